What follows belongs to an exercise in optimizing a design on an open flow for small area and a short achievable clock period; a production flow would make more cautious choices.
In this exercise RTL edits were held to simulation tests only and were not proved equivalent to the original.
The runs stand in the order in which they began. Some may have run side by side, so a run need not build on the results above it, and the first need not be the original design.
Some runs may be left out. An edit can pass the tests and still lose a function that they never use.

**run.sh**
```bash
#!/bin/bash
# synth_recipe.tcl (not shown) runs the flow's synth.tcl, then flattens the netlist and writes it again
# the make line also repeats each setting of config.mk as NAME=value (left out here)
make -C /OpenROAD-flow-scripts/flow DESIGN_CONFIG=/design/flow/config.mk WORK_HOME=/design/flow/orfs CLKGATE_MAP_FILE= SYNTH_SCRIPT=/design/flow/synth_recipe.tcl finish
```
**config.mk**
```make
export PLATFORM = sky130hd
export DESIGN_NAME = mem_stall_resp
export DESIGN_NICKNAME = mem_stall_resp
export VERILOG_FILES = /design/flow/design.v
export SDC_FILE = /design/flow/constraint.sdc
export NUM_CORES = 4
export LEC_CHECK = 0
export CAP_MARGIN = 20
export CORE_MARGIN = 2
export CORE_UTILIZATION = 50
export SLEW_MARGIN = 20
export SYNTH_MEMORY_MAX_BITS = 8192
```
**constraint.sdc**
```tcl
create_clock -name core_clock -period 5.0 [get_ports {clk}]
set_input_delay 1.0000 -clock core_clock [delete_from_list [all_inputs] [get_ports {clk}]]
set_output_delay 1.0000 -clock core_clock [all_outputs]
set_load 0.01 [all_outputs]
```
**design.v**
```verilog
package mem_resp_pkg;
  localparam int unsigned DATA_W      = 16;
  localparam int unsigned ADDR_W      = 16;
  localparam int unsigned CNT_W       = 4;
  localparam int unsigned LATENCY_MAX = 15;
  typedef enum logic [1:0] {
    IDLE = 2'b00,
    BUSY = 2'b01,
    DONE = 2'b10
  } state_t;
  typedef enum logic {
    OP_RD = 1'b0,
    OP_WR = 1'b1
  } op_t;
  function automatic logic [CNT_W-1:0] lat_init(input int unsigned lat);
    if (lat < 1) lat_init = {CNT_W{1'b0}};
    else if (lat > LATENCY_MAX) lat_init = CNT_W'(LATENCY_MAX - 1);
    else lat_init = CNT_W'(lat - 1);
  endfunction
endpackage
module mem_resp_array
#(
  parameter int unsigned DEPTH_LOG2 = 8
) (
  input  logic                  clk,
  input  logic                  we,
  input  logic [DEPTH_LOG2-1:0] idx,
  input  logic [mem_resp_pkg::DATA_W-1:0]     wdata,
  output logic [mem_resp_pkg::DATA_W-1:0]     rdata
);
  localparam int unsigned DEPTH = 1 << DEPTH_LOG2;
  logic [mem_resp_pkg::DATA_W-1:0] mem [DEPTH];
  always_ff @(posedge clk) begin
    if (we) mem[idx] <= wdata;
    rdata <= mem[idx];
  end
endmodule
module mem_stall_resp
#(
  parameter int unsigned DEPTH_LOG2 = 8,
  parameter int unsigned LATENCY    = 4
) (
  input  logic              clk,
  input  logic              rst,
  input  logic [mem_resp_pkg::ADDR_W-1:0] Addr,
  input  logic [mem_resp_pkg::DATA_W-1:0] DataIn,
  input  logic              Rd,
  input  logic              Wr,
  output logic [mem_resp_pkg::DATA_W-1:0] DataOut,
  output logic              Done,
  output logic              Stall,
  output logic              err
);
  localparam logic [mem_resp_pkg::CNT_W-1:0] CNT_INIT = mem_resp_pkg::lat_init(LATENCY);
  mem_resp_pkg::state_t                state_q, state_d;
  logic [mem_resp_pkg::CNT_W-1:0]      cnt_q, cnt_d;
  mem_resp_pkg::op_t                   op_q, op_d;
  logic [DEPTH_LOG2-1:0] idx_q, idx_d;
  logic [DEPTH_LOG2-1:0] arr_idx;
  logic [mem_resp_pkg::DATA_W-1:0]     wdata_q, wdata_d;
  logic [mem_resp_pkg::DATA_W-1:0]     dout_q, dout_d;
  logic [mem_resp_pkg::DATA_W-1:0]     rdata;
  logic                  done_q, done_d;
  logic                  err_q, err_d;
  logic                  we;
  logic                  req;
  logic                  legal;
  logic                  unused_addr;
  assign req   = Rd | Wr;
  assign legal = (Rd ^ Wr) & ~Addr[0];
  assign unused_addr = ^Addr[mem_resp_pkg::ADDR_W-1:DEPTH_LOG2+1];
  mem_resp_array #(
    .DEPTH_LOG2(DEPTH_LOG2)
  ) u_array (
    .clk  (clk),
    .we   (we),
    .idx  (arr_idx),
    .wdata(wdata_q),
    .rdata(rdata)
  );
  always_ff @(posedge clk or posedge rst) begin
    if (rst) begin
      state_q <= mem_resp_pkg::IDLE;
      cnt_q   <= '0;
      op_q    <= mem_resp_pkg::OP_RD;
      idx_q   <= '0;
      wdata_q <= '0;
      dout_q  <= '0;
      done_q  <= 1'b0;
      err_q   <= 1'b0;
    end else begin
      state_q <= state_d;
      cnt_q   <= cnt_d;
      op_q    <= op_d;
      idx_q   <= idx_d;
      wdata_q <= wdata_d;
      dout_q  <= dout_d;
      done_q  <= done_d;
      err_q   <= err_d;
    end
  end
  always_comb begin
    state_d = state_q;
    cnt_d   = cnt_q;
    op_d    = op_q;
    idx_d   = idx_q;
    wdata_d = wdata_q;
    dout_d  = dout_q;
    done_d  = 1'b0;
    err_d   = 1'b0;
    we      = 1'b0;
    arr_idx = idx_q;
    case (state_q)
      mem_resp_pkg::IDLE: begin
        arr_idx = Addr[DEPTH_LOG2:1];
        if (legal) begin
          state_d = mem_resp_pkg::BUSY;
          cnt_d   = CNT_INIT;
          op_d    = Wr ? mem_resp_pkg::OP_WR : mem_resp_pkg::OP_RD;
          idx_d   = Addr[DEPTH_LOG2:1];
          wdata_d = DataIn;
        end else if (req) begin
          err_d = 1'b1;
        end
      end
      mem_resp_pkg::BUSY: begin
        if (cnt_q != '0) begin
          cnt_d = cnt_q - mem_resp_pkg::CNT_W'(1);
        end else begin
          state_d = mem_resp_pkg::DONE;
          done_d  = 1'b1;
          we      = (op_q == mem_resp_pkg::OP_WR);
          if (op_q == mem_resp_pkg::OP_RD) dout_d = rdata;
        end
      end
      mem_resp_pkg::DONE: begin
        state_d = mem_resp_pkg::IDLE;
      end
      default: begin
        state_d = mem_resp_pkg::IDLE;
      end
    endcase
  end
  assign Stall   = (state_q == mem_resp_pkg::BUSY) | ((state_q == mem_resp_pkg::IDLE) & legal);
  assign Done    = done_q;
  assign err     = err_q;
  assign DataOut = dout_q;
endmodule
```
==> run notes, run 1 <==
* Status: no timing/DRC/antenna violations
* CORE AREA at approximately 300000 µm²
* CTS Buffer Depth at 4
* Grt ovf at 0
* RSZ-0062 raised after global routing: false
* Routed len/inst at 32.1 µm
* Vias post-DR at 88.4k
* Final hold vios at 0
* Fin. max-slew vios at 0
* Post-synth top area cell: edfxtp_1
* Area Overhead vs Synth at 16.1%
* Worst hold slack at 0.497 ns
* Count of max-cap constraint violations at 0
* CTS Root Cell: clkbuf_16
* Number of synthesized flops with an enable pin at 4096
* HPWL Detailed at between 200 and 300 mm
* Met2 WL post-DR at 205 mm
* Routed Antenna Nets at 0
* H-tree levels at 5
* Ratio of cells with drive above 1 in the final layout at 16.2%
* Top layer in use: met5
* Post-Syn Nets at 8679
* Flop and latch count out of synthesis at ~4.2k
* Clk_skew at between 0.08 and 0.09 ns
* Met3 Wirelength at between 40 and 50 mm
* Worst slew pin tran at 1.30 ns
* Post-Route WL at 438 mm
* Fmax at about 0.22 GHz
* Final critical-path share of the clock period at around 90%
* Post-layout util at 58.4%
* Row count at 202
* Inserted Clock Buffers at slightly above 400
* Crit path max fanout at 19
* Synth area leaders: edfxtp_1 81%, a22oi_1 10%, a21oi_1 3.4%, o41ai_1 1.5%, clkbuf_1 1.2%
* CTS tree: built
* Startpoint Class: flip-flop
* Number of port buffers at 47
* Asr flop ratio synth at 1.18%
* Hold buffers post-CTS at 0
* Setup Buffers After CTS at 0
* Post-layout min period at 4.57 ns
* Drt drc at 0
* Clock Pin Slew Worst Setup and Hold Paths at approximately 0.060 ns
* Crit Path Category: reg -> reg
* Routability cong. at 0.856
* Syn Area/Cell at between 15 and 20 µm²
* Top cell type's share of synthesized area at between 80% and 90%
* Sink Count at 4161
* First drt pass iteration count at 6
* Count of cell types in the netlist at 43
* Worst rel slew slack at 12.3%
* Hold WC Path Type: reg -> reg
* Metal-1 WL at 174 mm
* Predominant post-synthesis flop cell: edfxtp_1
* Mapped Cells at 8640
* CTS resizes at 0
* Cell Area, Placed at 164000 µm²
* Clock latency at the later pin of the worst-skew pair at 0.99 ns
* Initial antenna violation count at 31
* Layout Nets at 9351
* Vias in the first global route at 85.1k
* Vias per cell at 6.48
* Die footprint at 310000 µm²
* Mapped cell area at between 150000 and 200000 µm²
* Post-synthesis sequential area ratio at between 80% and 90%
* Die H at 557 µm
* Final-layout fill cell count at 22.4k
* Crit end category: flip-flop
* Synthesis Warnings at 2
* Gr usage total at 27.7%
* Final Setup Violations at 0
* First-pass GRT wire length at 619 mm
* # IOs at 55
* DRT iter0 DRCs at 11.5k
* Required @ worst endpoint at about 5.8 ns
* Largest net degree at the start of global routing at 188
* Post-route cell area at 177000 µm²
* Initial core utilization at 50.3%
* Die Wd at approximately 560 µm
* Crit path arrival time at 5.40 ns
==> registers in the layout, indices dropped and copies added (netlist names) <==
signal / flops
u_array.rdata: 16
idx_q: 8
done_q: 1
u_array.mem: 4096
state_q: 2
op_q: 1
err_q: 1
cnt_q: 4
wdata_q: 16
dout_q: 16
==> worst paths after layout <==
kind	from	slack, ns	cells past startpoint	end
worst max-delay path	state_q[1]	0.43	10	u_array.rdata[8]
max in group asynchronous	rst	3.88	3	wdata_q[14]
worst min register to register	cnt_q[0]	0.50	1	cnt_q[0]
worst min-delay path	cnt_q[0]	0.50	1	cnt_q[0]
worst max register to register	state_q[1]	0.43	10	u_array.rdata[8]
min in group asynchronous	rst	0.56	3	dout_q[1]
==> per-stage QoR <==
| stage | TNS (ns) | worst slack [ns] | cells |
|---|---|---|---|
| 2_1_floorplan | 0 | 1.02 | 8640 |
| 3_3_place_gp | -0.0842 | -0.0842 | 12900 |
| 3_5_place_dp | -0.181 | -0.0868 | 12900 |
| 4_1_cts | 0 | 0.488 | 13600 |
| 5_1_grt | 0 | 0.381 | 13600 |
| 6_report | 0 | 0.426 | 13600 |
==> cell usage in the layout, fill, tap and decap left out, types with 10 or more instances in the layout <==
cell type,netlist,layout
dfrtp_1,49,33
buf_12,0,103
o41ai_1,256,239
a21oi_1,1026,1026
dfrtp_4,0,16
edfxtp_1,4096,4096
clkinv_1,0,84
mux2_2,41,41
a41oi_1,64,64
o41ai_2,0,17
clkdlybuf4s50_1,0,47
clkbuf_16,0,419
buf_4,4,755
dfxtp_1,16,16
nand2b_1,10,10
clkinv_16,0,11
nand2_1,28,17
clkinv_2,0,83
clkinvlp_4,0,15
a22oi_1,2048,2048
clkbuf_1,498,87
or4_1,17,17
diode_2,0,11
nor2_1,267,267
bufinv_16,0,41
==> layer usage <==
layer,vias to the layer above,track usage (%)
li1,37600,-
met1,45500,38.8
met2,4551,43.3
met3,781,5.31
met4,14,10.4
met5,-,0
==> cell usage after synthesis (all sizes together), types with 2 or more instances <==
library cell,number
or4b,2
dfxtp,16
a22oi,2048
mux2,41
o21ai,6
edfxtp,4096
buf,152
o21a,6
nor3,3
nor3b,2
nor2,268
o31ai,4
o41ai,256
nand3b,4
dfrtp,49
or3,9
or4,17
nand3,7
ha,3
nand2,28
clkbuf,498
nand2b,10
nor2b,2
a31oi,4
o31a,3
inv,9
a41oi,64
a21oi,1026
or2,2
==> critical path, cell delays in order, from the launching register on <==
cell and delay [ns]:
dfrtp_1 0.52, nor2_4 0.50, o21ai_4 0.40, buf_12 0.32, buf_12 0.19, buf_4 0.22, a22oi_1 0.25, a21oi_1 0.19
o41ai_1 0.87, a41oi_1 0.41, or4_1 0.50
==> kinds of logic after synthesis <==
group | synth area share (%)
xor+xnor | 0.0115
mux | 0.302
compound gates | 15.4
flops | 81.6
simple gates | 0.992
buf+inv | 1.70
fa+ha+maj | 0.0246
==> cell type report <==
| class | instances | area [µm²] | area share (%) |
|---|---|---|---|
| well taps | 3978 | 4980 | 2.81 |
| flip-flops and latches | 4161 | 125000 | 70.3 |
| diodes | 11 | 27.5 | 0.0155 |
| inverters | 9 | 33.8 | 0.0191 |
| clock inverters | 251 | 2620 | 1.48 |
| clock buffers | 514 | 10900 | 6.16 |
| repair buffers | 905 | 8200 | 4.63 |
| multi-input cells | 3820 | 25800 | 14.6 |
Power of run 1 is not shown: the default activity estimate is doubtful for this run.
==> inputs of run 2 (changes only) <==
==> design.v (replaced) <==
package mem_resp_pkg;
  localparam int unsigned DATA_W = 16;
  localparam int unsigned ADDR_W = 16;
  localparam int unsigned LOOP_LEN_LOG2 = 2;
  localparam int unsigned LOOP_LEN      = 1 << LOOP_LEN_LOG2;
endpackage
module mem_resp_array
#(
  parameter int unsigned DEPTH_LOG2 = 8
) (
  input  logic                                clk,
  input  logic                                wb_valid,
  input  logic [DEPTH_LOG2-1:0]               wb_idx,
  input  logic [mem_resp_pkg::DATA_W-1:0]     wb_data,
  output logic                                wb_drain,
  input  logic [DEPTH_LOG2-1:0]               rd_idx,
  output logic                                rd_here,
  output logic [mem_resp_pkg::DATA_W-1:0]     rd_data
);
  localparam int unsigned W      = mem_resp_pkg::DATA_W;
  localparam int unsigned LL2    = mem_resp_pkg::LOOP_LEN_LOG2;
  localparam int unsigned LEN    = mem_resp_pkg::LOOP_LEN;
  localparam int unsigned GL2    = DEPTH_LOG2 - LL2;
  localparam int unsigned GROUPS = 1 << GL2;
  logic [LL2-1:0] phase;
  always_ff @(posedge clk) phase <= phase + LL2'(1);
  assign wb_drain = wb_valid & (wb_idx[LL2-1:0] == phase);
  assign rd_here  = (rd_idx[LL2-1:0] == LL2'(phase - LL2'(1)));
  logic [W-1:0] loop_q [GROUPS][LEN];
  logic [W-1:0] head   [GROUPS];
  logic [GROUPS-1:0] gsel;
  for (genvar g = 0; g < GROUPS; g++) begin : g_loop
    assign gsel[g] = (rd_idx[DEPTH_LOG2-1:LL2] == GL2'(g));
    assign head[g] = (wb_drain && wb_idx[DEPTH_LOG2-1:LL2] == GL2'(g)) ? wb_data
                                                                     : loop_q[g][LEN-1];
    always_ff @(posedge clk) begin
      loop_q[g][0] <= head[g];
      for (int k = 1; k < LEN; k++) loop_q[g][k] <= loop_q[g][k-1];
    end
  end
  always_comb begin
    rd_data = '0;
    for (int g = 0; g < GROUPS; g++) rd_data = rd_data | (loop_q[g][0] & {W{gsel[g]}});
  end
endmodule
module mem_stall_resp
#(
  parameter int unsigned DEPTH_LOG2 = 8,
  parameter int unsigned LATENCY    = 4
) (
  input  logic              clk,
  input  logic              rst,
  input  logic [mem_resp_pkg::ADDR_W-1:0] Addr,
  input  logic [mem_resp_pkg::DATA_W-1:0] DataIn,
  input  logic              Rd,
  input  logic              Wr,
  output logic [mem_resp_pkg::DATA_W-1:0] DataOut,
  output logic              Done,
  output logic              Stall,
  output logic              err
);
  localparam int unsigned W = mem_resp_pkg::DATA_W;
  logic       busy_q, done_q, err_q;
  logic [1:0] cnt_q;
  logic       legal, accept, last, commit;
  logic                  op_wr_q;
  logic [DEPTH_LOG2-1:0] idx_q;
  logic [W-1:0]          wdata_q;
  logic                  wb_valid_q;
  logic [DEPTH_LOG2-1:0] wb_idx_q;
  logic [W-1:0]          wb_data_q;
  logic                  wb_drain;
  logic                  rd_here;
  logic [W-1:0]          rd_data, rcap_q, rd_word, dout_q;
  assign legal  = (Rd ^ Wr) & ~Addr[0];
  assign accept = ~busy_q & ~done_q & legal;
  assign last   = busy_q & (cnt_q == 2'd3);
  assign commit = last & op_wr_q;
  always_ff @(posedge clk or posedge rst) begin
    if (rst) begin
      busy_q <= 1'b0;
      cnt_q  <= 2'd0;
      done_q <= 1'b0;
      err_q  <= 1'b0;
      dout_q <= '0;
    end else begin
      busy_q <= accept | (busy_q & ~last);
      cnt_q  <= busy_q ? cnt_q + 2'd1 : 2'd0;
      done_q <= last;
      err_q  <= ~busy_q & ~done_q & (Rd | Wr) & ~legal;
      if (last & ~op_wr_q) dout_q <= rd_word;
    end
  end
  always_ff @(posedge clk) begin
    if (accept) begin
      op_wr_q <= Wr;
      idx_q   <= Addr[DEPTH_LOG2:1];
      wdata_q <= DataIn;
    end
    if (commit) begin
      wb_idx_q  <= idx_q;
      wb_data_q <= wdata_q;
    end
    wb_valid_q <= commit | (wb_valid_q & ~wb_drain);
    if (rd_here) rcap_q <= rd_data;
  end
  assign rd_word = rd_here ? rd_data : rcap_q;
  mem_resp_array #(
    .DEPTH_LOG2(DEPTH_LOG2)
  ) u_array (
    .clk     (clk),
    .wb_valid(wb_valid_q),
    .wb_idx  (wb_idx_q),
    .wb_data (wb_data_q),
    .wb_drain(wb_drain),
    .rd_idx  (idx_q),
    .rd_here (rd_here),
    .rd_data (rd_data)
  );
  assign Stall   = busy_q | (~done_q & legal);
  assign Done    = done_q;
  assign err     = err_q;
  assign DataOut = dout_q;
endmodule
==> run notes, run 2 <==
* First drt pass iteration count at 6 (unchanged)
* Count of cell types in the netlist at 70 (+63%)
* Die Wd at 462 µm (-17%)
* Gr usage total at 30.1% (+2.4 points)
* Post-layout min period at 4.77 ns (+0.192 ns)
* FF-to-FF Start: idx_q[3]
* Synth area leaders: dfxtp_1 79%, mux2_2 11%, a22oi_1 1.7%, edfxtp_1 1.4%, a32oi_1 0.79%
* Grt ovf at 0 (unchanged)
* Most flop-heavy register: u_array.loop_q
* Crit Path Category: reg -> reg
* Mapped Cells at 6632 (-23%)
* Clk_skew at 0.0486 ns (-0.0338 ns)
* Count of max-cap constraint violations at 0 (unchanged)
* CORE AREA at 209000 µm² (-31%)
* Asr flop ratio synth at 0.502% (-0.68 points)
* CP max stage delay at 0.89 ns (+0.02 ns)
* Layout Nets at 7024 (-25%)
* Ratio of cells with drive above 1 in the final layout at 27.9% (+12 points)
* Initial core utilization at 50.2% (-0.17 points)
* Number of port buffers at 47 (unchanged)
* Buffers & Inverters on Critical Path at 3 (unchanged)
* Worst hold start: u_array.loop_q[65][12]
* Final TNS setup at 0 ns (unchanged)
* Worst rel slew slack at 15.2% (+2.8 points)
* Routed Antenna Nets at 0 (unchanged)
* CTS tree: built
* Crit path max fanout at 12 (-7)
* DRT iter0 DRCs at 5909 (-49%)
* Row count at 168 (-17%)
* # IOs at 55 (unchanged)
* Most frequent cells in the layout: 4115 x dfxtp_1, 1047 x mux2_2, 399 x clkbuf_16, 235 x a22oi_1, 223 x buf_4
* Routed len/inst at 32.1 µm (+0.17%)
* Most common cell after layout, fill and taps aside: dfxtp_1
* Post-synth top area cell: dfxtp_1
* Vias post-DR at 54.7k (-38%)
* Max reg flops at 4096 (unchanged)
* CTS Buffer Depth at 4 (unchanged)
* Largest net degree at the start of global routing at 65 (-65%)
* Drt drc at 0 (unchanged)
* First-pass GRT wire length at 441 mm (-29%)
* Post-Route WL at 325 mm (-26%)
* Die footprint at 214000 µm² (-31%)
* Hold buffers post-CTS at 0 (unchanged)
* CTS resizes at 0 (unchanged)
* Mapped cell area at 105000 µm² (-31%)
* Top delay family on crit path: simple AND/OR/NAND/NOR gates
* RSZ-0062 raised after global routing: false
* Inserted Clock Buffers at 390 (-6.0%)
* Final critical-path share of the clock period at 95.3% (+3.8 points)
* Setup Buffers After CTS at 0 (unchanged)
* Crit path arrival time at 5.62 ns (+0.22 ns)
* CTS Root Cell: clkbuf_16
* Crit end category: flip-flop
* Vias per cell at 5.42 (-16%)
* Number of synthesized flops with an enable pin at 49 (-99%)
* Slowest library cell on the worst path: a2111oi_1
* Worst path cell trace: nand2b_1, buf_4, nor2_2, buf_4, a2111oi_1, nand3_1, nor4_1, buf_4, a21oi_1, mux2_2
* Worst slew pin tran at 1.27 ns (-0.0282 ns)
* Clock latency at the later pin of the worst-skew pair at 0.98 ns (about the same)
* Area Overhead vs Synth at 17.3%
* Syn Area/Cell at 15.8 µm² (-10%)
* Final hold vios at 0 (unchanged)
* Required @ worst endpoint at 5.85 ns (+0.03 ns)
* Sink Count at 4185 (+0.58%)
* Most common cell in the netlist: dfxtp_1
* H-tree levels at 5 (unchanged)
* Synthesis Warnings at 4 (+2)
* Worst setup path startpoint: idx_q[3]
* Flop and latch count out of synthesis at 4185 (+0.58%)
* Vias in the first global route at 54.0k (-36%)
* Hold WC Path Type: reg -> reg
* Clock Pin Slew Worst Setup and Hold Paths at 0.07 ns (about the same)
* HPWL Detailed at 200 mm (-21%)
* Die H at 462 µm (-17%)
* Startpoint Class: flip-flop
* Fin. max-slew vios at 0 (unchanged)
* Routability cong. at 0.894 (+4.4%)
* Most common library cells after synthesis: 4115 x dfxtp_1, 1047 x mux2_2, 235 x a22oi_1, 214 x clkbuf_1, 104 x nor2_1
* Status: no timing/DRC/antenna violations
* Predominant post-synthesis flop cell: dfxtp_1
* Final Setup Violations at 0 (unchanged)
* Critical path's most frequent cell: buf_4
* Initial antenna violation count at 32 (+3.2%)
* Fmax at 0.210 GHz (-4.0%)
* Post-synthesis sequential area ratio at 80.4% (-1.2 points)
* Top cell type's share of synthesized area at 78.5% (-2.1 points)
* Post-Syn Nets at 6670 (-23%)
[run 2: cell types whose count changed in the layout (fill, tap and decap cells not counted), sizes merged, moves of 74 or more]
| cell | previous run | this run |
|---|---|---|
| dfxtp | 16 | 4115 |
| edfxtp | 4096 | 49 |
| a22oi | 2048 | 235 |
| mux2 | 41 | 1047 |
| a21oi | 1026 | 28 |
| buf | 858 | 240 |
| o41ai | 256 | 0 |
| nor2 | 268 | 113 |
| clkinv | 182 | 61 |
| and3 | 0 | 98 |
| a32oi | 0 | 95 |
| nand3 | 7 | 93 |
| nand4 | 0 | 74 |
[run 2: final cells by class]
| class | count | area [µm²] |
|---|---|---|
| multi-input cells | 2115 | 19700 |
| flip-flops and latches | 4185 | 84400 |
| clock buffers | 571 | 11500 |
| fillers | 15900 | 86100 |
| repair buffers | 288 | 2490 |
| inverters | 6 | 22.5 |
| diodes | 18 | 45.0 |
| well taps | 2805 | 3510 |
| clock inverters | 114 | 1420 |
[run 2: kinds of logic (layout without fill, tap and decap cells)]
kind of cell | after synthesis | after routing | synth area share, %
simple gates | 547 | 547 | 2.96
flops | 4185 | 4185 | 80.4
compound gates | 488 | 488 | 3.71
other cells | 0 | 18 | 0
mux | 1074 | 1074 | 11.5
buf+inv | 332 | 979 | 1.37
xor+xnor | 4 | 4 | 0.0334
fa+ha+maj | 2 | 2 | 0.0238
[run 2: worst paths after layout]
kind / slack [ns] / depth (start not counted) / to
max in group asynchronous: 3.94 / 3 / dout_q[7]
max: 0.23 / 10 / dout_q[8]
min reg2reg: 0.29 / 0 / u_array.loop_q[66][12]
min: 0.29 / 0 / u_array.loop_q[66][12]
min in group asynchronous: 0.51 / 3 / cnt_q[1]
max reg2reg: 0.23 / 10 / dout_q[8]
[run 2: routing by layer]
layer  share of wire, %  wire, µm  up-vias  GRT usage [%]
met5              0.010        33        -              0
met4                4.4     14200        4           12.6
met3                6.9     22300      603           5.69
met2                 45    146000     2305           46.5
met1                 44    142000    28200           41.4
li1                   -         -    23600              -
[run 2: metrics by stage]
stage,instances,instance area (µm²),util (%),setup slack [ns],hold WS (ns)
3_5_place_dp,9399,110000,52.6,0.278,0.312
4_1_cts,10100,123000,58.8,0.262,0.288
5_1_grt,10100,123000,58.8,0.267,0.292
2_1_floorplan,6632,105000,-,1.46,0.310
6_report,10100,123000,58.9,0.235,0.293
3_3_place_gp,9397,110000,52.6,0.183,0.310
Power of run 2 is not shown: the default activity estimate is doubtful for this run.
==> inputs of run 3 (changes only) <==
==> design.v (replaced) <==
package mem_resp_pkg;
  localparam int unsigned DATA_W = 16;
  localparam int unsigned ADDR_W = 16;
  localparam int unsigned LOOP_LEN_LOG2 = 2;
  localparam int unsigned LOOP_LEN      = 1 << LOOP_LEN_LOG2;
endpackage
module mem_resp_head (
  input  logic tail,
  input  logic ins,
  input  logic wcol,
  input  logic ins_n,
  output logic head
);
  assign head = ~((tail | ins) & (wcol | ins_n));
endmodule
module mem_resp_aoi3 (
  input  logic d0, s0,
  input  logic d1, s1,
  input  logic d2, s2,
  output logic y_n
);
  assign y_n = ~((d0 & s0) | (d1 & s1) | (d2 & s2));
endmodule
module mem_resp_aoi2 (
  input  logic d0, s0,
  input  logic d1, s1,
  output logic y_n
);
  assign y_n = ~((d0 & s0) | (d1 & s1));
endmodule
module mem_resp_nand4 (
  input  logic a, b, c, d,
  output logic y
);
  assign y = ~(a & b & c & d);
endmodule
module mem_resp_nand3 (
  input  logic a, b, c,
  output logic y
);
  assign y = ~(a & b & c);
endmodule
module mem_resp_nor3 (
  input  logic a, b, c,
  output logic y
);
  assign y = ~(a | b | c);
endmodule
module mem_resp_array
#(
  parameter int unsigned DEPTH_LOG2 = 8
) (
  input  logic                                clk,
  input  logic                                wr_pend,
  input  logic [mem_resp_pkg::LOOP_LEN_LOG2-1:0] wr_word,
  input  logic [7:0]                          wr_hi,
  input  logic [7:0]                          wr_lo,
  input  logic [mem_resp_pkg::DATA_W-1:0]     wr_data,
  output logic                                wr_drain,
  input  logic [mem_resp_pkg::LOOP_LEN_LOG2-1:0] rd_word,
  input  logic [7:0]                          rd_hi,
  input  logic [7:0]                          rd_lo,
  output logic                                rd_here,
  output logic [mem_resp_pkg::DATA_W-1:0]     rd_data
);
  localparam int unsigned W      = mem_resp_pkg::DATA_W;
  localparam int unsigned LL2    = mem_resp_pkg::LOOP_LEN_LOG2;
  localparam int unsigned LEN    = mem_resp_pkg::LOOP_LEN;
  localparam int unsigned GL2    = DEPTH_LOG2 - LL2;
  localparam int unsigned GROUPS = 1 << GL2;
  localparam int unsigned HALF   = GROUPS / 2;
  logic [LL2:0] phase;
  always_ff @(posedge clk) phase <= phase + (LL2+1)'(1);
  logic [LL2:0] phase_m1;
  assign phase_m1 = phase - (LL2+1)'(1);
  assign wr_drain = wr_pend & (wr_word == phase[LL2-1:0]);
  assign rd_here  = (rd_word == phase_m1[LL2-1:0]);
  logic [W-1:0] wcol;
  assign wcol = wr_data ^ {W{~phase[LL2]}};
  logic [W-1:0] loop_q [GROUPS][LEN];
  logic [W-1:0] head   [GROUPS];
  logic [GROUPS-1:0] gsel, ins;
  for (genvar g = 0; g < GROUPS; g++) begin : g_loop
    assign gsel[g] = rd_hi[g/8] & rd_lo[g%8];
    assign ins[g]  = wr_drain & wr_hi[g/8] & wr_lo[g%8];
    for (genvar b = 0; b < W; b++) begin : g_bit
      mem_resp_head u_head (
        .tail (loop_q[g][LEN-1][b]),
        .ins  (ins[g]),
        .wcol (wcol[b]),
        .ins_n(~ins[g]),
        .head (head[g][b])
      );
    end
    always_ff @(posedge clk) begin
      loop_q[g][0] <= head[g];
      for (int k = 1; k < LEN; k++) loop_q[g][k] <= loop_q[g][k-1];
    end
  end
  logic [W-1:0] part_n [2];
  logic [W-1:0] part_n_q [2];
  logic         pol_q;
  for (genvar h = 0; h < 2; h++) begin : g_half
    for (genvar b = 0; b < W; b++) begin : g_rd
      logic [10:0] aoi_n;
      logic [2:0]  or3;
      for (genvar i = 0; i < 10; i++) begin : g_aoi
        mem_resp_aoi3 u_aoi (
          .d0(loop_q[h*HALF+3*i][0][b]),   .s0(gsel[h*HALF+3*i]),
          .d1(loop_q[h*HALF+3*i+1][0][b]), .s1(gsel[h*HALF+3*i+1]),
          .d2(loop_q[h*HALF+3*i+2][0][b]), .s2(gsel[h*HALF+3*i+2]),
          .y_n(aoi_n[i])
        );
      end
      mem_resp_aoi2 u_aoi2 (
        .d0(loop_q[h*HALF+30][0][b]), .s0(gsel[h*HALF+30]),
        .d1(loop_q[h*HALF+31][0][b]), .s1(gsel[h*HALF+31]),
        .y_n(aoi_n[10])
      );
      mem_resp_nand4 u_n0 (.a(aoi_n[0]), .b(aoi_n[1]), .c(aoi_n[2]), .d(aoi_n[3]), .y(or3[0]));
      mem_resp_nand4 u_n1 (.a(aoi_n[4]), .b(aoi_n[5]), .c(aoi_n[6]), .d(aoi_n[7]), .y(or3[1]));
      mem_resp_nand3 u_n2 (.a(aoi_n[8]), .b(aoi_n[9]), .c(aoi_n[10]), .y(or3[2]));
      mem_resp_nor3  u_nr (.a(or3[0]), .b(or3[1]), .c(or3[2]), .y(part_n[h][b]));
    end
  end
  always_ff @(posedge clk) begin
    if (rd_here) begin
      part_n_q[0] <= part_n[0];
      part_n_q[1] <= part_n[1];
      pol_q       <= phase_m1[LL2];
    end
  end
  assign rd_data = ~(part_n_q[0] & part_n_q[1]) ^ {W{pol_q}};
endmodule
module mem_stall_resp
#(
  parameter int unsigned DEPTH_LOG2 = 8,
  parameter int unsigned LATENCY    = 4
) (
  input  logic              clk,
  input  logic              rst,
  input  logic [mem_resp_pkg::ADDR_W-1:0] Addr,
  input  logic [mem_resp_pkg::DATA_W-1:0] DataIn,
  input  logic              Rd,
  input  logic              Wr,
  output logic [mem_resp_pkg::DATA_W-1:0] DataOut,
  output logic              Done,
  output logic              Stall,
  output logic              err
);
  localparam int unsigned W   = mem_resp_pkg::DATA_W;
  localparam int unsigned LL2 = mem_resp_pkg::LOOP_LEN_LOG2;
  logic       busy_q, last_q, done_q, err_q;
  logic [1:0] cnt_q;   
  logic       legal, accept, commit;
  logic                  op_wr_q;
  logic [LL2-1:0]        word_q, word_x;
  logic [7:0]            hi_q, lo_q, hi_a, lo_a, hi_x, lo_x;
  logic [W-1:0]          wdata_q;
  logic                  wb_load, wb_valid_q;
  logic [LL2-1:0]        wb_word_q;
  logic [7:0]            wb_hi_q, wb_lo_q;
  logic [W-1:0]          wb_data_q;
  logic                  wr_drain;
  logic                  rd_here;
  logic [W-1:0]          rd_data, dout_q;
  assign legal  = (Rd ^ Wr) & ~Addr[0];
  assign accept = ~busy_q & ~done_q & legal;
  assign commit = last_q & op_wr_q;
  assign wb_load = busy_q & (cnt_q == 2'd2) & op_wr_q;
  always_comb begin
    for (int i = 0; i < 8; i++) begin
      hi_a[i] = (Addr[DEPTH_LOG2:DEPTH_LOG2-2] == 3'(i));
      lo_a[i] = (Addr[DEPTH_LOG2-3:LL2+1] == 3'(i));
    end
  end
  assign hi_x   = hi_q | (hi_a & {8{~busy_q}});
  assign lo_x   = lo_q | (lo_a & {8{~busy_q}});
  assign word_x = busy_q ? word_q : Addr[LL2:1];
  always_ff @(posedge clk or posedge rst) begin
    if (rst) begin
      busy_q <= 1'b0;
      last_q <= 1'b0;
      done_q <= 1'b0;
      err_q  <= 1'b0;
      dout_q <= '0;
      hi_q   <= '0;
      lo_q   <= '0;
    end else begin
      busy_q <= accept | (busy_q & ~last_q);
      last_q <= busy_q & (cnt_q == 2'd2);
      done_q <= last_q;
      err_q  <= ~busy_q & ~done_q & (Rd | Wr) & ~legal;
      if (last_q & ~op_wr_q) dout_q <= rd_data;
      hi_q   <= (hi_a & {8{accept}}) | (hi_q & {8{busy_q & ~last_q}});
      lo_q   <= (lo_a & {8{accept}}) | (lo_q & {8{busy_q & ~last_q}});
    end
  end
  always_ff @(posedge clk) begin
    cnt_q  <= busy_q ? cnt_q + 2'd1 : 2'd0;
    word_q <= word_x;
    if (accept) begin
      op_wr_q <= Wr;
      wdata_q <= DataIn;
    end
    if (wb_load) begin
      wb_word_q <= word_q;
      wb_hi_q   <= hi_q;
      wb_lo_q   <= lo_q;
      wb_data_q <= wdata_q;
    end
    wb_valid_q <= (commit | wb_valid_q) & ~wr_drain;
  end
  mem_resp_array #(
    .DEPTH_LOG2(DEPTH_LOG2)
  ) u_array (
    .clk     (clk),
    .wr_pend (commit | wb_valid_q),
    .wr_word (wb_word_q),
    .wr_hi   (wb_hi_q),
    .wr_lo   (wb_lo_q),
    .wr_data (wb_data_q),
    .wr_drain(wr_drain),
    .rd_word (word_x),
    .rd_hi   (hi_x),
    .rd_lo   (lo_x),
    .rd_here (rd_here),
    .rd_data (rd_data)
  );
  assign Stall   = busy_q | (~done_q & legal);
  assign Done    = done_q;
  assign err     = err_q;
  assign DataOut = dout_q;
endmodule
--- a/config.mk
+++ b/config.mk
@@ -7,6 +7,12 @@
 export LEC_CHECK = 0
 export CAP_MARGIN = 20
 export CORE_MARGIN = 2
-export CORE_UTILIZATION = 50
+export CORE_UTILIZATION = 60
+export CTS_BUF_LIST = sky130_fd_sc_hd__clkbuf_8 sky130_fd_sc_hd__clkbuf_16
+export CTS_CLUSTER_DIAMETER = 60
+export CTS_CLUSTER_SIZE = 30
+export SETUP_SLACK_MARGIN = 2.3
 export SLEW_MARGIN = 20
+export SYNTH_HIERARCHICAL = 1
 export SYNTH_MEMORY_MAX_BITS = 8192
+export SYNTH_MINIMUM_KEEP_SIZE = 0
==> run notes, run 3 <==
* Clk_skew at 0.0310 ns (-0.0176 ns)
* Count of max-cap constraint violations at 0 (unchanged)
* Most common cell in the netlist: dfxtp_1
* Syn Area/Cell at 16.2 µm² (+2.4%)
* Hold buffers post-CTS at 0 (unchanged)
* Final critical-path share of the clock period at 59.8% (-36 points)
* Worst reg2reg path depth at 7 (-3)
* Clock latency at the later pin of the worst-skew pair at 0.84 ns (-0.14 ns)
* Crit path arrival time at 3.67 ns (-1.95 ns)
* Crit end category: flip-flop
* Post-Syn Nets at 6170 (-7.5%)
* Row count at 149 (-11%)
* CTS Root Cell: clkbuf_16
* Number of port buffers at 47 (unchanged)
* Predominant post-synthesis flop cell: dfxtp_1
* # IOs at 55 (unchanged)
* HPWL Detailed at 140 mm (-30%)
* CTS Buffer Depth at 3 (-1)
* Post-synthesis xor/xnor area fraction at 0.342% (+0.31 points)
* Worst slew pin tran at 0.973 ns (-0.297 ns)
* Mapped cell area at 99400 µm² (-5.3%)
* Post-Route WL at 240 mm (-26%)
* Gr usage total at 27.8% (-2.3 points)
* Max reg flops at 4096 (unchanged)
* Count of cell types in the netlist at 38 (-46%)
* Post-synthesis sequential area ratio at 86.1% (+5.7 points)
* DRT iter0 DRCs at 5614 (-5.0%)
* Setup crit end: u_array.part_n_q[0][8]
* Die footprint at 169000 µm² (-21%)
* Biggest regs: u_array.loop_q: 4096 flops, u_array.part_n_q: 32 flops
* Vias post-DR at 51.6k (-5.8%)
* Layout Nets at 6566 (-6.5%)
* Startpoint Class: flip-flop
* Most common library cells after synthesis: 4104 x dfxtp_1, 1024 x o22ai_1, 320 x a222oi_1, 128 x nand4_1, 84 x edfxtp_1
* Post-synthesis adder-cell area fraction at 0.0504% (+0.027 points)
* Area Overhead vs Synth at 11.4%
* Ratio of cells with drive above 1 in the final layout at 11.0% (-17 points)
* Largest net degree at the start of global routing at 130 (+100%)
* Mapped Cells at 6130 (-7.6%)
* Die H at 411 µm (-11%)
* Compound-gate portion of the synthesized area at 10.4% (+6.7 points)
* Die Wd at 411 µm (-11%)
* Most frequent cells in the layout: 4103 x dfxtp_1, 1024 x o22ai_1, 320 x a222oi_1, 187 x clkbuf_16, 167 x buf_4
* Top cell type's share of synthesized area at 82.7% (+4.2 points)
* Post-layout min period at 2.99 ns (-1.78 ns)
* Mux cell area share after synthesis at 0.204% (-11 points)
* Number of synthesized flops with an enable pin at 84 (+71%)
* Crit path max fanout at 16 (+4)
* RR Endpoint: u_array.part_n_q[0][8]
* Synth area leaders: dfxtp_1 83%, o22ai_1 6.4%, a222oi_1 3.2%, edfxtp_1 2.5%, dfrtp_1 0.91%
* Worst setup path startpoint: busy_q
* Synthesis Warnings at 14 (+10)
* Fin. max-slew vios at 0 (unchanged)
* Vias in the first global route at 49.9k (-7.6%)
* Asr flop ratio synth at 0.852% (+0.35 points)
* RSZ-0062 raised after global routing: true
* Most common cell after layout, fill and taps aside: dfxtp_1
* Flop and latch count out of synthesis at 4224 (+0.93%)
* R2R Setup Slk at 2.01 ns (+1.78 ns)
* Final TNS setup at 0 ns (unchanged)
* Routability cong. at 0.813 (-9.1%)
* Routed Antenna Nets at 0 (unchanged)
* Routed len/inst at 27.1 µm (-16%)
* Main combinational cell family by area after synthesis: compound AO/OA/AOI/OAI gates
* Post-synth top area cell: dfxtp_1
* Simple-Gate Fraction of Synth Area at 2.54% (-0.42 points)
* Fmax at 0.335 GHz (+59%)
* FF-to-FF Start: busy_q
* CORE AREA at 165000 µm² (-21%)
* First drt pass iteration count at 9 (+3)
* First-pass GRT wire length at 345 mm (-22%)
* Hold WC Path Type: reg -> reg
* Initial antenna violation count at 9 (-72%)
* CTS tree: built
* Final hold vios at 0 (unchanged)
* Required @ worst endpoint at 5.68 ns (-0.17 ns)
* Drt drc at 0 (unchanged)
* Status: no timing/DRC/antenna violations
* Initial core utilization at 60.3% (+10 points)
* Clock Pin Slew Worst Setup and Hold Paths at 0.10 ns (+0.03 ns)
* Vias per cell at 5.84 (+7.7%)
* Crit Path Category: reg -> reg
* Worst rel slew slack at 35.1% (+20 points)
* Final Setup Violations at 0 (unchanged)
* Inserted Clock Buffers at 180 (-54%)
* Grt ovf at 0 (unchanged)
* H-tree levels at 4 (-1)
* Most flop-heavy register: u_array.loop_q
* Sink Count at 4224 (+0.93%)
[run 3: changes by cell type after synthesis, moves of 99 or more]
| cell | before | now |
|---|---|---|
| clkbuf_1 | 214 | 12 |
| nor2_1 | 104 | 5 |
| o22ai_1 | 3 | 1024 |
| mux2_2 | 1047 | 18 |
| a222oi_1 | 4 | 320 |
| a22oi_1 | 235 | 0 |
[run 3: how the worst min path moves through the flow]
stage                                       start                 endpoint  slack, ns  depth (start not counted)
final                       u_array.loop_q[94][9]    u_array.loop_q[95][9]       0.31                          0
after global routing        u_array.loop_q[89][4]    u_array.loop_q[90][4]       0.32                          0
after CTS                  u_array.loop_q[253][1]   u_array.loop_q[254][1]       0.32                          0
after detailed placement   u_array.loop_q[106][1]   u_array.loop_q[107][1]       0.31                          0
after global placement    u_array.loop_q[182][15]  u_array.loop_q[183][15]       0.31                          0
after floorplan            u_array.loop_q[101][0]   u_array.loop_q[102][0]       0.31                          0
[run 3: logic make-up (layout without fill, tap and decap cells)]
logic type / count (synthesis) / in the layout
AO/OA/AOI/OAI: 1410 / 1410
AND/OR/NAND/NOR: 372 / 379
other: 0 / 5
XOR/XNOR: 38 / 38
buffers and inverters: 64 / 570
flip-flops: 4224 / 4224
adder cells (fa/ha/maj): 4 / 4
multiplexers: 18 / 18
[run 3: critical path, stage by stage (launching register included)]
cell and delay [ns]:
dfrtp_2 0.45, buf_4 0.14, nor2_1 0.08, a21o_4 0.28, and2_4 0.25, a222oi_1 0.75, nand4_1 0.56, nor3_2 0.30
[run 3: timing repair]
action / 4_1_cts / 5_1_grt
pin swaps: 127 / 68
setup buffers: 83 / 12
resized for setup: 190 / 41
endpoints found under the setup margin: 931 / 328
cloned: 8 / 0
[run 3: layer usage]
layer	GRT usage (%)	up-vias	wire [µm]
met4	7.60	2	6290
met5	0	-	13
met3	3.64	321	12900
li1	-	23600	-
met1	42.9	26200	117000
met2	41.3	1468	104000
[run 3: cell type report]
class / count / area (µm²)
flip-flops and latches: 4224 / 85600
fillers: 11700 / 54200
multi-input cells: 1849 / 13900
clock buffers: 196 / 4800
well taps: 2189 / 2740
repair buffers: 261 / 2430
clock inverters: 103 / 1160
inverters: 10 / 42.5
diodes: 5 / 12.5
[run 3: Yosys stat by module (local to each module, per instance), excerpt]
module          cells  flops+latches  times used  area [µm²]
mem_stall_resp    185             92           1        3280
mem_resp_aoi2       1              0          32        12.5
mem_resp_aoi3       1              0         320        10.0
mem_resp_nor3       1              0          32        10.0
mem_resp_head       1              0        1024        6.26
mem_resp_nand4      1              0          64        6.26
mem_resp_nand3      1              0          32        5.00
[run 3: stage by stage]
step | hold WS [ns] | area (µm²) | util [%] | cells | setup slack, ns
floorplan | 0.310 | 99400 | - | 6130 | 1.50
finish | 0.314 | 111000 | 67.1 | 8837 | 2.01
global placement | 0.310 | 103000 | 62.8 | 8429 | 0.357
CTS | 0.316 | 110000 | 67.0 | 8820 | 2.07
detailed placement | 0.312 | 103000 | 62.8 | 8430 | 0.295
global route | 0.316 | 111000 | 67.1 | 8833 | 2.02
Power of run 3 is not shown: the default activity estimate is doubtful for this run.
==> inputs of run 4 (changes only) <==
--- a/design.v
+++ b/design.v
@@ -46,21 +46,33 @@
 );
   assign y = ~(a | b | c);
 endmodule
+module mem_resp_xnor2 (
+  input  logic a, b,
+  output logic y
+);
+  assign y = ~(a ^ b);
+endmodule
+module mem_resp_o31ai (
+  input  logic a1, a2, a3, b1,
+  output logic y
+);
+  assign y = ~((a1 | a2 | a3) & b1);
+endmodule
 module mem_resp_array
 #(
   parameter int unsigned DEPTH_LOG2 = 8
 ) (
   input  logic                                clk,
-  input  logic                                wr_pend,
-  input  logic [mem_resp_pkg::LOOP_LEN_LOG2-1:0] wr_word,
+  input  logic [mem_resp_pkg::LOOP_LEN_LOG2:0] phase,
+  input  logic                                wr_drain,
   input  logic [7:0]                          wr_hi,
   input  logic [7:0]                          wr_lo,
   input  logic [mem_resp_pkg::DATA_W-1:0]     wr_data,
-  output logic                                wr_drain,
-  input  logic [mem_resp_pkg::LOOP_LEN_LOG2-1:0] rd_word,
-  input  logic [7:0]                          rd_hi,
-  input  logic [7:0]                          rd_lo,
-  output logic                                rd_here,
+  input  logic [7:0]                          rd_hq,
+  input  logic [7:0]                          rd_lq,
+  input  logic [7:0]                          rd_ha,
+  input  logic [7:0]                          rd_la,
+  input  logic                                rd_here,
   output logic [mem_resp_pkg::DATA_W-1:0]     rd_data
 );
   localparam int unsigned W      = mem_resp_pkg::DATA_W;
@@ -69,19 +81,15 @@
   localparam int unsigned GL2    = DEPTH_LOG2 - LL2;
   localparam int unsigned GROUPS = 1 << GL2;
   localparam int unsigned HALF   = GROUPS / 2;
-  logic [LL2:0] phase;
-  always_ff @(posedge clk) phase <= phase + (LL2+1)'(1);
   logic [LL2:0] phase_m1;
   assign phase_m1 = phase - (LL2+1)'(1);
-  assign wr_drain = wr_pend & (wr_word == phase[LL2-1:0]);
-  assign rd_here  = (rd_word == phase_m1[LL2-1:0]);
   logic [W-1:0] wcol;
   assign wcol = wr_data ^ {W{~phase[LL2]}};
   logic [W-1:0] loop_q [GROUPS][LEN];
   logic [W-1:0] head   [GROUPS];
   logic [GROUPS-1:0] gsel, ins;
   for (genvar g = 0; g < GROUPS; g++) begin : g_loop
-    assign gsel[g] = rd_hi[g/8] & rd_lo[g%8];
+    assign gsel[g] = (rd_hq[g/8] & rd_lq[g%8]) | (rd_ha[g/8] & rd_la[g%8]);
     assign ins[g]  = wr_drain & wr_hi[g/8] & wr_lo[g%8];
     for (genvar b = 0; b < W; b++) begin : g_bit
       mem_resp_head u_head (
@@ -150,50 +158,64 @@
 );
   localparam int unsigned W   = mem_resp_pkg::DATA_W;
   localparam int unsigned LL2 = mem_resp_pkg::LOOP_LEN_LOG2;
-  logic       busy_q, last_q, done_q, err_q;
+  logic [LL2:0] phase, phase_p1, phase_m1;
+  always_ff @(posedge clk) phase <= phase_p1;
+  assign phase_p1 = phase + (LL2+1)'(1);
+  assign phase_m1 = phase - (LL2+1)'(1);
+  logic       busy_q, last_q, done_q, err_q, busy_d;
   logic [1:0] cnt_q;   
   logic       legal, accept, commit;
+  logic       busy_s_n_q, done_s_q, busy_r_q;
   logic                  op_wr_q;
   logic [LL2-1:0]        word_q, word_x;
-  logic [7:0]            hi_q, lo_q, hi_a, lo_a, hi_x, lo_x;
+  logic [7:0]            hi_q, lo_q, hi_a, lo_a;
   logic [W-1:0]          wdata_q;
-  logic                  wb_load, wb_valid_q;
+  logic                  wb_load, wb_valid_q, wr_drain;
+  logic                  drain_c_q, drain_v_q;
   logic [LL2-1:0]        wb_word_q;
   logic [7:0]            wb_hi_q, wb_lo_q;
   logic [W-1:0]          wb_data_q;
-  logic                  wr_drain;
   logic                  rd_here;
   logic [W-1:0]          rd_data, dout_q;
-  assign legal  = (Rd ^ Wr) & ~Addr[0];
-  assign accept = ~busy_q & ~done_q & legal;
-  assign commit = last_q & op_wr_q;
+  assign legal   = (Rd ^ Wr) & ~Addr[0];
+  assign accept  = ~busy_q & ~done_q & legal;
+  assign busy_d  = accept | (busy_q & ~last_q);
+  assign commit  = last_q & op_wr_q;
   assign wb_load = busy_q & (cnt_q == 2'd2) & op_wr_q;
+  assign wr_drain = drain_c_q | drain_v_q;
   always_comb begin
     for (int i = 0; i < 8; i++) begin
       hi_a[i] = (Addr[DEPTH_LOG2:DEPTH_LOG2-2] == 3'(i));
       lo_a[i] = (Addr[DEPTH_LOG2-3:LL2+1] == 3'(i));
     end
   end
-  assign hi_x   = hi_q | (hi_a & {8{~busy_q}});
-  assign lo_x   = lo_q | (lo_a & {8{~busy_q}});
-  assign word_x = busy_q ? word_q : Addr[LL2:1];
+  assign word_x  = busy_r_q ? word_q : Addr[LL2:1];
+  assign rd_here = (word_x == phase_m1[LL2-1:0]);
   always_ff @(posedge clk or posedge rst) begin
     if (rst) begin
-      busy_q <= 1'b0;
-      last_q <= 1'b0;
-      done_q <= 1'b0;
-      err_q  <= 1'b0;
-      dout_q <= '0;
-      hi_q   <= '0;
-      lo_q   <= '0;
+      busy_q     <= 1'b0;
+      last_q     <= 1'b0;
+      done_q     <= 1'b0;
+      err_q      <= 1'b0;
+      dout_q     <= '0;
+      hi_q       <= '0;
+      lo_q       <= '0;
+      busy_s_n_q <= 1'b1;
+      done_s_q   <= 1'b0;
+      busy_r_q   <= 1'b0;
+      drain_c_q  <= 1'b0;
     end else begin
-      busy_q <= accept | (busy_q & ~last_q);
-      last_q <= busy_q & (cnt_q == 2'd2);
-      done_q <= last_q;
-      err_q  <= ~busy_q & ~done_q & (Rd | Wr) & ~legal;
+      busy_q     <= busy_d;
+      last_q     <= busy_q & (cnt_q == 2'd2);
+      done_q     <= last_q;
+      err_q      <= ~busy_q & ~done_q & (Rd | Wr) & ~legal;
       if (last_q & ~op_wr_q) dout_q <= rd_data;
-      hi_q   <= (hi_a & {8{accept}}) | (hi_q & {8{busy_q & ~last_q}});
-      lo_q   <= (lo_a & {8{accept}}) | (lo_q & {8{busy_q & ~last_q}});
+      hi_q       <= (hi_a & {8{accept}}) | (hi_q & {8{busy_q & ~last_q}});
+      lo_q       <= (lo_a & {8{accept}}) | (lo_q & {8{busy_q & ~last_q}});
+      busy_s_n_q <= ~(accept | (~busy_s_n_q & ~last_q));
+      done_s_q   <= ~busy_s_n_q & last_q;
+      busy_r_q   <= accept | (busy_r_q & ~last_q);
+      drain_c_q  <= wb_load & (word_q == phase_p1[LL2-1:0]);
     end
   end
   always_ff @(posedge clk) begin
@@ -210,24 +232,37 @@
       wb_data_q <= wdata_q;
     end
     wb_valid_q <= (commit | wb_valid_q) & ~wr_drain;
+    drain_v_q  <= (commit | wb_valid_q) & ~wr_drain & (wb_word_q == phase_p1[LL2-1:0]);
   end
   mem_resp_array #(
     .DEPTH_LOG2(DEPTH_LOG2)
   ) u_array (
     .clk     (clk),
-    .wr_pend (commit | wb_valid_q),
-    .wr_word (wb_word_q),
+    .phase   (phase),
+    .wr_drain(wr_drain),
     .wr_hi   (wb_hi_q),
     .wr_lo   (wb_lo_q),
     .wr_data (wb_data_q),
-    .wr_drain(wr_drain),
-    .rd_word (word_x),
-    .rd_hi   (hi_x),
-    .rd_lo   (lo_x),
+    .rd_hq   (hi_q),
+    .rd_lq   (lo_q),
+    .rd_ha   (hi_a & {8{~busy_r_q}}),
+    .rd_la   (lo_a & {8{~busy_r_q}}),
     .rd_here (rd_here),
     .rd_data (rd_data)
   );
-  assign Stall   = busy_q | (~done_q & legal);
+  logic rw_same;
+  mem_resp_xnor2 u_stall_x (
+    .a(Rd),
+    .b(Wr),
+    .y(rw_same)
+  );
+  mem_resp_o31ai u_stall (
+    .a1(Addr[0]),
+    .a2(rw_same),
+    .a3(done_s_q),
+    .b1(busy_s_n_q),
+    .y (Stall)
+  );
   assign Done    = done_q;
   assign err     = err_q;
   assign DataOut = dout_q;
--- a/config.mk
+++ b/config.mk
@@ -7,10 +7,11 @@
 export LEC_CHECK = 0
 export CAP_MARGIN = 20
 export CORE_MARGIN = 2
-export CORE_UTILIZATION = 60
+export CORE_UTILIZATION = 70
 export CTS_BUF_LIST = sky130_fd_sc_hd__clkbuf_8 sky130_fd_sc_hd__clkbuf_16
 export CTS_CLUSTER_DIAMETER = 60
 export CTS_CLUSTER_SIZE = 30
+export PLACE_DENSITY = 0.74
 export SETUP_SLACK_MARGIN = 2.3
 export SLEW_MARGIN = 20
 export SYNTH_HIERARCHICAL = 1
==> run notes, run 4 <==
* Status: no timing/DRC/antenna violations
* Vias per cell at 6.15 (+5.3%)
* Inserted Clock Buffers at 170 (-5.6%)
* Most common library cells after synthesis: 4105 x dfxtp_1, 1024 x o22ai_1, 320 x a222oi_1, 84 x edfxtp_1, 74 x inv_1
* Asr flop ratio synth at 0.946% (+0.094 points)
* Crit Path Category: in -> reg
* Gr usage total at 30.9% (+3.1 points)
* Grt ovf at 0 (unchanged)
* First drt pass iteration count at 10 (+1)
* Routability cong. at 0.894 (+10%)
* CTS Root Cell: clkbuf_16
* Vias in the first global route at 50.6k (+1.3%)
* Clock Pin Slew Worst Setup and Hold Paths at 0.11 ns (about the same)
* Final worst slack at 2.07 ns (+0.0569 ns)
* Most common cell after layout, fill and taps aside: dfxtp_1
* Setup WS pre-CTS at 0.597 ns (+0.302 ns)
* Synth area leaders: dfxtp_1 83%, o22ai_1 6.5%, a222oi_1 3.2%, edfxtp_1 2.5%, dfrtp_1 0.98%
* Number of port buffers at 47 (unchanged)
* Required @ worst endpoint at 5.66 ns (-0.02 ns)
* Crit path arrival time at 3.59 ns (-0.08 ns)
* Largest net degree at the start of global routing at 65 (-50%)
* Syn Area/Cell at 16.2 µm² (-0.37%)
* Met3 Wirelength at 17.8 mm (+38%)
* Post-layout util at 77.2% (+10 points)
* Post-synthesis sequential area ratio at 86.4% (+0.30 points)
* Max reg flops at 4096 (unchanged)
* First-pass GRT wire length at 332 mm (-3.6%)
* RSZ-0062 raised after global routing: true
* DRT iter0 DRCs at 6357 (+13%)
* CORE AREA at 141000 µm² (-14%)
* Initial antenna violation count at 9 (unchanged)
* Final TNS setup at 0 ns (unchanged)
* Clk_skew at 0.0283 ns (-0.00272 ns)
* Met2 WL post-DR at 101 mm (-2.9%)
* Hold WC Path Type: reg -> reg
* CTS Buffer Depth at 3 (unchanged)
* Initial core utilization at 70.3% (+10 points)
* Crit end category: flip-flop
* Startpoint Class: primary input
* Ratio of cells with drive above 1 in the final layout at 9.40% (-1.7 points)
* Top cell type's share of synthesized area at 82.9% (+0.19 points)
* Die H at 380 µm (-7.4%)
* Fin. max-slew vios at 0 (unchanged)
* Die footprint at 145000 µm² (-14%)
* Count of max-cap constraint violations at 0 (unchanged)
* Mapped Cells at 6140 (+0.16%)
* Most frequent cells in the layout: 4104 x dfxtp_1, 1024 x o22ai_1, 320 x a222oi_1, 177 x clkbuf_16, 123 x buf_4
* Hold buffers post-CTS at 0 (unchanged)
* Predominant post-synthesis flop cell: dfxtp_1
* Most flop-heavy register: u_array.loop_q
* Flop and latch count out of synthesis at 4229 (+0.12%)
* Final Setup Violations at 0 (unchanged)
* HPWL Detailed at 138 mm (-1.3%)
* Post-Syn Nets at 6179 (+0.15%)
* H-tree levels at 4 (unchanged)
* Top layer in use: met5
* Most common cell in the netlist: dfxtp_1
* Routed Antenna Nets at 0 (unchanged)
* Routed len/inst at 27.1 µm (about the same)
* Mapped cell area at 99200 µm² (-0.20%)
* Metal-1 WL at 102 mm (-12%)
* Post-Route WL at 229 mm (-4.6%)
* Area Overhead vs Synth at 9.75%
* Biggest regs: u_array.loop_q: 4096 flops, u_array.part_n_q: 32 flops
* Clock latency at the later pin of the worst-skew pair at 0.83 ns (about the same)
* CTS tree: built
* Drt drc at 0 (unchanged)
* Vias post-DR at 51.9k (+0.60%)
* Worst slew pin tran at 1.09 ns (+0.121 ns)
* Number of synthesized flops with an enable pin at 84 (unchanged)
* Post-layout min period at 2.93 ns (-0.0569 ns)
* Synthesis Warnings at 14 (unchanged)
* Crit path max fanout at 7 (-9)
* Count of cell types in the netlist at 40 (+5.3%)
* Die Wd at 380 µm (-7.4%)
* Row count at 138 (-7.4%)
* Final critical-path share of the clock period at 58.6% (-1.1 points)
* Worst rel slew slack at 27.0% (-8.1 points)
* # IOs at 55 (unchanged)
* Final hold vios at 0 (unchanged)
* Layout Nets at 6493 (-1.1%)
* Post-synth top area cell: dfxtp_1
* Sink Count at 4229 (+0.12%)
* Fmax at 0.341 GHz (+1.9%)
==> run 4: worst max-delay path: stages <==
cell,delay (ns)
dlygate4sd2_1,0.45
nor4_2,0.12
buf_4,0.25
a22o_4,0.26
buf_12,0.15
buf_4,0.14
a222oi_1,0.74
nand3_2,0.30
nor3_2,0.17
==> run 4: modules after synthesis (local to each module, per instance), a selection <==
module | cell area (µm²) | flops+latches | cells inside
mem_stall_resp | 3500 | 100 | 221
mem_resp_aoi2 | 12.5 | 0 | 1
mem_resp_o31ai | 12.5 | 0 | 1
mem_resp_aoi3 | 10.0 | 0 | 1
mem_resp_nor3 | 10.0 | 0 | 1
mem_resp_xnor2 | 8.76 | 0 | 1
mem_resp_head | 6.26 | 0 | 1
mem_resp_nand4 | 6.26 | 0 | 1
mem_resp_nand3 | 5.00 | 0 | 1
==> run 4: layout make-up <==
cell class,count,area (µm²)
diodes,7,17.5
clock buffers,187,4570
clock inverters,75,679
fillers,8243,32200
inverters,76,294
multi-input cells,1785,13500
flip-flops and latches,4229,85700
well taps,1890,2360
repair buffers,192,1680
==> run 4: per-stage QoR <==
stage / instances / area, µm² / hold WS (ns)
6_report: 8441 / 109000 / 0.315
5_1_grt: 8434 / 109000 / 0.318
4_1_cts: 8429 / 109000 / 0.318
3_5_place_dp: 8142 / 103000 / 0.312
3_3_place_gp: 8142 / 103000 / 0.309
2_1_floorplan: 6140 / 99200 / 0.310
==> run 4: cells by family (layout without fill, tap and decap cells) <==
family / after synthesis / in the layout / share of synthesized area, %
other: 0 / 7 / 0
flip-flops: 4229 / 4229 / 86.4
adder cells (fa/ha/maj): 3 / 3 / 0.0379
AO/OA/AOI/OAI: 1460 / 1461 / 10.8
AND/OR/NAND/NOR: 263 / 263 / 1.64
buffers and inverters: 127 / 530 / 0.516
XOR/XNOR: 40 / 40 / 0.353
multiplexers: 18 / 18 / 0.204
==> run 4: worst paths after layout <==
kind / start / to / slack (ns) / cells after the start
setup reg to reg: busy_r_q / u_array.part_n_q[0][2] / 2.07 / 9
hold reg to reg: u_array.loop_q[233][4] / u_array.loop_q[234][4] / 0.31 / 0
hold / removal: u_array.loop_q[233][4] / u_array.loop_q[234][4] / 0.31 / 0
max in group asynchronous: rst / busy_r_q / 3.60 / 2
setup / recovery: Addr[3] / u_array.part_n_q[1][5] / 2.07 / 9
min in group asynchronous: rst / dout_q[0] / 0.68 / 2
==> run 4: layer usage <==
metal	vias up	track usage (%)
met2	2262	46.0
met4	4	10.7
met5	-	0
li1	23200	-
met1	26000	45.6
met3	425	5.98
==> run 4: repair_timing <==
action                     4_1_cts  5_1_grt
setup endpoints to repair      225      104
setup buffers                   23        5
resized for setup              144       23
cloned                           2        0
pin swaps                       97       58
Power of run 4 is not shown: the default activity estimate is doubtful for this run.
==> inputs of run 5 (changes only) <==
--- a/design.v
+++ b/design.v
@@ -40,11 +40,17 @@
 );
   assign y = ~(a & b & c);
 endmodule
-module mem_resp_nor3 (
-  input  logic a, b, c,
-  output logic y
-);
-  assign y = ~(a | b | c);
+module mem_resp_o21a (
+  input  logic a1, a2, b1,
+  output logic x
+);
+  assign x = (a1 | a2) & b1;
+endmodule
+module mem_resp_o21ai (
+  input  logic a1, a2, b1,
+  output logic y
+);
+  assign y = ~((a1 | a2) & b1);
 endmodule
 module mem_resp_xnor2 (
   input  logic a, b,
@@ -64,8 +70,8 @@
 ) (
   input  logic                                clk,
   input  logic [mem_resp_pkg::LOOP_LEN_LOG2:0] phase,
-  input  logic                                wr_drain,
-  input  logic [7:0]                          wr_hi,
+  input  logic [7:0]                          wr_hi_c,
+  input  logic [7:0]                          wr_hi_v,
   input  logic [7:0]                          wr_lo,
   input  logic [mem_resp_pkg::DATA_W-1:0]     wr_data,
   input  logic [7:0]                          rd_hq,
@@ -80,23 +86,23 @@
   localparam int unsigned LEN    = mem_resp_pkg::LOOP_LEN;
   localparam int unsigned GL2    = DEPTH_LOG2 - LL2;
   localparam int unsigned GROUPS = 1 << GL2;
-  localparam int unsigned HALF   = GROUPS / 2;
   logic [LL2:0] phase_m1;
   assign phase_m1 = phase - (LL2+1)'(1);
   logic [W-1:0] wcol;
   assign wcol = wr_data ^ {W{~phase[LL2]}};
   logic [W-1:0] loop_q [GROUPS][LEN];
   logic [W-1:0] head   [GROUPS];
-  logic [GROUPS-1:0] gsel, ins;
+  logic [GROUPS-1:0] gsel, ins, ins_n;
   for (genvar g = 0; g < GROUPS; g++) begin : g_loop
     assign gsel[g] = (rd_hq[g/8] & rd_lq[g%8]) | (rd_ha[g/8] & rd_la[g%8]);
-    assign ins[g]  = wr_drain & wr_hi[g/8] & wr_lo[g%8];
+    mem_resp_o21a  u_ins   (.a1(wr_hi_c[g/8]), .a2(wr_hi_v[g/8]), .b1(wr_lo[g%8]), .x(ins[g]));
+    mem_resp_o21ai u_ins_n (.a1(wr_hi_c[g/8]), .a2(wr_hi_v[g/8]), .b1(wr_lo[g%8]), .y(ins_n[g]));
     for (genvar b = 0; b < W; b++) begin : g_bit
       mem_resp_head u_head (
         .tail (loop_q[g][LEN-1][b]),
         .ins  (ins[g]),
         .wcol (wcol[b]),
-        .ins_n(~ins[g]),
+        .ins_n(ins_n[g]),
         .head (head[g][b])
       );
     end
@@ -105,40 +111,54 @@
       for (int k = 1; k < LEN; k++) loop_q[g][k] <= loop_q[g][k-1];
     end
   end
-  logic [W-1:0] part_n [2];
-  logic [W-1:0] part_n_q [2];
-  logic         pol_q;
-  for (genvar h = 0; h < 2; h++) begin : g_half
-    for (genvar b = 0; b < W; b++) begin : g_rd
-      logic [10:0] aoi_n;
-      logic [2:0]  or3;
-      for (genvar i = 0; i < 10; i++) begin : g_aoi
+  logic [W-1:0][5:0] part;
+  logic [W-1:0][5:0] part_q;
+  logic       hit_q, pol_q;
+  for (genvar b = 0; b < W; b++) begin : g_rd
+    for (genvar k = 0; k < 4; k++) begin : g_p12
+      logic [3:0] aoi_n;
+      for (genvar i = 0; i < 4; i++) begin : g_aoi
         mem_resp_aoi3 u_aoi (
-          .d0(loop_q[h*HALF+3*i][0][b]),   .s0(gsel[h*HALF+3*i]),
-          .d1(loop_q[h*HALF+3*i+1][0][b]), .s1(gsel[h*HALF+3*i+1]),
-          .d2(loop_q[h*HALF+3*i+2][0][b]), .s2(gsel[h*HALF+3*i+2]),
+          .d0(loop_q[12*k+3*i][0][b]),   .s0(gsel[12*k+3*i]),
+          .d1(loop_q[12*k+3*i+1][0][b]), .s1(gsel[12*k+3*i+1]),
+          .d2(loop_q[12*k+3*i+2][0][b]), .s2(gsel[12*k+3*i+2]),
+          .y_n(aoi_n[i])
+        );
+      end
+      mem_resp_nand4 u_n (.a(aoi_n[0]), .b(aoi_n[1]), .c(aoi_n[2]), .d(aoi_n[3]), .y(part[b][k]));
+    end
+    for (genvar k = 0; k < 2; k++) begin : g_p8
+      localparam int unsigned G0 = 48 + 8*k;
+      logic [2:0] aoi_n;
+      for (genvar i = 0; i < 2; i++) begin : g_aoi
+        mem_resp_aoi3 u_aoi (
+          .d0(loop_q[G0+3*i][0][b]),   .s0(gsel[G0+3*i]),
+          .d1(loop_q[G0+3*i+1][0][b]), .s1(gsel[G0+3*i+1]),
+          .d2(loop_q[G0+3*i+2][0][b]), .s2(gsel[G0+3*i+2]),
           .y_n(aoi_n[i])
         );
       end
       mem_resp_aoi2 u_aoi2 (
-        .d0(loop_q[h*HALF+30][0][b]), .s0(gsel[h*HALF+30]),
-        .d1(loop_q[h*HALF+31][0][b]), .s1(gsel[h*HALF+31]),
-        .y_n(aoi_n[10])
+        .d0(loop_q[G0+6][0][b]), .s0(gsel[G0+6]),
+        .d1(loop_q[G0+7][0][b]), .s1(gsel[G0+7]),
+        .y_n(aoi_n[2])
       );
-      mem_resp_nand4 u_n0 (.a(aoi_n[0]), .b(aoi_n[1]), .c(aoi_n[2]), .d(aoi_n[3]), .y(or3[0]));
-      mem_resp_nand4 u_n1 (.a(aoi_n[4]), .b(aoi_n[5]), .c(aoi_n[6]), .d(aoi_n[7]), .y(or3[1]));
-      mem_resp_nand3 u_n2 (.a(aoi_n[8]), .b(aoi_n[9]), .c(aoi_n[10]), .y(or3[2]));
-      mem_resp_nor3  u_nr (.a(or3[0]), .b(or3[1]), .c(or3[2]), .y(part_n[h][b]));
+      mem_resp_nand3 u_n (.a(aoi_n[0]), .b(aoi_n[1]), .c(aoi_n[2]), .y(part[b][4+k]));
     end
   end
   always_ff @(posedge clk) begin
-    if (rd_here) begin
-      part_n_q[0] <= part_n[0];
-      part_n_q[1] <= part_n[1];
-      pol_q       <= phase_m1[LL2];
-    end
-  end
-  assign rd_data = ~(part_n_q[0] & part_n_q[1]) ^ {W{pol_q}};
+    part_q <= part;
+    hit_q  <= rd_here;
+    pol_q  <= phase_m1[LL2];
+  end
+  logic [W-1:0] rd_val, rcap_q;
+  for (genvar b = 0; b < W; b++) begin : g_val
+    assign rd_val[b] = (|part_q[b]) ^ pol_q;
+  end
+  always_ff @(posedge clk) begin
+    if (hit_q) rcap_q <= rd_val;
+  end
+  assign rd_data = hit_q ? rd_val : rcap_q;
 endmodule
 module mem_stall_resp
 #(
@@ -171,7 +191,8 @@
   logic [7:0]            hi_q, lo_q, hi_a, lo_a;
   logic [W-1:0]          wdata_q;
   logic                  wb_load, wb_valid_q, wr_drain;
-  logic                  drain_c_q, drain_v_q;
+  logic                  drain_c_q, drain_v_q, drain_v_d;
+  logic [7:0]            drain_hc_q, drain_hv_q;
   logic [LL2-1:0]        wb_word_q;
   logic [7:0]            wb_hi_q, wb_lo_q;
   logic [W-1:0]          wb_data_q;
@@ -183,6 +204,7 @@
   assign commit  = last_q & op_wr_q;
   assign wb_load = busy_q & (cnt_q == 2'd2) & op_wr_q;
   assign wr_drain = drain_c_q | drain_v_q;
+  assign drain_v_d = (commit | wb_valid_q) & ~wr_drain & (wb_word_q == phase_p1[LL2-1:0]);
   always_comb begin
     for (int i = 0; i < 8; i++) begin
       hi_a[i] = (Addr[DEPTH_LOG2:DEPTH_LOG2-2] == 3'(i));
@@ -204,6 +226,7 @@
       done_s_q   <= 1'b0;
       busy_r_q   <= 1'b0;
       drain_c_q  <= 1'b0;
+      drain_hc_q <= '0;
     end else begin
       busy_q     <= busy_d;
       last_q     <= busy_q & (cnt_q == 2'd2);
@@ -216,6 +239,7 @@
       done_s_q   <= ~busy_s_n_q & last_q;
       busy_r_q   <= accept | (busy_r_q & ~last_q);
       drain_c_q  <= wb_load & (word_q == phase_p1[LL2-1:0]);
+      drain_hc_q <= hi_q & {8{wb_load & (word_q == phase_p1[LL2-1:0])}};
     end
   end
   always_ff @(posedge clk) begin
@@ -232,15 +256,16 @@
       wb_data_q <= wdata_q;
     end
     wb_valid_q <= (commit | wb_valid_q) & ~wr_drain;
-    drain_v_q  <= (commit | wb_valid_q) & ~wr_drain & (wb_word_q == phase_p1[LL2-1:0]);
+    drain_v_q  <= drain_v_d;
+    drain_hv_q <= wb_hi_q & {8{drain_v_d}};
   end
   mem_resp_array #(
     .DEPTH_LOG2(DEPTH_LOG2)
   ) u_array (
     .clk     (clk),
     .phase   (phase),
-    .wr_drain(wr_drain),
-    .wr_hi   (wb_hi_q),
+    .wr_hi_c (drain_hc_q),
+    .wr_hi_v (drain_hv_q),
     .wr_lo   (wb_lo_q),
     .wr_data (wb_data_q),
     .rd_hq   (hi_q),
--- a/config.mk
+++ b/config.mk
@@ -12,7 +12,7 @@
 export CTS_CLUSTER_DIAMETER = 60
 export CTS_CLUSTER_SIZE = 30
 export PLACE_DENSITY = 0.74
-export SETUP_SLACK_MARGIN = 2.3
+export SETUP_SLACK_MARGIN = 2.4
 export SLEW_MARGIN = 20
 export SYNTH_HIERARCHICAL = 1
 export SYNTH_MEMORY_MAX_BITS = 8192
==> run notes, run 5 <==
* Setup crit end: Stall
* Worst slew pin tran at 1.17 ns (+0.0734 ns)
* Gr usage total at 31.9% (+1.1 points)
* Most frequent cells in the layout: 4226 x dfxtp_1, 1024 x o22ai_1, 320 x a222oi_1, 184 x clkbuf_16, 107 x buf_4
* Final critical-path share of the clock period at 53.2% (-5.4 points)
* Drt drc at 0 (unchanged)
* Initial core utilization at 70.5% (+0.22 points)
* Worst rel slew slack at 22.2% (-4.9 points)
* WHS Path Cells at 0 (unchanged)
* RSZ-0062 raised after global routing: true
* Status: no timing/DRC/antenna violations
* Routed len/inst at 28.0 µm (+3.2%)
* Final Setup Violations at 0 (unchanged)
* Number of synthesized flops with an enable pin at 51 (-39%)
* Final worst slack at 2.34 ns (+0.272 ns)
* Inserted Clock Buffers at 175 (+2.9%)
* Vias per cell at 6.19 (+0.70%)
* Layout Nets at 6596 (+1.6%)
* Post-layout min period at 2.66 ns (-0.272 ns)
* Setup WS pre-CTS at 1.10 ns (+0.503 ns)
* Predominant post-synthesis flop cell: dfxtp_1
* FF-to-FF Start: lo_q[5]
* DRT iter0 DRCs at 6142 (-3.4%)
* H-tree levels at 4 (unchanged)
* Crit Path Category: in -> out
* First drt pass iteration count at 12 (+2)
* Synthesis Warnings at 11 (-3)
* Row count at 139 (+0.72%)
* Post-route cell area at 111000 µm² (+1.7%)
* Dpl cells at 8276 (+1.6%)
* Post-Route WL at 239 mm (+4.5%)
* Worst setup path startpoint: Wr
* CTS Buffer Depth at 3 (unchanged)
* Post-synth top area cell: dfxtp_1
* RR Endpoint: u_array.part_q[15]
* Mapped cell area at 101000 µm² (+2.0%)
* CTS tree: built
* Worst hold start: u_array.loop_q[69][9]
* Syn Area/Cell at 16.1 µm² (about the same)
* Top cell type's share of synthesized area at 83.6% (+0.76 points)
* First-pass GRT wire length at 346 mm (+4.2%)
* Routability cong. at 0.921 (+3.1%)
* Die Wd at 384 µm (+1.0%)
* Clock Pin Slew Worst Setup and Hold Paths at 0.11 ns (about the same)
* Max reg flops at 4096 (unchanged)
* Cell Area, Placed at 105000 µm² (+2.0%)
* Non-Filler Instances at 8552 (+1.3%)
* Count of max-cap constraint violations at 0 (unchanged)
* Ratio of cells with drive above 1 in the final layout at 8.03% (-1.4 points)
* Die H at 384 µm (+1.0%)
* R2R Setup Slk at 2.40 ns (+0.33 ns)
* Most common cell after layout, fill and taps aside: dfxtp_1
* Worst reg2reg path depth at 3 (-6)
* Startpoint Class: primary input
* Crit end category: output port
* Routed Antenna Nets at 0 (unchanged)
* Final hold vios at 0 (unchanged)
* Fin. max-slew vios at 0 (unchanged)
* Clock latency at the later pin of the worst-skew pair at 0.85 ns (+0.02 ns)
* Final-layout fill cell count at 8286 (+0.52%)
* Crit path max fanout at 3 (-4)
* Post-synthesis sequential area ratio at 86.3% (-0.092 points)
* CORE AREA at 143000 µm² (+1.7%)
* Grt ovf at 0 (unchanged)
* Synth area leaders: dfxtp_1 84%, o22ai_1 6.3%, a222oi_1 3.2%, edfxtp_1 1.5%, dfrtp_1 1.2%
* Vias in the first global route at 52.3k (+3.3%)
* Number of port buffers at 47 (unchanged)
* Post-Syn Nets at 6307 (+2.1%)
* Count of cell types in the netlist at 44 (+10%)
* Most flop-heavy register: u_array.loop_q
* Clk_skew at 0.0389 ns (+0.0106 ns)
* Mapped Cells at 6268 (+2.1%)
* Required @ worst endpoint at 4.00 ns (-1.66 ns)
* Multi-input logic area at 13900 µm² (+2.8%)
* Largest net degree at the start of global routing at 65 (unchanged)
* Final TNS setup at 0 ns (unchanged)
* Hold WC Path Type: reg -> reg
* Hold buffers post-CTS at 0 (unchanged)
* Biggest regs: u_array.loop_q: 4096 flops, u_array.part_q: 96 flops
* Die footprint at 148000 µm² (+2.0%)
* Crit path arrival time at 1.66 ns (-1.93 ns)
* Flop and latch count out of synthesis at 4326 (+2.3%)
* Most common cell in the netlist: dfxtp_1
* Fmax at 0.376 GHz (+10%)
* Area Overhead vs Synth at 9.43%
* CTS Root Cell: clkbuf_16
* Asr flop ratio synth at 1.11% (+0.16 points)
* Register Area at 87400 µm² (+1.9%)
* # IOs at 55 (unchanged)
* Initial antenna violation count at 11 (+2)
* Sink Count at 4326 (+2.3%)
* Vias post-DR at 52.9k (+2.0%)
* Most common library cells after synthesis: 4227 x dfxtp_1, 1024 x o22ai_1, 320 x a222oi_1, 70 x o21ai_1, 65 x a22o_1
* HPWL Detailed at 143 mm (+4.0%)
-- run 5: changes by cell type in the layout (fill, tap and decap cells not counted), moves of 33 or more --
cell | previous run | this run
dfxtp_1 | 4104 | 4226
inv_1 | 88 | 21
o21a_1 | 0 | 64
o21ai_1 | 0 | 52
and3_1 | 45 | 9
edfxtp_1 | 84 | 51
-- run 5: cell families (layout without fill, tap and decap cells) --
logic type	Yosys count	in the layout	share of synthesized area [%]
compound gates	1620	1620	11.7
xor+xnor	24	24	0.208
fa+ha+maj	3	3	0.0371
buf+inv	60	438	0.240
flops	4326	4326	86.3
mux	18	18	0.200
other cells	0	3	0
simple gates	217	217	1.33
-- run 5: area by class of cell --
cell class                 count  area share, %
antenna                        3        0.00678
clock buffer                 197           4.32
clock inverter                69          0.777
inverter                      10         0.0384
multi-input combinational   1882           12.6
sequential                  4326           78.9
tap                         1903           2.15
timing repair buffer         162           1.25
-- run 5: how the worst min path moves through the flow --
| stage | end | slack [ns] |
|---|---|---|
| after CTS | u_array.loop_q[110][7] | 0.31 |
| after global placement | u_array.loop_q[222][1] | 0.31 |
| after floorplan | u_array.loop_q[102][0] | 0.31 |
| final | u_array.loop_q[70][9] | 0.31 |
| after global routing | u_array.loop_q[103][0] | 0.31 |
| after detailed placement | u_array.loop_q[123][13] | 0.31 |
-- run 5: worst max-delay path: stages --
cell,delay (ns)
clkbuf_2,0.12
xnor2_2,0.15
o31ai_2,0.22
buf_2,0.16
-- run 5: modules after synthesis (local to each module, per instance), a selection --
module | cells | flops+latches
mem_resp_aoi2 | 1 | 0
mem_resp_aoi3 | 1 | 0
mem_resp_head | 1 | 0
mem_resp_nand4 | 1 | 0
mem_resp_o21a | 1 | 0
mem_resp_o21ai | 1 | 0
mem_resp_xnor2 | 1 | 0
-- run 5: what timing repair did --
item,CTS,global route
setup buffers,3,4
pin swaps,10,6
gates cloned,0,0
resized for setup,67,21
setup endpoints to repair,283,84
-- run 5: per-stage QoR --
stage               util [%]  hold slack, ns
floorplan                  -           0.310
global placement        73.1           0.310
detailed placement      73.1           0.312
CTS                     77.1           0.307
global route            77.2           0.312
finish                  77.2           0.306
-- run 5: metal layers --
| metal | vias to the layer above | track usage [%] | wire, µm |
|---|---|---|---|
| met5 | - | 0 | 79 |
| met1 | 26600 | 44.8 | 103000 |
| met2 | 2107 | 49.2 | 108000 |
| met4 | 12 | 12.5 | 9500 |
| met3 | 430 | 6.48 | 18600 |
| li1 | 23800 | - | - |
Power of run 5 is not shown: the default activity estimate is doubtful for this run.
==> inputs of run 6 (changes only) <==
==> flow/run.sh (new file) <==
#!/bin/bash
# Layout flow: the standard flow (standard.sh, unchanged synthesis and
# steps), with the port buffers inserted as buf_2 cells instead of the
# default delay-cell buffers. The make output goes to standard_flow.log; ORFS
# keeps each step's log under orfs/logs.
set -euo pipefail
cd "$(dirname "$0")/.."
bash standard.sh "BUFFER_PORTS_ARGS=-buffer_cell sky130_fd_sc_hd__buf_2" finish > standard_flow.log 2>&1
==> standard.sh (new file) <==
#!/bin/bash
# synth_recipe.tcl (not shown) runs the flow's synth.tcl, then flattens the netlist and writes it again
# the make line also repeats each setting of config.mk as NAME=value (left out here)
make -C /OpenROAD-flow-scripts/flow DESIGN_CONFIG=/design/flow/config.mk WORK_HOME=/design/flow/orfs CLKGATE_MAP_FILE= SYNTH_SCRIPT=/design/flow/synth_recipe.tcl "${@:-finish}"
removed: run.sh
==> run notes, run 6 <==
* RR Endpoint: u_array.part_q[0]
* Hold WC Path Type: reg -> reg
* Grt ovf at 0 (unchanged)
* Status: no timing/DRC/antenna violations
* Synthesis Warnings at 11 (unchanged)
* Final critical-path share of the clock period at 54.5% (+1.4 points)
* Crit path arrival time at 1.73 ns (+0.07 ns)
* Worst rel slew slack at 22.4% (+0.30 points)
* Biggest regs: u_array.loop_q: 4096 flops, u_array.part_q: 96 flops
* Post-synth top area cell: dfxtp_1
* # IOs at 55 (unchanged)
* Mapped Cells at 6268 (unchanged)
* Critical path's most frequent cell: buf_2
* Post-Route WL at 240 mm (+0.30%)
* Most frequent cells in the layout: 4225 x dfxtp_1, 1024 x o22ai_1, 320 x a222oi_1, 185 x clkbuf_16, 92 x buf_4
* Die H at 384 µm (unchanged)
* Routed len/inst at 28.1 µm (+0.34%)
* Fmax at 0.367 GHz (-2.5%)
* Startpoint Class: primary input
* Met2 WL post-DR at 108 mm (about the same)
* First-pass GRT wire length at 348 mm (+0.45%)
* Vias post-DR at 53.4k (+0.90%)
* Sink Count at 4326 (unchanged)
* Max reg flops at 4096 (unchanged)
* Worst setup path startpoint: Wr
* Fin. max-slew vios at 0 (unchanged)
* Worst path cell trace: buf_2, xnor2_2, o31ai_2, buf_2
* R2R Setup Slk at 2.34 ns (-0.06 ns)
* Layout Nets at 6584 (-0.18%)
* Mapped cell area at 101000 µm² (unchanged)
* Drt drc at 0 (unchanged)
* RSZ-0062 raised after global routing: true
* Crit Path Category: in -> out
* Final-layout fill cell count at 8198 (-1.1%)
* Initial core utilization at 70.5% (unchanged)
* CTS Buffer Depth at 3 (unchanged)
* Synth area leaders: dfxtp_1 84%, o22ai_1 6.3%, a222oi_1 3.2%, edfxtp_1 1.5%, dfrtp_1 1.2%
* Slowest library cell on the worst path: o31ai_2
* Count of cell types in the netlist at 44 (unchanged)
* FF-to-FF Start: busy_r_q
* Final hold vios at 0 (unchanged)
* HPWL Detailed at 142 mm (-1.3%)
* Post-Syn Nets at 6307 (unchanged)
* Routed Antenna Nets at 0 (unchanged)
* Flop and latch count out of synthesis at 4326 (unchanged)
* Count of max-cap constraint violations at 0 (unchanged)
* Most common library cells after synthesis: 4227 x dfxtp_1, 1024 x o22ai_1, 320 x a222oi_1, 70 x o21ai_1, 65 x a22o_1
* CTS tree: built
* Die Wd at 384 µm (unchanged)
* Gr usage total at 32.0% (+0.10 points)
* Worst reg2reg path depth at 6 (+3)
* Row count at 139 (unchanged)
* Post-layout min period at 2.73 ns (+0.0682 ns)
* Inserted Clock Buffers at 174 (-0.57%)
* H-tree levels at 4 (unchanged)
* Final Setup Violations at 0 (unchanged)
* Final TNS setup at 0 ns (unchanged)
* Clk_skew at 0.0338 ns (-0.00512 ns)
* Vias per cell at 6.25 (+0.93%)
* Worst slew pin tran at 1.16 ns (-0.00876 ns)
* Predominant post-synthesis flop cell: dfxtp_1
* Syn Area/Cell at 16.1 µm² (unchanged)
* Clock Pin Slew Worst Setup and Hold Paths at 0.10 ns (about the same)
* Most flop-heavy register: u_array.loop_q
* Top cell type's share of synthesized area at 83.6% (unchanged)
* DRT iter0 DRCs at 6190 (+0.78%)
* Top layer in use: met5
* Routability cong. at 0.924 (+0.35%)
* Setup crit end: Stall
* Ratio of cells with drive above 1 in the final layout at 8.60% (+0.57 points)
* Required @ worst endpoint at 4.00 ns (about the same)
* CP max stage delay at 0.22 ns (about the same)
* Die footprint at 148000 µm² (unchanged)
* Crit end category: output port
* Asr flop ratio synth at 1.11% (unchanged)
* Multi-input logic area at 13900 µm² (+0.15%)
* Number of port buffers at 47 (unchanged)
* Most common cell in the netlist: dfxtp_1
* Initial antenna violation count at 11 (unchanged)
* Vias in the first global route at 52.6k (+0.66%)
* Register Area at 87400 µm² (about the same)
* Met3 Wirelength at 19.1 mm (+2.7%)
* Clock latency at the later pin of the worst-skew pair at 0.83 ns (-0.02 ns)
* CTS Root Cell: clkbuf_16
* Largest net degree at the start of global routing at 65 (unchanged)
* Post-synthesis sequential area ratio at 86.3% (unchanged)
* CORE AREA at 143000 µm² (unchanged)
* Area Overhead vs Synth at 9.03%
* First drt pass iteration count at 10 (-2)
* Metal-1 WL at 102 mm (-0.61%)
* Crit path max fanout at 3 (unchanged)
* Most common cell after layout, fill and taps aside: dfxtp_1
* Number of synthesized flops with an enable pin at 51 (unchanged)
==> run 6: cell counts after synthesis <==
No cell type changed its count.
==> run 6: how the worst min path moves through the flow <==
stage	to	depth (start not counted)	from	slack [ns]
after floorplan	u_array.loop_q[102][0]	0	u_array.loop_q[101][0]	0.31
after global placement	u_array.loop_q[79][10]	0	u_array.loop_q[78][10]	0.31
after detailed placement	u_array.loop_q[171][3]	0	u_array.loop_q[170][3]	0.31
after CTS	wdata_q[6]	1	DataIn[6]	0.30
after global routing	wdata_q[6]	1	DataIn[6]	0.30
final	u_array.loop_q[175][6]	0	u_array.loop_q[174][6]	0.32
==> run 6: through the flow <==
| stage | util [%] | setup slack (ns) | instances | hold WS [ns] | instance area [µm²] |
|---|---|---|---|---|---|
| 2_1_floorplan | - | 1.41 | 6268 | 0.310 | 101000 |
| 4_1_cts | 76.8 | 2.28 | 8539 | 0.301 | 110000 |
| 3_5_place_dp | 72.9 | 1.30 | 8263 | 0.312 | 105000 |
| 5_1_grt | 76.9 | 2.23 | 8542 | 0.304 | 110000 |
| 6_report | 76.9 | 2.27 | 8549 | 0.315 | 110000 |
| 3_3_place_gp | 72.9 | 1.22 | 8262 | 0.310 | 105000 |
==> run 6: worst max-delay path, delay by kind of cell <==
family | cells | cell delay, ns
buffers and inverters | 2 | 0.33
xor gates and xnor gates | 1 | 0.17
AOI/OAI and AO/OA | 1 | 0.22
==> run 6: cell families after synthesis <==
| group | after synthesis | synth area share [%] |
|---|---|---|
| simple gates | 217 | 1.33 |
| flops | 4326 | 86.3 |
| mux | 18 | 0.200 |
| fa+ha+maj | 3 | 0.0371 |
| buf+inv | 60 | 0.240 |
| xor+xnor | 24 | 0.208 |
| compound gates | 1620 | 11.7 |
==> run 6: final cells by class <==
type                       count  share of cell area (%)
clock inverter                76                   0.693
tap                         1903                    2.16
sequential                  4326                    79.2
timing repair buffer         151                    1.00
antenna                       10                  0.0227
clock buffer                 191                    4.27
multi-input combinational   1882                    12.6
inverter                      10                  0.0386
==> run 6: per-layer routing <==
layer  global-route usage, %  vias up
met3                    6.58      445
met1                    45.1    27000
li1                        -    23700
met4                    13.6       10
met2                    48.7     2249
met5                       0        -
==> run 6: Yosys stat by module (local to each module, per instance), a selection <==
module          cells inside  cell area [µm²]  flip-flops and latches
mem_resp_aoi3              1             10.0                       0
mem_resp_o21a              1             7.51                       0
mem_resp_nand4             1             6.26                       0
mem_resp_nand3             1             5.00                       0
mem_stall_resp           254             3980                     116
mem_resp_xnor2             1             8.76                       0
mem_resp_head              1             6.26                       0
mem_resp_o31ai             1             12.5                       0
mem_resp_o21ai             1             5.00                       0
mem_resp_aoi2              1             12.5                       0
==> run 6: repair_timing <==
item                       CTS  global route
pin swaps                    8             4
hold buffers                 0             0
setup endpoints to repair  237            47
resized for setup           44            15
setup buffers                9             0
Power of run 6 is not shown: the default activity estimate is doubtful for this run.
==> inputs of run 7 (changes only) <==
--- a/design.v
+++ b/design.v
@@ -52,17 +52,17 @@
 );
   assign y = ~((a1 | a2) & b1);
 endmodule
-module mem_resp_xnor2 (
+module mem_resp_xor2 (
   input  logic a, b,
-  output logic y
-);
-  assign y = ~(a ^ b);
-endmodule
-module mem_resp_o31ai (
-  input  logic a1, a2, a3, b1,
-  output logic y
-);
-  assign y = ~((a1 | a2 | a3) & b1);
+  output logic x
+);
+  assign x = a ^ b;
+endmodule
+module mem_resp_nand2 (
+  input  logic a, b,
+  output logic y
+);
+  assign y = ~(a & b);
 endmodule
 module mem_resp_array
 #(
@@ -185,7 +185,7 @@
   logic       busy_q, last_q, done_q, err_q, busy_d;
   logic [1:0] cnt_q;   
   logic       legal, accept, commit;
-  logic       busy_s_n_q, done_s_q, busy_r_q;
+  logic       busy_s_n_q, ndone_s_q, busy_r_q;
   logic                  op_wr_q;
   logic [LL2-1:0]        word_q, word_x;
   logic [7:0]            hi_q, lo_q, hi_a, lo_a;
@@ -223,7 +223,7 @@
       hi_q       <= '0;
       lo_q       <= '0;
       busy_s_n_q <= 1'b1;
-      done_s_q   <= 1'b0;
+      ndone_s_q  <= 1'b1;
       busy_r_q   <= 1'b0;
       drain_c_q  <= 1'b0;
       drain_hc_q <= '0;
@@ -236,7 +236,7 @@
       hi_q       <= (hi_a & {8{accept}}) | (hi_q & {8{busy_q & ~last_q}});
       lo_q       <= (lo_a & {8{accept}}) | (lo_q & {8{busy_q & ~last_q}});
       busy_s_n_q <= ~(accept | (~busy_s_n_q & ~last_q));
-      done_s_q   <= ~busy_s_n_q & last_q;
+      ndone_s_q  <= ~(~busy_s_n_q & last_q);
       busy_r_q   <= accept | (busy_r_q & ~last_q);
       drain_c_q  <= wb_load & (word_q == phase_p1[LL2-1:0]);
       drain_hc_q <= hi_q & {8{wb_load & (word_q == phase_p1[LL2-1:0])}};
@@ -275,18 +275,22 @@
     .rd_here (rd_here),
     .rd_data (rd_data)
   );
-  logic rw_same;
-  mem_resp_xnor2 u_stall_x (
+  logic rw_diff, stall_idle_n;
+  mem_resp_xor2 u_stall_x (
     .a(Rd),
     .b(Wr),
-    .y(rw_same)
-  );
-  mem_resp_o31ai u_stall (
-    .a1(Addr[0]),
-    .a2(rw_same),
-    .a3(done_s_q),
-    .b1(busy_s_n_q),
-    .y (Stall)
+    .x(rw_diff)
+  );
+  mem_resp_nand3 u_stall_i (
+    .a(rw_diff),
+    .b(~Addr[0]),
+    .c(ndone_s_q),
+    .y(stall_idle_n)
+  );
+  mem_resp_nand2 u_stall (
+    .a(stall_idle_n),
+    .b(busy_s_n_q),
+    .y(Stall)
   );
   assign Done    = done_q;
   assign err     = err_q;
--- a/config.mk
+++ b/config.mk
@@ -9,8 +9,8 @@
 export CORE_MARGIN = 2
 export CORE_UTILIZATION = 70
 export CTS_BUF_LIST = sky130_fd_sc_hd__clkbuf_8 sky130_fd_sc_hd__clkbuf_16
-export CTS_CLUSTER_DIAMETER = 60
-export CTS_CLUSTER_SIZE = 30
+export CTS_CLUSTER_DIAMETER = 66
+export CTS_CLUSTER_SIZE = 33
 export PLACE_DENSITY = 0.74
 export SETUP_SLACK_MARGIN = 2.4
 export SLEW_MARGIN = 20
==> run notes, run 7 <==
* Status: no timing/DRC/antenna violations
* Syn Area/Cell at 16.1 µm² (about the same)
* Grt ovf at 0 (unchanged)
* First drt pass iteration count at 13 (+3)
* Gr usage total at 31.3% (-0.73 points)
* Vias per cell at 6.24 (about the same)
* CTS Buffer Depth at 3 (unchanged)
* Mapped Cells at 6269 (+0.016%)
* # IOs at 55 (unchanged)
* Post-Route WL at 235 mm (-1.9%)
* Post-Syn Nets at 6308 (+0.016%)
* Most flop-heavy register: u_array.loop_q
* Inserted Clock Buffers at 153 (-12%)
* Most frequent cells in the layout: 4225 x dfxtp_1, 1024 x o22ai_1, 320 x a222oi_1, 157 x clkbuf_16, 96 x buf_4
* Most common library cells after synthesis: 4227 x dfxtp_1, 1024 x o22ai_1, 320 x a222oi_1, 70 x o21ai_1, 65 x a22o_1
* Die footprint at 148000 µm² (about the same)
* Initial core utilization at 70.5% (about the same)
* Asr flop ratio synth at 1.11% (unchanged)
* Fin. max-slew vios at 0 (unchanged)
* Initial antenna violation count at 11 (unchanged)
* Fmax at 0.382 GHz (+4.2%)
* Final Setup Violations at 0 (unchanged)
* Predominant post-synthesis flop cell: dfxtp_1
* CTS tree: built
* Crit Path Category: reg -> reg
* Drt drc at 0 (unchanged)
* Hold buffers post-CTS at 0 (unchanged)
* Post-synth top area cell: dfxtp_1
* Top cell type's share of synthesized area at 83.6% (about the same)
* Crit path max fanout at 16 (+13)
* Post-synthesis sequential area ratio at 86.3% (about the same)
* Startpoint Class: flip-flop
* Crit path arrival time at 3.26 ns (+1.53 ns)
* Mapped cell area at 101000 µm² (about the same)
* Multi-input logic area at 13900 µm² (about the same)
* Worst rel slew slack at 20.2% (-2.2 points)
* CORE AREA at 143000 µm² (unchanged)
* Final critical-path share of the clock period at 52.4% (-2.2 points)
* Die H at 384 µm (about the same)
* Most common cell after layout, fill and taps aside: dfxtp_1
* Layout Nets at 6563 (-0.32%)
* Number of synthesized flops with an enable pin at 51 (unchanged)
* Largest net degree at the start of global routing at 65 (unchanged)
* Max reg flops at 4096 (unchanged)
* Count of cell types in the netlist at 44 (unchanged)
* Count of max-cap constraint violations at 0 (unchanged)
* Clock latency at the later pin of the worst-skew pair at 0.82 ns (about the same)
* Biggest regs: u_array.loop_q: 4096 flops, u_array.part_q: 96 flops
* Crit end category: flip-flop
* Flop and latch count out of synthesis at 4326 (unchanged)
* Die Wd at 384 µm (about the same)
* Ratio of cells with drive above 1 in the final layout at 7.87% (-0.74 points)
* Most common cell in the netlist: dfxtp_1
* RSZ-0062 raised after global routing: true
* CTS Root Cell: clkbuf_16
* Row count at 139 (unchanged)
* Sink Count at 4326 (unchanged)
* H-tree levels at 4 (unchanged)
* Required @ worst endpoint at 5.65 ns (+1.65 ns)
* Routed len/inst at 27.8 µm (-1.1%)
* HPWL Detailed at 142 mm (about the same)
* Synthesis Warnings at 11 (unchanged)
* Synth area leaders: dfxtp_1 84%, o22ai_1 6.3%, a222oi_1 3.2%, edfxtp_1 1.5%, dfrtp_1 1.1%
* First-pass GRT wire length at 341 mm (-1.9%)
* Number of port buffers at 47 (unchanged)
* DRT iter0 DRCs at 6665 (+7.7%)
* Post-layout min period at 2.62 ns (-0.110 ns)
* Final TNS setup at 0 ns (unchanged)
* Routability cong. at 0.874 (-5.5%)
* Routed Antenna Nets at 0 (unchanged)
* Clock Pin Slew Worst Setup and Hold Paths at 0.12 ns (+0.02 ns)
* Area Overhead vs Synth at 7.92%
* Worst slew pin tran at 1.19 ns (+0.0315 ns)
* Final hold vios at 0 (unchanged)
* Clk_skew at 0.0274 ns (-0.00635 ns)
* Vias post-DR at 52.9k (-0.87%)
* Vias in the first global route at 52.2k (-0.91%)
* Register Area at 87400 µm² (about the same)
* Hold WC Path Type: reg -> reg
* Final-layout fill cell count at 8459 (+3.2%)
[run 7: logic make-up after synthesis]
| family | after synthesis | share of synthesized area, % |
|---|---|---|
| buf+inv | 60 | 0.240 |
| xor+xnor | 24 | 0.208 |
| mux | 18 | 0.200 |
| compound gates | 1619 | 11.6 |
| simple gates | 219 | 1.34 |
| fa+ha+maj | 3 | 0.0371 |
| flops | 4326 | 86.3 |
[run 7: timing repair]
action,in CTS,in global routing
endpoints found under the setup margin,171,84
setup buffers,6,0
gates resized for setup,52,13
pin swaps,5,3
cloned,0,0
[run 7: worst paths after layout]
check                                       from                    end  slack, ns  depth (start not counted)
setup / recovery                         lo_q[4]     u_array.part_q[54]       2.38                          3
hold reg to reg            u_array.loop_q[1][11]  u_array.loop_q[2][11]       0.31                          0
max in group asynchronous                    rst               busy_r_q       4.02                          3
hold / removal             u_array.loop_q[1][11]  u_array.loop_q[2][11]       0.31                          0
setup reg to reg                         lo_q[4]     u_array.part_q[54]       2.38                          3
min in group asynchronous                    rst              dout_q[1]       0.39                          3
[run 7: layout make-up]
type	count	area share, %
Timing Repair Buffer	150	0.988
Clock buffer	162	3.66
Sequential cell	4326	80.0
Tap cell	1903	2.18
Inverter	10	0.0390
Clock inverter	41	0.359
Antenna cell	4	0.00917
Multi-Input combinational cell	1883	12.8
[run 7: through the flow]
step,instances,worst slack (ns),instance area (µm²),hold WS [ns],util (%)
2_1_floorplan,6269,1.41,101000,0.310,-
3_3_place_gp,8265,1.41,105000,0.310,72.9
3_5_place_dp,8266,1.35,105000,0.312,72.9
4_1_cts,8475,2.32,109000,0.301,76.1
5_1_grt,8476,2.33,109000,0.314,76.1
6_report,8479,2.38,109000,0.315,76.1
[run 7: metal layers]
metal | GRT usage, % | up-vias | share of wire, %
met1 | 44.4 | 26700 | 43
met5 | 0 | - | 0.037
met2 | 48.1 | 2209 | 45
met3 | 5.65 | 443 | 8.1
li1 | - | 23600 | -
met4 | 12.7 | 14 | 4.2
[run 7: worst max-delay path, cell delays in order, from the launching register on]
cell and delay, ns:
dfrtp_1 0.86, a22o_1 0.68, a222oi_1 0.74, nand4_1 0.16
[run 7: per-module statistics from Yosys (local to each module, per instance), excerpt]
| module | times used | flip-flops and latches |
|---|---|---|
| mem_stall_resp | 1 | 116 |
| mem_resp_o21ai | 64 | 0 |
| mem_resp_nand4 | 64 | 0 |
| mem_resp_o21a | 64 | 0 |
| mem_resp_head | 1024 | 0 |
| mem_resp_aoi2 | 32 | 0 |
| mem_resp_aoi3 | 320 | 0 |
| mem_resp_nand2 | 1 | 0 |
| mem_resp_nand3 | 33 | 0 |
| mem_resp_xor2 | 1 | 0 |
Power of run 7 is not shown: the default activity estimate is doubtful for this run.
==> inputs of run 8 (changes only) <==
--- a/design.v
+++ b/design.v
@@ -76,8 +76,8 @@
   input  logic [mem_resp_pkg::DATA_W-1:0]     wr_data,
   input  logic [7:0]                          rd_hq,
   input  logic [7:0]                          rd_lq,
-  input  logic [7:0]                          rd_ha,
-  input  logic [7:0]                          rd_la,
+  input  logic                                rd_live,
+  input  logic [DEPTH_LOG2-mem_resp_pkg::LOOP_LEN_LOG2-1:0] rd_addr,
   input  logic                                rd_here,
   output logic [mem_resp_pkg::DATA_W-1:0]     rd_data
 );
@@ -93,6 +93,13 @@
   logic [W-1:0] loop_q [GROUPS][LEN];
   logic [W-1:0] head   [GROUPS];
   logic [GROUPS-1:0] gsel, ins, ins_n;
+  logic [7:0]        rd_ha, rd_la;
+  always_comb begin
+    for (int i = 0; i < 8; i++) begin
+      rd_ha[i] = rd_live & (rd_addr[GL2-1:GL2-3] == 3'(i));
+      rd_la[i] = (rd_addr[GL2-4:0] == 3'(i));
+    end
+  end
   for (genvar g = 0; g < GROUPS; g++) begin : g_loop
     assign gsel[g] = (rd_hq[g/8] & rd_lq[g%8]) | (rd_ha[g/8] & rd_la[g%8]);
     mem_resp_o21a  u_ins   (.a1(wr_hi_c[g/8]), .a2(wr_hi_v[g/8]), .b1(wr_lo[g%8]), .x(ins[g]));
@@ -185,7 +192,7 @@
   logic       busy_q, last_q, done_q, err_q, busy_d;
   logic [1:0] cnt_q;   
   logic       legal, accept, commit;
-  logic       busy_s_n_q, ndone_s_q, busy_r_q;
+  logic       busy_s_q, done_s_q, busy_r_q;
   logic                  op_wr_q;
   logic [LL2-1:0]        word_q, word_x;
   logic [7:0]            hi_q, lo_q, hi_a, lo_a;
@@ -222,8 +229,8 @@
       dout_q     <= '0;
       hi_q       <= '0;
       lo_q       <= '0;
-      busy_s_n_q <= 1'b1;
-      ndone_s_q  <= 1'b1;
+      busy_s_q   <= 1'b0;
+      done_s_q   <= 1'b0;
       busy_r_q   <= 1'b0;
       drain_c_q  <= 1'b0;
       drain_hc_q <= '0;
@@ -235,8 +242,8 @@
       if (last_q & ~op_wr_q) dout_q <= rd_data;
       hi_q       <= (hi_a & {8{accept}}) | (hi_q & {8{busy_q & ~last_q}});
       lo_q       <= (lo_a & {8{accept}}) | (lo_q & {8{busy_q & ~last_q}});
-      busy_s_n_q <= ~(accept | (~busy_s_n_q & ~last_q));
-      ndone_s_q  <= ~(~busy_s_n_q & last_q);
+      busy_s_q   <= accept | (busy_s_q & ~last_q);
+      done_s_q   <= busy_s_q & last_q;
       busy_r_q   <= accept | (busy_r_q & ~last_q);
       drain_c_q  <= wb_load & (word_q == phase_p1[LL2-1:0]);
       drain_hc_q <= hi_q & {8{wb_load & (word_q == phase_p1[LL2-1:0])}};
@@ -270,8 +277,8 @@
     .wr_data (wb_data_q),
     .rd_hq   (hi_q),
     .rd_lq   (lo_q),
-    .rd_ha   (hi_a & {8{~busy_r_q}}),
-    .rd_la   (lo_a & {8{~busy_r_q}}),
+    .rd_live (~busy_r_q),
+    .rd_addr (Addr[DEPTH_LOG2:LL2+1]),
     .rd_here (rd_here),
     .rd_data (rd_data)
   );
@@ -284,12 +291,12 @@
   mem_resp_nand3 u_stall_i (
     .a(rw_diff),
     .b(~Addr[0]),
-    .c(ndone_s_q),
+    .c(~done_s_q),
     .y(stall_idle_n)
   );
   mem_resp_nand2 u_stall (
     .a(stall_idle_n),
-    .b(busy_s_n_q),
+    .b(~busy_s_q),
     .y(Stall)
   );
   assign Done    = done_q;
--- a/config.mk
+++ b/config.mk
@@ -12,7 +12,7 @@
 export CTS_CLUSTER_DIAMETER = 66
 export CTS_CLUSTER_SIZE = 33
 export PLACE_DENSITY = 0.74
-export SETUP_SLACK_MARGIN = 2.4
+export SETUP_SLACK_MARGIN = 2.45
 export SLEW_MARGIN = 20
 export SYNTH_HIERARCHICAL = 1
 export SYNTH_MEMORY_MAX_BITS = 8192
==> run notes, run 8 <==
* Status: no timing/DRC/antenna violations
* Post-layout min period at 2.65 ns (+0.0358 ns)
* Vias in the first global route at 52.6k (+0.76%)
* Sink Count at 4326 (unchanged)
* Routability cong. at 0.926 (+6.0%)
* Drt drc at 0 (unchanged)
* Inserted Clock Buffers at 154 (+0.65%)
* Clock latency at the later pin of the worst-skew pair at 0.83 ns (about the same)
* Crit path arrival time at 3.32 ns (+0.06 ns)
* Required @ worst endpoint at 5.66 ns (about the same)
* Post-synthesis sequential area ratio at 86.4% (about the same)
* H-tree levels at 4 (unchanged)
* HPWL Detailed at 140 mm (-1.1%)
* Crit Path Category: in -> reg
* Startpoint Class: primary input
* Asr flop ratio synth at 1.11% (unchanged)
* Die Wd at 384 µm (about the same)
* Row count at 139 (unchanged)
* Synth area leaders: dfxtp_1 84%, o22ai_1 6.3%, a222oi_1 3.2%, edfxtp_1 1.5%, dfrtp_1 1.2%
* Worst path cell trace: buf_2, or3b_2, o21ai_4, a222oi_1, nand4_1
* Most common cell in the netlist: dfxtp_1
* Most common cell after layout, fill and taps aside: dfxtp_1
* Most common library cells after synthesis: 4227 x dfxtp_1, 1024 x o22ai_1, 320 x a222oi_1, 80 x nand2_1, 66 x o21ai_0
* CTS tree: built
* Count of cell types in the netlist at 39 (-11%)
* # IOs at 55 (unchanged)
* Hold buffers post-CTS at 0 (unchanged)
* Number of synthesized flops with an enable pin at 51 (unchanged)
* Crit end category: flip-flop
* Max reg flops at 4096 (unchanged)
* Die H at 384 µm (about the same)
* Final TNS setup at 0 ns (unchanged)
* Area Overhead vs Synth at 8.60%
* Met2 WL post-DR at 107 mm (+0.71%)
* Post-Syn Nets at 6352 (+0.70%)
* Hold WC Path Type: reg -> reg
* Synthesis Warnings at 11 (unchanged)
* Layout Nets at 6664 (+1.5%)
* Most flop-heavy register: u_array.loop_q
* RSZ-0062 raised after global routing: true
* Clk_skew at 0.0282 ns (+0.000761 ns)
* Top layer in use: met5
* Gr usage total at 31.5% (+0.22 points)
* Final hold vios at 0 (unchanged)
* Ratio of cells with drive above 1 in the final layout at 7.96% (+0.095 points)
* Slowest library cell on the worst path: a222oi_1
* First drt pass iteration count at 13 (unchanged)
* CTS Root Cell: clkbuf_16
* Metal-1 WL at 101 mm (+0.73%)
* CORE AREA at 143000 µm² (unchanged)
* Fmax at 0.377 GHz (-1.3%)
* Worst rel slew slack at 19.7% (-0.53 points)
* Fin. max-slew vios at 0 (unchanged)
* Most frequent cells in the layout: 4226 x dfxtp_1, 1024 x o22ai_1, 320 x a222oi_1, 162 x clkbuf_16, 132 x buf_4
* Grt ovf at 0 (unchanged)
* Biggest regs: u_array.loop_q: 4096 flops, u_array.part_q: 96 flops
* Mapped Cells at 6313 (+0.70%)
* Number of port buffers at 47 (unchanged)
* Mapped cell area at 101000 µm² (about the same)
* Count of max-cap constraint violations at 0 (unchanged)
* Initial core utilization at 70.5% (about the same)
* CP max stage delay at 0.93 ns (+0.07 ns)
* Syn Area/Cell at 16.0 µm² (-0.76%)
* Flop and latch count out of synthesis at 4326 (unchanged)
* Crit path max fanout at 16 (unchanged)
* Routed len/inst at 27.6 µm (-0.68%)
* Routed Antenna Nets at 0 (unchanged)
* Die footprint at 148000 µm² (about the same)
* First-pass GRT wire length at 343 mm (+0.63%)
* Post-synth top area cell: dfxtp_1
* Initial antenna violation count at 9 (-2)
* Post-layout util at 76.5% (+0.43 points)
* Clock Pin Slew Worst Setup and Hold Paths at 0.11 ns (about the same)
* CTS Buffer Depth at 3 (unchanged)
* Final critical-path share of the clock period at 53.1% (+0.72 points)
* Met3 Wirelength at 18.5 mm (-2.6%)
* Post-Route WL at 237 mm (+0.61%)
* Predominant post-synthesis flop cell: dfxtp_1
* Vias post-DR at 53.1k (+0.33%)
* Top cell type's share of synthesized area at 83.7% (about the same)
* Largest net degree at the start of global routing at 65 (unchanged)
* Final Setup Violations at 0 (unchanged)
* Final-layout fill cell count at 8383 (-0.90%)
* Worst hold slack at 0.320 ns (+0.00487 ns)
* Worst slew pin tran at 1.20 ns (+0.0138 ns)
* Vias per cell at 6.18 (-0.96%)
* DRT iter0 DRCs at 5886 (-12%)
## run 8: cell count changes after synthesis, moves of 5 or more
cell	previous run	this run
a22o_1	65	0
clkbuf_1	44	13
o31ai_1	18	24
o21ai_1	70	64
buf_1	1	16
nor3_1	9	1
nand3_1	33	38
o21ai_0	1	66
nand2_1	18	80
nor2_1	13	7
## run 8: modules after synthesis (local to each module, per instance), a selection
module / cells inside / copies in the design / area, µm²
mem_resp_head: 1 / 1024 / 6.26
mem_stall_resp: 226 / 1 / 3850
mem_resp_aoi3: 1 / 320 / 10.0
mem_resp_nand2: 1 / 1 / 3.75
mem_resp_xor2: 1 / 1 / 8.76
mem_resp_o21a: 1 / 64 / 7.51
mem_resp_nand4: 1 / 64 / 6.26
mem_resp_nand3: 1 / 33 / 5.00
mem_resp_aoi2: 1 / 32 / 12.5
mem_resp_o21ai: 1 / 64 / 5.00
## run 8: worst paths after layout
| path | from | end | slack (ns) | cells after the start |
|---|---|---|---|---|
| min | u_array.loop_q[246][5] | u_array.loop_q[247][5] | 0.32 | 0 |
| max in group asynchronous | rst | drain_hc_q[0] | 4.11 | 3 |
| min reg2reg | u_array.loop_q[246][5] | u_array.loop_q[247][5] | 0.32 | 0 |
| min in group asynchronous | rst | dout_q[9] | 0.37 | 3 |
| max reg2reg | busy_r_q | u_array.part_q[90] | 2.40 | 6 |
| max | Addr[4] | u_array.part_q[90] | 2.35 | 5 |
## run 8: critical path, delay by kind of cell
kind	cells	cell delay (ns)
buffers and inverters	1	0.23
AND/OR/NAND/NOR	2	0.85
AO/OA/AOI/OAI	2	1.22
## run 8: timing repair
item	in CTS	in global routing
setup endpoints to repair	285	65
pin swaps	8	6
resized for setup	19	13
setup buffers	4	3
## run 8: final cells by class
type	instances	area (µm²)	share of cell area (%)
Clock buffer	167	4120	3.75
Antenna cell	4	10.0	0.00911
Sequential cell	4326	87400	79.5
Inverter	14	53.8	0.0490
Multi-Input combinational cell	1941	14000	12.8
Clock inverter	46	440	0.401
Timing Repair Buffer	188	1420	1.29
Tap cell	1903	2380	2.17
## run 8: layer usage
layer / track usage [%] / vias up
met1: 44.0 / 26700
met2: 48.5 / 2117
met5: 0 / -
met4: 13.3 / 10
met3: 6.38 / 457
li1: - / 23800
## run 8: kinds of logic (layout without fill, tap and decap cells)
family / count (synthesis) / in the layout / share of synthesized area [%]
flops: 4326 / 4326 / 86.4
mux: 18 / 18 / 0.200
xor+xnor: 24 / 24 / 0.208
other cells: 0 / 4 / 0
fa+ha+maj: 3 / 3 / 0.0371
simple gates: 276 / 276 / 1.56
buf+inv: 46 / 415 / 0.176
compound gates: 1620 / 1620 / 11.4
## run 8: through the flow
step | cell area, µm² | cells | worst slack, ns
2_1_floorplan | 101000 | 6313 | 1.41
3_3_place_gp | 105000 | 8364 | 1.55
3_5_place_dp | 105000 | 8364 | 1.46
4_1_cts | 110000 | 8581 | 2.37
5_1_grt | 110000 | 8585 | 2.39
6_report | 110000 | 8589 | 2.35
Power of run 8 is not shown: the default activity estimate is doubtful for this run.
==> inputs of run 9 (changes only) <==
--- a/design.v
+++ b/design.v
@@ -52,6 +52,12 @@
 );
   assign y = ~((a1 | a2) & b1);
 endmodule
+module mem_resp_a32o (
+  input  logic a1, a2, a3, b1, b2,
+  output logic x
+);
+  assign x = (a1 & a2 & a3) | (b1 & b2);
+endmodule
 module mem_resp_xor2 (
   input  logic a, b,
   output logic x
@@ -96,12 +102,16 @@
   logic [7:0]        rd_ha, rd_la;
   always_comb begin
     for (int i = 0; i < 8; i++) begin
-      rd_ha[i] = rd_live & (rd_addr[GL2-1:GL2-3] == 3'(i));
+      rd_ha[i] = (rd_addr[GL2-1:GL2-3] == 3'(i));
       rd_la[i] = (rd_addr[GL2-4:0] == 3'(i));
     end
   end
   for (genvar g = 0; g < GROUPS; g++) begin : g_loop
-    assign gsel[g] = (rd_hq[g/8] & rd_lq[g%8]) | (rd_ha[g/8] & rd_la[g%8]);
+    mem_resp_a32o u_gsel (
+      .a1(rd_live), .a2(rd_ha[g/8]), .a3(rd_la[g%8]),
+      .b1(rd_hq[g/8]), .b2(rd_lq[g%8]),
+      .x (gsel[g])
+    );
     mem_resp_o21a  u_ins   (.a1(wr_hi_c[g/8]), .a2(wr_hi_v[g/8]), .b1(wr_lo[g%8]), .x(ins[g]));
     mem_resp_o21ai u_ins_n (.a1(wr_hi_c[g/8]), .a2(wr_hi_v[g/8]), .b1(wr_lo[g%8]), .y(ins_n[g]));
     for (genvar b = 0; b < W; b++) begin : g_bit
==> run notes, run 9 <==
* Vias per cell at 6.28 (+1.6%)
* Met1 Use GR at 46.9% (+2.9 points)
* Syn Area/Cell at 16.2 µm² (+1.4%)
* Number of port buffers at 47 (unchanged)
* Die Wd at 384 µm (about the same)
* Sink Count at 4326 (unchanged)
* Biggest regs: u_array.loop_q: 4096 flops, u_array.part_q: 96 flops
* Count of cell types in the netlist at 36 (-7.7%)
* Post-Syn Nets at 6266 (-1.4%)
* Max reg flops at 4096 (unchanged)
* # IOs at 55 (unchanged)
* Predominant post-synthesis flop cell: dfxtp_1
* Most common cell after layout, fill and taps aside: dfxtp_1
* Vias in the first global route at 51.8k (-1.5%)
* Synth area leaders: dfxtp_1 84%, o22ai_1 6.3%, a222oi_1 3.2%, edfxtp_1 1.5%, dfrtp_1 1.2%
* Largest net degree at the start of global routing at 65 (unchanged)
* Final critical-path share of the clock period at 53.2% (+0.16 points)
* Post-layout min period at 2.66 ns (+0.00823 ns)
* H-tree levels at 4 (unchanged)
* Crit path max fanout at 16 (unchanged)
* Mapped cell area at 101000 µm² (about the same)
* CTS Root Cell: clkbuf_16
* Gr usage total at 31.5% (about the same)
* Inserted Clock Buffers at 154 (unchanged)
* Routability cong. at 0.885 (-4.4%)
* Crit Path Category: in -> reg
* CTS tree: built
* Dpl cells at 8265 (-1.2%)
* Die H at 384 µm (about the same)
* Most flop-heavy register: u_array.loop_q
* Required @ worst endpoint at 5.65 ns (about the same)
* Count of max-cap constraint violations at 0 (unchanged)
* Final Setup Violations at 0 (unchanged)
* Grt ovf at 0 (unchanged)
* Initial antenna violation count at 9 (unchanged)
* First drt pass iteration count at 10 (-3)
* Setup WS pre-CTS at 1.21 ns (-0.250 ns)
* Most common cell in the netlist: dfxtp_1
* Synthesis Warnings at 11 (unchanged)
* Mapped Cells at 6227 (-1.4%)
* Post-Route WL at 236 mm (-0.21%)
* Flop and latch count out of synthesis at 4326 (unchanged)
* Fmax at 0.376 GHz (-0.31%)
* Final worst slack at 2.34 ns (-0.00823 ns)
* Global-route met3 utilization at 6.27% (-0.11 points)
* Worst rel slew slack at 21.3% (+1.6 points)
* Die footprint at 148000 µm² (about the same)
* Hold WC Path Type: reg -> reg
* Startpoint Class: primary input
* Final TNS setup at 0 ns (unchanged)
* Crit end category: flip-flop
* Post-layout util at 76.2% (-0.33 points)
* Met2 Use GR at 46.5% (-2.0 points)
* Initial core utilization at 70.5% (about the same)
* RSZ-0062 raised after global routing: true
* Busiest grt layer: met1
* Ratio of cells with drive above 1 in the final layout at 7.52% (-0.44 points)
* Post-synth top area cell: dfxtp_1
* Clock Pin Slew Worst Setup and Hold Paths at 0.11 ns (about the same)
* HPWL Detailed at 144 mm (+3.1%)
* Final hold vios at 0 (unchanged)
* Non-Filler Instances at 8481 (-1.3%)
* Status: no timing/DRC/antenna violations
* CTS Buffer Depth at 3 (unchanged)
* Routed Antenna Nets at 0 (unchanged)
* Setup Buffers After CTS at 0 (-4)
* CORE AREA at 143000 µm² (unchanged)
* Crit path arrival time at 3.31 ns (about the same)
* DRT iter0 DRCs at 6976 (+19%)
* Number of synthesized flops with an enable pin at 51 (unchanged)
* Vias post-DR at 53.3k (+0.31%)
* Row count at 139 (unchanged)
* Worst slew pin tran at 1.18 ns (-0.0242 ns)
* Post-synthesis sequential area ratio at 86.4% (about the same)
* Drt drc at 0 (unchanged)
* First-pass GRT wire length at 343 mm (about the same)
* Clock latency at the later pin of the worst-skew pair at 0.84 ns (about the same)
* Most common library cells after synthesis: 4227 x dfxtp_1, 1024 x o22ai_1, 320 x a222oi_1, 72 x a32o_1
* Area Overhead vs Synth at 8.13%
* Asr flop ratio synth at 1.11% (unchanged)
* Routed len/inst at 27.9 µm (+1.1%)
* Most frequent cells in the layout: 4226 x dfxtp_1, 1024 x o22ai_1, 320 x a222oi_1, 161 x clkbuf_16, 93 x buf_4
* Top cell type's share of synthesized area at 83.7% (about the same)
* Clk_skew at 0.0361 ns (+0.00789 ns)
* Layout Nets at 6559 (-1.6%)
* Fin. max-slew vios at 0 (unchanged)
run 9: cell count changes after synthesis, sizes merged, moves of 4 or more:
cell / change
nand2: -66
o21ai: -64
and3b: +4
buf: -16
nor3b: +6
nand3: -5
a32o: +64
run 9: worst max-delay path: stages:
cell	delay, ns
buf_2	0.23
and3b_2	0.45
a32o_2	0.50
a222oi_1	0.89
nand4_1	0.21
run 9: worst paths after layout:
| path | from | end | slack, ns | depth (start not counted) |
|---|---|---|---|---|
| min reg2reg | u_array.loop_q[129][10] | u_array.loop_q[130][10] | 0.30 | 0 |
| min in group asynchronous | rst | drain_hc_q[0] | 0.56 | 3 |
| max reg2reg | busy_r_q | u_array.part_q[7] | 2.40 | 5 |
| max | Addr[5] | u_array.part_q[72] | 2.34 | 5 |
| min | u_array.loop_q[129][10] | u_array.loop_q[130][10] | 0.30 | 0 |
| max in group asynchronous | rst | last_q | 3.51 | 4 |
run 9: layer usage:
metal | wire length [µm] | part of all wire, % | vias up
met2 | 103000 | 43 | 2333
li1 | - | - | 23700
met1 | 104000 | 44 | 26800
met5 | 34 | 0.014 | -
met3 | 21600 | 9.1 | 452
met4 | 8260 | 3.5 | 6
run 9: what timing repair did:
item | in CTS | in global routing
resized for setup | 33 | 19
hold buffers | 1 | 0
pin swaps | 3 | 8
setup endpoints to repair | 284 | 101
cloned | 0 | 0
endpoints found under the hold margin | 1 | 0
run 9: per-module statistics from Yosys, one instance, submodules excluded, excerpt:
module	cells inside	flip-flops and latches	copies in the design	cell area, µm²
mem_resp_xor2	1	0	1	8.76
mem_resp_aoi2	1	0	32	12.5
mem_resp_o21a	1	0	64	7.51
mem_resp_aoi3	1	0	320	10.0
mem_resp_head	1	0	1024	6.26
mem_resp_a32o	1	0	64	10.0
mem_resp_nand3	1	0	33	5.00
mem_resp_o21ai	1	0	64	5.00
mem_resp_nand4	1	0	64	6.26
mem_stall_resp	226	116	1	3850
mem_resp_nand2	1	0	1	3.75
run 9: per-stage QoR:
| step | hold WS (ns) | instance area (µm²) |
|---|---|---|
| 2_1_floorplan | 0.310 | 101000 |
| 3_3_place_gp | 0.310 | 105000 |
| 3_5_place_dp | 0.312 | 105000 |
| 4_1_cts | 0.299 | 109000 |
| 5_1_grt | 0.291 | 109000 |
| 6_report | 0.299 | 109000 |
run 9: cells by family (layout without fill, tap and decap cells):
family / after synthesis / after routing / synth area share [%]
XOR/XNOR: 24 / 24 / 0.208
adder cells (fa/ha/maj): 3 / 3 / 0.0371
other: 0 / 6 / 0
multiplexers: 18 / 18 / 0.200
buffers and inverters: 27 / 372 / 0.105
AND/OR/NAND/NOR: 209 / 209 / 1.32
flip-flops: 4326 / 4326 / 86.4
AO/OA/AOI/OAI: 1620 / 1620 / 11.7
run 9: final cells by class:
class	count	area (µm²)
clock buffers	166	4100
multi-input cells	1874	14000
diodes	6	15.0
clock inverters	42	364
fillers	8447	34100
inverters	14	58.8
flip-flops and latches	4326	87400
well taps	1903	2380
repair buffers	150	1100
Power of run 9 is not shown: the default activity estimate is doubtful for this run.
==> inputs of run 10 (changes only) <==
--- a/design.v
+++ b/design.v
@@ -52,12 +52,6 @@
 );
   assign y = ~((a1 | a2) & b1);
 endmodule
-module mem_resp_a32o (
-  input  logic a1, a2, a3, b1, b2,
-  output logic x
-);
-  assign x = (a1 & a2 & a3) | (b1 & b2);
-endmodule
 module mem_resp_xor2 (
   input  logic a, b,
   output logic x
@@ -102,16 +96,12 @@
   logic [7:0]        rd_ha, rd_la;
   always_comb begin
     for (int i = 0; i < 8; i++) begin
-      rd_ha[i] = (rd_addr[GL2-1:GL2-3] == 3'(i));
+      rd_ha[i] = rd_live & (rd_addr[GL2-1:GL2-3] == 3'(i));
       rd_la[i] = (rd_addr[GL2-4:0] == 3'(i));
     end
   end
   for (genvar g = 0; g < GROUPS; g++) begin : g_loop
-    mem_resp_a32o u_gsel (
-      .a1(rd_live), .a2(rd_ha[g/8]), .a3(rd_la[g%8]),
-      .b1(rd_hq[g/8]), .b2(rd_lq[g%8]),
-      .x (gsel[g])
-    );
+    assign gsel[g] = (rd_hq[g/8] & rd_lq[g%8]) | (rd_ha[g/8] & rd_la[g%8]);
     mem_resp_o21a  u_ins   (.a1(wr_hi_c[g/8]), .a2(wr_hi_v[g/8]), .b1(wr_lo[g%8]), .x(ins[g]));
     mem_resp_o21ai u_ins_n (.a1(wr_hi_c[g/8]), .a2(wr_hi_v[g/8]), .b1(wr_lo[g%8]), .y(ins_n[g]));
     for (genvar b = 0; b < W; b++) begin : g_bit
--- a/config.mk
+++ b/config.mk
@@ -13,7 +13,7 @@
 export CTS_CLUSTER_SIZE = 33
 export PLACE_DENSITY = 0.74
 export SETUP_SLACK_MARGIN = 2.45
-export SLEW_MARGIN = 20
+export SLEW_MARGIN = 40
 export SYNTH_HIERARCHICAL = 1
 export SYNTH_MEMORY_MAX_BITS = 8192
 export SYNTH_MINIMUM_KEEP_SIZE = 0
==> run notes, run 10 <==
* Status: no timing/DRC/antenna violations
* Fmax at 0.373 GHz (-0.61%)
* Busiest grt layer: met2
* Routed Antenna Nets at 0 (unchanged)
* Post-Route WL at 236 mm (-0.13%)
* Met1 Use GR at 43.8% (-3.1 points)
* Setup crit end: u_array.part_q[82]
* Most flop-heavy register: u_array.loop_q
* Grt ovf at 0 (unchanged)
* Initial core utilization at 70.5% (about the same)
* Flop and latch count out of synthesis at 4326 (unchanged)
* Layout Nets at 6665 (+1.6%)
* Largest net degree at the start of global routing at 65 (unchanged)
* Area Overhead vs Synth at 8.83%
* Crit Path Category: reg -> reg
* Mapped Cells at 6313 (+1.4%)
* Crit end category: flip-flop
* Met2 Use GR at 48.7% (+2.2 points)
* Final hold vios at 0 (unchanged)
* R2R Setup Slk at 2.32 ns (-0.08 ns)
* RSZ-0062 raised after global routing: true
* First-pass GRT wire length at 342 mm (-0.33%)
* Clock Pin Slew Worst Setup and Hold Paths at 0.12 ns (about the same)
* Required @ worst endpoint at 5.70 ns (+0.05 ns)
* CTS Buffer Depth at 3 (unchanged)
* Gr usage total at 31.5% (-0.053 points)
* Die footprint at 148000 µm² (about the same)
* Post-synth top area cell: dfxtp_1
* Final critical-path share of the clock period at 53.6% (+0.33 points)
* Count of max-cap constraint violations at 0 (unchanged)
* Number of synthesized flops with an enable pin at 51 (unchanged)
* Post-synthesis sequential area ratio at 86.4% (about the same)
* Biggest regs: u_array.loop_q: 4096 flops, u_array.part_q: 96 flops
* RR Endpoint: u_array.part_q[82]
* Most frequent cells in the layout: 4220 x dfxtp_1, 1024 x o22ai_1, 320 x a222oi_1, 161 x clkbuf_16, 126 x buf_4
* Sink Count at 4326 (unchanged)
* FF-to-FF Start: busy_r_q
* Number of port buffers at 47 (unchanged)
* Asr flop ratio synth at 1.11% (unchanged)
* CTS Root Cell: clkbuf_16
* HPWL Detailed at 140 mm (-2.7%)
* Top cell type's share of synthesized area at 83.7% (about the same)
* Vias per cell at 6.17 (-1.8%)
* Drt drc at 0 (unchanged)
* Worst reg2reg path depth at 6 (+1)
* Clock latency at the later pin of the worst-skew pair at 0.85 ns (about the same)
* Startpoint Class: flip-flop
* Row count at 139 (unchanged)
* Crit path max fanout at 16 (unchanged)
* Global-route met3 utilization at 6.55% (+0.27 points)
* Syn Area/Cell at 16.0 µm² (-1.4%)
* Routed len/inst at 27.5 µm (-1.4%)
* Max reg flops at 4096 (unchanged)
* Clk_skew at 0.0292 ns (-0.00687 ns)
* Inserted Clock Buffers at 153 (-0.65%)
* Synth area leaders: dfxtp_1 84%, o22ai_1 6.3%, a222oi_1 3.2%, edfxtp_1 1.5%, dfrtp_1 1.2%
* Count of cell types in the netlist at 39 (+8.3%)
* Worst setup path startpoint: busy_r_q
* Crit path arrival time at 3.38 ns (+0.07 ns)
* Worst slew pin tran at 0.985 ns (-0.195 ns)
* Most common library cells after synthesis: 4227 x dfxtp_1, 1024 x o22ai_1, 320 x a222oi_1, 80 x nand2_1, 66 x o21ai_0
* H-tree levels at 4 (unchanged)
* Hold buffers post-CTS at 0 (-1)
* Worst rel slew slack at 34.3% (+13 points)
* CTS tree: built
* Die Wd at 384 µm (about the same)
* Final Setup Violations at 0 (unchanged)
* Mapped cell area at 101000 µm² (about the same)
* Vias in the first global route at 52.6k (+1.6%)
* DRT iter0 DRCs at 6145 (-12%)
* First drt pass iteration count at 10 (unchanged)
* Post-Syn Nets at 6352 (+1.4%)
* Final TNS setup at 0 ns (unchanged)
* Fin. max-slew vios at 0 (unchanged)
* Post-route cell area at 110000 µm² (+0.64%)
* Synthesis Warnings at 11 (unchanged)
* CORE AREA at 143000 µm² (unchanged)
* Initial antenna violation count at 11 (+2)
* Cell Area, Placed at 105000 µm² (+0.42%)
* Vias post-DR at 53.0k (-0.60%)
* Most common cell in the netlist: dfxtp_1
* Most common cell after layout, fill and taps aside: dfxtp_1
* Die H at 384 µm (about the same)
* Hold WC Path Type: reg -> reg
* Routability cong. at 0.926 (+4.6%)
* Ratio of cells with drive above 1 in the final layout at 8.11% (+0.60 points)
* Predominant post-synthesis flop cell: dfxtp_1
* # IOs at 55 (unchanged)
* Post-layout min period at 2.68 ns (+0.0164 ns)
==> run 10: Yosys stat by module (local to each module, per instance), a selection <==
module | cells inside | flip-flops and latches
mem_resp_aoi2 | 1 | 0
mem_resp_aoi3 | 1 | 0
mem_resp_head | 1 | 0
mem_resp_nand2 | 1 | 0
mem_resp_nand3 | 1 | 0
mem_resp_nand4 | 1 | 0
mem_resp_o21a | 1 | 0
mem_resp_o21ai | 1 | 0
mem_resp_xor2 | 1 | 0
mem_stall_resp | 226 | 116
==> run 10: worst max-delay path, cell delays in order, from the launching register on <==
cell and delay [ns]:
dfrtp_1 0.40, inv_1 0.23, nand3_1 0.56, o21ai_1 0.12, buf_4 0.26, a222oi_1 0.80, nand3_1 0.14
==> run 10: final cells by class <==
type | count | area (µm²)
Antenna cell | 4 | 10.0
Clock buffer | 167 | 4110
Clock inverter | 42 | 419
Fill cell | 8372 | 33400
Inverter | 14 | 53.8
Multi-Input combinational cell | 1941 | 14200
Sequential cell | 4326 | 87400
Tap cell | 1903 | 2380
Timing Repair Buffer | 190 | 1460
==> run 10: per-layer routing <==
metal  vias up  share of wire, %
met5         -             0.026
met4        12               4.2
met3       472               7.9
met2      2070                45
met1     26600                43
li1      23800                 -
==> run 10: repair_timing <==
| action | in CTS | in global routing |
|---|---|---|
| setup endpoints to repair | 37 | 85 |
| setup buffers | 3 | 6 |
| pin swaps | 6 | 12 |
| resized for setup | 12 | 12 |
==> run 10: worst min-delay path by stage <==
stage                                 startpoint                      to  cells after the start
final                      u_array.loop_q[82][6]   u_array.loop_q[83][6]                      0
after detailed placement  u_array.loop_q[157][5]  u_array.loop_q[158][5]                      0
after CTS                              DataIn[4]              wdata_q[4]                      1
after global routing                  DataIn[10]             wdata_q[10]                      1
after global placement    u_array.loop_q[102][1]  u_array.loop_q[103][1]                      0
after floorplan           u_array.loop_q[101][0]  u_array.loop_q[102][0]                      0
==> run 10: cell families after synthesis <==
group           after synthesis  synth area share (%)
xor+xnor                     24                 0.208
compound gates             1620                  11.4
mux                          18                 0.200
fa+ha+maj                     3                0.0371
buf+inv                      46                 0.176
simple gates                276                  1.56
flops                      4326                  86.4
==> run 10: stage by stage <==
step | worst slack [ns] | std cells | util (%) | hold slack (ns)
after floorplan | 1.41 | 6313 | - | 0.310
after global placement | 1.55 | 8364 | 73.1 | 0.310
after detailed placement | 1.59 | 8364 | 73.3 | 0.312
after CTS | 2.43 | 8576 | 76.5 | 0.297
after global routing | 2.37 | 8583 | 76.7 | 0.308
final | 2.32 | 8587 | 76.7 | 0.324
Power of run 10 is not shown: the default activity estimate is doubtful for this run.
==> inputs of run 11 (changes only) <==
--- a/config.mk
+++ b/config.mk
@@ -12,8 +12,8 @@
 export CTS_CLUSTER_DIAMETER = 66
 export CTS_CLUSTER_SIZE = 33
 export PLACE_DENSITY = 0.74
-export SETUP_SLACK_MARGIN = 2.45
-export SLEW_MARGIN = 40
+export SETUP_SLACK_MARGIN = 2.55
+export SLEW_MARGIN = 20
 export SYNTH_HIERARCHICAL = 1
 export SYNTH_MEMORY_MAX_BITS = 8192
 export SYNTH_MINIMUM_KEEP_SIZE = 0
==> run notes, run 11 <==
* Status: no timing/DRC/antenna violations
* Routed len/inst at 27.6 µm (+0.26%)
* Met2 Use GR at 49.2% (+0.54 points)
* Post-Syn Nets at 6352 (unchanged)
* Sink Count at 4326 (unchanged)
* Mapped Cells at 6313 (unchanged)
* Predominant post-synthesis flop cell: dfxtp_1
* Worst slew pin tran at 1.14 ns (+0.158 ns)
* Drt drc at 0 (unchanged)
* Setup crit end: Stall
* DRT iter0 DRCs at 5803 (-5.6%)
* Crit Path Category: in -> out
* Die footprint at 148000 µm² (unchanged)
* Crit path arrival time at 1.55 ns (-1.83 ns)
* Fin. max-slew vios at 0 (unchanged)
* Post-synth top area cell: dfxtp_1
* Count of cell types in the netlist at 39 (unchanged)
* Worst rel slew slack at 23.8% (-11 points)
* R2R Setup Slk at 2.50 ns (+0.18 ns)
* FF-to-FF Start: busy_r_q
* Number of synthesized flops with an enable pin at 51 (unchanged)
* Final hold vios at 0 (unchanged)
* Clk_skew at 0.0363 ns (+0.00713 ns)
* Startpoint Class: primary input
* Crit path max fanout at 3 (-13)
* Grt ovf at 0 (unchanged)
* First drt pass iteration count at 10 (unchanged)
* Number of port buffers at 47 (unchanged)
* Worst reg2reg path depth at 7 (+1)
* # IOs at 55 (unchanged)
* Hold buffers post-CTS at 0 (unchanged)
* Final critical-path share of the clock period at 51.0% (-2.5 points)
* CTS Buffer Depth at 3 (unchanged)
* Vias in the first global route at 53.0k (+0.82%)
* Vias per cell at 6.18 (+0.19%)
* Synth area leaders: dfxtp_1 84%, o22ai_1 6.3%, a222oi_1 3.2%, edfxtp_1 1.5%, dfrtp_1 1.2%
* Routability cong. at 0.885 (-4.4%)
* Final TNS setup at 0 ns (unchanged)
* Die Wd at 384 µm (unchanged)
* Clock Pin Slew Worst Setup and Hold Paths at 0.11 ns (about the same)
* Count of max-cap constraint violations at 0 (unchanged)
* Met1 Use GR at 44.0% (+0.28 points)
* H-tree levels at 4 (unchanged)
* Ratio of cells with drive above 1 in the final layout at 8.49% (+0.37 points)
* CTS Root Cell: clkbuf_16
* Most frequent cells in the layout: 4225 x dfxtp_1, 1024 x o22ai_1, 320 x a222oi_1, 161 x clkbuf_16, 132 x buf_4
* RR Endpoint: u_array.part_q[75]
* Most common library cells after synthesis: 4227 x dfxtp_1, 1024 x o22ai_1, 320 x a222oi_1, 80 x nand2_1, 66 x o21ai_0
* RSZ-0062 raised after global routing: true
* Largest net degree at the start of global routing at 65 (unchanged)
* Most flop-heavy register: u_array.loop_q
* Worst hold slack at 0.319 ns (-0.00548 ns)
* Biggest regs: u_array.loop_q: 4096 flops, u_array.part_q: 96 flops
* Setup WS pre-CTS at 1.34 ns (-0.253 ns)
* Initial antenna violation count at 9 (-2)
* Flop and latch count out of synthesis at 4326 (unchanged)
* Most common cell after layout, fill and taps aside: dfxtp_1
* Mapped cell area at 101000 µm² (unchanged)
* HPWL Detailed at 141 mm (+0.32%)
* Top cell type's share of synthesized area at 83.7% (unchanged)
* CORE AREA at 143000 µm² (unchanged)
* Post-synthesis sequential area ratio at 86.4% (unchanged)
* First-pass GRT wire length at 345 mm (+0.73%)
* Asr flop ratio synth at 1.11% (unchanged)
* Vias post-DR at 53.1k (+0.33%)
* Syn Area/Cell at 16.0 µm² (unchanged)
* Busiest grt layer: met2
* Gr usage total at 31.7% (+0.21 points)
* Synthesis Warnings at 11 (unchanged)
* Required @ worst endpoint at 4.00 ns (-1.70 ns)
* Most common cell in the netlist: dfxtp_1
* Routed Antenna Nets at 0 (unchanged)
* Hold WC Path Type: reg -> reg
* Area Overhead vs Synth at 9.13%
* Post-Route WL at 237 mm (+0.40%)
* Die H at 384 µm (unchanged)
* Fmax at 0.392 GHz (+5.0%)
* Final worst slack at 2.45 ns (+0.127 ns)
* Post-layout min period at 2.55 ns (-0.127 ns)
* Global-route met3 utilization at 5.85% (-0.70 points)
* Clock latency at the later pin of the worst-skew pair at 0.85 ns (about the same)
* Inserted Clock Buffers at 153 (unchanged)
* Worst setup path startpoint: Wr
* Crit end category: output port
* CTS tree: built
* Row count at 139 (unchanged)
* Layout Nets at 6679 (+0.21%)
* Initial core utilization at 70.5% (unchanged)
* Final Setup Violations at 0 (unchanged)
* Max reg flops at 4096 (unchanged)
run 11: cell counts after synthesis:
Identical to the previous run, type by type.
run 11: layout make-up:
class / instances / area [µm²]
sequential: 4326 / 87400
fill: 8362 / 33100
multi-input combinational: 1941 / 14400
clock buffer: 166 / 4100
tap: 1903 / 2380
timing repair buffer: 204 / 1710
clock inverter: 42 / 365
inverter: 14 / 57.6
antenna: 3 / 7.51
run 11: metal layers:
layer  vias to the layer above  routed length, µm  part of all wire (%)
li1                      23900                  -                     -
met1                     26800             101000                    43
met2                      2023             108000                    46
met3                       451              17500                   7.4
met4                        10              10300                   4.4
met5                         -                 63                 0.027
run 11: worst min path at each step:
stage,from,endpoint,slack [ns],depth (start not counted)
after floorplan,u_array.loop_q[101][0],u_array.loop_q[102][0],0.31,0
after global placement,u_array.loop_q[1][7],u_array.loop_q[2][7],0.31,0
after detailed placement,u_array.loop_q[117][1],u_array.loop_q[118][1],0.31,0
after CTS,DataIn[10],wdata_q[10],0.30,1
after global routing,DataIn[10],wdata_q[10],0.31,1
final,u_array.loop_q[226][14],u_array.loop_q[227][14],0.32,0
run 11: kinds of logic (layout without fill, tap and decap cells):
logic type,after synthesis,after routing,synth area share (%)
AO/OA/AOI/OAI,1620,1620,11.4
XOR/XNOR,24,24,0.208
adder cells (fa/ha/maj),3,3,0.0371
buffers and inverters,46,426,0.176
flip-flops,4326,4326,86.4
multiplexers,18,18,0.200
other,0,3,0
AND/OR/NAND/NOR,276,276,1.56
run 11: Yosys stat by module, one instance, submodules excluded, excerpt:
| module | flops+latches | copies in the design | area, µm² |
|---|---|---|---|
| mem_resp_nand4 | 0 | 64 | 6.26 |
| mem_resp_aoi3 | 0 | 320 | 10.0 |
| mem_stall_resp | 116 | 1 | 3850 |
| mem_resp_nand2 | 0 | 1 | 3.75 |
| mem_resp_o21a | 0 | 64 | 7.51 |
| mem_resp_head | 0 | 1024 | 6.26 |
| mem_resp_xor2 | 0 | 1 | 8.76 |
| mem_resp_o21ai | 0 | 64 | 5.00 |
| mem_resp_aoi2 | 0 | 32 | 12.5 |
| mem_resp_nand3 | 0 | 33 | 5.00 |
run 11: metrics by stage:
stage | util (%) | instances | instance area [µm²]
2_1_floorplan | - | 6313 | 101000
3_3_place_gp | 73.2 | 8351 | 105000
3_5_place_dp | 73.2 | 8351 | 105000
4_1_cts | 76.8 | 8587 | 110000
5_1_grt | 76.9 | 8597 | 110000
6_report | 76.9 | 8599 | 110000
run 11: critical path, stage by stage:
cell	delay, ns
buf_4	0.13
xor2_2	0.14
nand3_1	0.10
nand2_1	0.06
buf_2	0.12
run 11: timing repair:
| action | 4_1_cts | 5_1_grt |
|---|---|---|
| setup buffers | 28 | 9 |
| endpoints found under the setup margin | 447 | 114 |
| gates cloned | 0 | 0 |
| resized for setup | 43 | 16 |
| pin swaps | 27 | 8 |
Power of run 11 is not shown: the default activity estimate is doubtful for this run.
==> inputs of run 12 (changes only) <==
--- a/config.mk
+++ b/config.mk
@@ -9,8 +9,8 @@
 export CORE_MARGIN = 2
 export CORE_UTILIZATION = 70
 export CTS_BUF_LIST = sky130_fd_sc_hd__clkbuf_8 sky130_fd_sc_hd__clkbuf_16
-export CTS_CLUSTER_DIAMETER = 66
-export CTS_CLUSTER_SIZE = 33
+export CTS_CLUSTER_DIAMETER = 60
+export CTS_CLUSTER_SIZE = 30
 export PLACE_DENSITY = 0.74
 export SETUP_SLACK_MARGIN = 2.55
 export SLEW_MARGIN = 20
==> run notes, run 12 <==
* Count of cell types in the netlist at 39 (unchanged)
* Critical Path Stages at 5 (unchanged)
* Asr flop ratio synth at 1.11% (unchanged)
* First drt pass iteration count at 10 (unchanged)
* Initial antenna violation count at 10 (+1)
* Ratio of cells with drive above 1 in the final layout at 8.97% (+0.49 points)
* Post-synthesis sequential area ratio at 86.4% (unchanged)
* Vias post-DR at 53.5k (+0.61%)
* Drt drc at 0 (unchanged)
* Number of port buffers at 47 (unchanged)
* Post-Route WL at 240 mm (+1.2%)
* CTS tree: built
* CTS Root Cell: clkbuf_16
* Crit path max fanout at 3 (unchanged)
* Startpoint Class: primary input
* DRT iter0 DRCs at 6115 (+5.4%)
* Crit path arrival time at 1.54 ns (about the same)
* Dpl cells at 8351 (unchanged)
* Post-synthesis xor/xnor area fraction at 0.208% (unchanged)
* Grt ovf at 0 (unchanged)
* Worst hold start: u_array.loop_q[2][10]
* Non-Filler Instances at 8648 (+0.57%)
* Clock Pin Slew Worst Setup and Hold Paths at 0.11 ns (about the same)
* HPWL Detailed at 141 mm (unchanged)
* Synthesis Warnings at 11 (unchanged)
* Buffers & Inverters on Critical Path at 2 (unchanged)
* Simple-Gate Fraction of Synth Area at 1.56% (unchanged)
* First-pass GRT wire length at 348 mm (+1.0%)
* Worst reg2reg path depth at 7 (unchanged)
* Fmax at 0.394 GHz (+0.60%)
* Predominant post-synthesis flop cell: dfxtp_1
* RSZ-0062 raised after global routing: true
* Biggest regs: u_array.loop_q: 4096 flops, u_array.part_q: 96 flops
* Initial core utilization at 70.5% (unchanged)
* Most flop-heavy register: u_array.loop_q
* Hold WC Path Type: reg -> reg
* Synth area leaders: dfxtp_1 84%, o22ai_1 6.3%, a222oi_1 3.2%, edfxtp_1 1.5%, dfrtp_1 1.2%
* Die H at 384 µm (unchanged)
* Status: no timing/DRC/antenna violations
* Post-layout min period at 2.54 ns (-0.0153 ns)
* CORE AREA at 143000 µm² (unchanged)
* Final-layout fill cell count at 8198 (-2.0%)
* Routed Antenna Nets at 0 (unchanged)
* Worst slew pin tran at 1.15 ns (+0.00547 ns)
* Mapped Cells at 6313 (unchanged)
* Compound-gate portion of the synthesized area at 11.4% (unchanged)
* Vias in the first global route at 53.6k (+1.1%)
* Die Wd at 384 µm (unchanged)
* Vias per cell at 6.18 (about the same)
* Clock latency at the later pin of the worst-skew pair at 0.83 ns (-0.02 ns)
* Most frequent cells in the layout: 4225 x dfxtp_1, 1024 x o22ai_1, 320 x a222oi_1, 179 x clkbuf_16, 129 x buf_4
* Die footprint at 148000 µm² (unchanged)
* Worst rel slew slack at 23.4% (-0.36 points)
* WHS Path Cells at 0 (unchanged)
* Routed len/inst at 27.7 µm (+0.64%)
* # IOs at 55 (unchanged)
* Layout Nets at 6695 (+0.24%)
* Number of synthesized flops with an enable pin at 51 (unchanged)
* Flop and latch count out of synthesis at 4326 (unchanged)
* Top delay family on crit path: buffers and inverters
* Crit end category: output port
* H-tree levels at 4 (unchanged)
* Multi-input logic area at 14400 µm² (about the same)
* Most common cell in the netlist: dfxtp_1
* Inserted Clock Buffers at 172 (+12%)
* Max reg flops at 4096 (unchanged)
* CP max stage delay at 0.13 ns (about the same)
* Most common library cells after synthesis: 4227 x dfxtp_1, 1024 x o22ai_1, 320 x a222oi_1, 80 x nand2_1, 66 x o21ai_0
* Count of max-cap constraint violations at 0 (unchanged)
* Worst setup path startpoint: Wr
* Mapped cell area at 101000 µm² (unchanged)
* Largest net degree at the start of global routing at 65 (unchanged)
* Fin. max-slew vios at 0 (unchanged)
* Area Overhead vs Synth at 9.90%
* Required @ worst endpoint at 4.00 ns (about the same)
* Final TNS setup at 0 ns (unchanged)
* Post-synthesis adder-cell area fraction at 0.0371% (unchanged)
* Worst path cell trace: buf_4, xor2_2, nand3_1, nand2_1, buf_2
* Slowest library cell on the worst path: buf_4
* Final Setup Violations at 0 (unchanged)
* Sink Count at 4326 (unchanged)
* Routability cong. at 0.885 (unchanged)
* Post-synth top area cell: dfxtp_1
* Main combinational cell family by area after synthesis: compound AO/OA/AOI/OAI gates
* Final critical-path share of the clock period at 50.7% (-0.31 points)
* Clk_skew at 0.0271 ns (-0.00927 ns)
* Hold buffers post-CTS at 0 (unchanged)
* Syn Area/Cell at 16.0 µm² (unchanged)
* FF-to-FF Start: busy_r_q
* Post-Syn Nets at 6352 (unchanged)
* Mux cell area share after synthesis at 0.200% (unchanged)
* Crit Path Category: in -> out
* Register Area at 87400 µm² (about the same)
* Top cell type's share of synthesized area at 83.7% (unchanged)
* Row count at 139 (unchanged)
* Gr usage total at 32.0% (+0.32 points)
* Most common cell after layout, fill and taps aside: dfxtp_1
* Final hold vios at 0 (unchanged)
* CTS Buffer Depth at 3 (unchanged)
-- run 12: through the flow --
stage                     hold WS, ns  utilization [%]  area (µm²)  worst slack [ns]
after detailed placement        0.312             73.2      105000              1.34
after CTS                       0.316             77.4      111000              2.42
after floorplan                 0.310                -      101000              1.63
after global routing            0.320             77.4      111000              2.41
final                           0.319             77.4      111000              2.46
after global placement          0.310             73.2      105000              1.47
-- run 12: logic make-up after synthesis --
group,count (synthesis)
flip-flops,4326
AO/OA/AOI/OAI,1620
AND/OR/NAND/NOR,276
buffers and inverters,46
XOR/XNOR,24
multiplexers,18
adder cells (fa/ha/maj),3
-- run 12: Yosys stat by module, one instance, submodules excluded, excerpt --
module          cell area [µm²]  copies in the design
mem_resp_o21a              7.51                    64
mem_resp_aoi3              10.0                   320
mem_resp_head              6.26                  1024
mem_resp_nand3             5.00                    33
mem_resp_nand4             6.26                    64
mem_stall_resp             3850                     1
mem_resp_nand2             3.75                     1
mem_resp_xor2              8.76                     1
mem_resp_o21ai             5.00                    64
mem_resp_aoi2              12.5                    32
-- run 12: what timing repair did --
item                                    4_1_cts  5_1_grt
resized for setup                            43       11
setup buffers                                29        5
pin swaps                                    26        3
endpoints found under the setup margin      443       92
-- run 12: path summary, 6_finish.rpt --
kind,endpoint,slack (ns)
hold reg to reg,u_array.loop_q[3][10],0.32
hold / removal,u_array.loop_q[3][10],0.32
min in group asynchronous,err_q,0.37
setup reg to reg,u_array.part_q[19],2.53
max in group asynchronous,drain_hc_q[5],4.13
setup / recovery,Stall,2.46
-- run 12: layout make-up --
type | instances | share of cell area [%]
flip-flops and latches | 4326 | 78.6
multi-input cells | 1941 | 12.9
clock buffers | 187 | 4.13
well taps | 1903 | 2.14
repair buffers | 201 | 1.51
clock inverters | 73 | 0.619
inverters | 14 | 0.0484
diodes | 3 | 0.00676
-- run 12: metal layers --
layer  vias to the layer above  global-route usage [%]  share of wire (%)  wire, µm
met3                       507                    6.34                7.9     19000
met2                      2117                    50.3                 46    110000
met4                        12                    13.3                4.4     10600
li1                      23900                       -                  -         -
met1                     26900                    43.9                 42    101000
met5                         -                       0              0.034        82
-- run 12: worst register-to-register path, cell delays in order, from the launching register on --
cell	delay, ns
dfrtp_1	0.42
inv_1	0.22
nor2b_4	0.24
nand2_4	0.19
o21ai_1	0.16
buf_4	0.24
a222oi_1	0.71
nand4_1	0.16
Power of run 12 is not shown: the default activity estimate is doubtful for this run.
==> inputs of run 13 (changes only) <==
--- a/config.mk
+++ b/config.mk
@@ -7,11 +7,11 @@
 export LEC_CHECK = 0
 export CAP_MARGIN = 20
 export CORE_MARGIN = 2
-export CORE_UTILIZATION = 70
+export CORE_UTILIZATION = 75
 export CTS_BUF_LIST = sky130_fd_sc_hd__clkbuf_8 sky130_fd_sc_hd__clkbuf_16
-export CTS_CLUSTER_DIAMETER = 60
-export CTS_CLUSTER_SIZE = 30
-export PLACE_DENSITY = 0.74
+export CTS_CLUSTER_DIAMETER = 66
+export CTS_CLUSTER_SIZE = 33
+export PLACE_DENSITY = 0.79
 export SETUP_SLACK_MARGIN = 2.55
 export SLEW_MARGIN = 20
 export SYNTH_HIERARCHICAL = 1
==> run notes, run 13 <==
* Flop and latch count out of synthesis at 4326 (unchanged)
* Sink Count at 4326 (unchanged)
* Register Area at 87400 µm² (unchanged)
* Top cell type's share of synthesized area at 83.7% (unchanged)
* Die Wd at 371 µm (-3.4%)
* Worst slew pin tran at 1.21 ns (+0.0653 ns)
* First drt pass iteration count at 10 (unchanged)
* Number of synthesized flops with an enable pin at 51 (unchanged)
* CTS Root Cell: clkbuf_16
* Multi-input logic area at 14500 µm² (+0.65%)
* CP max stage delay at 0.91 ns (+0.78 ns)
* Vias post-DR at 54.4k (+1.8%)
* # IOs at 55 (unchanged)
* Most common cell in the netlist: dfxtp_1
* Hold WC Path Type: reg -> reg
* Post-synthesis sequential area ratio at 86.4% (unchanged)
* Post-synth top area cell: dfxtp_1
* Count of cell types in the netlist at 39 (unchanged)
* Count of max-cap constraint violations at 0 (unchanged)
* Final hold vios at 0 (unchanged)
* Vias in the first global route at 54.5k (+1.6%)
* Routed Antenna Nets at 0 (unchanged)
* Post-Syn Nets at 6352 (unchanged)
* HPWL Detailed at 141 mm (about the same)
* Mapped Cells at 6313 (unchanged)
* Most frequent cells in the layout: 4225 x dfxtp_1, 1024 x o22ai_1, 320 x a222oi_1, 158 x clkbuf_16, 114 x buf_4
* Max reg flops at 4096 (unchanged)
* Post-Route WL at 245 mm (+2.3%)
* Biggest regs: u_array.loop_q: 4096 flops, u_array.part_q: 96 flops
* Worst path cell trace: inv_2, nor2b_2, nand2_4, o21ai_4, a222oi_1, nand4_1
* Most common cell after layout, fill and taps aside: dfxtp_1
* Number of port buffers at 47 (unchanged)
* H-tree levels at 4 (unchanged)
* CORE AREA at 134000 µm² (-6.9%)
* Clk_skew at 0.0211 ns (-0.00600 ns)
* Crit path arrival time at 3.20 ns (+1.66 ns)
* Layout Nets at 6666 (-0.43%)
* Fin. max-slew vios at 0 (unchanged)
* Worst rel slew slack at 18.6% (-4.8 points)
* Synthesis Warnings at 11 (unchanged)
* Synth area leaders: dfxtp_1 84%, o22ai_1 6.3%, a222oi_1 3.2%, edfxtp_1 1.5%, dfrtp_1 1.2%
* Grt ovf at 0 (unchanged)
* Largest net degree at the start of global routing at 65 (unchanged)
* Die footprint at 138000 µm² (-6.6%)
* Final critical-path share of the clock period at 51.2% (+0.45 points)
* Routed len/inst at 29.1 µm (+4.9%)
* Non-Filler Instances at 8439 (-2.4%)
* Ratio of cells with drive above 1 in the final layout at 8.19% (-0.79 points)
* Crit Path Category: reg -> reg
* Required @ worst endpoint at 5.64 ns (+1.64 ns)
* Clock Pin Slew Worst Setup and Hold Paths at 0.11 ns (about the same)
* Most common library cells after synthesis: 4227 x dfxtp_1, 1024 x o22ai_1, 320 x a222oi_1, 80 x nand2_1, 66 x o21ai_0
* RSZ-0062 raised after global routing: true
* Inserted Clock Buffers at 153 (-11%)
* Area Overhead vs Synth at 8.74%
* Die H at 371 µm (-3.4%)
* Final-layout fill cell count at 6616 (-19%)
* Post-layout min period at 2.56 ns (+0.0224 ns)
* Startpoint Class: flip-flop
* Initial antenna violation count at 8 (-2)
* Most flop-heavy register: u_array.loop_q
* Post-layout util at 82.3% (+4.8 points)
* Mapped cell area at 101000 µm² (unchanged)
* CTS Buffer Depth at 3 (unchanged)
* Clock latency at the later pin of the worst-skew pair at 0.82 ns (about the same)
* Crit end category: flip-flop
* Final TNS setup at 0 ns (unchanged)
* CTS tree: built
* Hold buffers post-CTS at 0 (unchanged)
* DRT iter0 DRCs at 7247 (+19%)
* Predominant post-synthesis flop cell: dfxtp_1
* Slowest library cell on the worst path: a222oi_1
* Fmax at 0.391 GHz (-0.87%)
* Drt drc at 0 (unchanged)
* Crit path max fanout at 16 (+13)
* Row count at 134 (-3.6%)
* Routability cong. at 0.929 (+5.0%)
* Final Setup Violations at 0 (unchanged)
* Initial core utilization at 75.7% (+5.2 points)
* Vias per cell at 6.45 (+4.3%)
* First-pass GRT wire length at 354 mm (+1.7%)
* Gr usage total at 35.0% (+3.0 points)
* Syn Area/Cell at 16.0 µm² (unchanged)
* Status: no timing/DRC/antenna violations
* Asr flop ratio synth at 1.11% (unchanged)
* Dpl cells at 8195 (-1.9%)
[run 13: cell counts after synthesis]
Identical to the previous run, type by type.
[run 13: timing repair]
item,CTS,global route
cloned,1,0
pin swaps,24,8
setup buffers,21,22
endpoints found under the setup margin,602,88
gates resized for setup,61,12
[run 13: area by class of cell]
| cell class | instances | area share (%) |
|---|---|---|
| clock inverters | 34 | 0.228 |
| repair buffers | 190 | 1.45 |
| well taps | 1768 | 2.01 |
| diodes | 2 | 0.00455 |
| multi-input cells | 1942 | 13.1 |
| inverters | 14 | 0.0489 |
| flip-flops and latches | 4326 | 79.5 |
| clock buffers | 163 | 3.66 |
[run 13: through the flow]
stage | hold WS, ns | setup slack (ns) | cell area [µm²]
floorplan | 0.310 | 1.63 | 101000
global placement | 0.309 | 1.34 | 105000
detailed placement | 0.312 | 1.11 | 105000
CTS | 0.321 | 2.46 | 110000
global route | 0.320 | 2.45 | 110000
finish | 0.321 | 2.44 | 110000
[run 13: path summary, 6_finish.rpt]
check / endpoint / start / slack, ns / cells past startpoint
min reg2reg: u_array.loop_q[107][8] / u_array.loop_q[106][8] / 0.32 / 0
min in group asynchronous: busy_s_q / rst / 0.37 / 3
max reg2reg: u_array.part_q[67] / busy_r_q / 2.44 / 6
min: u_array.loop_q[107][8] / u_array.loop_q[106][8] / 0.32 / 0
max in group asynchronous: drain_hc_q[5] / rst / 4.09 / 3
max: u_array.part_q[67] / busy_r_q / 2.44 / 6
[run 13: Yosys stat by module, one instance, submodules excluded, a selection]
module          flops+latches  cells  copies in the design
mem_resp_aoi2               0      1                    32
mem_resp_aoi3               0      1                   320
mem_resp_head               0      1                  1024
mem_resp_nand2              0      1                     1
mem_resp_nand3              0      1                    33
mem_resp_nand4              0      1                    64
mem_resp_o21a               0      1                    64
mem_resp_o21ai              0      1                    64
mem_resp_xor2               0      1                     1
mem_stall_resp            116    226                     1
[run 13: kinds of logic after synthesis]
logic type | after synthesis | synth area share (%)
xor+xnor | 24 | 0.208
flops | 4326 | 86.4
buf+inv | 46 | 0.176
simple gates | 276 | 1.56
fa+ha+maj | 3 | 0.0371
mux | 18 | 0.200
compound gates | 1620 | 11.4
[run 13: worst max-delay path, delay by kind of cell, from the launching register on]
family | cells | cell delay, ns
AO/OA/AOI/OAI | 2 | 1.09
flip-flops | 1 | 0.42
buffers and inverters | 1 | 0.14
AND/OR/NAND/NOR | 3 | 0.71
[run 13: routing by layer]
layer	global-route usage, %	part of all wire (%)
met2	53.5	45
met1	47.8	41
met3	8.02	9.0
met5	0	0.040
met4	17.0	5.2
Power of run 13 is not shown: the default activity estimate is doubtful for this run.
==> inputs of run 14 (changes only) <==
--- a/config.mk
+++ b/config.mk
@@ -7,11 +7,12 @@
 export LEC_CHECK = 0
 export CAP_MARGIN = 20
 export CORE_MARGIN = 2
-export CORE_UTILIZATION = 75
+export CORE_UTILIZATION = 70
 export CTS_BUF_LIST = sky130_fd_sc_hd__clkbuf_8 sky130_fd_sc_hd__clkbuf_16
 export CTS_CLUSTER_DIAMETER = 66
 export CTS_CLUSTER_SIZE = 33
-export PLACE_DENSITY = 0.79
+export GPL_ROUTABILITY_DRIVEN = 0
+export PLACE_DENSITY = 0.74
 export SETUP_SLACK_MARGIN = 2.55
 export SLEW_MARGIN = 20
 export SYNTH_HIERARCHICAL = 1
==> run notes, run 14 <==
* Final hold vios at 0 (unchanged)
* Metal-1 WL at 101 mm (+0.70%)
* Fin. max-slew vios at 0 (unchanged)
* Crit path max fanout at 3 (-13)
* Most frequent cells in the layout: 4225 x dfxtp_1, 1024 x o22ai_1, 320 x a222oi_1, 161 x clkbuf_16, 132 x buf_4
* Final critical-path share of the clock period at 51.0% (-0.14 points)
* Flop and latch count out of synthesis at 4326 (unchanged)
* Top delay family on crit path: buffers and inverters
* Count of cell types in the netlist at 39 (unchanged)
* # IOs at 55 (unchanged)
* Final Setup Violations at 0 (unchanged)
* Buffers & Inverters on Critical Path at 2 (+1)
* Synthesis Warnings at 11 (unchanged)
* Clk_skew at 0.0363 ns (+0.0153 ns)
* Syn Area/Cell at 16.0 µm² (unchanged)
* Post-Route WL at 237 mm (-3.5%)
* Biggest regs: u_array.loop_q: 4096 flops, u_array.part_q: 96 flops
* FF-to-FF Start: busy_r_q
* Post-route cell area at 110000 µm² (+0.36%)
* RR Endpoint: u_array.part_q[75]
* Worst rel slew slack at 23.8% (+5.1 points)
* Hold WC Path Type: reg -> reg
* Most common library cells after synthesis: 4227 x dfxtp_1, 1024 x o22ai_1, 320 x a222oi_1, 80 x nand2_1, 66 x o21ai_0
* Fmax at 0.392 GHz (+0.28%)
* Number of port buffers at 47 (unchanged)
* Vias in the first global route at 53.0k (-2.7%)
* Predominant post-synthesis flop cell: dfxtp_1
* Mapped cell area at 101000 µm² (unchanged)
* Final TNS setup at 0 ns (unchanged)
* RSZ-0062 raised after global routing: true
* Die footprint at 148000 µm² (+7.1%)
* R2R Setup Slk at 2.50 ns (+0.06 ns)
* Mux cell area share after synthesis at 0.200% (unchanged)
* Layout Nets at 6679 (+0.20%)
* Asr flop ratio synth at 1.11% (unchanged)
* Count of max-cap constraint violations at 0 (unchanged)
* Top layer in use: met5
* Post-synthesis xor/xnor area fraction at 0.208% (unchanged)
* Crit Path Category: in -> out
* Vias post-DR at 53.1k (-2.4%)
* Post-synthesis adder-cell area fraction at 0.0371% (unchanged)
* Final-layout fill cell count at 8362 (+26%)
* Routed Antenna Nets at 0 (unchanged)
* CP max stage delay at 0.14 ns (-0.77 ns)
* HPWL Detailed at 141 mm (about the same)
* Simple-Gate Fraction of Synth Area at 1.56% (unchanged)
* Area Overhead vs Synth at 9.13%
* CTS Buffer Depth at 3 (unchanged)
* Slowest library cell on the worst path: xor2_2
* Die H at 384 µm (+3.5%)
* Worst hold start: u_array.loop_q[226][14]
* Most flop-heavy register: u_array.loop_q
* Post-synth top area cell: dfxtp_1
* CORE AREA at 143000 µm² (+7.4%)
* Drt drc at 0 (unchanged)
* Ratio of cells with drive above 1 in the final layout at 8.49% (+0.30 points)
* First drt pass iteration count at 10 (unchanged)
* Number of synthesized flops with an enable pin at 51 (unchanged)
* Synth area leaders: dfxtp_1 84%, o22ai_1 6.3%, a222oi_1 3.2%, edfxtp_1 1.5%, dfrtp_1 1.2%
* Grt ovf at 0 (unchanged)
* Max reg flops at 4096 (unchanged)
* First-pass GRT wire length at 345 mm (-2.7%)
* Post-synthesis sequential area ratio at 86.4% (unchanged)
* Worst slew pin tran at 1.14 ns (-0.0707 ns)
* Cell Area, Placed at 105000 µm² (+0.31%)
* Inserted Clock Buffers at 153 (unchanged)
* Post-Syn Nets at 6352 (unchanged)
* Compound-gate portion of the synthesized area at 11.4% (unchanged)
* Sink Count at 4326 (unchanged)
* Worst path cell trace: buf_4, xor2_2, nand3_1, nand2_1, buf_2
* Met3 Wirelength at 17.5 mm (-21%)
* Mapped Cells at 6313 (unchanged)
* Most common cell after layout, fill and taps aside: dfxtp_1
* Required @ worst endpoint at 4.00 ns (-1.64 ns)
* Gr usage total at 31.7% (-3.4 points)
* Worst reg2reg path depth at 7 (+1)
* Die Wd at 384 µm (+3.5%)
* Initial core utilization at 70.5% (-5.2 points)
* H-tree levels at 4 (unchanged)
* DRT iter0 DRCs at 5803 (-20%)
* Met2 WL post-DR at 108 mm (-1.9%)
* Top cell type's share of synthesized area at 83.7% (unchanged)
* Clock latency at the later pin of the worst-skew pair at 0.85 ns (+0.03 ns)
* Most common cell in the netlist: dfxtp_1
* Largest net degree at the start of global routing at 65 (unchanged)
* Hold buffers post-CTS at 0 (unchanged)
* CTS Root Cell: clkbuf_16
* Vias per cell at 6.18 (-4.2%)
* Crit end category: output port
* Main combinational cell family by area after synthesis: compound AO/OA/AOI/OAI gates
* Startpoint Class: primary input
* WHS Path Cells at 0 (unchanged)
* CTS tree: built
* Post-layout min period at 2.55 ns (-0.00709 ns)
* Row count at 139 (+3.7%)
* Crit path arrival time at 1.55 ns (-1.65 ns)
* Min-Delay Endpoint: u_array.loop_q[227][14]
* Status: no timing/DRC/antenna violations
* Initial antenna violation count at 9 (+1)
* Clock Pin Slew Worst Setup and Hold Paths at 0.11 ns (about the same)
* Routed len/inst at 27.6 µm (-5.2%)
## run 14: cell counts after synthesis
No cell type changed its count.
## run 14: Yosys stat by module (local to each module, per instance), excerpt
| module | flip-flops and latches | cells inside |
|---|---|---|
| mem_resp_o21ai | 0 | 1 |
| mem_resp_nand4 | 0 | 1 |
| mem_resp_nand2 | 0 | 1 |
| mem_resp_head | 0 | 1 |
| mem_resp_o21a | 0 | 1 |
| mem_resp_nand3 | 0 | 1 |
| mem_resp_aoi2 | 0 | 1 |
| mem_resp_aoi3 | 0 | 1 |
## run 14: worst max-delay path by stage
stage,start,endpoint,cells past startpoint
final,Wr,Stall,5
after global routing,done_s_q,Stall,4
after CTS,busy_r_q,u_array.part_q[86],5
after detailed placement,Addr[4],u_array.part_q[92],5
after global placement,Addr[3],u_array.part_q[92],5
after floorplan,phase[2],u_array.loop_q[0][0],3
## run 14: per-layer routing
layer  track usage, %  up-vias
met4             13.6       10
met5                0        -
met2             49.2     2023
li1                 -    23900
met3             5.85      451
met1             44.0    26800
## run 14: layout make-up
type,count,area (µm²),area share [%]
sequential,4326,87400,79.2
multi-input combinational,1941,14400,13.0
clock buffer,166,4100,3.71
tap,1903,2380,2.16
timing repair buffer,204,1710,1.55
clock inverter,42,365,0.331
inverter,14,57.6,0.0522
antenna,3,7.51,0.00680
## run 14: cells by family (layout without fill, tap and decap cells)
group           after synthesis  after routing
simple gates                276            276
buf+inv                      46            426
flops                      4326           4326
fa+ha+maj                     3              3
compound gates             1620           1620
mux                          18             18
other cells                   0              3
xor+xnor                     24             24
## run 14: per-stage QoR
stage	hold slack (ns)	util, %	setup WS, ns	std cells
floorplan	0.310	-	1.63	6313
global route	0.311	76.9	2.41	8597
finish	0.319	76.9	2.45	8599
CTS	0.299	76.8	2.40	8587
global placement	0.310	73.2	1.47	8351
detailed placement	0.312	73.2	1.34	8351
## run 14: repair_timing
item	4_1_cts	5_1_grt
setup buffers	28	9
resized for setup	43	16
hold endpoints to repair	0	0
cloned	0	0
pin swaps	27	8
endpoints found under the setup margin	447	114
Power of run 14 is not shown: the default activity estimate is doubtful for this run.
==> inputs of run 15 (changes only) <==
--- a/config.mk
+++ b/config.mk
@@ -9,9 +9,8 @@
 export CORE_MARGIN = 2
 export CORE_UTILIZATION = 70
 export CTS_BUF_LIST = sky130_fd_sc_hd__clkbuf_8 sky130_fd_sc_hd__clkbuf_16
-export CTS_CLUSTER_DIAMETER = 66
+export CTS_CLUSTER_DIAMETER = 50
 export CTS_CLUSTER_SIZE = 33
-export GPL_ROUTABILITY_DRIVEN = 0
 export PLACE_DENSITY = 0.74
 export SETUP_SLACK_MARGIN = 2.55
 export SLEW_MARGIN = 20
==> run notes, run 15 <==
* Grt ovf at 0 (unchanged)
* Count of max-cap constraint violations at 0 (unchanged)
* Max reg flops at 4096 (unchanged)
* Most common cell after layout, fill and taps aside: dfxtp_1
* Die H at 384 µm (unchanged)
* Hold WC Path Type: reg -> reg
* # IOs at 55 (unchanged)
* Ratio of cells with drive above 1 in the final layout at 10.4% (+1.9 points)
* Buffers & Inverters on Critical Path at 2 (unchanged)
* Worst path cell trace: buf_4, xor2_2, nand3_1, nand2_1, buf_2
* Worst rel slew slack at 21.0% (-2.7 points)
* Row count at 139 (unchanged)
* Largest net degree at the start of global routing at 65 (unchanged)
* Top cell type's share of synthesized area at 83.7% (unchanged)
* Clk_skew at 0.0382 ns (+0.00190 ns)
* Number of synthesized flops with an enable pin at 51 (unchanged)
* Hold buffers post-CTS at 0 (unchanged)
* H-tree levels at 4 (unchanged)
* Vias per cell at 6.17 (-0.17%)
* CORE AREA at 143000 µm² (unchanged)
* Post-layout min period at 2.59 ns (+0.0391 ns)
* Simple-Gate Fraction of Synth Area at 1.56% (unchanged)
* CTS tree: built
* Mapped cell area at 101000 µm² (unchanged)
* Post-Syn Nets at 6352 (unchanged)
* Final critical-path share of the clock period at 51.8% (+0.78 points)
* First drt pass iteration count at 13 (+3)
* Count of cell types in the netlist at 39 (unchanged)
* First-pass GRT wire length at 352 mm (+2.2%)
* Final TNS setup at 0 ns (unchanged)
* Worst slew pin tran at 1.18 ns (+0.0411 ns)
* Most common cell in the netlist: dfxtp_1
* Crit path arrival time at 1.59 ns (+0.04 ns)
* DRT iter0 DRCs at 6049 (+4.2%)
* Most common library cells after synthesis: 4227 x dfxtp_1, 1024 x o22ai_1, 320 x a222oi_1, 80 x nand2_1, 66 x o21ai_0
* Routability cong. at 0.885
* Post-Route WL at 241 mm (+1.9%)
* Die Wd at 384 µm (unchanged)
* Clock latency at the later pin of the worst-skew pair at 0.86 ns (about the same)
* Required @ worst endpoint at 4.00 ns (about the same)
* Crit end category: output port
* Main combinational cell family by area after synthesis: compound AO/OA/AOI/OAI gates
* Die footprint at 148000 µm² (unchanged)
* Fmax at 0.386 GHz (-1.5%)
* Syn Area/Cell at 16.0 µm² (unchanged)
* Vias post-DR at 53.9k (+1.4%)
* Biggest regs: u_array.loop_q: 4096 flops, u_array.part_q: 96 flops
* Most flop-heavy register: u_array.loop_q
* Sink Count at 4326 (unchanged)
* Vias in the first global route at 54.1k (+2.1%)
* Layout Nets at 6719 (+0.60%)
* Routed len/inst at 27.6 µm (+0.30%)
* Final hold vios at 0 (unchanged)
* CP max stage delay at 0.17 ns (+0.03 ns)
* Initial core utilization at 70.5% (unchanged)
* CTS Root Cell: clkbuf_16
* Flop and latch count out of synthesis at 4326 (unchanged)
* Status: no timing/DRC/antenna violations
* Asr flop ratio synth at 1.11% (unchanged)
* Slowest library cell on the worst path: xor2_2
* Crit path max fanout at 3 (unchanged)
* Mux cell area share after synthesis at 0.200% (unchanged)
* Compound-gate portion of the synthesized area at 11.4% (unchanged)
* HPWL Detailed at 141 mm (unchanged)
* Clock Pin Slew Worst Setup and Hold Paths at 0.10 ns (about the same)
* Predominant post-synthesis flop cell: dfxtp_1
* Synthesis Warnings at 11 (unchanged)
* Mapped Cells at 6313 (unchanged)
* Area Overhead vs Synth at 11.6%
* Most frequent cells in the layout: 4225 x dfxtp_1, 1024 x o22ai_1, 320 x a222oi_1, 198 x clkbuf_16, 133 x buf_4
* Initial antenna violation count at 9 (unchanged)
* Drt drc at 0 (unchanged)
* Post-synthesis adder-cell area fraction at 0.0371% (unchanged)
* Inserted Clock Buffers at 190 (+24%)
* Gr usage total at 32.4% (+0.74 points)
* Post-synthesis xor/xnor area fraction at 0.208% (unchanged)
* Synth area leaders: dfxtp_1 84%, o22ai_1 6.3%, a222oi_1 3.2%, edfxtp_1 1.5%, dfrtp_1 1.2%
* Fin. max-slew vios at 0 (unchanged)
* Post-synth top area cell: dfxtp_1
* Post-synthesis sequential area ratio at 86.4% (unchanged)
* Crit Path Category: in -> out
* Final Setup Violations at 0 (unchanged)
* Routed Antenna Nets at 0 (unchanged)
* RSZ-0062 raised after global routing: true
* CTS Buffer Depth at 3 (unchanged)
* Number of port buffers at 47 (unchanged)
* Startpoint Class: primary input
* Top delay family on crit path: buffers and inverters
run 15: cell counts after synthesis:
No cell type changed its count.
run 15: per-layer routing:
| metal | part of all wire, % | global-route usage (%) | wire length, µm |
|---|---|---|---|
| met1 | 42 | 44.2 | 101000 |
| met2 | 46 | 50.7 | 112000 |
| met3 | 7.7 | 6.71 | 18600 |
| met4 | 4.3 | 14.1 | 10300 |
| met5 | 0.014 | 0 | 33 |
run 15: kinds of logic after synthesis:
family | count (synthesis)
AO/OA/AOI/OAI | 1620
flip-flops | 4326
adder cells (fa/ha/maj) | 3
buffers and inverters | 46
XOR/XNOR | 24
multiplexers | 18
AND/OR/NAND/NOR | 276
run 15: what timing repair did:
item                                    in CTS  in global routing
pin swaps                                   22                 11
setup buffers                               31                  9
endpoints found under the setup margin     474                103
gates resized for setup                     37                 18
run 15: path summary, 6_finish.rpt:
check	slack (ns)	end	from	depth (start not counted)
max in group asynchronous	4.15	drain_hc_q[5]	rst	3
hold reg to reg	0.31	u_array.loop_q[103][8]	u_array.loop_q[102][8]	0
setup / recovery	2.41	Stall	Wr	5
hold / removal	0.31	u_array.loop_q[103][8]	u_array.loop_q[102][8]	0
setup reg to reg	2.53	u_array.part_q[1]	busy_r_q	7
min in group asynchronous	0.33	dout_q[11]	rst	3
run 15: per-module statistics from Yosys (local to each module, per instance), a selection:
module | flops+latches | times used | area (µm²)
mem_resp_o21a | 0 | 64 | 7.51
mem_resp_aoi3 | 0 | 320 | 10.0
mem_stall_resp | 116 | 1 | 3850
mem_resp_nand3 | 0 | 33 | 5.00
mem_resp_nand4 | 0 | 64 | 6.26
mem_resp_o21ai | 0 | 64 | 5.00
mem_resp_head | 0 | 1024 | 6.26
mem_resp_nand2 | 0 | 1 | 3.75
run 15: worst reg2reg max path: stages, from the launching register on:
cell,delay [ns]
dfrtp_1,0.43
inv_2,0.14
nor2b_2,0.25
nand2_4,0.20
o21ai_1,0.17
buf_4,0.25
a222oi_1,0.71
nand4_1,0.18
run 15: metrics by stage:
stage / std cells / area [µm²] / utilization, % / setup slack (ns) / hold slack, ns
final: 8737 / 113000 / 78.7 / 2.41 / 0.309
after global routing: 8737 / 113000 / 78.7 / 2.39 / 0.299
after CTS: 8727 / 113000 / 78.5 / 2.40 / 0.288
after detailed placement: 8351 / 105000 / 73.2 / 1.34 / 0.312
after global placement: 8351 / 105000 / 73.2 / 1.47 / 0.310
after floorplan: 6313 / 101000 / - / 1.63 / 0.310
run 15: cell type report:
cell class                      count  area [µm²]
Sequential cell                  4326       87400
Fill cell                        7941       30600
Multi-Input combinational cell   1941       14400
Clock buffer                      203        5020
Tap cell                         1903        2380
Clock inverter                    142        1940
Timing Repair Buffer              207        1750
Inverter                           14        53.8
Antenna cell                        1        2.50
Power of run 15 is not shown: the default activity estimate is doubtful for this run.
==> inputs of run 16 (changes only) <==
--- a/config.mk
+++ b/config.mk
@@ -9,8 +9,8 @@
 export CORE_MARGIN = 2
 export CORE_UTILIZATION = 70
 export CTS_BUF_LIST = sky130_fd_sc_hd__clkbuf_8 sky130_fd_sc_hd__clkbuf_16
-export CTS_CLUSTER_DIAMETER = 50
-export CTS_CLUSTER_SIZE = 33
+export CTS_CLUSTER_DIAMETER = 56
+export CTS_CLUSTER_SIZE = 32
 export PLACE_DENSITY = 0.74
 export SETUP_SLACK_MARGIN = 2.55
 export SLEW_MARGIN = 20
==> run notes, run 16 <==
* Synth area leaders: dfxtp_1 84%, o22ai_1 6.3%, a222oi_1 3.2%, edfxtp_1 1.5%, dfrtp_1 1.2%
* Initial antenna violation count at 10 (+1)
* Final TNS setup at 0 ns (unchanged)
* Drt drc at 0 (unchanged)
* Clock latency at the later pin of the worst-skew pair at 0.85 ns (about the same)
* Startpoint Class: primary input
* Predominant post-synthesis flop cell: dfxtp_1
* Inserted Clock Buffers at 177 (-6.8%)
* Row count at 139 (unchanged)
* Crit path arrival time at 1.55 ns (-0.04 ns)
* CP max stage delay at 0.14 ns (-0.03 ns)
* Biggest regs: u_array.loop_q: 4096 flops, u_array.part_q: 96 flops
* Fmax at 0.391 GHz (+1.4%)
* Top delay family on crit path: buffers and inverters
* Vias post-DR at 53.4k (-0.87%)
* Top cell type's share of synthesized area at 83.7% (unchanged)
* Die Wd at 384 µm (unchanged)
* Number of synthesized flops with an enable pin at 51 (unchanged)
* Routed Antenna Nets at 0 (unchanged)
* Count of cell types in the netlist at 39 (unchanged)
* Mapped cell area at 101000 µm² (unchanged)
* CTS Root Cell: clkbuf_16
* Most common library cells after synthesis: 4227 x dfxtp_1, 1024 x o22ai_1, 320 x a222oi_1, 80 x nand2_1, 66 x o21ai_0
* Slowest library cell on the worst path: xor2_2
* Most common cell after layout, fill and taps aside: dfxtp_1
* Final critical-path share of the clock period at 51.1% (-0.71 points)
* Hold WC Path Type: reg -> reg
* Post-layout util at 77.9% (-0.71 points)
* Sink Count at 4326 (unchanged)
* Post-synth top area cell: dfxtp_1
* Routed len/inst at 27.5 µm (-0.65%)
* Vias in the first global route at 53.4k (-1.4%)
* Worst hold slack at 0.308 ns (-0.000634 ns)
* RSZ-0062 raised after global routing: true
* Clk_skew at 0.0374 ns (-0.000824 ns)
* Asr flop ratio synth at 1.11% (unchanged)
* First drt pass iteration count at 11 (-2)
* Worst path cell trace: buf_4, xor2_2, nand3_1, nand2_1, buf_2
* Post-synthesis sequential area ratio at 86.4% (unchanged)
* Mapped Cells at 6313 (unchanged)
* CTS tree: built
* HPWL Detailed at 141 mm (unchanged)
* Flop and latch count out of synthesis at 4326 (unchanged)
* Die footprint at 148000 µm² (unchanged)
* Non-Filler Instances at 8693 (-0.50%)
* Max reg flops at 4096 (unchanged)
* Synthesis Warnings at 11 (unchanged)
* Post-Route WL at 239 mm (-1.1%)
* Largest net degree at the start of global routing at 65 (unchanged)
* Final Setup Violations at 0 (unchanged)
* Ratio of cells with drive above 1 in the final layout at 9.84% (-0.58 points)
* H-tree levels at 4 (unchanged)
* Die H at 384 µm (unchanged)
* Required @ worst endpoint at 4.00 ns (about the same)
* Buffers & Inverters on Critical Path at 2 (unchanged)
* Initial core utilization at 70.5% (unchanged)
* Layout Nets at 6706 (-0.19%)
* Gr usage total at 31.9% (-0.53 points)
* Number of port buffers at 47 (unchanged)
* Final hold vios at 0 (unchanged)
* Routability cong. at 0.885 (unchanged)
* CORE AREA at 143000 µm² (unchanged)
* Syn Area/Cell at 16.0 µm² (unchanged)
* Worst slew pin tran at 1.18 ns (-0.00819 ns)
* Area Overhead vs Synth at 10.6%
* Crit end category: output port
* Worst rel slew slack at 21.6% (+0.55 points)
* # IOs at 55 (unchanged)
* Most flop-heavy register: u_array.loop_q
* Most frequent cells in the layout: 4225 x dfxtp_1, 1024 x o22ai_1, 320 x a222oi_1, 180 x clkbuf_16, 135 x buf_4
* Crit Path Category: in -> out
* Vias per cell at 6.15 (-0.36%)
* Post-Syn Nets at 6352 (unchanged)
* Dpl cells at 8351 (unchanged)
* Count of max-cap constraint violations at 0 (unchanged)
* Grt ovf at 0 (unchanged)
* Status: no timing/DRC/antenna violations
* CTS Buffer Depth at 3 (unchanged)
* Crit path max fanout at 3 (unchanged)
* DRT iter0 DRCs at 5777 (-4.5%)
* First-pass GRT wire length at 347 mm (-1.6%)
* Post-layout min period at 2.55 ns (-0.0355 ns)
* Most common cell in the netlist: dfxtp_1
* Fin. max-slew vios at 0 (unchanged)
* Clock Pin Slew Worst Setup and Hold Paths at 0.12 ns (+0.02 ns)
run 16: cell type report:
cell class / count / area (µm²)
Fill cell: 8082 / 31600
Clock inverter: 109 / 1260
Timing Repair Buffer: 207 / 1740
Clock buffer: 192 / 4670
Antenna cell: 1 / 2.50
Inverter: 14 / 57.6
Multi-Input combinational cell: 1941 / 14400
Sequential cell: 4326 / 87400
Tap cell: 1903 / 2380
run 16: logic make-up after synthesis:
kind of cell	Yosys count	synth area share [%]
muxes	18	0.200
and+or+nand+nor	276	1.56
AOI/OAI and AO/OA	1620	11.4
buffers and inverters	46	0.176
xor gates and xnor gates	24	0.208
adders and majority gates	3	0.0371
DFF	4326	86.4
run 16: worst paths after layout:
kind / end / cells past startpoint / slack (ns) / startpoint
setup reg to reg: u_array.part_q[70] / 7 / 2.47 / busy_r_q
min in group asynchronous: done_s_q / 3 / 0.35 / rst
max in group asynchronous: busy_r_q / 3 / 4.13 / rst
hold reg to reg: u_array.loop_q[27][13] / 0 / 0.31 / u_array.loop_q[26][13]
hold / removal: u_array.loop_q[27][13] / 0 / 0.31 / u_array.loop_q[26][13]
setup / recovery: Stall / 5 / 2.45 / Wr
run 16: what timing repair did:
item / CTS / global route
pin swaps: 29 / 9
gates resized for setup: 46 / 14
setup buffers: 27 / 13
hold buffers: 0 / 0
setup endpoints to repair: 409 / 112
run 16: routing by layer:
metal / vias up / GRT usage (%) / routed length [µm]
li1: 24000 / - / -
met1: 26900 / 43.8 / 101000
met2: 2057 / 50.1 / 109000
met3: 461 / 6.28 / 18000
met4: 8 / 12.9 / 9920
met5: - / 0 / 46
run 16: per-module statistics from Yosys (local to each module, per instance), excerpt:
| module | flops+latches | copies in the design | cells | cell area [µm²] |
|---|---|---|---|---|
| mem_resp_aoi3 | 0 | 320 | 1 | 10.0 |
| mem_resp_nand3 | 0 | 33 | 1 | 5.00 |
| mem_resp_nand2 | 0 | 1 | 1 | 3.75 |
| mem_resp_head | 0 | 1024 | 1 | 6.26 |
| mem_resp_o21a | 0 | 64 | 1 | 7.51 |
| mem_resp_o21ai | 0 | 64 | 1 | 5.00 |
| mem_resp_xor2 | 0 | 1 | 1 | 8.76 |
| mem_resp_aoi2 | 0 | 32 | 1 | 12.5 |
| mem_stall_resp | 116 | 1 | 226 | 3850 |
run 16: through the flow:
stage / setup slack [ns] / instance area (µm²)
after detailed placement: 1.34 / 105000
after global placement: 1.47 / 105000
after CTS: 2.44 / 112000
final: 2.45 / 112000
after floorplan: 1.63 / 101000
after global routing: 2.42 / 112000
Power of run 16 is not shown: the default activity estimate is doubtful for this run.

-- what the ideal ports hide --
The flow's constraints put no driver on any port. The routed layouts listed below were extracted and timed again, unchanged, in two steps. Step 1: set_driving_cell puts a clkbuf_16 on clk and a buf_2 on each other input, an assumption about the parent block. Step 2, shift: input delay + t, output delay - t, t = (earliest + latest rising clock arrival at the registers) / 2. This alone moves slack from input paths to output paths. Three values: no drivers, after step 1, after step 2; two values: the first two.
run | t, ns | slack for setup (ns) | cell pins on the clock port's net
run 1 | 1.050 | 0.426 / 0.426 / -0.290 | 1
run 2 | 1.040 | 0.235 / 0.235 / 0.235 | 1
run 3 | 0.898 | 2.012 / 2.012 / 1.114 | 1
run 4 | 0.901 | 2.069 / 2.010 / 1.109 | 1
run 5 | 0.899 | 2.341 / 2.289 / 1.390 | 1
run 6 | 0.887 | 2.273 / 2.244 / 1.500 | 1
run 7 | 0.883 | 2.382 / 2.320 / 1.498 | 1
run 8 | 0.903 | 2.347 / 2.331 / 1.427 | 1
run 9 | 0.905 | 2.338 / 2.314 / 1.410 | 1
run 10 | 0.917 | 2.322 / 2.308 / 1.391 | 1
run 11 | 0.913 | 2.449 / 2.380 / 1.544 | 1
run 12 | 0.897 | 2.464 / 2.387 / 1.581 | 1
run 13 | 0.886 | 2.442 / 2.425 / 1.539 | 1
run 14 | 0.913 | 2.449 / 2.380 / 1.544 | 1
run 15 | 0.922 | 2.410 / 2.353 / 1.608 | 1
run 16 | 0.910 | 2.446 / 2.386 / 1.564 | 1
Met with ideal ports but missed after step 2: setup timing in run 1. The setup slack of run 4, which loses most, moves by -0.059 ns with the drivers and by -0.960 ns with both steps.
